What follows belongs to an exercise in optimizing a design on an open flow for small area, a short achievable clock period and few clock cycles; a production flow would make more cautious choices.
Where RTL was checked, it was by simulation tests only, not by an equivalence proof against the original.
Runs are listed by start time; runs that overlapped did not see each other's results, and the first one shown may already differ from the original design.
Some runs may be left out. An edit can pass the tests and still lose a function that they never use.
Only the layout flow was run in runs 2 and 7; the RTL was not checked for function there.

===== design.v =====
`default_nettype none
package ble_pkg;
  localparam int SAMPLE_BITS_C = 12;
  localparam logic [13:0] MV_MAX = 14'd16383;
  typedef enum logic [2:0] {
    REG_BURST_LEN, REG_FULL_SCALE, REG_DIV_NUM, REG_DIV_DEN, REG_EMA_DIV
  } reg_idx_t;
  typedef enum logic [3:0] {
    ST_IDLE, ST_DIV_AVG, ST_MUL_FS, ST_DIV_FS, ST_MUL_NUM, ST_DIV_DEN,
    ST_EMA_SUB, ST_DIV_EMA, ST_EMA_ADD, ST_PCT_MUL, ST_PCT_DIV, ST_OUT
  } ble_state_t;
  typedef enum logic [3:0] {
    OP_NONE, OP_DIV_AVG, OP_MUL_FS, OP_DIV_FS, OP_MUL_NUM, OP_DIV_DEN,
    OP_EMA_SUB, OP_DIV_EMA, OP_EMA_ADD, OP_PCT_MUL, OP_PCT_DIV, OP_EMPTY
  } ble_op_t;
  typedef struct packed {
    ble_op_t op;
    logic    div_start;
    logic    out_load;
  } ble_cmd_t;
  typedef struct packed {
    logic div_done;
    logic empty;
  } ble_sts_t;
endpackage
`default_nettype wire
`default_nettype none
module ble_div (
  input  wire logic        clk,
  input  wire logic        rst_n,
  input  wire logic        start,
  input  wire logic [31:0] dividend,
  input  wire logic [15:0] divisor,
  output logic             done,
  output logic [31:0]      quotient
);
  logic [31:0] q_r, q_nxt;
  logic [16:0] rem_r, rem_nxt;
  logic [5:0]  cnt_r, cnt_nxt;
  logic        busy_r, busy_nxt;
  logic [16:0] trial;
  always_comb begin
    trial = {rem_r[15:0], q_r[31]};
    q_nxt = q_r;
    rem_nxt = rem_r;
    cnt_nxt = cnt_r;
    busy_nxt = busy_r;
    if (start) begin
      q_nxt = dividend;
      rem_nxt = '0;
      cnt_nxt = 6'd32;
      busy_nxt = 1'b1;
    end else if (busy_r) begin
      if (trial >= {1'b0, divisor}) begin
        rem_nxt = trial - {1'b0, divisor};
        q_nxt = {q_r[30:0], 1'b1};
      end else begin
        rem_nxt = trial;
        q_nxt = {q_r[30:0], 1'b0};
      end
      cnt_nxt = cnt_r - 6'd1;
      if (cnt_r == 6'd1) busy_nxt = 1'b0;
    end
  end
  always_ff @(posedge clk) begin
    if (!rst_n) begin
      busy_r <= 1'b0;
      cnt_r <= '0;
    end else begin
      busy_r <= busy_nxt;
      cnt_r <= cnt_nxt;
    end
    q_r <= q_nxt;
    rem_r <= rem_nxt;
  end
  assign done = busy_r && (cnt_r == 6'd1);
  assign quotient = q_nxt;
endmodule
`default_nettype wire
`default_nettype none
import ble_pkg::*;
module ble_datapath
#(
  parameter int MAX_BURST = 16
) (
  input  wire logic        clk,
  input  wire logic        rst_n,
  input  wire logic        acc_en,
  input  wire logic [11:0] raw_sample,
  input  wire logic        sample_ok,
  input  wire logic        acc_clear,
  input  wire logic [11:0] full_scale_mv,
  input  wire logic [2:0]  divider_num,
  input  wire logic [2:0]  divider_den,
  input  wire logic [4:0]  ema_divisor,
  input  ble_pkg::ble_cmd_t cmd,
  output ble_pkg::ble_sts_t sts,
  output logic [13:0]      filtered_mv,
  output logic [13:0]      cell_mv,
  output logic [11:0]      average_raw,
  output logic [6:0]       charge_percent,
  output logic             status
);
  localparam int CW = $clog2(MAX_BURST + 1);
  localparam int SW = 12 + CW;
  function [12:0] knee_mv;
    input [3:0] k;
    begin
      case (k)
        4'd0: knee_mv = 13'd4200;  4'd1: knee_mv = 13'd4100;  4'd2: knee_mv = 13'd4000;
        4'd3: knee_mv = 13'd3950;  4'd4: knee_mv = 13'd3900;  4'd5: knee_mv = 13'd3850;
        4'd6: knee_mv = 13'd3800;  4'd7: knee_mv = 13'd3750;  4'd8: knee_mv = 13'd3700;
        4'd9: knee_mv = 13'd3650;  4'd10: knee_mv = 13'd3600; 4'd11: knee_mv = 13'd3550;
        4'd12: knee_mv = 13'd3500; 4'd13: knee_mv = 13'd3400; 4'd14: knee_mv = 13'd3300;
        default: knee_mv = 13'd3000;
      endcase
    end
  endfunction
  function [6:0] knee_pct;
    input [3:0] k;
    begin
      case (k)
        4'd0: knee_pct = 7'd100; 4'd1: knee_pct = 7'd92;  4'd2: knee_pct = 7'd85;  4'd3: knee_pct = 7'd78;
        4'd4: knee_pct = 7'd70;  4'd5: knee_pct = 7'd62;  4'd6: knee_pct = 7'd55;  4'd7: knee_pct = 7'd48;
        4'd8: knee_pct = 7'd42;  4'd9: knee_pct = 7'd35;  4'd10: knee_pct = 7'd28; 4'd11: knee_pct = 7'd20;
        4'd12: knee_pct = 7'd14; 4'd13: knee_pct = 7'd8;  4'd14: knee_pct = 7'd4;
        default: knee_pct = 7'd0;
      endcase
    end
  endfunction
  logic [SW-1:0] sum_r;
  logic [CW-1:0] cnt_r;
  logic [13:0]   filt_r;
  logic [31:0]   acc_r, acc_nxt;
  logic          neg_r, neg_nxt;
  logic [3:0]    seg_r;
  logic [31:0]   div_a;
  logic [15:0]   div_b;
  logic          div_done;
  logic [31:0]   div_q;
  logic [13:0]   filt_nxt;
  logic [11:0]   avg_nxt;
  logic [13:0]   cell_nxt;
  logic [3:0]    seg_nxt;
  logic [6:0]    pct_nxt;
  logic [14:0]   ema_new;
  logic [24:0]   fs_sum;
  always_ff @(posedge clk) begin
    if (!rst_n) begin
      sum_r <= '0;
      cnt_r <= '0;
    end else if (acc_clear) begin
      sum_r <= '0;
      cnt_r <= '0;
    end else if (acc_en && sample_ok) begin
      sum_r <= sum_r + SW'(raw_sample);
      cnt_r <= cnt_r + CW'(1);
    end
  end
  always_comb begin
    div_a = acc_r;
    div_b = 16'd1;
    unique case (cmd.op)
      OP_DIV_AVG: begin div_a = 32'(sum_r); div_b = 16'(cnt_r); end
      OP_DIV_DEN: div_b = (divider_den == 3'd0) ? 16'd1 : 16'(divider_den);
      OP_DIV_EMA: div_b = (ema_divisor == 5'd0) ? 16'd1 : 16'(ema_divisor);
      OP_PCT_DIV: div_b = 16'(knee_mv(seg_r - 4'd1) - knee_mv(seg_r));
      default: ;
    endcase
  end
  ble_div u_div (
    .clk(clk), .rst_n(rst_n), .start(cmd.div_start), .dividend(div_a),
    .divisor(div_b), .done(div_done), .quotient(div_q)
  );
  always_comb begin
    seg_nxt = 4'd15;
    for (int k = 14; k >= 0; k--) begin
      if ({1'b0, filt_nxt} >= 15'(knee_mv(4'(k)))) seg_nxt = 4'(k);
    end
  end
  always_comb begin
    acc_nxt = acc_r;
    neg_nxt = neg_r;
    filt_nxt = filt_r;
    avg_nxt = average_raw;
    cell_nxt = cell_mv;
    pct_nxt = charge_percent;
    ema_new = 15'd0;
    fs_sum = 25'(acc_r[23:0]) + 25'(acc_r[23:12]) + 25'd1;
    case (cmd.op)
      OP_DIV_AVG: if (div_done) begin
        avg_nxt = div_q[11:0];
        acc_nxt = 32'(div_q[11:0]);
      end
      OP_MUL_FS:  acc_nxt = 32'(acc_r[11:0] * full_scale_mv);
      OP_DIV_FS:  acc_nxt = 32'(fs_sum[24:12]);
      OP_DIV_DEN, OP_DIV_EMA, OP_PCT_DIV: if (div_done) acc_nxt = div_q;
      OP_MUL_NUM: acc_nxt = 32'(acc_r[11:0] * divider_num);
      OP_EMA_SUB: begin
        cell_nxt = (acc_r > 32'(MV_MAX)) ? MV_MAX : acc_r[13:0];
        neg_nxt = (cell_nxt < filt_r);
        acc_nxt = neg_nxt ? 32'(filt_r - cell_nxt) : 32'(cell_nxt - filt_r);
        if (filt_r == 14'd0) begin
          filt_nxt = cell_nxt;
          acc_nxt = '0;
        end
      end
      OP_EMA_ADD: begin
        ema_new = neg_r ? (15'(filt_r) - 15'(acc_r[13:0])) : (15'(filt_r) + 15'(acc_r[13:0]));
        filt_nxt = ema_new[14] ? MV_MAX : ema_new[13:0];
      end
      OP_PCT_MUL: acc_nxt = 32'(({1'b0, filt_r} - 15'(knee_mv(seg_r)))
                                * 7'(knee_pct(seg_r - 4'd1) - knee_pct(seg_r)));
      OP_EMPTY: begin
        avg_nxt = '0;
        cell_nxt = '0;
      end
      default: ;
    endcase
    if (cmd.out_load) begin
      if (filt_r == 14'd0 || filt_r >= 14'd4200) pct_nxt = 7'd100;
      else if (filt_r < 14'd3000) pct_nxt = 7'd0;
      else pct_nxt = knee_pct(seg_r) + div_q[6:0];
    end
  end
  always_ff @(posedge clk) begin
    if (!rst_n) begin
      filt_r <= '0;
    end else begin
      filt_r <= filt_nxt;
    end
    acc_r <= acc_nxt;
    neg_r <= neg_nxt;
    seg_r <= seg_nxt;
    average_raw <= avg_nxt;
    cell_mv <= cell_nxt;
    charge_percent <= pct_nxt;
    if (cmd.out_load) status <= (cnt_r == '0);
  end
  assign filtered_mv = filt_r;
  assign sts.div_done = div_done;
  assign sts.empty = (cnt_r == '0);
endmodule
`default_nettype wire
`default_nettype none
import ble_pkg::*;
module ble_ctrl
#(
  parameter int MAX_BURST = 16
) (
  input  wire logic       clk,
  input  wire logic       rst_n,
  input  wire logic       in_valid,
  output logic            in_ready,
  output logic            out_valid,
  input  wire logic       out_ready,
  input  wire logic [4:0] burst_len,
  input  wire logic       empty,
  input  wire logic       div_done,
  output logic            acc_en,
  output logic            acc_clear,
  output ble_pkg::ble_cmd_t cmd
);
  localparam int CW = $clog2(MAX_BURST + 1);
  ble_pkg::ble_state_t state_r, state_nxt;
  logic [CW-1:0] pos_r, pos_nxt;
  logic          ovalid_r, ovalid_nxt;
  logic          empty_r, empty_nxt;
  logic [6:0]    len;
  logic          last;
  logic          div_done_seen_r;
  always_comb begin
    len = 7'(burst_len);
    if (len == 7'd0) len = 7'd1;
    if (len > 7'(MAX_BURST)) len = 7'(MAX_BURST);
  end
  assign in_ready = (state_r == ST_IDLE) && !(ovalid_r && last);
  assign acc_en = in_valid && in_ready;
  assign last = (7'(pos_r) + 7'd1) >= len;
  assign out_valid = ovalid_r;
  always_comb begin
    state_nxt = state_r;
    pos_nxt = pos_r;
    ovalid_nxt = ovalid_r && !out_ready;
    empty_nxt = empty_r;
    acc_clear = 1'b0;
    cmd = '0;
    cmd.op = OP_NONE;
    unique case (state_r)
      ST_IDLE: if (acc_en) begin
        if (last) begin
          pos_nxt = '0;
          state_nxt = ST_DIV_AVG;
        end else begin
          pos_nxt = pos_r + CW'(1);
        end
      end
      ST_DIV_AVG: begin
        empty_nxt = empty;
        if (empty) begin
          cmd.op = OP_EMPTY;
          state_nxt = ST_PCT_MUL;
        end else begin
          cmd.op = OP_DIV_AVG;
          cmd.div_start = 1'b1;
          state_nxt = ST_MUL_FS;
        end
      end
      ST_MUL_FS: begin
        cmd.op = OP_DIV_AVG;
        if (div_done) state_nxt = ST_DIV_FS;
      end
      ST_DIV_FS: begin
        cmd.op = OP_MUL_FS;
        state_nxt = ST_MUL_NUM;
      end
      ST_MUL_NUM: begin
        cmd.op = OP_DIV_FS;
        state_nxt = ST_DIV_DEN;
      end
      ST_DIV_DEN: begin
        cmd.op = OP_MUL_NUM;
        state_nxt = ST_EMA_SUB;
      end
      ST_EMA_SUB: begin
        cmd.op = OP_DIV_DEN;
        cmd.div_start = !div_done_seen_r;
        if (div_done) state_nxt = ST_DIV_EMA;
      end
      ST_DIV_EMA: begin
        cmd.op = OP_EMA_SUB;
        state_nxt = ST_EMA_ADD;
      end
      ST_EMA_ADD: begin
        cmd.op = OP_DIV_EMA;
        cmd.div_start = !div_done_seen_r;
        if (div_done) state_nxt = ST_PCT_MUL;
      end
      ST_PCT_MUL: begin
        cmd.op = empty_r ? OP_NONE : OP_EMA_ADD;
        state_nxt = ST_PCT_DIV;
      end
      ST_PCT_DIV: begin
        cmd.op = OP_PCT_MUL;
        state_nxt = ST_OUT;
      end
      ST_OUT: begin
        cmd.op = OP_PCT_DIV;
        cmd.div_start = !div_done_seen_r;
        if (div_done) begin
          cmd.out_load = 1'b1;
          ovalid_nxt = 1'b1;
          acc_clear = 1'b1;
          state_nxt = ST_IDLE;
        end
      end
      default: state_nxt = ST_IDLE;
    endcase
  end
  always_ff @(posedge clk) begin
    if (!rst_n) div_done_seen_r <= 1'b0;
    else if (state_nxt != state_r) div_done_seen_r <= 1'b0;
    else if (cmd.div_start) div_done_seen_r <= 1'b1;
  end
  always_ff @(posedge clk) begin
    if (!rst_n) begin
      state_r <= ST_IDLE;
      pos_r <= '0;
      ovalid_r <= 1'b0;
      empty_r <= 1'b0;
    end else begin
      state_r <= state_nxt;
      pos_r <= pos_nxt;
      ovalid_r <= ovalid_nxt;
      empty_r <= empty_nxt;
    end
  end
endmodule
`default_nettype wire
`default_nettype none
import ble_pkg::*;
module battery_level_estimator
#(
  parameter int MAX_BURST = 16
) (
  input  wire logic        clk,
  input  wire logic        rst_n,
  input  wire logic        in_valid,
  output logic             in_ready,
  input  wire logic [11:0] in_raw_sample,
  input  wire logic        in_sample_ok,
  output logic             out_valid,
  input  wire logic        out_ready,
  output logic [13:0]      out_filtered_mv,
  output logic [13:0]      out_cell_mv,
  output logic [11:0]      out_average_raw,
  output logic [6:0]       out_charge_percent,
  output logic             out_status,
  input  wire logic        cfg_we,
  input  wire logic [2:0]  cfg_index,
  input  wire logic [11:0] cfg_wdata
);
  logic [4:0]  burst_len_r;
  logic [11:0] full_scale_r;
  logic [2:0]  div_num_r, div_den_r;
  logic [4:0]  ema_div_r;
  logic        acc_en, acc_clear;
  ble_pkg::ble_cmd_t cmd;
  ble_pkg::ble_sts_t sts;
  always_ff @(posedge clk) begin
    if (!rst_n) begin
      burst_len_r <= 5'd16;
      full_scale_r <= 12'd2450;
      div_num_r <= 3'd2;
      div_den_r <= 3'd1;
      ema_div_r <= 5'd4;
    end else if (cfg_we) begin
      case (cfg_index)
        REG_BURST_LEN:  burst_len_r <= cfg_wdata[4:0];
        REG_FULL_SCALE: full_scale_r <= cfg_wdata;
        REG_DIV_NUM:    div_num_r <= cfg_wdata[2:0];
        REG_DIV_DEN:    div_den_r <= cfg_wdata[2:0];
        REG_EMA_DIV:    ema_div_r <= cfg_wdata[4:0];
        default: ;
      endcase
    end
  end
  ble_ctrl #(.MAX_BURST(MAX_BURST)) u_ctrl (
    .clk(clk), .rst_n(rst_n), .in_valid(in_valid), .in_ready(in_ready),
    .out_valid(out_valid), .out_ready(out_ready), .burst_len(burst_len_r),
    .empty(sts.empty), .div_done(sts.div_done), .acc_en(acc_en),
    .acc_clear(acc_clear), .cmd(cmd)
  );
  ble_datapath #(.MAX_BURST(MAX_BURST)) u_dp (
    .clk(clk), .rst_n(rst_n), .acc_en(acc_en), .raw_sample(in_raw_sample),
    .sample_ok(in_sample_ok), .acc_clear(acc_clear), .full_scale_mv(full_scale_r),
    .divider_num(div_num_r), .divider_den(div_den_r), .ema_divisor(ema_div_r),
    .cmd(cmd), .sts(sts), .filtered_mv(out_filtered_mv), .cell_mv(out_cell_mv),
    .average_raw(out_average_raw), .charge_percent(out_charge_percent),
    .status(out_status)
  );
endmodule
`default_nettype wire

===== run.sh =====
#!/bin/bash
# synth_recipe.tcl (not shown) runs the flow's synth.tcl, then flattens the netlist and writes it again
# the make line also repeats each setting of config.mk as NAME=value (left out here)
make -C /OpenROAD-flow-scripts/flow DESIGN_CONFIG=/design/flow/config.mk WORK_HOME=/design/flow/orfs CLKGATE_MAP_FILE= SYNTH_SCRIPT=/design/flow/synth_recipe.tcl finish

===== config.mk =====
export PLATFORM = sky130hd
export DESIGN_NAME = battery_level_estimator
export DESIGN_NICKNAME = battery_level_estimator
export VERILOG_FILES = /design/flow/design.v
export SDC_FILE = /design/flow/constraint.sdc
export NUM_CORES = 4
export LEC_CHECK = 0
export CAP_MARGIN = 20
export CORE_MARGIN = 2
export CORE_UTILIZATION = 40
export SLEW_MARGIN = 20

===== constraint.sdc =====
create_clock -name core_clock -period 10.0 [get_ports {clk}]
set_input_delay 2.0000 -clock core_clock [delete_from_list [all_inputs] [get_ports {clk}]]
set_output_delay 2.0000 -clock core_clock [all_outputs]
set_load 0.01 [all_outputs]

==> flow_summary.ini, run 1 <==
[outcome]
status = no timing/DRC/antenna violations

[die]
num_io_pins = 83
die_y_um = 257
die_w_um = 257
rows = 92
initial_core_util_pct = 40.5
die-area_um2 = 65900
core-area_um2 = 63100

[synthesis]
ys_ff_latch = 202
synth_seq_area_share_pct = 18.5
synth_area_per_cell_um2 = 8.12
postSynthNetCount = 3628
ys_types = 96
netlist_area_um2 = 25500
synth_flop_cell = dfxtp_1
synth-edff-count = 67
yosys_warnings = 4
async_flop_share_pct = 0
syn_inst = 3145

[placed_design]
dp_hpwl_um = 62100
portBuffers = 82
preCtsSetupSlack_ns = 0.692
gp_congestion = 0.983

[routing]
antenna_left = 0
drt-total-wl_um = 77900
vias = 22600
avgRoutedWirePerCell_um = 19.4
drc = 0
vias_per_cell = 5.61
drt-pass1-iter-count = 5
drtIter0Drc = 1780

[clock_network]
clk_pin_slew_ns = 0.06
cts_buffer_depth = 3
cts-root-buf = clkbuf_16
cts_made_buffers = 26
postCtsSetupRepairBufs = 0
cts.sinks = 202
h-tree-depth = 1
clk_latency_ns = 0.56
tritoncts = done

[sta]
fin_crit_ns = 9.12
tns_ns = 0
finalCritPeriodShare_pct = 91.2
fin_ws_ns = 0.875
rsz0062_at_grt = no
tightestPinTransition_ns = 1.08
final_max_slew_viol_count = 0
finalSetupViolations = 0
final_hold_viol_count = 0
skew_ns = 0.0165
max_freq_ghz = 0.110
maxSlewHeadroom_pct = 27.8

[worst_setup_path]
critPathMaxStageDelay_ns = 0.78
required_ns = 10.27
endpoint_kind = flip-flop
critical_path.top_delay_family = compound AO/OA/AOI/OAI gates
cp_slowest_cell = a2111oi_0
worstPathMaxFanout = 26
critPathArrivalTime_ns = 9.40
critical_path.most_common_cell = nor2_1
crit_type = flip-flop to flip-flop
crit_path_start_kind = flip-flop
timing.critical_path.buf_inv = 2

[grt]
grt_antenna_before_repair = 0
grt_pass1_wl_um = 124000
overflow = 0
grt_max_degree = 62
first_global_vias = 22200
grt_util_all_layers_pct = 23.6

[run]
cap_viol_max_count = 0

[finish]
antenna_cells = 0
area.growth.synth_to_final_pct = 10.2
drive_above_1_share_pct = 4.94
nNetsFinal = 3638
multiInputGateArea_um2 = 19000
num-fill-cells = 6460
register_area_um2 = 4720

[hold_path]
hold_path_class = flip-flop to flip-flop
cell type report:
cell class / count / share of cell area (%)
Clock buffer: 33 / 2.58
Clock inverter: 15 / 0.551
Inverter: 361 / 4.81
Multi-Input combinational cell: 2437 / 67.3
Sequential cell: 202 / 16.8
Tap cell: 846 / 3.76
Timing Repair Buffer: 127 / 4.19
synthesized netlist by cell type, drive strengths merged (21+ instances only):
master,n,area share [%]
inv,358,5.3
nand2,352,5.2
nor2,304,4.5
ha,247,12
fa,203,16
a21oi,181,3.6
o21ai,138,2.7
dfxtp,135,11
clkbuf,121,1.8
xnor2,97,3.3
and2,70,1.7
edfxtp,67,7.9
mux2i,65,2.5
a21o,61,1.8
xor2,60,2.1
nand3,51,1.0
nor3,51,1.0
a211oi,50,1.5
nor2b,40,0.98
nand2b,36,0.88
or2,30,0.73
o21a,27,0.79
nor4,25,0.70
a221oi,24,0.85
buf,24,0.41
a31oi,21,0.51
o211ai,21,0.62
o31ai,21,0.62
or3,21,0.51
per-stage QoR:
stage | instances | utilization (%) | area [um2] | hold slack [ns]
final | 4021 | 44.6 | 28100 | 0.468
after global routing | 4021 | 44.6 | 28100 | 0.502
after CTS | 4020 | 44.6 | 28100 | 0.469
after detailed placement | 3972 | 43.2 | 27200 | 0.455
after global placement | 3972 | 43.2 | 27200 | 0.459
after floorplan | 3145 | - | 25500 | 0.437
worst min-delay path, delay by kind of cell (launching register included):
family,cells,cell delay [ns]
AND/OR/NAND/NOR,1,0.06
multiplexers,1,0.06
flip-flops,1,0.32
flip-flops by register name, indices dropped and copies added, names as in the netlist, 12 cells and up:
name              count
u_dp.filt_r          14
u_dp.sum_r           17
u_dp.u_div.rem_r     16
u_dp.acc_r           32
full_scale_r         12
u_dp.cell_mv         14
u_dp.average_raw     12
u_dp.u_div.q_r       32
final timing paths:
path / startpoint / end / slack [ns] / cells after the start
max reg2reg: u_dp.seg_r[1] / u_dp.charge_percent[6] / 0.88 / 32
min reg2reg: div_den_r[0] / div_den_r[0] / 0.47 / 2
min: div_den_r[0] / div_den_r[0] / 0.47 / 2
max: u_dp.seg_r[1] / u_dp.charge_percent[6] / 0.88 / 32
kinds of logic (layout without fill, tap and decap cells):
| family | Yosys count | count (layout) | synth area share, % |
|---|---|---|---|
| mux | 73 | 73 | 2.90 |
| buf+inv | 506 | 536 | 7.49 |
| flops | 202 | 202 | 18.5 |
| compound gates | 707 | 707 | 18.4 |
| simple gates | 1046 | 1046 | 19.2 |
| xor+xnor | 157 | 157 | 5.38 |
| fa+ha+maj | 454 | 454 | 28.2 |
routing by layer:
metal / vias to the layer above / part of all wire [%] / wire [um] / track usage (%)
met5: - / 0 / 0 / 0
met4: 0 / 3.5 / 2740 / 7.95
met3: 134 / 6.1 / 4770 / 2.99
met2: 666 / 46 / 35500 / 38.5
met1: 10900 / 45 / 34900 / 32.2
li1: 10800 / - / - / -
cell usage in the layout (no fill, tap or decap), types with 18 or more instances in the layout:
master and instances:
a221oi_1 23, edfxtp_1 67, buf_4 44, inv_1 357
o211ai_1 21, nor2b_1 40, nor4_1 23, a31oi_1 21
dfxtp_1 134, or2_2 28, nand3_1 51, nand2_1 350
fa_1 203, xnor2_1 97, o21ai_0 135, o22ai_1 18
and2_1 67, a21o_1 61, o31ai_1 21, clkbuf_16 26
or3_1 21, clkdlybuf4s50_1 82, mux2i_1 65, nor2_1 300
a21oi_1 179, nand2b_1 36, a211oi_1 50, nor3_1 50
o21a_1 27, xor2_1 60, ha_1 246
what timing repair did:
action	4_1_cts	5_1_grt
hold buffers	0	0
gates resized for setup	0	1
endpoints found under the setup margin	0	1
Testbench counts, summed over its fixed seeds: cycles 103,424.
Power of run 1 is not shown: default switching activity piles up to over one toggle a cycle in this logic, so the estimate is an artifact.
==> run 2, diff against run 1 <==
==> design.v (replaced) <==
`default_nettype none
module battery_level_estimator (
  input  wire logic        clk,
  input  wire logic        rst_n,
  input  wire logic        in_valid,
  output logic             in_ready,
  input  wire logic [11:0] in_raw_sample,
  input  wire logic        in_sample_ok,
  output logic             out_valid,
  input  wire logic        out_ready,
  output logic [13:0]      out_filtered_mv,
  output logic [13:0]      out_cell_mv,
  output logic [11:0]      out_average_raw,
  output logic [6:0]       out_charge_percent,
  output logic             out_status,
  input  wire logic        cfg_we,
  input  wire logic [2:0]  cfg_index,
  input  wire logic [11:0] cfg_wdata
);
  localparam int KA = 3, NA = 4;    
  localparam int KM = 4, NM = 3;    
  localparam int KD = 8, ND = 2;    
  localparam int KE = 4, NE = 4;    
  localparam int SA = KA * NA;
  localparam int SD = KD * ND;
  localparam int SE = KE * NE;
  localparam logic [2:0] S_IDLE = 3'd0, S_AVG = 3'd1, S_MUL = 3'd2, S_SCALE = 3'd3,
                         S_DEN = 3'd4, S_PREP = 3'd5, S_EMA = 3'd6;
  logic [3:0]  lenm1_r, lenm1_n;
  logic [11:0] fs_r;
  logic [2:0]  num_r, den_r;
  logic [4:0]  ema_r;
  always_comb begin
    lenm1_n = lenm1_r;
    if (cfg_we && cfg_index == 3'd0) begin
      if (cfg_wdata[4:0] == 5'd0) lenm1_n = 4'd0;
      else if (cfg_wdata[4] && cfg_wdata[3:0] != 4'd0) lenm1_n = 4'd15;
      else lenm1_n = 4'(cfg_wdata[4:0] - 5'd1);
    end
  end
  always_ff @(posedge clk) begin
    if (!rst_n) begin
      lenm1_r <= 4'd15;
      fs_r <= 12'd2450;
      num_r <= 3'd2;
      den_r <= 3'd1;
      ema_r <= 5'd4;
    end else begin
      lenm1_r <= lenm1_n;
      if (cfg_we) begin
        case (cfg_index)
          3'd1: fs_r <= cfg_wdata;
          3'd2: num_r <= cfg_wdata[2:0];
          3'd3: den_r <= (cfg_wdata[2:0] == 3'd0) ? 3'd1 : cfg_wdata[2:0];
          3'd4: ema_r <= (cfg_wdata[4:0] == 5'd0) ? 5'd1 : cfg_wdata[4:0];
          default: ;
        endcase
      end
    end
  end
  logic [3:0]  pos_r, pos_n;
  logic [15:0] sum_r, sum_add;
  logic [4:0]  cnt_r, cnt_add;
  logic        last_r, efree_r, accept, load;
  assign in_ready = ~last_r | efree_r;
  assign accept = in_valid & in_ready;
  assign load = accept & last_r;
  assign sum_add = sum_r + (in_sample_ok ? {4'd0, in_raw_sample} : 16'd0);
  assign cnt_add = cnt_r + {4'd0, in_sample_ok};
  always_comb begin
    pos_n = pos_r;
    if (accept) pos_n = last_r ? 4'd0 : pos_r + 4'd1;
  end
  always_ff @(posedge clk) begin
    if (!rst_n) begin
      pos_r <= 4'd0;
      sum_r <= 16'd0;
      cnt_r <= 5'd0;
      last_r <= 1'b0;
    end else begin
      pos_r <= pos_n;
      last_r <= (pos_n == lenm1_n);
      if (accept) begin
        sum_r <= last_r ? 16'd0 : sum_add;
        cnt_r <= last_r ? 5'd0 : cnt_add;
      end
    end
  end
  logic [2:0]  st_r, st_n;
  logic [1:0]  cyc_r, cyc_n;
  logic [11:0] R_r, R_n;
  logic [15:0] Q_r, Q_n;
  logic [4:0]  n_r, n_n;
  logic        neg_r, neg_n;
  logic [13:0] o_filt, o_cell;
  logic [11:0] o_avg;
  logic [6:0]  o_pct;
  logic        o_status, o_valid;
  logic        p1_r, p2_r;
  logic [3:0]  pk_r;
  logic [8:0]  px_r;
  logic        own_ok, empty;
  logic        wr_avg, wr_cell, wr_filt, pct_go;
  logic [11:0] avg_d;
  logic [13:0] cell_d, filt_d;
  logic [4:0]  ar;  logic [SA-1:0] aq;  logic [4:0] at;
  logic [11:0] mp;  logic [11:0] mq;    logic [12:0] ms;
  logic [2:0]  dr;  logic [SD-1:0] dq;  logic [3:0] dt;
  logic [4:0]  er;  logic [SE-1:0] eq;  logic [5:0] et;
  logic        sc_c;
  logic [11:0] sc_adc;
  logic [14:0] sc_x;
  logic [13:0] cell_v;
  logic [14:0] diff;
  assign own_ok = ~o_valid & ~p1_r & ~p2_r;
  assign empty = (n_r == 5'd0);
  always_comb begin
    st_n = st_r;
    cyc_n = cyc_r;
    R_n = R_r;
    Q_n = Q_r;
    n_n = n_r;
    neg_n = neg_r;
    wr_avg = 1'b0;
    wr_cell = 1'b0;
    wr_filt = 1'b0;
    pct_go = 1'b0;
    avg_d = 12'd0;
    cell_d = 14'd0;
    filt_d = 14'd0;
    ar = '0; aq = '0; at = '0;
    mp = '0; mq = '0; ms = '0;
    dr = '0; dq = '0; dt = '0;
    er = '0; eq = '0; et = '0;
    sc_c = 1'b0; sc_adc = '0; sc_x = '0;
    cell_v = '0; diff = '0;
    case (st_r)
      S_AVG: begin
        ar = R_r[4:0];
        aq = Q_r[SA-1:0];
        for (int i = 0; i < KA; i++) begin
          at = {ar[3:0], aq[SA-1]};
          if (at >= n_r) begin
            ar = at - n_r;
            aq = {aq[SA-2:0], 1'b1};
          end else begin
            ar = at;
            aq = {aq[SA-2:0], 1'b0};
          end
        end
        if (cyc_r == 2'(NA - 1)) begin
          if (own_ok) begin
            wr_avg = 1'b1;
            avg_d = empty ? 12'd0 : aq[11:0];
            if (empty) begin
              wr_cell = 1'b1;
              pct_go = 1'b1;
              st_n = S_IDLE;
            end else begin
              st_n = S_MUL;
              cyc_n = 2'd0;
              R_n = 12'd0;
              Q_n = {4'd0, aq[11:0]};
            end
          end
        end else begin
          R_n = {7'd0, ar};
          Q_n = 16'(aq);
          cyc_n = cyc_r + 2'd1;
        end
      end
      S_MUL: begin
        mp = R_r;
        mq = Q_r[11:0];
        for (int i = 0; i < KM; i++) begin
          ms = {1'b0, mp} + (mq[0] ? {1'b0, fs_r} : 13'd0);
          mq = {ms[0], mq[11:1]};
          mp = ms[12:1];
        end
        R_n = mp;
        Q_n = {4'd0, mq};
        cyc_n = cyc_r + 2'd1;
        if (cyc_r == 2'(NM - 1)) begin
          st_n = S_SCALE;
          cyc_n = 2'd0;
        end
      end
      S_SCALE: begin
        sc_c = ({1'b0, Q_r[11:0]} + {1'b0, R_r}) >= 13'd4095;
        sc_adc = R_r + {11'd0, sc_c};
        sc_x = 15'(sc_adc * num_r);
        Q_n = {1'b0, sc_x};
        R_n = 12'd0;
        st_n = S_DEN;
        cyc_n = 2'd0;
      end
      S_DEN: begin
        dr = R_r[2:0];
        dq = Q_r[SD-1:0];
        for (int i = 0; i < KD; i++) begin
          dt = {dr, dq[SD-1]};
          if (dt >= {1'b0, den_r}) begin
            dr = 3'(dt - {1'b0, den_r});
            dq = {dq[SD-2:0], 1'b1};
          end else begin
            dr = dt[2:0];
            dq = {dq[SD-2:0], 1'b0};
          end
        end
        R_n = {9'd0, dr};
        Q_n = 16'(dq);
        cyc_n = cyc_r + 2'd1;
        if (cyc_r == 2'(ND - 1)) begin
          st_n = S_PREP;
          cyc_n = 2'd0;
        end
      end
      S_PREP: begin
        cell_v = (Q_r[15:14] != 2'd0) ? 14'd16383 : Q_r[13:0];
        wr_cell = 1'b1;
        cell_d = cell_v;
        if (o_filt == 14'd0) begin
          wr_filt = 1'b1;
          filt_d = cell_v;
          pct_go = 1'b1;
          st_n = S_IDLE;
        end else begin
          diff = {1'b0, cell_v} - {1'b0, o_filt};
          neg_n = diff[14];
          Q_n = {2'd0, diff[14] ? 14'(-diff) : diff[13:0]};
          R_n = 12'd0;
          st_n = S_EMA;
          cyc_n = 2'd0;
        end
      end
      S_EMA: begin
        er = R_r[4:0];
        eq = Q_r[SE-1:0];
        for (int i = 0; i < KE; i++) begin
          et = {er, eq[SE-1]};
          if (et >= {1'b0, ema_r}) begin
            er = 5'(et - {1'b0, ema_r});
            eq = {eq[SE-2:0], 1'b1};
          end else begin
            er = et[4:0];
            eq = {eq[SE-2:0], 1'b0};
          end
        end
        R_n = {7'd0, er};
        Q_n = 16'(eq);
        cyc_n = cyc_r + 2'd1;
        if (cyc_r == 2'(NE - 1)) begin
          wr_filt = 1'b1;
          filt_d = neg_r ? (o_filt - eq[13:0]) : (o_filt + eq[13:0]);
          pct_go = 1'b1;
          st_n = S_IDLE;
        end
      end
      default: ;
    endcase
    if (load) begin
      st_n = S_AVG;
      cyc_n = 2'd0;
      R_n = 12'(sum_add >> SA);
      Q_n = 16'(sum_add[SA-1:0]);
      n_n = cnt_add;
    end
  end
  always_ff @(posedge clk) begin
    if (!rst_n) begin
      st_r <= S_IDLE;
      cyc_r <= 2'd0;
      efree_r <= 1'b1;
    end else begin
      st_r <= st_n;
      cyc_r <= cyc_n;
      efree_r <= (st_n == S_IDLE) || (st_n == S_EMA && cyc_n == 2'(NE - 1));
    end
    R_r <= R_n;
    Q_r <= Q_n;
    n_r <= n_n;
    neg_r <= neg_n;
  end
  logic [3:0] seg;
  logic [8:0] segx;
  logic [3:0] dp;
  logic [6:0] pbase;
  logic [11:0] py;
  logic [17:0] pz;
  logic [2:0] pr;
  function automatic [12:0] knee_mv(input [3:0] k);
    case (k)
      4'd0: knee_mv = 13'd4200;  4'd1: knee_mv = 13'd4100;  4'd2: knee_mv = 13'd4000;
      4'd3: knee_mv = 13'd3950;  4'd4: knee_mv = 13'd3900;  4'd5: knee_mv = 13'd3850;
      4'd6: knee_mv = 13'd3800;  4'd7: knee_mv = 13'd3750;  4'd8: knee_mv = 13'd3700;
      4'd9: knee_mv = 13'd3650;  4'd10: knee_mv = 13'd3600; 4'd11: knee_mv = 13'd3550;
      4'd12: knee_mv = 13'd3500; 4'd13: knee_mv = 13'd3400; 4'd14: knee_mv = 13'd3300;
      default: knee_mv = 13'd3000;
    endcase
  endfunction
  always_comb begin
    seg = 4'd15;
    for (int k = 14; k >= 1; k--) begin
      if (o_filt >= 14'(knee_mv(4'(k)))) seg = 4'(k);
    end
    segx = 9'(o_filt - 14'(knee_mv(seg)));
    if (o_filt == 14'd0 || o_filt >= 14'd4200) begin
      seg = 4'd0;
      segx = 9'd0;
    end else if (o_filt < 14'd3000) begin
      segx = 9'd0;
    end
  end
  always_comb begin
    case (pk_r)
      4'd1: begin pbase = 7'd92; dp = 4'd8; end
      4'd2: begin pbase = 7'd85; dp = 4'd7; end
      4'd3: begin pbase = 7'd78; dp = 4'd7; end
      4'd4: begin pbase = 7'd70; dp = 4'd8; end
      4'd5: begin pbase = 7'd62; dp = 4'd8; end
      4'd6: begin pbase = 7'd55; dp = 4'd7; end
      4'd7: begin pbase = 7'd48; dp = 4'd7; end
      4'd8: begin pbase = 7'd42; dp = 4'd6; end
      4'd9: begin pbase = 7'd35; dp = 4'd7; end
      4'd10: begin pbase = 7'd28; dp = 4'd7; end
      4'd11: begin pbase = 7'd20; dp = 4'd8; end
      4'd12: begin pbase = 7'd14; dp = 4'd6; end
      4'd13: begin pbase = 7'd8; dp = 4'd6; end
      4'd14: begin pbase = 7'd4; dp = 4'd4; end
      4'd15: begin pbase = 7'd0; dp = 4'd0; end
      default: begin pbase = 7'd100; dp = 4'd0; end
    endcase
    py = 12'(px_r[6:0] * dp);
    pz = 18'(py * 41);
    if (pk_r == 4'd15)
      pr = (px_r >= 9'd225) ? 3'd3 : (px_r >= 9'd150) ? 3'd2 : (px_r >= 9'd75) ? 3'd1 : 3'd0;
    else if (pk_r <= 4'd2 || pk_r >= 4'd13)
      pr = 3'(pz >> 12);    
    else
      pr = 3'(pz >> 11);    
  end
  always_ff @(posedge clk) begin
    if (!rst_n) begin
      o_valid <= 1'b0;
      o_filt <= 14'd0;
      p1_r <= 1'b0;
      p2_r <= 1'b0;
    end else begin
      o_valid <= (o_valid & ~out_ready) | p2_r;
      p1_r <= pct_go;
      p2_r <= p1_r;
      if (wr_filt) o_filt <= filt_d;
    end
    if (wr_avg) begin
      o_avg <= avg_d;
      o_status <= empty;
    end
    if (wr_cell) o_cell <= cell_d;
    if (p1_r) begin
      pk_r <= seg;
      px_r <= segx;
    end
    if (p2_r) o_pct <= pbase + 7'(pr);
  end
  assign out_valid = o_valid;
  assign out_filtered_mv = o_filt;
  assign out_cell_mv = o_cell;
  assign out_average_raw = o_avg;
  assign out_charge_percent = o_pct;
  assign out_status = o_status;
endmodule
`default_nettype wire
==> run 2 against run 1 <==
Compared with the run above:
- the layout now fails its checks (negative setup slack)
- worst hold slack lost 0.011 ns
- critical endpoint is now R_r[1]
- setup slack lost 0.96 ns
- cell count shrank 24%
- via count shrank 22%
==> flow_summary.ini, run 2 <==
[outcome]
status = finished with violations
check-failures = negative setup slack

[synthesis]
async_flop_share_pct = 0
synth_area_per_cell_um2 = 8.17
synth-edff-count = 69
netlist_area_um2 = 19000
ys_types = 100
synth_flop_cell = dfxtp_1
synth_most_common_cell = ha_1
synth_seq_area_share_pct = 21.4
yosys-top-cells-area = ha_1 (17%), edfxtp_1 (11%), dfxtp_1 (10%), a21oi_1 (5.6%), fa_1 (5.4%)
synth_area_leader_cell = ha_1
yosys_warnings = 1
synth_commonest_cells = ha_1 (255), nor2_1 (214), a21oi_1 (213), inv_1 (200), nand2_1 (198)
syn_inst = 2324
ys_ff_latch = 168
yosys.area.top_type_share_pct = 16.8
postSynthNetCount = 2663

[worst_setup_path]
crit_path_start_kind = flip-flop
cp_slowest_cell = fa_2
crit_path_start = Q_r[15]
endpoint_kind = flip-flop
reg2reg_depth = 51
required_ns = 10.20
reg2reg_from = Q_r[15]
cp.depth = 51
worstPathMaxFanout = 4
critical_path.top_delay_family = compound AO/OA/AOI/OAI gates
crit_type = flip-flop to flip-flop
critPathMaxStageDelay_ns = 0.60
timing.critical_path.buf_inv = 9
r2r_slack_ns = -0.09
critPathArrivalTime_ns = 10.29
crit-reg2reg-capture = R_r[1]

[finish]
stdcell_count = 3058
largest_registers = Q_r: 16 flops, sum_r: 16 flops
post-route-util_pct = 46.8
antenna_cells = 0
drive_above_1_share_pct = 9.67
area.growth.synth_to_final_pct = 15.0
final_common_cell = ha_1
final_cell_mix = ha_1 (248), nor2_1 (212), a21oi_1 (201)
nNetsFinal = 2777

[routing]
maxUsedRoutingLayer = met4
dr_wl_met3_um = 3410
avgRoutedWirePerCell_um = 19.2
drt-pass1-iter-count = 17
antenna_left = 0
drt-total-wl_um = 58800
wl_met2_um = 28100
drt-met1-wl_um = 24700
vias = 17500
drtIter0Drc = 1428
vias_per_cell = 5.73
drc = 0

[die]
core-area_um2 = 46700
num_io_pins = 83
die_y_um = 222
rows = 79
initial_core_util_pct = 40.7
die_w_um = 222
die-area_um2 = 49200

[sta]
finalCritPeriodShare_pct = 101
skew_ns = 0.0125
tns_ns = -0.0885
maxSlewHeadroom_pct = 24.5
final_max_slew_viol_count = 0
finalSetupViolations = 1
rsz0062_at_grt = yes
fin_crit_ns = 10.09
fin_ws_ns = -0.0885
max_freq_ghz = 0.0991
final_hold_viol_count = 0
holdWs_ns = 0.457
tightestPinTransition_ns = 1.10

[grt]
overflow = 0
grt_pass1_wl_um = 92400
first_global_vias = 17100
grt_util_all_layers_pct = 23.7
grt_antenna_before_repair = 0
grt_max_degree = 61

[hold_path]
hold_depth = 2
hold_path_class = flip-flop to flip-flop
hold_start = sum_r[0]
hold_end = sum_r[0]

[clock_network]
cts.sinks = 168
tritoncts = done
cts_buffer_depth = 2
clk_pin_slew_ns = 0.07
h-tree-depth = 4
clk_latency_ns = 0.49
hold_buffers = 0
cts_made_buffers = 17
cts-root-buf = clkbuf_16

[run]
cap_viol_max_count = 0

[placed_design]
portBuffers = 82
dp_hpwl_um = 45800
gp_congestion = 0.962
dp_cells = 2995
run 2: cell types whose count changed after synthesis, moves of 17 or more:
cell / delta
nor3_1: -17
clkbuf_1: -55
or2_2: -24
mux2i_1: -39
a21oi_1: +33
nand2_1: -152
a211oi_1: -37
fa_1: -152
o21ai_0: -26
o21a_1: -21
nor2_1: -89
and2_1: +28
dfxtp_1: -36
inv_1: -157
run 2: per-layer routing:
metal | vias up | global-route usage [%]
met4 | 0 | 10.5
met1 | 8366 | 29.4
met3 | 141 | 3.27
met2 | 598 | 40.9
li1 | 8403 | -
met5 | - | 0
run 2: cell families after synthesis:
group	after synthesis	share of synthesized area [%]
flops	168	21.4
xor+xnor	172	7.94
simple gates	720	18.2
mux	41	2.37
fa+ha+maj	306	22.2
compound gates	637	22.0
buf+inv	280	5.89
run 2: repair_timing:
| action | CTS | global route |
|---|---|---|
| gates resized for setup | 8 | 49 |
| hold endpoints to repair | 0 | 0 |
| gates cloned | 0 | 0 |
| pin swaps | 15 | 37 |
| setup buffers | 16 | 15 |
| endpoints found under the setup margin | 3 | 10 |
run 2: worst max path at each step:
stage | to | slack, ns
detailed placement | R_r[1] | -0.23
finish | R_r[1] | -0.09
global placement | R_r[1] | 0.13
CTS | R_r[1] | 0.002
floorplan | R_r[1] | 0.03
global route | R_r[1] | -0.48
run 2: worst min-delay path: stages (launching register included):
cell and delay, ns:
dfxtp_1 0.31, nand2_1 0.05, a21oi_1 0.05
run 2: final cells by class:
| class | count | area (um2) |
|---|---|---|
| clock buffers | 20 | 468 |
| inverters | 203 | 767 |
| multi-input cells | 1876 | 14100 |
| flip-flops and latches | 168 | 4060 |
| fillers | 4591 | 24800 |
| clock inverters | 12 | 111 |
| repair buffers | 172 | 1510 |
| well taps | 607 | 759 |
run 2: stage by stage:
step,setup slack (ns),area [um2]
floorplan,0.0314,19100
global placement,0.126,20800
detailed placement,-0.229,20800
CTS,0.00201,21500
global route,-0.483,21800
finish,-0.0885,21800
Power of run 2 is not shown: the default activity estimate is doubtful for this run.
==> run 3, diff against run 2 <==
==> design.v (replaced) <==
`default_nettype none
module battery_level_estimator (
  input  wire logic        clk,
  input  wire logic        rst_n,
  input  wire logic        in_valid,
  output logic             in_ready,
  input  wire logic [11:0] in_raw_sample,
  input  wire logic        in_sample_ok,
  output logic             out_valid,
  input  wire logic        out_ready,
  output logic [13:0]      out_filtered_mv,
  output logic [13:0]      out_cell_mv,
  output logic [11:0]      out_average_raw,
  output logic [6:0]       out_charge_percent,
  output logic             out_status,
  input  wire logic        cfg_we,
  input  wire logic [2:0]  cfg_index,
  input  wire logic [11:0] cfg_wdata
);
  localparam logic [2:0] S_IDLE = 3'd0, S_AVG = 3'd1, S_MUL = 3'd2, S_SCALE = 3'd3,
                         S_DEN = 3'd4, S_PREP = 3'd5, S_EMA = 3'd6;
  logic [3:0]  lenm1_r, lenm1_n;
  logic [11:0] fs_r;
  logic [2:0]  num_r, den_r;
  logic [4:0]  ema_r;
  logic [13:0] fs3_r;
  logic [4:0]  den3_r;
  logic [6:0]  ema3_r;
  always_comb begin
    lenm1_n = lenm1_r;
    if (cfg_we && cfg_index == 3'd0) begin
      if (cfg_wdata[4:0] == 5'd0) lenm1_n = 4'd0;
      else if (cfg_wdata[4] && cfg_wdata[3:0] != 4'd0) lenm1_n = 4'd15;
      else lenm1_n = 4'(cfg_wdata[4:0] - 5'd1);
    end
  end
  always_ff @(posedge clk) begin
    if (!rst_n) begin
      lenm1_r <= 4'd15;
      fs_r <= 12'd2450;
      num_r <= 3'd2;
      den_r <= 3'd1;
      ema_r <= 5'd4;
    end else begin
      lenm1_r <= lenm1_n;
      if (cfg_we) begin
        case (cfg_index)
          3'd1: fs_r <= cfg_wdata;
          3'd2: num_r <= cfg_wdata[2:0];
          3'd3: den_r <= (cfg_wdata[2:0] == 3'd0) ? 3'd1 : cfg_wdata[2:0];
          3'd4: ema_r <= (cfg_wdata[4:0] == 5'd0) ? 5'd1 : cfg_wdata[4:0];
          default: ;
        endcase
      end
    end
    fs3_r <= {2'd0, fs_r} + {1'b0, fs_r, 1'b0};
    den3_r <= {2'd0, den_r} + {1'b0, den_r, 1'b0};
    ema3_r <= {2'd0, ema_r} + {1'b0, ema_r, 1'b0};
  end
  logic [3:0]  pos_r, pos_n;
  logic [15:0] sum_r, sum_add;
  logic [4:0]  cnt_r, cnt_add;
  logic [5:0]  cnt3_r, cnt3_add;
  logic        last_r, efree_r, accept, load;
  assign in_ready = ~last_r | efree_r;
  assign accept = in_valid & in_ready;
  assign load = accept & last_r;
  assign sum_add = sum_r + (in_sample_ok ? {4'd0, in_raw_sample} : 16'd0);
  assign cnt_add = cnt_r + {4'd0, in_sample_ok};
  assign cnt3_add = cnt3_r + (in_sample_ok ? 6'd3 : 6'd0);
  always_comb begin
    pos_n = pos_r;
    if (accept) pos_n = last_r ? 4'd0 : pos_r + 4'd1;
  end
  always_ff @(posedge clk) begin
    if (!rst_n) begin
      pos_r <= 4'd0;
      sum_r <= 16'd0;
      cnt_r <= 5'd0;
      cnt3_r <= 6'd0;
      last_r <= 1'b0;
    end else begin
      pos_r <= pos_n;
      last_r <= (pos_n == lenm1_n);
      if (accept) begin
        sum_r <= last_r ? 16'd0 : sum_add;
        cnt_r <= last_r ? 5'd0 : cnt_add;
        cnt3_r <= last_r ? 6'd0 : cnt3_add;
      end
    end
  end
  logic [2:0]  st_r, st_n;
  logic [1:0]  cyc_r, cyc_n;
  logic [11:0] R_r, R_n;
  logic [15:0] Q_r, Q_n;
  logic [4:0]  n_r, n_n;
  logic [5:0]  n3_r, n3_n;
  logic        neg_r, neg_n;
  logic [13:0] o_filt, o_cell;
  logic [11:0] o_avg;
  logic [6:0]  o_pct;
  logic        o_status, o_valid;
  logic        p1_r, p2_r;
  logic [3:0]  pk_r;
  logic [8:0]  px_r;
  logic        own_ok, empty;
  logic        wr_avg, wr_cell, wr_filt, pct_go;
  logic [11:0] avg_d;
  logic [13:0] cell_d, filt_d;
  function automatic [8:0] div4_step(input [6:0] t, input [6:0] d1, input [6:0] d2,
                                     input [6:0] d3);
    logic [7:0] s1, s2, s3;
    s1 = {1'b0, t} - {1'b0, d1};
    s2 = {1'b0, t} - {1'b0, d2};
    s3 = {1'b0, t} - {1'b0, d3};
    if (!s3[7]) div4_step = {2'd3, s3[6:0]};
    else if (!s2[7]) div4_step = {2'd2, s2[6:0]};
    else if (!s1[7]) div4_step = {2'd1, s1[6:0]};
    else div4_step = {2'd0, t};
  endfunction
  logic [6:0]  ar;  logic [11:0] aq;
  logic [11:0] mp;  logic [11:0] mq;  logic [13:0] ms;  logic [13:0] madd;
  logic [6:0]  dr;  logic [15:0] dq;
  logic [6:0]  er;  logic [13:0] eq;
  logic [8:0]  stp;
  logic        sc_c;
  logic [14:0] sc_x;
  logic [13:0] cell_v;
  logic [14:0] diff;
  assign own_ok = ~p1_r & ~p2_r & (~o_valid | out_ready);
  assign empty = (n_r == 5'd0);
  always_comb begin
    st_n = st_r;
    cyc_n = cyc_r;
    R_n = R_r;
    Q_n = Q_r;
    n_n = n_r;
    n3_n = n3_r;
    neg_n = neg_r;
    wr_avg = 1'b0;
    wr_cell = 1'b0;
    wr_filt = 1'b0;
    pct_go = 1'b0;
    avg_d = 12'd0;
    cell_d = 14'd0;
    filt_d = 14'd0;
    ar = '0; aq = '0;
    mp = '0; mq = '0; ms = '0; madd = '0;
    dr = '0; dq = '0;
    er = '0; eq = '0;
    stp = '0;
    sc_c = 1'b0; sc_x = '0;
    cell_v = '0; diff = '0;
    case (st_r)
      S_AVG: begin
        ar = {3'd0, R_r[3:0]};
        aq = Q_r[11:0];
        for (int i = 0; i < 2; i++) begin
          stp = div4_step({ar[4:0], aq[11:10]}, {2'd0, n_r}, {1'b0, n_r, 1'b0}, {1'b0, n3_r});
          ar = stp[6:0];
          aq = {aq[9:0], stp[8:7]};
        end
        if (cyc_r == 2'd2) begin
          if (own_ok) begin
            wr_avg = 1'b1;
            avg_d = empty ? 12'd0 : aq;
            if (empty) begin
              wr_cell = 1'b1;
              pct_go = 1'b1;
              st_n = S_IDLE;
            end else begin
              st_n = S_MUL;
              cyc_n = 2'd0;
              R_n = 12'd0;
              Q_n = {4'd0, aq};
            end
          end
        end else begin
          R_n = {8'd0, ar[3:0]};
          Q_n = {4'd0, aq};
          cyc_n = cyc_r + 2'd1;
        end
      end
      S_MUL: begin
        mp = R_r;
        mq = Q_r[11:0];
        for (int i = 0; i < 2; i++) begin
          case (mq[1:0])
            2'd0: madd = 14'd0;
            2'd1: madd = {2'd0, fs_r};
            2'd2: madd = {1'b0, fs_r, 1'b0};
            default: madd = fs3_r;
          endcase
          ms = {2'd0, mp} + madd;
          mq = {ms[1:0], mq[11:2]};
          mp = ms[13:2];
        end
        R_n = mp;
        Q_n = {4'd0, mq};
        cyc_n = cyc_r + 2'd1;
        if (cyc_r == 2'd2) begin
          st_n = S_SCALE;
          cyc_n = 2'd0;
        end
      end
      S_SCALE: begin
        sc_c = ({1'b0, Q_r[11:0]} + {1'b0, R_r}) >= 13'd4095;
        sc_x = ({3'd0, R_r} & {15{num_r[0]}}) + ({2'd0, R_r, 1'b0} & {15{num_r[1]}})
             + ({1'b0, R_r, 2'b0} & {15{num_r[2]}}) + (sc_c ? {12'd0, num_r} : 15'd0);
        Q_n = {1'b0, sc_x};
        R_n = 12'd0;
        st_n = S_DEN;
        cyc_n = 2'd0;
      end
      S_DEN: begin
        dr = {4'd0, R_r[2:0]};
        dq = Q_r;
        for (int i = 0; i < 2; i++) begin
          stp = div4_step({dr[4:0], dq[15:14]}, {4'd0, den_r}, {3'd0, den_r, 1'b0}, {2'd0, den3_r});
          dr = stp[6:0];
          dq = {dq[13:0], stp[8:7]};
        end
        R_n = {9'd0, dr[2:0]};
        Q_n = dq;
        cyc_n = cyc_r + 2'd1;
        if (cyc_r == 2'd3) begin
          st_n = S_PREP;
          cyc_n = 2'd0;
        end
      end
      S_PREP: begin
        cell_v = (Q_r[15:14] != 2'd0) ? 14'd16383 : Q_r[13:0];
        wr_cell = 1'b1;
        cell_d = cell_v;
        if (o_filt == 14'd0) begin
          wr_filt = 1'b1;
          filt_d = cell_v;
          pct_go = 1'b1;
          st_n = S_IDLE;
        end else begin
          diff = {1'b0, cell_v} - {1'b0, o_filt};
          neg_n = diff[14];
          Q_n = {2'd0, diff[14] ? 14'(-diff) : diff[13:0]};
          R_n = 12'd0;
          st_n = S_EMA;
          cyc_n = 2'd0;
        end
      end
      S_EMA: begin
        er = {2'd0, R_r[4:0]};
        eq = Q_r[13:0];
        stp = div4_step({er[4:0], eq[13:12]}, {2'd0, ema_r}, {1'b0, ema_r, 1'b0}, ema3_r);
        er = stp[6:0];
        eq = {eq[11:0], stp[8:7]};
        if (cyc_r != 2'd3) begin
          stp = div4_step({er[4:0], eq[13:12]}, {2'd0, ema_r}, {1'b0, ema_r, 1'b0}, ema3_r);
          er = stp[6:0];
          eq = {eq[11:0], stp[8:7]};
        end
        R_n = {7'd0, er[4:0]};
        Q_n = {2'd0, eq};
        cyc_n = cyc_r + 2'd1;
        if (cyc_r == 2'd3) begin
          wr_filt = 1'b1;
          filt_d = neg_r ? (o_filt - eq) : (o_filt + eq);
          pct_go = 1'b1;
          st_n = S_IDLE;
        end
      end
      default: ;
    endcase
    if (load) begin
      st_n = S_AVG;
      cyc_n = 2'd0;
      R_n = {8'd0, sum_add[15:12]};
      Q_n = {4'd0, sum_add[11:0]};
      n_n = cnt_add;
      n3_n = cnt3_add;
    end
  end
  always_ff @(posedge clk) begin
    if (!rst_n) begin
      st_r <= S_IDLE;
      cyc_r <= 2'd0;
      efree_r <= 1'b1;
    end else begin
      st_r <= st_n;
      cyc_r <= cyc_n;
      efree_r <= (st_n == S_IDLE) || (st_n == S_EMA && cyc_n == 2'd3);
    end
    R_r <= R_n;
    Q_r <= Q_n;
    n_r <= n_n;
    n3_r <= n3_n;
    neg_r <= neg_n;
  end
  logic [3:0]  seg;
  logic [8:0]  segx;
  logic [12:0] segmv;
  logic [6:0]  pbase;
  logic [9:0]  pa, pb, py;
  logic        psub;
  logic [2:0]  pr;
  function automatic [12:0] knee_mv(input [3:0] k);
    case (k)
      4'd0: knee_mv = 13'd4200;  4'd1: knee_mv = 13'd4100;  4'd2: knee_mv = 13'd4000;
      4'd3: knee_mv = 13'd3950;  4'd4: knee_mv = 13'd3900;  4'd5: knee_mv = 13'd3850;
      4'd6: knee_mv = 13'd3800;  4'd7: knee_mv = 13'd3750;  4'd8: knee_mv = 13'd3700;
      4'd9: knee_mv = 13'd3650;  4'd10: knee_mv = 13'd3600; 4'd11: knee_mv = 13'd3550;
      4'd12: knee_mv = 13'd3500; 4'd13: knee_mv = 13'd3400; 4'd14: knee_mv = 13'd3300;
      default: knee_mv = 13'd3000;
    endcase
  endfunction
  always_comb begin
    seg = 4'd15;
    for (int k = 14; k >= 1; k--) begin
      if (o_filt >= 14'(knee_mv(4'(k)))) seg = 4'(k);
    end
    segmv = knee_mv(seg);
    segx = o_filt[8:0] - segmv[8:0];
    if (o_filt == 14'd0 || o_filt >= 14'd4200) begin
      seg = 4'd0;
      segx = 9'd0;
    end else if (o_filt < 14'd3000) begin
      segx = 9'd0;
    end
  end
  always_comb begin
    pa = 10'd0;
    pb = 10'd0;
    psub = 1'b0;
    case (pk_r)
      4'd1: begin pbase = 7'd92; pa = {px_r[6:0], 3'd0}; end                                  
      4'd2: begin pbase = 7'd85; pa = {px_r[6:0], 3'd0}; pb = {3'd0, px_r[6:0]}; psub = 1'b1; end  
      4'd3: begin pbase = 7'd78; pa = {px_r[5:0], 4'd0}; pb = {2'd0, px_r[6:0], 1'b0}; psub = 1'b1; end  
      4'd4: begin pbase = 7'd70; pa = {px_r[5:0], 4'd0}; end                                  
      4'd5: begin pbase = 7'd62; pa = {px_r[5:0], 4'd0}; end
      4'd6: begin pbase = 7'd55; pa = {px_r[5:0], 4'd0}; pb = {2'd0, px_r[6:0], 1'b0}; psub = 1'b1; end
      4'd7: begin pbase = 7'd48; pa = {px_r[5:0], 4'd0}; pb = {2'd0, px_r[6:0], 1'b0}; psub = 1'b1; end
      4'd8: begin pbase = 7'd42; pa = {px_r[6:0], 3'd0}; pb = {1'b0, px_r[6:0], 2'd0}; end      
      4'd9: begin pbase = 7'd35; pa = {px_r[5:0], 4'd0}; pb = {2'd0, px_r[6:0], 1'b0}; psub = 1'b1; end
      4'd10: begin pbase = 7'd28; pa = {px_r[5:0], 4'd0}; pb = {2'd0, px_r[6:0], 1'b0}; psub = 1'b1; end
      4'd11: begin pbase = 7'd20; pa = {px_r[5:0], 4'd0}; end
      4'd12: begin pbase = 7'd14; pa = {px_r[6:0], 3'd0}; pb = {1'b0, px_r[6:0], 2'd0}; end
      4'd13: begin pbase = 7'd8; pa = {1'b0, px_r[6:0], 2'd0}; pb = {2'd0, px_r[6:0], 1'b0}; end  
      4'd14: begin pbase = 7'd4; pa = {1'b0, px_r[6:0], 2'd0}; end                             
      4'd15: pbase = 7'd0;
      default: pbase = 7'd100;
    endcase
    py = psub ? (pa - pb) : (pa + pb);
    if (pk_r == 4'd15)
      pr = (px_r >= 9'd225) ? 3'd3 : (px_r >= 9'd150) ? 3'd2 : (px_r >= 9'd75) ? 3'd1 : 3'd0;
    else
      pr = (py >= 10'd700) ? 3'd7 : (py >= 10'd600) ? 3'd6 : (py >= 10'd500) ? 3'd5 :
           (py >= 10'd400) ? 3'd4 : (py >= 10'd300) ? 3'd3 : (py >= 10'd200) ? 3'd2 :
           (py >= 10'd100) ? 3'd1 : 3'd0;
  end
  always_ff @(posedge clk) begin
    if (!rst_n) begin
      o_valid <= 1'b0;
      o_filt <= 14'd0;
      p1_r <= 1'b0;
      p2_r <= 1'b0;
    end else begin
      o_valid <= (o_valid & ~out_ready) | p2_r;
      p1_r <= pct_go;
      p2_r <= p1_r;
      if (wr_filt) o_filt <= filt_d;
    end
    if (wr_avg) begin
      o_avg <= avg_d;
      o_status <= empty;
    end
    if (wr_cell) o_cell <= cell_d;
    if (p1_r) begin
      pk_r <= seg;
      px_r <= segx;
    end
    if (p2_r) o_pct <= pbase + {4'd0, pr};
  end
  assign out_valid = o_valid;
  assign out_filtered_mv = o_filt;
  assign out_cell_mv = o_cell;
  assign out_average_raw = o_avg;
  assign out_charge_percent = o_pct;
  assign out_status = o_status;
endmodule
`default_nettype wire
==> run 3 against run 2 <==
Compared with the run above:
- now clean on timing, DRC and antenna
- largest cell class unchanged
- non-clock buffer count down 64
- worst hold slack is essentially flat
- sequential share of layout area increased by 1.9 points
- fmax increased by 30%
- count of clock-buffer cells in the layout rose by 5
- critical path depth shrank 21
- critical endpoint is now o_filt[11]
- global-route usage rose by 1.7 points
- sequential cell count up 27
- core utilization shrank 2.4 points
- highest routed layer is now met5
- synthesized cell count rose by 9.7%
- first-iteration DRC count increased by 9.1%
- setup slack better by 2.3 ns
==> flow_summary.ini, run 3 <==
[outcome]
status = no timing/DRC/antenna violations

[synthesis]
yosys_warnings = 1
synth_seq_area_share_pct = 22.6
synth-edff-count = 75
synth_most_common_cell = nor2_1
postSynthNetCount = 2871
synth_area_per_cell_um2 = 8.07
yosys.area.top_type_share_pct = 15.0
yosys-top-cells-area = ha_1 (15%), dfxtp_1 (12%), edfxtp_1 (11%), a21oi_1 (5.5%), nor2_1 (4.6%)
async_flop_share_pct = 0
ys_types = 98
syn_inst = 2549
synth_flop_cell = dfxtp_1
synth_commonest_cells = nor2_1 (250), ha_1 (246), nand2_1 (230), a21oi_1 (225), inv_1 (179)
netlist_area_um2 = 20600
synth_area_leader_cell = ha_1
ys_ff_latch = 195

[worst_setup_path]
crit_path_start_kind = flip-flop
critPathMaxStageDelay_ns = 0.69
crit-reg2reg-capture = o_filt[11]
critPathArrivalTime_ns = 8.11
required_ns = 10.36
cp_slowest_cell = nor3_1
r2r_slack_ns = 2.24
endpoint_kind = flip-flop
reg2reg_depth = 30
worstPathMaxFanout = 11
reg2reg_from = Q_r[13]
crit_type = flip-flop to flip-flop

[finish]
drive_above_1_share_pct = 4.78
final_common_cell = nor2_1
largest_registers = Q_r: 16 flops, sum_r: 16 flops
final_cell_mix = nor2_1 (250), ha_1 (246), nand2_1 (230)
area.growth.synth_to_final_pct = 10.2
design_area_um2 = 22700
antenna_cells = 0
nNetsFinal = 2903
stdcell_count = 3274

[die]
die_y_um = 231
num_io_pins = 83
rows = 83
die_w_um = 231
initial_core_util_pct = 40.2
die-area_um2 = 53200
core-area_um2 = 51100

[grt]
first_global_vias = 18600
overflow = 0
grt_antenna_before_repair = 1
grt_util_all_layers_pct = 25.4
grt_max_degree = 38
grt_pass1_wl_um = 105000

[hold_path]
hold_depth = 2
hold_path_class = flip-flop to flip-flop
hold_end = cnt3_r[0]
hold_start = cnt3_r[0]

[run]
cap_viol_max_count = 0

[sta]
final_max_slew_viol_count = 0
maxSlewHeadroom_pct = 18.4
fin_crit_ns = 7.76
finalCritPeriodShare_pct = 77.6
skew_ns = 0.0180
finalSetupViolations = 0
max_freq_ghz = 0.129
tightestPinTransition_ns = 1.19
final_hold_viol_count = 0
tns_ns = 0
rsz0062_at_grt = no

[clock_network]
postCtsSetupRepairBufs = 0
hold_buffers = 0
h-tree-depth = 4
clk_latency_ns = 0.51
cts-root-buf = clkbuf_16
cts_resized = 0
cts.sinks = 195
cts_made_buffers = 17
tritoncts = done
clk_pin_slew_ns = 0.08
cts_buffer_depth = 2

[routing]
drc = 0
vias_per_cell = 5.86
avgRoutedWirePerCell_um = 20.5
drt-pass1-iter-count = 8
drtIter0Drc = 1558
drt-total-wl_um = 67100
antenna_left = 0
vias = 19200

[placed_design]
gp_congestion = 0.952
post_dp_cell_area_um2 = 22100
dp_hpwl_um = 52000
dp_cells = 3242
portBuffers = 82
-- run 3: changes by cell type after synthesis, moves of 14 or more --
cell / previous run / this run
and2_1: 95 / 41
nor2_1: 214 / 250
nand2_1: 198 / 230
mux2i_1: 26 / 52
nor2b_1: 27 / 51
a21o_1: 76 / 53
dfxtp_1: 99 / 120
inv_1: 200 / 179
o21ai_0: 111 / 129
a22o_1: 5 / 22
nor3_1: 33 / 50
o21a_1: 6 / 21
or3_1: 6 / 20
-- run 3: cells by family (layout without fill, tap and decap cells) --
family                     Yosys count  count (layout)  share of synthesized area, %
adders and majority gates          290             290                          19.2
xor gates and xnor gates           164             164                          7.02
AOI/OAI and AO/OA                  737             737                          23.7
buffers and inverters              276             321                          5.12
muxes                               67              67                          3.37
DFF                                195             195                          22.6
and+or+nand+nor                    820             820                          19.0
-- run 3: how the worst max path moves through the flow --
stage	start	endpoint	slack [ns]	depth (start not counted)
2_1_floorplan	R_r[0]	o_filt[11]	3.58	30
3_3_place_gp	Q_r[13]	o_filt[11]	2.50	30
3_5_place_dp	Q_r[13]	o_filt[11]	2.30	30
4_1_cts	Q_r[13]	o_filt[11]	2.25	30
5_1_grt	Q_r[13]	o_filt[11]	1.54	30
6_report	Q_r[13]	o_filt[11]	2.24	30
-- run 3: stage by stage --
step                setup WS [ns]  utilization, %  hold slack, ns
floorplan                    3.58               -           0.400
global placement             2.50            43.2           0.443
detailed placement           2.30            43.2           0.450
CTS                          2.25            44.3           0.460
global route                 1.54            44.3           0.477
finish                       2.24            44.3           0.456
-- run 3: worst max-delay path: cells and delay by family (launching register included) --
family / cells / cell delay, ns
xor gates and xnor gates: 1 / 0.16
adders and majority gates: 5 / 1.47
muxes: 1 / 0.30
and+or+nand+nor: 6 / 1.24
buffers and inverters: 4 / 0.44
DFF: 1 / 0.47
AOI/OAI and AO/OA: 13 / 3.55
-- run 3: area by class of cell --
| type | count | area (um2) |
|---|---|---|
| inverters | 181 | 679 |
| clock buffers | 25 | 539 |
| repair buffers | 108 | 1020 |
| flip-flops and latches | 195 | 4650 |
| multi-input cells | 2078 | 14900 |
| clock inverters | 7 | 55.1 |
| well taps | 680 | 851 |
| fillers | 5192 | 28400 |
-- run 3: routing by layer --
| metal | up-vias | routed length, um | track usage (%) |
|---|---|---|---|
| met5 | - | 13 | 0 |
| met4 | 2 | 2340 | 10.4 |
| met3 | 136 | 4230 | 4.32 |
| met2 | 652 | 31300 | 42.1 |
| met1 | 9146 | 29300 | 32.7 |
| li1 | 9241 | - | - |
Testbench counts for the RTL of run 3, summed over its fixed seeds: cycles 11,668.
Power of run 3 is not shown: the default activity estimate is doubtful for this run.
==> run 4, diff against run 3 <==
--- a/config.mk
+++ b/config.mk
@@ -8,4 +8,5 @@
 export CAP_MARGIN = 20
 export CORE_MARGIN = 2
 export CORE_UTILIZATION = 40
+export SETUP_SLACK_MARGIN = 5
 export SLEW_MARGIN = 20
==> run 4 against run 3 <==
Compared with the run above:
- still clean on timing, DRC and antenna
- cell area rose by 12%
- synthesized area did not move
- via count rose by 5.9%
- non-clock buffer count rose by 151
- worst hold slack improved by 0.0020 ns
- setup slack improved by 1.7 ns
- critical path type unchanged
- critical endpoint is now o_filt[10]
==> flow_summary.ini, run 4 <==
[synthesis]
synth_most_common_cell = nor2_1
ys_types = 98
synth_xor_area_share_pct = 7.02
synth_flop_cell = dfxtp_1
yosys.area_share.simple_pct = 19.0
syn_inst = 2549
yosys_warnings = 1
synth_comb_area_leader = compound AO/OA/AOI/OAI gates
synth_commonest_cells = nor2_1 (250), ha_1 (246), nand2_1 (230), a21oi_1 (225), inv_1 (179)
yosys-top-cells-area = ha_1 (15%), dfxtp_1 (12%), edfxtp_1 (11%), a21oi_1 (5.5%), nor2_1 (4.6%)
async_flop_share_pct = 0
synth_compound_area_share_pct = 23.7
synth_area_leader_cell = ha_1
synth_seq_area_share_pct = 22.6
yosys.area.top_type_share_pct = 15.0
ys_ff_latch = 195
synth_area_per_cell_um2 = 8.07
yosys.area_share.adder_pct = 19.2
postSynthNetCount = 2871
synth-edff-count = 75
netlist_area_um2 = 20600
synth_mux_area_share_pct = 3.37

[worst_setup_path]
cp_slowest_cell = or4_4
required_ns = 10.37
critPathArrivalTime_ns = 6.39
reg2reg_from = Q_r[13]
critical_path.most_common_cell = a21o_1
cp.depth = 33
worstPathMaxFanout = 7
crit_path_start = Q_r[13]
timing.critical_path.buf_inv = 8
endpoint_kind = flip-flop
crit_type = flip-flop to flip-flop
crit_path_start_kind = flip-flop
reg2reg_depth = 33
critPathMaxStageDelay_ns = 0.44
critical_path.top_delay_family = compound AO/OA/AOI/OAI gates

[clock_network]
clk_pin_slew_ns = 0.08
h-tree-depth = 4
cts-root-buf = clkbuf_16
tritoncts = done
clk_latency_ns = 0.51
cts_made_buffers = 17
cts.sinks = 195
cts_buffer_depth = 2

[sta]
finalCritPeriodShare_pct = 60.1
tightestPinTransition_ns = 1.19
maxSlewHeadroom_pct = 20.9
fin_crit_ns = 6.01
finalSetupViolations = 0
rsz0062_at_grt = yes
max_freq_ghz = 0.166
tns_ns = 0
final_hold_viol_count = 0
final_max_slew_viol_count = 0
fin_ws_ns = 3.99
skew_ns = 0.0192

[die]
initial_core_util_pct = 40.2
rows = 83
die_y_um = 231
die_w_um = 231
core-area_um2 = 51100
die-area_um2 = 53200
num_io_pins = 83

[hold_path]
hold_depth = 2
hold_path_class = flip-flop to flip-flop
hold_start = cnt3_r[0]

[finish]
final_cell_mix = nor2_1 (238), nand2_1 (226), ha_1 (222)
area.growth.synth_to_final_pct = 23.6
nNetsFinal = 3054
post-route-util_pct = 49.7
final_common_cell = nor2_1
antenna_cells = 0
largest_registers = Q_r: 16 flops, sum_r: 16 flops
drive_above_1_share_pct = 18.3
num-fill-cells = 4908

[routing]
drt-total-wl_um = 71500
avgRoutedWirePerCell_um = 20.9
drt-pass1-iter-count = 6
vias = 20300
vias_per_cell = 5.93
antenna_left = 0
drtIter0Drc = 1801
drc = 0

[grt]
grt_util_all_layers_pct = 26.5
grt_antenna_before_repair = 0
first_global_vias = 19800
grt_pass1_wl_um = 110000
grt_max_degree = 38
overflow = 0

[outcome]
status = no timing/DRC/antenna violations

[placed_design]
portBuffers = 82
preCtsSetupSlack_ns = 3.07
gp_congestion = 1.00
dp_hpwl_um = 51900

[run]
cap_viol_max_count = 0
## run 4: changes by cell type in the layout (fill, tap and decap cells not counted), moves of 20 or more
cell,delta
o21ai_0,-34
a21oi_1,-40
ha_4,+20
a21oi_2,+34
inv_1,-22
buf_6,+23
buf_4,+123
ha_1,-24
## run 4: layout make-up
class	instances	area (um2)	area share (%)
clock inverter	12	126	0.497
clock buffer	20	458	1.80
timing repair buffer	259	2300	9.06
tap	680	851	3.35
multi-input combinational	2078	16300	64.1
sequential	195	4690	18.5
inverter	181	692	2.72
## run 4: cells by family (layout without fill, tap and decap cells)
kind of cell / after synthesis / after routing
xor+xnor: 164 / 164
compound gates: 737 / 737
mux: 67 / 67
flops: 195 / 195
buf+inv: 276 / 472
fa+ha+maj: 290 / 290
simple gates: 820 / 820
## run 4: final timing paths
path,endpoint,slack (ns)
setup / recovery,o_filt[10],3.99
hold / removal,cnt3_r[0],0.46
setup reg to reg,o_filt[10],3.99
hold reg to reg,cnt3_r[0],0.46
## run 4: per-stage QoR
step / instances / area (um2) / hold WS [ns]
global route: 3425 / 25400 / 0.488
CTS: 3388 / 24500 / 0.461
floorplan: 2549 / 20800 / 0.400
detailed placement: 3242 / 22300 / 0.452
finish: 3425 / 25400 / 0.458
global placement: 3242 / 22300 / 0.444
## run 4: routing by layer
layer | global-route usage (%) | wire, um
met1 | 33.4 | 30200
met2 | 44.0 | 33400
met3 | 4.46 | 4810
met4 | 12.7 | 3040
met5 | 0 | 0
## run 4: tightest hold or removal path, cell delays in order, from the launching register on
cell and delay [ns]:
dfxtp_1 0.31, nand2_1 0.05, a21oi_1 0.05
## run 4: what timing repair did
item / 4_1_cts / 5_1_grt
gates resized for setup: 171 / 148
endpoints found under the setup margin: 49 / 63
hold endpoints to repair: 0 / 0
pin swaps: 87 / 76
cloned: 1 / 0
hold buffers: 0 / 0
setup buffers: 113 / 37
Power of run 4 is not shown: the default activity estimate is doubtful for this run.
==> run 5, diff against run 4 <==
==> design.v (replaced) <==
`default_nettype none
module ble_div4_step #(
  parameter int W = 7
) (
  input  wire logic [W-1:0] t,
  input  wire logic [W-1:0] d1,
  input  wire logic [W-1:0] d2,
  input  wire logic [W-1:0] d3,
  output logic [1:0]        digit,
  output logic [W-1:0]      rem
);
  logic [W:0] s1, s2, s3;
  assign s1 = {1'b0, t} - {1'b0, d1};
  assign s2 = {1'b0, t} - {1'b0, d2};
  assign s3 = {1'b0, t} - {1'b0, d3};
  always_comb begin
    if (!s3[W]) begin
      digit = 2'd3;
      rem = s3[W-1:0];
    end else if (!s2[W]) begin
      digit = 2'd2;
      rem = s2[W-1:0];
    end else if (!s1[W]) begin
      digit = 2'd1;
      rem = s1[W-1:0];
    end else begin
      digit = 2'd0;
      rem = t;
    end
  end
endmodule
`default_nettype wire
`default_nettype none
module battery_level_estimator (
  input  wire logic        clk,
  input  wire logic        rst_n,
  input  wire logic        in_valid,
  output logic             in_ready,
  input  wire logic [11:0] in_raw_sample,
  input  wire logic        in_sample_ok,
  output logic             out_valid,
  input  wire logic        out_ready,
  output logic [13:0]      out_filtered_mv,
  output logic [13:0]      out_cell_mv,
  output logic [11:0]      out_average_raw,
  output logic [6:0]       out_charge_percent,
  output logic             out_status,
  input  wire logic        cfg_we,
  input  wire logic [2:0]  cfg_index,
  input  wire logic [11:0] cfg_wdata
);
  logic [3:0]  lenm1_r, lenm1_n;
  logic [11:0] fs_r;
  logic [2:0]  num_r, den_r;
  logic [4:0]  ema_r;
  logic [13:0] fs3_r;    
  always_comb begin
    lenm1_n = lenm1_r;
    if (cfg_we && cfg_index == 3'd0) begin
      if (cfg_wdata[4:0] == 5'd0) lenm1_n = 4'd0;
      else if (cfg_wdata[4] && cfg_wdata[3:0] != 4'd0) lenm1_n = 4'd15;
      else lenm1_n = 4'(cfg_wdata[4:0] - 5'd1);
    end
  end
  always_ff @(posedge clk) begin
    if (!rst_n) begin
      lenm1_r <= 4'd15;
      fs_r <= 12'd2450;
      num_r <= 3'd2;
      den_r <= 3'd1;
      ema_r <= 5'd4;
    end else begin
      lenm1_r <= lenm1_n;
      if (cfg_we) begin
        case (cfg_index)
          3'd1: fs_r <= cfg_wdata;
          3'd2: num_r <= cfg_wdata[2:0];
          3'd3: den_r <= (cfg_wdata[2:0] == 3'd0) ? 3'd1 : cfg_wdata[2:0];
          3'd4: ema_r <= (cfg_wdata[4:0] == 5'd0) ? 5'd1 : cfg_wdata[4:0];
          default: ;
        endcase
      end
    end
    fs3_r <= {2'd0, fs_r} + {1'b0, fs_r, 1'b0};
  end
  logic [3:0]  pos_r, pos_n;
  logic [15:0] sum_r, sum_add;
  logic [4:0]  cnt_r, cnt_add;
  logic [5:0]  cnt3_r, cnt3_add;
  logic        last_r, accept, load, s1_free, s2_free;
  assign in_ready = ~last_r | s1_free;
  assign accept = in_valid & in_ready;
  assign load = accept & last_r;
  assign sum_add = sum_r + (in_sample_ok ? {4'd0, in_raw_sample} : 16'd0);
  assign cnt_add = cnt_r + {4'd0, in_sample_ok};
  assign cnt3_add = cnt3_r + (in_sample_ok ? 6'd3 : 6'd0);
  always_comb begin
    pos_n = pos_r;
    if (accept) pos_n = last_r ? 4'd0 : pos_r + 4'd1;
  end
  always_ff @(posedge clk) begin
    if (!rst_n) begin
      pos_r <= 4'd0;
      sum_r <= 16'd0;
      cnt_r <= 5'd0;
      cnt3_r <= 6'd0;
      last_r <= 1'b0;
    end else begin
      pos_r <= pos_n;
      last_r <= (pos_n == lenm1_n);
      if (accept) begin
        sum_r <= last_r ? 16'd0 : sum_add;
        cnt_r <= last_r ? 5'd0 : cnt_add;
        cnt3_r <= last_r ? 6'd0 : cnt3_add;
      end
    end
  end
  localparam logic [2:0] S1_IDLE = 3'd0, S1_AVG = 3'd1, S1_MUL = 3'd2, S1_SCALE = 3'd3,
                         S1_HOLD = 3'd4;
  logic [2:0]  st1_r, st1_n;
  logic [1:0]  cyc1_r, cyc1_n;
  logic [11:0] R1_r, R1_n;     
  logic [11:0] A1_r, A1_n;     
  logic [14:0] Q1_r, Q1_n;     
  logic [4:0]  n_r, n_n;
  logic [5:0]  n3_r, n3_n;
  logic        handoff;
  logic [6:0]  a_t0, a_t1, a_r0, a_r1;
  logic [1:0]  a_q0, a_q1;
  logic [11:0] mp;
  logic [11:0] mq;
  logic [13:0] ms, madd;
  logic        sc_c;
  logic [14:0] sc_x;
  assign a_t0 = {1'b0, R1_r[3:0], A1_r[11:10]};
  ble_div4_step #(.W(7)) u_avg0 (.t(a_t0), .d1({2'd0, n_r}), .d2({1'b0, n_r, 1'b0}),
                                 .d3({1'b0, n3_r}), .digit(a_q0), .rem(a_r0));
  assign a_t1 = {1'b0, a_r0[3:0], A1_r[9:8]};
  ble_div4_step #(.W(7)) u_avg1 (.t(a_t1), .d1({2'd0, n_r}), .d2({1'b0, n_r, 1'b0}),
                                 .d3({1'b0, n3_r}), .digit(a_q1), .rem(a_r1));
  assign handoff = (st1_r == S1_HOLD) & s2_free;
  assign s1_free = (st1_r == S1_IDLE) | handoff;
  always_comb begin
    st1_n = st1_r;
    cyc1_n = cyc1_r;
    R1_n = R1_r;
    A1_n = A1_r;
    Q1_n = Q1_r;
    n_n = n_r;
    n3_n = n3_r;
    mp = '0; mq = '0; ms = '0; madd = '0;
    sc_c = 1'b0; sc_x = '0;
    case (st1_r)
      S1_AVG: begin
        R1_n = {8'd0, a_r1[3:0]};
        A1_n = {A1_r[7:0], a_q0, a_q1};
        cyc1_n = cyc1_r + 2'd1;
        if (cyc1_r == 2'd2) begin
          R1_n = 12'd0;
          cyc1_n = 2'd0;
          st1_n = (n_r == 5'd0) ? S1_HOLD : S1_MUL;
        end
      end
      S1_MUL: begin
        mp = R1_r;
        mq = Q1_r[11:0];
        for (int i = 0; i < 2; i++) begin
          case (A1_r[2*i+1 -: 2])
            2'd0: madd = 14'd0;
            2'd1: madd = {2'd0, fs_r};
            2'd2: madd = {1'b0, fs_r, 1'b0};
            default: madd = fs3_r;
          endcase
          ms = {2'd0, mp} + madd;
          mq = {ms[1:0], mq[11:2]};
          mp = ms[13:2];
        end
        R1_n = mp;
        Q1_n = {3'd0, mq};
        A1_n = {A1_r[3:0], A1_r[11:4]};
        cyc1_n = cyc1_r + 2'd1;
        if (cyc1_r == 2'd2) begin
          st1_n = S1_SCALE;
          cyc1_n = 2'd0;
        end
      end
      S1_SCALE: begin
        sc_c = ({1'b0, Q1_r[11:0]} + {1'b0, R1_r}) >= 13'd4095;
        sc_x = ({3'd0, R1_r} & {15{num_r[0]}}) + ({2'd0, R1_r, 1'b0} & {15{num_r[1]}})
             + ({1'b0, R1_r, 2'b0} & {15{num_r[2]}}) + (sc_c ? {12'd0, num_r} : 15'd0);
        Q1_n = sc_x;
        st1_n = S1_HOLD;
      end
      S1_HOLD: if (handoff) st1_n = S1_IDLE;
      default: ;
    endcase
    if (load) begin
      st1_n = S1_AVG;
      cyc1_n = 2'd0;
      R1_n = {8'd0, sum_add[15:12]};
      A1_n = sum_add[11:0];
      n_n = cnt_add;
      n3_n = cnt3_add;
    end
  end
  always_ff @(posedge clk) begin
    if (!rst_n) begin
      st1_r <= S1_IDLE;
      cyc1_r <= 2'd0;
    end else begin
      st1_r <= st1_n;
      cyc1_r <= cyc1_n;
    end
    R1_r <= R1_n;
    A1_r <= A1_n;
    Q1_r <= Q1_n;
    n_r <= n_n;
    n3_r <= n3_n;
  end
  localparam logic [1:0] S2_IDLE = 2'd0, S2_DEN = 2'd1, S2_PREP = 2'd2, S2_EMA = 2'd3;
  logic [1:0]  st2_r, st2_n;
  logic [1:0]  cyc2_r, cyc2_n;
  logic [15:0] Q2_r, Q2_n;     
  logic [4:0]  R2_r, R2_n;
  logic [4:0]  d_r, d_n;       
  logic [6:0]  d3_r, d3_n;
  logic [11:0] avg2_r, avg2_n;
  logic        empty2_r, empty2_n;
  logic        neg_r, neg_n;
  logic [13:0] o_filt, o_cell;
  logic [11:0] o_avg;
  logic [6:0]  o_pct;
  logic        o_status, o_valid;
  logic        p1_r, p2_r;
  logic [3:0]  pk_r;
  logic [8:0]  px_r;
  logic        own_ok;
  logic        wr_out, wr_filt, pct_go;
  logic [11:0] avg_d;
  logic [13:0] cell_d, filt_d;
  logic        status_d;
  logic [6:0]  b_t0, b_t1, b_r0, b_r1;
  logic [1:0]  b_q0, b_q1;
  logic [13:0] cell_v;
  logic [14:0] diff;
  logic [13:0] eq;
  assign b_t0 = {R2_r, Q2_r[15:14]};
  ble_div4_step #(.W(7)) u_div0 (.t(b_t0), .d1({2'd0, d_r}), .d2({1'b0, d_r, 1'b0}),
                                 .d3(d3_r), .digit(b_q0), .rem(b_r0));
  assign b_t1 = {b_r0[4:0], Q2_r[13:12]};
  ble_div4_step #(.W(7)) u_div1 (.t(b_t1), .d1({2'd0, d_r}), .d2({1'b0, d_r, 1'b0}),
                                 .d3(d3_r), .digit(b_q1), .rem(b_r1));
  assign own_ok = ~p1_r & ~p2_r & (~o_valid | out_ready);
  assign s2_free = (st2_r == S2_IDLE) | (st2_r == S2_EMA && cyc2_r == 2'd3);
  always_comb begin
    st2_n = st2_r;
    cyc2_n = cyc2_r;
    Q2_n = Q2_r;
    R2_n = R2_r;
    d_n = d_r;
    d3_n = d3_r;
    avg2_n = avg2_r;
    empty2_n = empty2_r;
    neg_n = neg_r;
    wr_out = 1'b0;
    wr_filt = 1'b0;
    pct_go = 1'b0;
    avg_d = avg2_r;
    cell_d = 14'd0;
    status_d = empty2_r;
    filt_d = 14'd0;
    cell_v = '0;
    diff = '0;
    eq = '0;
    case (st2_r)
      S2_DEN: begin
        Q2_n = {Q2_r[11:0], b_q0, b_q1};
        R2_n = b_r1[4:0];
        cyc2_n = cyc2_r + 2'd1;
        if (cyc2_r == 2'd3) st2_n = S2_PREP;
      end
      S2_PREP: if (own_ok) begin
        cell_v = (Q2_r[15:14] != 2'd0) ? 14'd16383 : Q2_r[13:0];
        wr_out = 1'b1;
        if (empty2_r) begin
          avg_d = 12'd0;
          cell_d = 14'd0;
          pct_go = 1'b1;
          st2_n = S2_IDLE;
        end else begin
          cell_d = cell_v;
          if (o_filt == 14'd0) begin
            wr_filt = 1'b1;
            filt_d = cell_v;
            pct_go = 1'b1;
            st2_n = S2_IDLE;
          end else begin
            diff = {1'b0, cell_v} - {1'b0, o_filt};
            neg_n = diff[14];
            Q2_n = {diff[14] ? 14'(-diff) : diff[13:0], 2'd0};
            R2_n = 5'd0;
            d_n = ema_r;
            d3_n = {2'd0, ema_r} + {1'b0, ema_r, 1'b0};
            cyc2_n = 2'd0;
            st2_n = S2_EMA;
          end
        end
      end
      S2_EMA: begin
        Q2_n = {Q2_r[11:0], b_q0, b_q1};
        R2_n = b_r1[4:0];
        cyc2_n = cyc2_r + 2'd1;
        if (cyc2_r == 2'd3) begin
          eq = {Q2_r[11:0], b_q0};
          wr_filt = 1'b1;
          filt_d = neg_r ? (o_filt - eq) : (o_filt + eq);
          pct_go = 1'b1;
          st2_n = S2_IDLE;
        end
      end
      default: ;
    endcase
    if (handoff) begin
      Q2_n = {1'b0, Q1_r};
      R2_n = 5'd0;
      d_n = {2'd0, den_r};
      d3_n = {2'd0, den_r} + {1'b0, den_r, 1'b0};
      avg2_n = A1_r;
      empty2_n = (n_r == 5'd0);
      cyc2_n = 2'd0;
      st2_n = (n_r == 5'd0) ? S2_PREP : S2_DEN;
    end
  end
  always_ff @(posedge clk) begin
    if (!rst_n) begin
      st2_r <= S2_IDLE;
      cyc2_r <= 2'd0;
    end else begin
      st2_r <= st2_n;
      cyc2_r <= cyc2_n;
    end
    Q2_r <= Q2_n;
    R2_r <= R2_n;
    d_r <= d_n;
    d3_r <= d3_n;
    avg2_r <= avg2_n;
    empty2_r <= empty2_n;
    neg_r <= neg_n;
  end
  logic [3:0]  seg;
  logic [8:0]  segx;
  logic [12:0] segmv;
  logic [6:0]  pbase;
  logic [9:0]  pa, pb, py;
  logic        psub;
  logic [2:0]  pr;
  function automatic [12:0] knee_mv(input [3:0] k);
    case (k)
      4'd0: knee_mv = 13'd4200;  4'd1: knee_mv = 13'd4100;  4'd2: knee_mv = 13'd4000;
      4'd3: knee_mv = 13'd3950;  4'd4: knee_mv = 13'd3900;  4'd5: knee_mv = 13'd3850;
      4'd6: knee_mv = 13'd3800;  4'd7: knee_mv = 13'd3750;  4'd8: knee_mv = 13'd3700;
      4'd9: knee_mv = 13'd3650;  4'd10: knee_mv = 13'd3600; 4'd11: knee_mv = 13'd3550;
      4'd12: knee_mv = 13'd3500; 4'd13: knee_mv = 13'd3400; 4'd14: knee_mv = 13'd3300;
      default: knee_mv = 13'd3000;
    endcase
  endfunction
  always_comb begin
    seg = 4'd15;
    for (int k = 14; k >= 1; k--) begin
      if (o_filt >= 14'(knee_mv(4'(k)))) seg = 4'(k);
    end
    segmv = knee_mv(seg);
    segx = o_filt[8:0] - segmv[8:0];
    if (o_filt == 14'd0 || o_filt >= 14'd4200) begin
      seg = 4'd0;
      segx = 9'd0;
    end else if (o_filt < 14'd3000) begin
      segx = 9'd0;
    end
  end
  always_comb begin
    pa = 10'd0;
    pb = 10'd0;
    psub = 1'b0;
    case (pk_r)
      4'd1: begin pbase = 7'd92; pa = {px_r[6:0], 3'd0}; end                                  
      4'd2: begin pbase = 7'd85; pa = {px_r[6:0], 3'd0}; pb = {3'd0, px_r[6:0]}; psub = 1'b1; end  
      4'd3: begin pbase = 7'd78; pa = {px_r[5:0], 4'd0}; pb = {2'd0, px_r[6:0], 1'b0}; psub = 1'b1; end  
      4'd4: begin pbase = 7'd70; pa = {px_r[5:0], 4'd0}; end                                  
      4'd5: begin pbase = 7'd62; pa = {px_r[5:0], 4'd0}; end
      4'd6: begin pbase = 7'd55; pa = {px_r[5:0], 4'd0}; pb = {2'd0, px_r[6:0], 1'b0}; psub = 1'b1; end
      4'd7: begin pbase = 7'd48; pa = {px_r[5:0], 4'd0}; pb = {2'd0, px_r[6:0], 1'b0}; psub = 1'b1; end
      4'd8: begin pbase = 7'd42; pa = {px_r[6:0], 3'd0}; pb = {1'b0, px_r[6:0], 2'd0}; end      
      4'd9: begin pbase = 7'd35; pa = {px_r[5:0], 4'd0}; pb = {2'd0, px_r[6:0], 1'b0}; psub = 1'b1; end
      4'd10: begin pbase = 7'd28; pa = {px_r[5:0], 4'd0}; pb = {2'd0, px_r[6:0], 1'b0}; psub = 1'b1; end
      4'd11: begin pbase = 7'd20; pa = {px_r[5:0], 4'd0}; end
      4'd12: begin pbase = 7'd14; pa = {px_r[6:0], 3'd0}; pb = {1'b0, px_r[6:0], 2'd0}; end
      4'd13: begin pbase = 7'd8; pa = {1'b0, px_r[6:0], 2'd0}; pb = {2'd0, px_r[6:0], 1'b0}; end  
      4'd14: begin pbase = 7'd4; pa = {1'b0, px_r[6:0], 2'd0}; end                             
      4'd15: pbase = 7'd0;
      default: pbase = 7'd100;
    endcase
    py = psub ? (pa - pb) : (pa + pb);
    if (pk_r == 4'd15)
      pr = (px_r >= 9'd225) ? 3'd3 : (px_r >= 9'd150) ? 3'd2 : (px_r >= 9'd75) ? 3'd1 : 3'd0;
    else
      pr = (py >= 10'd700) ? 3'd7 : (py >= 10'd600) ? 3'd6 : (py >= 10'd500) ? 3'd5 :
           (py >= 10'd400) ? 3'd4 : (py >= 10'd300) ? 3'd3 : (py >= 10'd200) ? 3'd2 :
           (py >= 10'd100) ? 3'd1 : 3'd0;
  end
  always_ff @(posedge clk) begin
    if (!rst_n) begin
      o_valid <= 1'b0;
      o_filt <= 14'd0;
      p1_r <= 1'b0;
      p2_r <= 1'b0;
    end else begin
      o_valid <= (o_valid & ~out_ready) | p2_r;
      p1_r <= pct_go;
      p2_r <= p1_r;
      if (wr_filt) o_filt <= filt_d;
    end
    if (wr_out) begin
      o_avg <= avg_d;
      o_cell <= cell_d;
      o_status <= status_d;
    end
    if (p1_r) begin
      pk_r <= seg;
      px_r <= segx;
    end
    if (p2_r) o_pct <= pbase + {4'd0, pr};
  end
  assign out_valid = o_valid;
  assign out_filtered_mv = o_filt;
  assign out_cell_mv = o_cell;
  assign out_average_raw = o_avg;
  assign out_charge_percent = o_pct;
  assign out_status = o_status;
endmodule
`default_nettype wire
==> run 5 against run 4 <==
Compared with the run above:
- non-clock buffer count fell by 79
- still clean
- critical path type unchanged
- sequential cell count rose by 47
- cell area fell by 4.2%
- count of clock-buffer cells in the layout rose by 26
- synthesized cell count fell by 5.8%
- cell count fell by 5.9%
- register-to-register slack improved by 0.23 ns
==> flow_summary.ini, run 5 <==
[synthesis]
async_flop_share_pct = 0
synth_area_leader_cell = edfxtp_1
ys_types = 86
yosys.area.top_type_share_pct = 18.5
synth_xor_area_share_pct = 6.94
synth_mux_area_share_pct = 2.87
synth_area_per_cell_um2 = 8.57
synth_most_common_cell = nand2_1
synth_seq_area_share_pct = 29.7
yosys_warnings = 2
yosys.area_share.simple_pct = 17.8
ys_ff_latch = 242
postSynthNetCount = 2696
yosys.area_share.adder_pct = 17.4
synth_commonest_cells = nand2_1 (231), ha_1 (226), nor2_1 (204), inv_1 (173), a21oi_1 (169)
synth_comb_area_leader = compound AO/OA/AOI/OAI gates
synth_compound_area_share_pct = 20.3
synth-edff-count = 127
synth_flop_cell = edfxtp_1
syn_inst = 2400
netlist_area_um2 = 20600
yosys-top-cells-area = edfxtp_1 (19%), ha_1 (14%), dfxtp_1 (11%), xnor2_1 (4.6%), nand2_1 (4.2%)

[clock_network]
h-tree-depth = 1
tritoncts = done
cts.sinks = 242
clk_latency_ns = 0.60
cts-root-buf = clkbuf_16
clk_pin_slew_ns = 0.06
cts_buffer_depth = 3
cts_made_buffers = 30

[placed_design]
post_dp_cell_area_um2 = 22100
portBuffers = 82
gp_congestion = 0.876
dp_hpwl_um = 41000

[run]
cap_viol_max_count = 0

[worst_setup_path]
worstPathMaxFanout = 2
critPathArrivalTime_ns = 6.10
crit_path_start_kind = flip-flop
crit_type = flip-flop to flip-flop
required_ns = 10.31
critPathMaxStageDelay_ns = 0.44
cp_slowest_cell = edfxtp_1
endpoint_kind = flip-flop
critical_path.most_common_cell = a21o_1

[die]
die_w_um = 231
die_y_um = 231
rows = 83
initial_core_util_pct = 40.3
core-area_um2 = 51100
num_io_pins = 83
die-area_um2 = 53300

[finish]
largest_registers = Q2_r: 16 flops, sum_r: 16 flops, Q1_r: 15 flops
nNetsFinal = 2816
post-route-util_pct = 47.6
drive_above_1_share_pct = 12.6
design_area_um2 = 24300
antenna_cells = 0
final_common_cell = nand2_1
final_cell_mix = nand2_1 (226), ha_1 (219), nor2_1 (200)
area.growth.synth_to_final_pct = 18.3

[sta]
tns_ns = 0
finalSetupViolations = 0
skew_ns = 0.0177
finalCritPeriodShare_pct = 57.8
final_hold_viol_count = 0
fin_crit_ns = 5.78
max_freq_ghz = 0.173
rsz0062_at_grt = yes
final_max_slew_viol_count = 0
maxSlewHeadroom_pct = 40.2
tightestPinTransition_ns = 0.897

[routing]
avgRoutedWirePerCell_um = 17.4
drt-total-wl_um = 56100
antenna_left = 0
vias_per_cell = 5.52
drc = 0
drtIter0Drc = 1134
vias = 17800
drt-pass1-iter-count = 5

[outcome]
status = no timing/DRC/antenna violations

[grt]
grt_pass1_wl_um = 89800
overflow = 0
grt_antenna_before_repair = 0
grt_util_all_layers_pct = 20.5
grt_max_degree = 84
first_global_vias = 17200

[hold_path]
hold_path_class = flip-flop to flip-flop
-- run 5: changes by cell type after synthesis, sizes merged, moves of 17 or more --
cell | before | now
edfxtp | 75 | 127
mux2i | 52 | 32
nand3 | 58 | 38
ha | 246 | 226
o22ai | 29 | 11
o21ai | 132 | 149
a21oi | 226 | 170
nor2 | 252 | 204
-- run 5: path summary, 6_finish.rpt --
check	startpoint	end	slack, ns	cells past startpoint
max	R1_r[0]	Q1_r[14]	4.22	28
min	d_r[4]	d_r[4]	0.46	2
max reg2reg	R1_r[0]	Q1_r[14]	4.22	28
min reg2reg	d_r[4]	d_r[4]	0.46	2
-- run 5: cell type report --
type                       count  area, um2
fill                        4906      26700
multi-input combinational   1890      14000
sequential                   242       6130
timing repair buffer         180       1580
clock buffer                  46        947
tap                          680        851
inverter                     175        673
clock inverter                10        114
timing repair inverter         1       5.00
-- run 5: cell families (layout without fill, tap and decap cells) --
| family | count (synthesis) | in the layout |
|---|---|---|
| AO/OA/AOI/OAI | 641 | 641 |
| multiplexers | 56 | 56 |
| buffers and inverters | 268 | 412 |
| AND/OR/NAND/NOR | 766 | 766 |
| XOR/XNOR | 163 | 163 |
| flip-flops | 242 | 242 |
| adder cells (fa/ha/maj) | 264 | 264 |
-- run 5: worst max-delay path: cells and delay by family (launching register included) --
family	cells	cell delay (ns)
compound gates	16	2.75
xor+xnor	1	0.19
fa+ha+maj	6	1.76
buf+inv	2	0.13
flops	1	0.44
simple gates	3	0.21
-- run 5: metrics by stage --
step                      setup WS [ns]  cells  hold WS, ns
after detailed placement           3.72   3085        0.448
after floorplan                    4.50   2400        0.400
after global routing               3.99   3224        0.479
after global placement             3.96   3085        0.443
after CTS                          4.33   3191        0.457
final                              4.22   3224        0.456
-- run 5: metal layers --
layer,track usage (%),wire length [um]
met1,27.6,25700
met2,34.4,26400
met3,2.73,2540
met4,5.91,1480
met5,0,0
-- run 5: timing repair --
item                                    CTS  global route
endpoints found under the hold margin     0             0
endpoints found under the setup margin   53            69
cloned                                    1             0
pin swaps                                25            45
gates resized for setup                  60            82
setup buffers                            49            33
hold buffers                              0             0
Testbench counts for the RTL of run 5, summed over its fixed seeds: cycles 8,434.
Power of run 5 is not shown: the default activity estimate is doubtful for this run.
==> run 6, diff against run 5 <==
--- a/design.v
+++ b/design.v
@@ -87,8 +87,8 @@
   logic [15:0] sum_r, sum_add;
   logic [4:0]  cnt_r, cnt_add;
   logic [5:0]  cnt3_r, cnt3_add;
-  logic        last_r, accept, load, s1_free, s2_free;
-  assign in_ready = ~last_r | s1_free;
+  logic        last_r, accept, load, s1_free, s2_free, inrdy_r, inrdy_n;
+  assign in_ready = inrdy_r;
   assign accept = in_valid & in_ready;
   assign load = accept & last_r;
   assign sum_add = sum_r + (in_sample_ok ? {4'd0, in_raw_sample} : 16'd0);
@@ -115,13 +115,13 @@
       end
     end
   end
-  localparam logic [2:0] S1_IDLE = 3'd0, S1_AVG = 3'd1, S1_MUL = 3'd2, S1_SCALE = 3'd3,
+  localparam logic [2:0] S1_IDLE = 3'd0, S1_AVG = 3'd1, S1_MUL = 3'd2, S1_ADC = 3'd3,
                          S1_HOLD = 3'd4;
   logic [2:0]  st1_r, st1_n;
   logic [1:0]  cyc1_r, cyc1_n;
   logic [11:0] R1_r, R1_n;     
   logic [11:0] A1_r, A1_n;     
-  logic [14:0] Q1_r, Q1_n;     
+  logic [11:0] Q1_r, Q1_n;     
   logic [4:0]  n_r, n_n;
   logic [5:0]  n3_r, n3_n;
   logic        handoff;
@@ -130,8 +130,8 @@
   logic [11:0] mp;
   logic [11:0] mq;
   logic [13:0] ms, madd;
-  logic        sc_c;
   logic [14:0] sc_x;
+  logic [12:0] sc_s;
   assign a_t0 = {1'b0, R1_r[3:0], A1_r[11:10]};
   ble_div4_step #(.W(7)) u_avg0 (.t(a_t0), .d1({2'd0, n_r}), .d2({1'b0, n_r, 1'b0}),
                                  .d3({1'b0, n3_r}), .digit(a_q0), .rem(a_r0));
@@ -139,6 +139,8 @@
   ble_div4_step #(.W(7)) u_avg1 (.t(a_t1), .d1({2'd0, n_r}), .d2({1'b0, n_r, 1'b0}),
                                  .d3({1'b0, n3_r}), .digit(a_q1), .rem(a_r1));
   assign handoff = (st1_r == S1_HOLD) & s2_free;
+  assign sc_x = ({3'd0, R1_r} & {15{num_r[0]}}) + ({2'd0, R1_r, 1'b0} & {15{num_r[1]}})
+              + ({1'b0, R1_r, 2'b0} & {15{num_r[2]}});
   assign s1_free = (st1_r == S1_IDLE) | handoff;
   always_comb begin
     st1_n = st1_r;
@@ -149,7 +151,7 @@
     n_n = n_r;
     n3_n = n3_r;
     mp = '0; mq = '0; ms = '0; madd = '0;
-    sc_c = 1'b0; sc_x = '0;
+    sc_s = '0;
     case (st1_r)
       S1_AVG: begin
         R1_n = {8'd0, a_r1[3:0]};
@@ -176,19 +178,17 @@
           mp = ms[13:2];
         end
         R1_n = mp;
-        Q1_n = {3'd0, mq};
+        Q1_n = mq;
         A1_n = {A1_r[3:0], A1_r[11:4]};
         cyc1_n = cyc1_r + 2'd1;
         if (cyc1_r == 2'd2) begin
-          st1_n = S1_SCALE;
+          st1_n = S1_ADC;
           cyc1_n = 2'd0;
         end
       end
-      S1_SCALE: begin
-        sc_c = ({1'b0, Q1_r[11:0]} + {1'b0, R1_r}) >= 13'd4095;
-        sc_x = ({3'd0, R1_r} & {15{num_r[0]}}) + ({2'd0, R1_r, 1'b0} & {15{num_r[1]}})
-             + ({1'b0, R1_r, 2'b0} & {15{num_r[2]}}) + (sc_c ? {12'd0, num_r} : 15'd0);
-        Q1_n = sc_x;
+      S1_ADC: begin
+        sc_s = {1'b0, Q1_r} + {1'b0, R1_r} + 13'd1;
+        R1_n = R1_r + {11'd0, sc_s[12]};
         st1_n = S1_HOLD;
       end
       S1_HOLD: if (handoff) st1_n = S1_IDLE;
@@ -232,8 +232,7 @@
   logic [6:0]  o_pct;
   logic        o_status, o_valid;
   logic        p1_r, p2_r;
-  logic [3:0]  pk_r;
-  logic [8:0]  px_r;
+  logic [6:0]  px_r;
   logic        own_ok;
   logic        wr_out, wr_filt, pct_go;
   logic [11:0] avg_d;
@@ -321,7 +320,7 @@
       default: ;
     endcase
     if (handoff) begin
-      Q2_n = {1'b0, Q1_r};
+      Q2_n = {1'b0, sc_x};
       R2_n = 5'd0;
       d_n = {2'd0, den_r};
       d3_n = {2'd0, den_r} + {1'b0, den_r, 1'b0};
@@ -331,13 +330,17 @@
       st2_n = (n_r == 5'd0) ? S2_PREP : S2_DEN;
     end
   end
+  assign inrdy_n = ~(pos_n == lenm1_n) | (st1_n == S1_IDLE) |
+                   ((st1_n == S1_HOLD) & ((st2_n == S2_IDLE) | (st2_n == S2_EMA && cyc2_n == 2'd3)));
   always_ff @(posedge clk) begin
     if (!rst_n) begin
       st2_r <= S2_IDLE;
       cyc2_r <= 2'd0;
+      inrdy_r <= 1'b1;
     end else begin
       st2_r <= st2_n;
       cyc2_r <= cyc2_n;
+      inrdy_r <= inrdy_n;
     end
     Q2_r <= Q2_n;
     R2_r <= R2_n;
@@ -348,11 +351,13 @@
     neg_r <= neg_n;
   end
   logic [3:0]  seg;
-  logic [8:0]  segx;
   logic [12:0] segmv;
-  logic [6:0]  pbase;
-  logic [9:0]  pa, pb, py;
-  logic        psub;
+  logic [8:0]  segx;
+  logic [6:0]  pb_n;
+  logic [2:0]  pm_n;
+  logic [6:0]  pb_r;
+  logic [2:0]  pm_r;
+  logic [9:0]  pa, pbb, py;
   logic [2:0]  pr;
   function automatic [12:0] knee_mv(input [3:0] k);
     case (k)
@@ -371,42 +376,52 @@
     end
     segmv = knee_mv(seg);
     segx = o_filt[8:0] - segmv[8:0];
+    case (seg)
+      4'd1: begin pb_n = 7'd92; pm_n = 3'd4; end
+      4'd2: begin pb_n = 7'd85; pm_n = 3'd3; end
+      4'd3: begin pb_n = 7'd78; pm_n = 3'd6; end
+      4'd4: begin pb_n = 7'd70; pm_n = 3'd7; end
+      4'd5: begin pb_n = 7'd62; pm_n = 3'd7; end
+      4'd6: begin pb_n = 7'd55; pm_n = 3'd6; end
+      4'd7: begin pb_n = 7'd48; pm_n = 3'd6; end
+      4'd8: begin pb_n = 7'd42; pm_n = 3'd5; end
+      4'd9: begin pb_n = 7'd35; pm_n = 3'd6; end
+      4'd10: begin pb_n = 7'd28; pm_n = 3'd6; end
+      4'd11: begin pb_n = 7'd20; pm_n = 3'd7; end
+      4'd12: begin pb_n = 7'd14; pm_n = 3'd5; end
+      4'd13: begin pb_n = 7'd8; pm_n = 3'd2; end
+      4'd14: begin pb_n = 7'd4; pm_n = 3'd1; end
+      default: begin
+        pb_n = (o_filt >= 14'd3225) ? 7'd3 : (o_filt >= 14'd3150) ? 7'd2 :
+               (o_filt >= 14'd3075) ? 7'd1 : 7'd0;
+        pm_n = 3'd0;
+      end
+    endcase
     if (o_filt == 14'd0 || o_filt >= 14'd4200) begin
-      seg = 4'd0;
-      segx = 9'd0;
+      pb_n = 7'd100;
+      pm_n = 3'd0;
     end else if (o_filt < 14'd3000) begin
-      segx = 9'd0;
+      pb_n = 7'd0;
+      pm_n = 3'd0;
     end
   end
   always_comb begin
     pa = 10'd0;
-    pb = 10'd0;
-    psub = 1'b0;
-    case (pk_r)
-      4'd1: begin pbase = 7'd92; pa = {px_r[6:0], 3'd0}; end                                  
-      4'd2: begin pbase = 7'd85; pa = {px_r[6:0], 3'd0}; pb = {3'd0, px_r[6:0]}; psub = 1'b1; end  
-      4'd3: begin pbase = 7'd78; pa = {px_r[5:0], 4'd0}; pb = {2'd0, px_r[6:0], 1'b0}; psub = 1'b1; end  
-      4'd4: begin pbase = 7'd70; pa = {px_r[5:0], 4'd0}; end                                  
-      4'd5: begin pbase = 7'd62; pa = {px_r[5:0], 4'd0}; end
-      4'd6: begin pbase = 7'd55; pa = {px_r[5:0], 4'd0}; pb = {2'd0, px_r[6:0], 1'b0}; psub = 1'b1; end
-      4'd7: begin pbase = 7'd48; pa = {px_r[5:0], 4'd0}; pb = {2'd0, px_r[6:0], 1'b0}; psub = 1'b1; end
-      4'd8: begin pbase = 7'd42; pa = {px_r[6:0], 3'd0}; pb = {1'b0, px_r[6:0], 2'd0}; end      
-      4'd9: begin pbase = 7'd35; pa = {px_r[5:0], 4'd0}; pb = {2'd0, px_r[6:0], 1'b0}; psub = 1'b1; end
-      4'd10: begin pbase = 7'd28; pa = {px_r[5:0], 4'd0}; pb = {2'd0, px_r[6:0], 1'b0}; psub = 1'b1; end
-      4'd11: begin pbase = 7'd20; pa = {px_r[5:0], 4'd0}; end
-      4'd12: begin pbase = 7'd14; pa = {px_r[6:0], 3'd0}; pb = {1'b0, px_r[6:0], 2'd0}; end
-      4'd13: begin pbase = 7'd8; pa = {1'b0, px_r[6:0], 2'd0}; pb = {2'd0, px_r[6:0], 1'b0}; end  
-      4'd14: begin pbase = 7'd4; pa = {1'b0, px_r[6:0], 2'd0}; end                             
-      4'd15: pbase = 7'd0;
-      default: pbase = 7'd100;
+    pbb = 10'd0;
+    case (pm_r)
+      3'd1: pa = {1'b0, px_r[6:0], 2'd0};                                    
+      3'd2: begin pa = {1'b0, px_r[6:0], 2'd0}; pbb = {2'd0, px_r[6:0], 1'b0}; end    
+      3'd3: begin pa = {px_r[6:0], 3'd0}; pbb = ~{3'd0, px_r[6:0]}; end      
+      3'd4: pa = {px_r[6:0], 3'd0};                                          
+      3'd5: begin pa = {px_r[6:0], 3'd0}; pbb = {1'b0, px_r[6:0], 2'd0}; end  
+      3'd6: begin pa = {px_r[5:0], 4'd0}; pbb = ~{2'd0, px_r[6:0], 1'b0}; end  
+      3'd7: pa = {px_r[5:0], 4'd0};                                          
+      default: ;
     endcase
-    py = psub ? (pa - pb) : (pa + pb);
-    if (pk_r == 4'd15)
-      pr = (px_r >= 9'd225) ? 3'd3 : (px_r >= 9'd150) ? 3'd2 : (px_r >= 9'd75) ? 3'd1 : 3'd0;
-    else
-      pr = (py >= 10'd700) ? 3'd7 : (py >= 10'd600) ? 3'd6 : (py >= 10'd500) ? 3'd5 :
-           (py >= 10'd400) ? 3'd4 : (py >= 10'd300) ? 3'd3 : (py >= 10'd200) ? 3'd2 :
-           (py >= 10'd100) ? 3'd1 : 3'd0;
+    py = pa + pbb + {9'd0, pm_r == 3'd3 || pm_r == 3'd6};
+    pr = (py >= 10'd700) ? 3'd7 : (py >= 10'd600) ? 3'd6 : (py >= 10'd500) ? 3'd5 :
+         (py >= 10'd400) ? 3'd4 : (py >= 10'd300) ? 3'd3 : (py >= 10'd200) ? 3'd2 :
+         (py >= 10'd100) ? 3'd1 : 3'd0;
   end
   always_ff @(posedge clk) begin
     if (!rst_n) begin
@@ -426,10 +441,11 @@
       o_status <= status_d;
     end
     if (p1_r) begin
-      pk_r <= seg;
-      px_r <= segx;
+      pb_r <= pb_n;
+      pm_r <= pm_n;
+      px_r <= segx[6:0];
     end
-    if (p2_r) o_pct <= pbase + {4'd0, pr};
+    if (p2_r) o_pct <= pb_r + {4'd0, pr};
   end
   assign out_valid = o_valid;
   assign out_filtered_mv = o_filt;
==> run 6 against run 5 <==
Compared with the run above:
- clock skew down 0.0079 ns
- synthesized cell count down 2.1%
- via count down 2.6%
- die area down 3.0%
- setup slack better by 0.96 ns
- critical endpoint is now R1_r[0]
- largest cell class unchanged
- highest routed layer unchanged
==> flow_summary.ini, run 6 <==
[outcome]
status = no timing/DRC/antenna violations

[finish]
num-fill-cells = 4801
register_area_um2 = 6170
nNetsFinal = 2690
drive_above_1_share_pct = 7.38
multiInputGateArea_um2 = 13000
final_cell_mix = nor2_1 (242), nand2_1 (222), ha_1 (206)
final_common_cell = nor2_1
largest_registers = Q2_r: 16 flops, sum_r: 16 flops
antenna_cells = 0
area.growth.synth_to_final_pct = 14.3

[clock_network]
cts.sinks = 244
tritoncts = done
clk_latency_ns = 0.57
hold_buffers = 0
clk_pin_slew_ns = 0.06
cts-root-buf = clkbuf_16
cts_made_buffers = 30
h-tree-depth = 1
cts_buffer_depth = 3

[routing]
drtIter0Drc = 1297
vias_per_cell = 5.58
avgRoutedWirePerCell_um = 17.8
vias = 17300
antenna_left = 0
drt-pass1-iter-count = 5
drc = 0
drt-total-wl_um = 55100

[sta]
tns_ns = 0
max_freq_ghz = 0.207
final_hold_viol_count = 0
tightestPinTransition_ns = 0.943
finalCritPeriodShare_pct = 48.2
holdWs_ns = 0.444
skew_ns = 0.00980
maxSlewHeadroom_pct = 36.9
rsz0062_at_grt = yes
fin_crit_ns = 4.82
final_max_slew_viol_count = 0
finalSetupViolations = 0

[grt]
grt_util_all_layers_pct = 21.2
grt_pass1_wl_um = 87800
grt_antenna_before_repair = 0
overflow = 0
grt_max_degree = 51
first_global_vias = 16700

[hold_path]
hold_path_class = flip-flop to flip-flop
hold_start = fs_r[0]
hold_end = fs3_r[0]
hold_depth = 0

[worst_setup_path]
crit_type = flip-flop to flip-flop
critPathArrivalTime_ns = 5.27
critPathMaxStageDelay_ns = 0.43
crit_path_start_kind = flip-flop
required_ns = 10.44
worstPathMaxFanout = 5
endpoint_kind = flip-flop
reg2reg_depth = 20
reg2reg_from = A1_r[10]
r2r_slack_ns = 5.18
cp_slowest_cell = edfxtp_1
path_cells = inv_1, ha_1, inv_1, fa_1, a21o_1, a21o_1, a211o_1, and3_1, mux2_2, mux2i_4, ha_1, nor2b_1, o21a_1, o21a_1, o21ai_0, nand2b_1, nor2b_2, mux2_2, o211ai_1, and3_1
crit-reg2reg-capture = R1_r[0]

[synthesis]
synth_area_leader_cell = edfxtp_1
synth_seq_area_share_pct = 30.9
async_flop_share_pct = 0
syn_inst = 2349
postSynthNetCount = 2623
yosys-top-cells-area = edfxtp_1 (19%), ha_1 (13%), dfxtp_1 (12%), a21oi_1 (5.0%), nor2_1 (4.6%)
synth_area_per_cell_um2 = 8.50
netlist_area_um2 = 20000
synth_commonest_cells = nor2_1 (243), nand2_1 (222), ha_1 (207), a21oi_1 (199), inv_1 (156)
ys_types = 83
ys_ff_latch = 244
synth_flop_cell = edfxtp_1
yosys.area.top_type_share_pct = 19.3
yosys_warnings = 2
synth-edff-count = 128
synth_most_common_cell = nor2_1

[die]
core-area_um2 = 49100
initial_core_util_pct = 40.7
num_io_pins = 83
rows = 81
die_w_um = 227
die-area_um2 = 51700
die_y_um = 227

[placed_design]
gp_congestion = 0.887
dp_hpwl_um = 41100
portBuffers = 82

[run]
cap_viol_max_count = 0
[run 6: timing repair]
| item | in CTS | in global routing |
|---|---|---|
| pin swaps | 0 | 9 |
| endpoints found under the setup margin | 17 | 27 |
| setup buffers | 6 | 23 |
| gates resized for setup | 5 | 46 |
[run 6: worst max path at each step]
stage	cells after the start	slack, ns	to	startpoint
after floorplan	10	5.42	inrdy_r	out_ready
after global placement	14	4.57	R1_r[2]	in_sample_ok
after detailed placement	20	4.51	o_pct[6]	pm_r[0]
after CTS	16	5.00	px_r[6]	o_filt[6]
after global routing	19	4.97	px_r[6]	o_filt[1]
final	20	5.18	R1_r[0]	A1_r[10]
[run 6: layout make-up]
class	count	area share, %
flip-flops and latches	244	27.1
well taps	664	3.64
inverters	160	2.72
clock inverters	12	0.527
clock buffers	44	3.93
multi-input cells	1851	56.9
repair buffers	129	5.17
[run 6: worst max-delay path, delay by kind of cell (launching register included)]
kind	cells	cell delay (ns)
buf+inv	2	0.20
mux	3	0.89
flops	1	0.43
fa+ha+maj	3	0.89
simple gates	5	0.89
compound gates	7	1.39
[run 6: layer usage]
layer | global-route usage, % | wire, um | part of all wire, % | vias up
met2 | 36.1 | 25800 | 47 | 500
met5 | 0 | 0 | 0 | -
met4 | 6.58 | 1670 | 3.0 | 0
met3 | 2.83 | 3150 | 5.7 | 103
li1 | - | - | - | 8516
met1 | 27.7 | 24500 | 45 | 8205
[run 6: cells by family (layout without fill, tap and decap cells)]
family	after synthesis	after routing	synth area share [%]
AO/OA/AOI/OAI	649	649	20.6
buffers and inverters	254	345	4.86
adder cells (fa/ha/maj)	243	243	16.5
AND/OR/NAND/NOR	740	740	17.0
flip-flops	244	244	30.9
multiplexers	59	59	3.15
XOR/XNOR	160	160	7.02
[run 6: stage by stage]
| stage | area [um2] | std cells | worst slack [ns] | utilization (%) |
|---|---|---|---|---|
| after floorplan | 20000 | 2349 | 5.42 | - |
| after global placement | 21400 | 3019 | 4.57 | 43.6 |
| after detailed placement | 21400 | 3019 | 4.51 | 43.6 |
| after CTS | 22500 | 3081 | 5.00 | 45.8 |
| after global routing | 22800 | 3104 | 4.97 | 46.5 |
| final | 22800 | 3104 | 5.18 | 46.5 |
Testbench counts for the RTL of run 6, summed over its fixed seeds: cycles 8,434.
Power of run 6 is not shown: the default activity estimate is doubtful for this run.
==> run 7, diff against run 6 <==
==> design.v (replaced) <==
`default_nettype none
module ble_div4_step #(
  parameter int W = 7
) (
  input  wire logic [W-1:0] t,
  input  wire logic [W-1:0] d1,
  input  wire logic [W-1:0] d2,
  input  wire logic [W-1:0] d3,
  output logic [1:0]        digit,
  output logic [W-1:0]      rem
);
  logic [W:0] s1, s2, s3;
  assign s1 = {1'b0, t} - {1'b0, d1};
  assign s2 = {1'b0, t} - {1'b0, d2};
  assign s3 = {1'b0, t} - {1'b0, d3};
  always_comb begin
    if (!s3[W]) begin
      digit = 2'd3;
      rem = s3[W-1:0];
    end else if (!s2[W]) begin
      digit = 2'd2;
      rem = s2[W-1:0];
    end else if (!s1[W]) begin
      digit = 2'd1;
      rem = s1[W-1:0];
    end else begin
      digit = 2'd0;
      rem = t;
    end
  end
endmodule
`default_nettype wire
`default_nettype none
module battery_level_estimator (
  input  wire logic        clk,
  input  wire logic        rst_n,
  input  wire logic        in_valid,
  output logic             in_ready,
  input  wire logic [11:0] in_raw_sample,
  input  wire logic        in_sample_ok,
  output logic             out_valid,
  input  wire logic        out_ready,
  output logic [13:0]      out_filtered_mv,
  output logic [13:0]      out_cell_mv,
  output logic [11:0]      out_average_raw,
  output logic [6:0]       out_charge_percent,
  output logic             out_status,
  input  wire logic        cfg_we,
  input  wire logic [2:0]  cfg_index,
  input  wire logic [11:0] cfg_wdata
);
  logic [3:0]  lenm1_r, lenm1_n;
  logic [11:0] fs_r;
  logic [2:0]  num_r, den_r;
  logic [4:0]  ema_r;
  logic [13:0] fs3_r;
  logic [4:0]  den3_r;
  logic [6:0]  ema3_r;
  always_comb begin
    lenm1_n = lenm1_r;
    if (cfg_we && cfg_index == 3'd0) begin
      if (cfg_wdata[4:0] == 5'd0) lenm1_n = 4'd0;
      else if (cfg_wdata[4] && cfg_wdata[3:0] != 4'd0) lenm1_n = 4'd15;
      else lenm1_n = 4'(cfg_wdata[4:0] - 5'd1);
    end
  end
  always_ff @(posedge clk) begin
    if (!rst_n) begin
      lenm1_r <= 4'd15;
      fs_r <= 12'd2450;
      num_r <= 3'd2;
      den_r <= 3'd1;
      ema_r <= 5'd4;
    end else begin
      lenm1_r <= lenm1_n;
      if (cfg_we) begin
        case (cfg_index)
          3'd1: fs_r <= cfg_wdata;
          3'd2: num_r <= cfg_wdata[2:0];
          3'd3: den_r <= (cfg_wdata[2:0] == 3'd0) ? 3'd1 : cfg_wdata[2:0];
          3'd4: ema_r <= (cfg_wdata[4:0] == 5'd0) ? 5'd1 : cfg_wdata[4:0];
          default: ;
        endcase
      end
    end
    fs3_r <= {2'd0, fs_r} + {1'b0, fs_r, 1'b0};
    den3_r <= {2'd0, den_r} + {1'b0, den_r, 1'b0};
    ema3_r <= {2'd0, ema_r} + {1'b0, ema_r, 1'b0};
  end
  logic [3:0]  pos_r, pos_n;
  logic [15:0] sum_r, sum_add;
  logic [4:0]  cnt_r, cnt_add;
  logic [5:0]  cnt3_r, cnt3_add;
  logic        last_r, accept, load, inrdy_r, inrdy_n;
  assign in_ready = inrdy_r;
  assign accept = in_valid & in_ready;
  assign load = accept & last_r;
  assign sum_add = sum_r + (in_sample_ok ? {4'd0, in_raw_sample} : 16'd0);
  assign cnt_add = cnt_r + {4'd0, in_sample_ok};
  assign cnt3_add = cnt3_r + (in_sample_ok ? 6'd3 : 6'd0);
  always_comb begin
    pos_n = pos_r;
    if (accept) pos_n = last_r ? 4'd0 : pos_r + 4'd1;
  end
  always_ff @(posedge clk) begin
    if (!rst_n) begin
      pos_r <= 4'd0;
      sum_r <= 16'd0;
      cnt_r <= 5'd0;
      cnt3_r <= 6'd0;
      last_r <= 1'b0;
    end else begin
      pos_r <= pos_n;
      last_r <= (pos_n == lenm1_n);
      if (accept) begin
        sum_r <= last_r ? 16'd0 : sum_add;
        cnt_r <= last_r ? 5'd0 : cnt_add;
        cnt3_r <= last_r ? 6'd0 : cnt3_add;
      end
    end
  end
  localparam logic [1:0] S_IDLE = 2'd0, S_RUN = 2'd1, S_DONE = 2'd2, S_LAST = 2'd3;
  logic [1:0] stA_r, stA_n, stB_r, stB_n, stC_r, stC_n, stD_r, stD_n;
  logic       handAB, handBC, handCD;
  logic       freeA, freeB, freeC, freeD;
  assign freeD = (stD_r == S_IDLE);
  assign handCD = (stC_r == S_DONE) & freeD;
  assign freeC = (stC_r == S_IDLE) | handCD;
  assign handBC = (stB_r == S_DONE) & freeC;
  assign freeB = (stB_r == S_IDLE) | handBC;
  assign handAB = (stA_r == S_DONE) & freeB;
  assign freeA = (stA_r == S_IDLE) | handAB;
  logic nfreeB, nfreeC;
  assign nfreeC = (stC_n == S_IDLE) | ((stC_n == S_DONE) & (stD_n == S_IDLE));
  assign nfreeB = (stB_n == S_IDLE) | ((stB_n == S_DONE) & nfreeC);
  assign inrdy_n = ~(pos_n == lenm1_n) | (stA_n == S_IDLE) | ((stA_n == S_DONE) & nfreeB);
  logic [2:0]  cycA_r, cycA_n;
  logic [3:0]  RA_r, RA_n;
  logic [11:0] QA_r, QA_n;      
  logic [4:0]  nA_r, nA_n;
  logic [5:0]  n3A_r, n3A_n;
  logic [1:0]  a_q;
  logic [6:0]  a_rem;
  ble_div4_step #(.W(7)) u_avg (.t({1'b0, RA_r, QA_r[11:10]}), .d1({2'd0, nA_r}),
                                .d2({1'b0, nA_r, 1'b0}), .d3({1'b0, n3A_r}),
                                .digit(a_q), .rem(a_rem));
  always_comb begin
    stA_n = stA_r;
    cycA_n = cycA_r;
    RA_n = RA_r;
    QA_n = QA_r;
    nA_n = nA_r;
    n3A_n = n3A_r;
    case (stA_r)
      S_RUN: begin
        RA_n = a_rem[3:0];
        QA_n = {QA_r[9:0], a_q};
        cycA_n = cycA_r + 3'd1;
        if (cycA_r == 3'd5) stA_n = S_DONE;
      end
      S_DONE: if (handAB) stA_n = S_IDLE;
      default: ;
    endcase
    if (load) begin
      stA_n = S_RUN;
      cycA_n = 3'd0;
      RA_n = sum_add[15:12];
      QA_n = sum_add[11:0];
      nA_n = cnt_add;
      n3A_n = cnt3_add;
    end
  end
  always_ff @(posedge clk) begin
    if (!rst_n) begin
      stA_r <= S_IDLE;
      cycA_r <= 3'd0;
      inrdy_r <= 1'b1;
    end else begin
      stA_r <= stA_n;
      cycA_r <= cycA_n;
      inrdy_r <= inrdy_n;
    end
    RA_r <= RA_n;
    QA_r <= QA_n;
    nA_r <= nA_n;
    n3A_r <= n3A_n;
  end
  logic [2:0]  cycB_r, cycB_n;
  logic [11:0] RB_r, RB_n;      
  logic [11:0] QB_r, QB_n;      
  logic [11:0] AB_r, AB_n;      
  logic        emptyB_r, emptyB_n;
  logic [13:0] madd, ms;
  logic [12:0] adc_s;
  always_comb begin
    stB_n = stB_r;
    cycB_n = cycB_r;
    RB_n = RB_r;
    QB_n = QB_r;
    AB_n = AB_r;
    emptyB_n = emptyB_r;
    madd = 14'd0;
    ms = 14'd0;
    adc_s = 13'd0;
    case (stB_r)
      S_RUN: begin
        case (AB_r[1:0])
          2'd0: madd = 14'd0;
          2'd1: madd = {2'd0, fs_r};
          2'd2: madd = {1'b0, fs_r, 1'b0};
          default: madd = fs3_r;
        endcase
        ms = {2'd0, RB_r} + madd;
        RB_n = ms[13:2];
        QB_n = {ms[1:0], QB_r[11:2]};
        AB_n = {AB_r[1:0], AB_r[11:2]};
        cycB_n = cycB_r + 3'd1;
        if (cycB_r == 3'd5) stB_n = S_LAST;
      end
      S_LAST: begin
        adc_s = {1'b0, QB_r} + {1'b0, RB_r} + 13'd1;
        RB_n = RB_r + {11'd0, adc_s[12]};
        stB_n = S_DONE;
      end
      S_DONE: if (handBC) stB_n = S_IDLE;
      default: ;
    endcase
    if (handAB) begin
      stB_n = (nA_r == 5'd0) ? S_DONE : S_RUN;
      cycB_n = 3'd0;
      RB_n = 12'd0;
      AB_n = QA_r;
      emptyB_n = (nA_r == 5'd0);
    end
  end
  always_ff @(posedge clk) begin
    if (!rst_n) begin
      stB_r <= S_IDLE;
      cycB_r <= 3'd0;
    end else begin
      stB_r <= stB_n;
      cycB_r <= cycB_n;
    end
    RB_r <= RB_n;
    QB_r <= QB_n;
    AB_r <= AB_n;
    emptyB_r <= emptyB_n;
  end
  logic [2:0]  cycC_r, cycC_n;
  logic [14:0] QC_r, QC_n;      
  logic [2:0]  RC_r, RC_n;
  logic [11:0] avgC_r, avgC_n;
  logic        emptyC_r, emptyC_n;
  logic [14:0] sc_x;
  logic [1:0]  c_q;
  logic [4:0]  c_rem;
  assign sc_x = ({3'd0, RB_r} & {15{num_r[0]}}) + ({2'd0, RB_r, 1'b0} & {15{num_r[1]}})
              + ({1'b0, RB_r, 2'b0} & {15{num_r[2]}});
  ble_div4_step #(.W(5)) u_den (.t({RC_r, QC_r[14:13]}), .d1({2'd0, den_r}),
                                .d2({1'b0, den_r, 1'b0}), .d3(den3_r),
                                .digit(c_q), .rem(c_rem));
  always_comb begin
    stC_n = stC_r;
    cycC_n = cycC_r;
    QC_n = QC_r;
    RC_n = RC_r;
    avgC_n = avgC_r;
    emptyC_n = emptyC_r;
    case (stC_r)
      S_RUN: begin
        QC_n = {QC_r[12:0], c_q};
        RC_n = c_rem[2:0];
        cycC_n = cycC_r + 3'd1;
        if (cycC_r == 3'd6) stC_n = S_DONE;
      end
      S_DONE: if (handCD) stC_n = S_IDLE;
      default: ;
    endcase
    if (handBC) begin
      QC_n = {sc_x[13:0], sc_x[14] & (den_r == 3'd1)};
      RC_n = {2'd0, sc_x[14] & (den_r != 3'd1)};
      avgC_n = AB_r;
      emptyC_n = emptyB_r;
      cycC_n = 3'd0;
      stC_n = emptyB_r ? S_DONE : S_RUN;
    end
  end
  always_ff @(posedge clk) begin
    if (!rst_n) begin
      stC_r <= S_IDLE;
      cycC_r <= 3'd0;
    end else begin
      stC_r <= stC_n;
      cycC_r <= cycC_n;
    end
    QC_r <= QC_n;
    RC_r <= RC_n;
    avgC_r <= avgC_n;
    emptyC_r <= emptyC_n;
  end
  logic [2:0]  cycD_r, cycD_n;
  logic [13:0] QD_r, QD_n;      
  logic [4:0]  RD_r, RD_n;
  logic        negD_r, negD_n;
  logic        seedD_r, seedD_n;
  logic        emptyD_r, emptyD_n;
  logic [13:0] cellD_r, cellD_n;
  logic [11:0] avgD_r, avgD_n;
  logic [1:0]  e_q;
  logic [6:0]  e_rem;
  logic [13:0] cell_v;
  logic [14:0] d_cf, d_fc;
  logic [13:0] o_filt, o_cell;
  logic [11:0] o_avg;
  logic [6:0]  o_pct;
  logic        o_status, o_valid;
  logic        v1_r, v2_r, v3_r, v4_r;
  logic        own_ok, upd;
  logic [13:0] filt_d;
  ble_div4_step #(.W(7)) u_ema (.t({RD_r, QD_r[13:12]}), .d1({2'd0, ema_r}),
                                .d2({1'b0, ema_r, 1'b0}), .d3(ema3_r),
                                .digit(e_q), .rem(e_rem));
  assign cell_v = QC_r[14] ? 14'd16383 : QC_r[13:0];
  assign d_cf = {1'b0, cell_v} - {1'b0, o_filt};
  assign d_fc = {1'b0, o_filt} - {1'b0, cell_v};
  assign own_ok = ~v1_r & ~v2_r & ~v3_r & ~v4_r & ~o_valid;
  assign upd = (stD_r == S_LAST) & own_ok;
  always_comb begin
    stD_n = stD_r;
    cycD_n = cycD_r;
    QD_n = QD_r;
    RD_n = RD_r;
    negD_n = negD_r;
    seedD_n = seedD_r;
    emptyD_n = emptyD_r;
    cellD_n = cellD_r;
    avgD_n = avgD_r;
    case (stD_r)
      S_RUN: begin
        QD_n = {QD_r[11:0], e_q};
        RD_n = e_rem[4:0];
        cycD_n = cycD_r + 3'd1;
        if (cycD_r == 3'd6) stD_n = S_LAST;
      end
      S_LAST: if (own_ok) stD_n = S_IDLE;
      default: ;
    endcase
    if (handCD) begin
      cellD_n = cell_v;
      avgD_n = avgC_r;
      emptyD_n = emptyC_r;
      seedD_n = (o_filt == 14'd0);
      negD_n = d_cf[14];
      QD_n = d_cf[14] ? d_fc[13:0] : d_cf[13:0];
      RD_n = 5'd0;
      cycD_n = 3'd0;
      stD_n = (emptyC_r || o_filt == 14'd0) ? S_LAST : S_RUN;
    end
  end
  always_comb begin
    if (emptyD_r) filt_d = o_filt;
    else if (seedD_r) filt_d = cellD_r;
    else filt_d = negD_r ? (o_filt - QD_r) : (o_filt + QD_r);
  end
  always_ff @(posedge clk) begin
    if (!rst_n) begin
      stD_r <= S_IDLE;
      cycD_r <= 3'd0;
    end else begin
      stD_r <= stD_n;
      cycD_r <= cycD_n;
    end
    QD_r <= QD_n;
    RD_r <= RD_n;
    negD_r <= negD_n;
    seedD_r <= seedD_n;
    emptyD_r <= emptyD_n;
    cellD_r <= cellD_n;
    avgD_r <= avgD_n;
  end
  logic [3:0]  seg, t1_seg;
  logic        t1_hi, t1_lo;
  logic [1:0]  r15, t1_r15;
  logic [12:0] segmv;
  logic [8:0]  segx;
  logic [6:0]  pb_n, t2_pb;
  logic [2:0]  pm_n, t2_pm;
  logic [6:0]  t2_x;
  logic [9:0]  pa, pbb, py;
  logic [2:0]  pr, t3_r;
  function automatic [12:0] knee_mv(input [3:0] k);
    case (k)
      4'd0: knee_mv = 13'd4200;  4'd1: knee_mv = 13'd4100;  4'd2: knee_mv = 13'd4000;
      4'd3: knee_mv = 13'd3950;  4'd4: knee_mv = 13'd3900;  4'd5: knee_mv = 13'd3850;
      4'd6: knee_mv = 13'd3800;  4'd7: knee_mv = 13'd3750;  4'd8: knee_mv = 13'd3700;
      4'd9: knee_mv = 13'd3650;  4'd10: knee_mv = 13'd3600; 4'd11: knee_mv = 13'd3550;
      4'd12: knee_mv = 13'd3500; 4'd13: knee_mv = 13'd3400; 4'd14: knee_mv = 13'd3300;
      default: knee_mv = 13'd3000;
    endcase
  endfunction
  always_comb begin
    seg = 4'd15;
    for (int k = 14; k >= 1; k--) begin
      if (o_filt >= 14'(knee_mv(4'(k)))) seg = 4'(k);
    end
    r15 = (o_filt >= 14'd3225) ? 2'd3 : (o_filt >= 14'd3150) ? 2'd2 :
          (o_filt >= 14'd3075) ? 2'd1 : 2'd0;
  end
  always_comb begin
    segmv = knee_mv(t1_seg);
    segx = o_filt[8:0] - segmv[8:0];
    case (t1_seg)
      4'd1: begin pb_n = 7'd92; pm_n = 3'd4; end
      4'd2: begin pb_n = 7'd85; pm_n = 3'd3; end
      4'd3: begin pb_n = 7'd78; pm_n = 3'd6; end
      4'd4: begin pb_n = 7'd70; pm_n = 3'd7; end
      4'd5: begin pb_n = 7'd62; pm_n = 3'd7; end
      4'd6: begin pb_n = 7'd55; pm_n = 3'd6; end
      4'd7: begin pb_n = 7'd48; pm_n = 3'd6; end
      4'd8: begin pb_n = 7'd42; pm_n = 3'd5; end
      4'd9: begin pb_n = 7'd35; pm_n = 3'd6; end
      4'd10: begin pb_n = 7'd28; pm_n = 3'd6; end
      4'd11: begin pb_n = 7'd20; pm_n = 3'd7; end
      4'd12: begin pb_n = 7'd14; pm_n = 3'd5; end
      4'd13: begin pb_n = 7'd8; pm_n = 3'd2; end
      4'd14: begin pb_n = 7'd4; pm_n = 3'd1; end
      default: begin pb_n = {5'd0, t1_r15}; pm_n = 3'd0; end
    endcase
    if (t1_hi) begin
      pb_n = 7'd100;
      pm_n = 3'd0;
    end else if (t1_lo) begin
      pb_n = 7'd0;
      pm_n = 3'd0;
    end
  end
  always_comb begin
    pa = 10'd0;
    pbb = 10'd0;
    case (t2_pm)
      3'd1: pa = {1'b0, t2_x, 2'd0};                                    
      3'd2: begin pa = {1'b0, t2_x, 2'd0}; pbb = {2'd0, t2_x, 1'b0}; end    
      3'd3: begin pa = {t2_x, 3'd0}; pbb = ~{3'd0, t2_x}; end            
      3'd4: pa = {t2_x, 3'd0};                                          
      3'd5: begin pa = {t2_x, 3'd0}; pbb = {1'b0, t2_x, 2'd0}; end       
      3'd6: begin pa = {t2_x[5:0], 4'd0}; pbb = ~{2'd0, t2_x, 1'b0}; end  
      3'd7: pa = {t2_x[5:0], 4'd0};                                     
      default: ;
    endcase
    py = pa + pbb + {9'd0, t2_pm == 3'd3 || t2_pm == 3'd6};
    pr = (py >= 10'd700) ? 3'd7 : (py >= 10'd600) ? 3'd6 : (py >= 10'd500) ? 3'd5 :
         (py >= 10'd400) ? 3'd4 : (py >= 10'd300) ? 3'd3 : (py >= 10'd200) ? 3'd2 :
         (py >= 10'd100) ? 3'd1 : 3'd0;
  end
  always_ff @(posedge clk) begin
    if (!rst_n) begin
      o_valid <= 1'b0;
      o_filt <= 14'd0;
      v1_r <= 1'b0;
      v2_r <= 1'b0;
      v3_r <= 1'b0;
      v4_r <= 1'b0;
    end else begin
      o_valid <= (o_valid & ~out_ready) | v4_r;
      v1_r <= upd;
      v2_r <= v1_r;
      v3_r <= v2_r;
      v4_r <= v3_r;
      if (upd) o_filt <= filt_d;
    end
    if (upd) begin
      o_avg <= emptyD_r ? 12'd0 : avgD_r;
      o_cell <= emptyD_r ? 14'd0 : cellD_r;
      o_status <= emptyD_r;
    end
    if (v1_r) begin
      t1_seg <= seg;
      t1_hi <= (o_filt == 14'd0) || (o_filt >= 14'd4200);
      t1_lo <= (o_filt < 14'd3000);
      t1_r15 <= r15;
    end
    if (v2_r) begin
      t2_pb <= pb_n;
      t2_pm <= pm_n;
      t2_x <= segx[6:0];
    end
    if (v3_r) t3_r <= pr;
    if (v4_r) o_pct <= t2_pb + {4'd0, t3_r};
  end
  assign out_valid = o_valid;
  assign out_filtered_mv = o_filt;
  assign out_cell_mv = o_cell;
  assign out_average_raw = o_avg;
  assign out_charge_percent = o_pct;
  assign out_status = o_status;
endmodule
`default_nettype wire
--- a/config.mk
+++ b/config.mk
@@ -7,6 +7,7 @@
 export LEC_CHECK = 0
 export CAP_MARGIN = 20
 export CORE_MARGIN = 2
-export CORE_UTILIZATION = 40
+export CORE_UTILIZATION = 60
+export CTS_BUF_LIST = sky130_fd_sc_hd__clkbuf_4
 export SETUP_SLACK_MARGIN = 5
 export SLEW_MARGIN = 20
==> run 7 against run 6 <==
Compared with the run above:
- critical path type is now primary input to flip-flop
- fmax increased by 1.0%
- count of clock-buffer cells in the layout increased by 96
- via count increased by 2.2%
- synthesized cell count increased by 2.3%
- setup slack improved by 0.049 ns
- wire length decreased by 3.7%
- cell count decreased by 2.5%
- register-to-register slack improved by 0.45 ns
- die area decreased by 26%
- first-iteration DRC count decreased by 15%
- critical path depth decreased by 8
==> flow_summary.ini, run 7 <==
[outcome]
status = no timing/DRC/antenna violations

[worst_setup_path]
endpoint_kind = flip-flop
crit_type = primary input to flip-flop
critPathArrivalTime_ns = 5.27
crit_path_start_kind = primary input
worstPathMaxFanout = 16
required_ns = 10.50

[sta]
finalCritPeriodShare_pct = 47.7
tns_ns = 0
skew_ns = 0.0470
fin_ws_ns = 5.23
final_max_slew_viol_count = 0
fin_crit_ns = 4.77
maxSlewHeadroom_pct = 28.5
rsz0062_at_grt = no
final_hold_viol_count = 0
finalSetupViolations = 0
tightestPinTransition_ns = 1.07
max_freq_ghz = 0.209

[routing]
vias = 17700
antenna_left = 0
vias_per_cell = 5.85
drtIter0Drc = 1107
drt-pass1-iter-count = 8
drt-total-wl_um = 53100
avgRoutedWirePerCell_um = 17.5
drc = 0

[grt]
grt_max_degree = 57
first_global_vias = 17400
grt_util_all_layers_pct = 28.0
overflow = 0
grt_antenna_before_repair = 1
grt_pass1_wl_um = 86500

[synthesis]
yosys.area.top_type_share_pct = 25.5
syn_inst = 2404
postSynthNetCount = 2667
async_flop_share_pct = 0
synth_seq_area_share_pct = 38.7
synth_area_leader_cell = edfxtp_1
synth_area_per_cell_um2 = 9.11
yosys_warnings = 3
synth_flop_cell = edfxtp_1
yosys-top-cells-area = edfxtp_1 (25%), dfxtp_1 (13%), ha_1 (11%), nand2_1 (4.7%), a21oi_1 (4.0%)
synth_most_common_cell = nand2_1
synth_commonest_cells = nand2_1 (275), ha_1 (199), edfxtp_1 (186), inv_1 (175)
ys_types = 81
netlist_area_um2 = 21900
ys_ff_latch = 330
synth-edff-count = 186

[clock_network]
tritoncts = done
cts-root-buf = clkbuf_4
cts_buffer_depth = 3
clk_pin_slew_ns = 0.06
hold_buffers = 0
postCtsSetupRepairBufs = 0
cts_made_buffers = 91
cts_resized = 0
h-tree-depth = 3
cts.sinks = 330
clk_latency_ns = 0.78

[run]
cap_viol_max_count = 0

[finish]
final_cell_mix = nand2_1 (275), ha_1 (199), edfxtp_1 (186)
largest_reg_flops = 16
nNetsFinal = 2752
final_common_cell = nand2_1
register_area_um2 = 8470
multiInputGateArea_um2 = 12400
top_register = sum_r
drive_above_1_share_pct = 9.12
num-fill-cells = 2984
area.growth.synth_to_final_pct = 10.6
largest_registers = sum_r: 16 flops, QC_r: 15 flops

[die]
die-area_um2 = 38100
core-area_um2 = 35700
initial_core_util_pct = 61.3
num_io_pins = 83
rows = 69
die_y_um = 195
die_w_um = 195

[placed_design]
preCtsSetupSlack_ns = 4.47
portBuffers = 82
dp_hpwl_um = 39100
gp_congestion = 0.893

[hold_path]
hold_path_class = flip-flop to flip-flop
[run 7: critical path: stages]
cell and delay (ns):
clkdlybuf4s50_1 0.79, and2_1 0.21, ha_1 0.18, fa_1 0.22, a21o_1 0.13, a21oi_1 0.09
o21bai_1 0.19, a21oi_1 0.12, o311ai_0 0.83, and3_1 0.30, xnor2_1 0.12, mux2i_1 0.08
[run 7: stage by stage]
step / util (%) / instances / hold WS, ns / area, um2
global placement: 64.4 / 2857 / 0.394 / 23000
detailed placement: 64.4 / 2857 / 0.405 / 23000
floorplan: - / 2404 / 0.377 / 21900
finish: 67.8 / 3027 / 0.420 / 24200
CTS: 67.8 / 3026 / 0.419 / 24200
global route: 67.8 / 3027 / 0.419 / 24200
[run 7: layout make-up]
cell class | instances | share of cell area (%)
clock inverters | 29 | 0.656
flip-flops and latches | 330 | 35.0
diodes | 1 | 0.0103
well taps | 461 | 2.38
inverters | 177 | 2.74
repair buffers | 99 | 3.89
clock buffers | 140 | 4.34
multi-input cells | 1790 | 51.0
[run 7: layer usage]
metal  routed length (um)  global-route usage [%]  vias to the layer above
li1                     -                       -                     8744
met1                22400                    33.9                     8322
met2                26100                    49.3                      510
met3                 2430                    4.44                      133
met4                 2130                    12.8                        0
met5                    0                       0                        -
[run 7: kinds of logic after synthesis]
group / share of synthesized area (%)
simple gates: 16.6
compound gates: 17.7
flops: 38.7
buf+inv: 4.99
fa+ha+maj: 14.2
xor+xnor: 5.16
mux: 2.66
[run 7: final timing paths]
| check | startpoint | end | slack (ns) | cells past startpoint |
|---|---|---|---|---|
| max reg2reg | t2_pm[0] | t3_r[0] | 5.63 | 13 |
| max | in_sample_ok | RA_r[2] | 5.23 | 12 |
| min | avgC_r[1] | avgD_r[1] | 0.42 | 0 |
| min reg2reg | avgC_r[1] | avgD_r[1] | 0.42 | 0 |
Power of run 7 is not shown: the default activity estimate is doubtful for this run.
==> run 8, diff against run 7 <==
--- a/design.v
+++ b/design.v
@@ -87,17 +87,31 @@
     den3_r <= {2'd0, den_r} + {1'b0, den_r, 1'b0};
     ema3_r <= {2'd0, ema_r} + {1'b0, ema_r, 1'b0};
   end
+  localparam logic [1:0] S_IDLE = 2'd0, S_RUN = 2'd1, S_DONE = 2'd2, S_LAST = 2'd3;
+  logic [1:0] stA_r, stA_n, stB_r, stB_n, stC_r, stC_n, stD_r, stD_n;
+  logic       handAB, handBC, handCD;
+  logic       freeA, freeB, freeC, freeD;
   logic [3:0]  pos_r, pos_n;
+  logic [11:0] smp_r;
+  logic        ok_r, vld_r, lst_r, pend_r, pend_n;
   logic [15:0] sum_r, sum_add;
   logic [4:0]  cnt_r, cnt_add;
   logic [5:0]  cnt3_r, cnt3_add;
-  logic        last_r, accept, load, inrdy_r, inrdy_n;
+  logic        last_r, accept, load, done_burst, inrdy_r, inrdy_n;
+  logic [15:0] ld_sum;
+  logic [4:0]  ld_cnt;
+  logic [5:0]  ld_cnt3;
   assign in_ready = inrdy_r;
   assign accept = in_valid & in_ready;
-  assign load = accept & last_r;
-  assign sum_add = sum_r + (in_sample_ok ? {4'd0, in_raw_sample} : 16'd0);
-  assign cnt_add = cnt_r + {4'd0, in_sample_ok};
-  assign cnt3_add = cnt3_r + (in_sample_ok ? 6'd3 : 6'd0);
+  assign sum_add = sum_r + (ok_r ? {4'd0, smp_r} : 16'd0);
+  assign cnt_add = cnt_r + {4'd0, ok_r};
+  assign cnt3_add = cnt3_r + (ok_r ? 6'd3 : 6'd0);
+  assign done_burst = vld_r & lst_r;
+  assign load = (done_burst | pend_r) & freeA;
+  assign pend_n = (done_burst | pend_r) & ~freeA;
+  assign ld_sum = pend_r ? sum_r : sum_add;
+  assign ld_cnt = pend_r ? cnt_r : cnt_add;
+  assign ld_cnt3 = pend_r ? cnt3_r : cnt3_add;
   always_comb begin
     pos_n = pos_r;
     if (accept) pos_n = last_r ? 4'd0 : pos_r + 4'd1;
@@ -109,20 +123,28 @@
       cnt_r <= 5'd0;
       cnt3_r <= 6'd0;
       last_r <= 1'b0;
+      vld_r <= 1'b0;
+      lst_r <= 1'b0;
+      pend_r <= 1'b0;
     end else begin
       pos_r <= pos_n;
       last_r <= (pos_n == lenm1_n);
-      if (accept) begin
-        sum_r <= last_r ? 16'd0 : sum_add;
-        cnt_r <= last_r ? 5'd0 : cnt_add;
-        cnt3_r <= last_r ? 6'd0 : cnt3_add;
+      vld_r <= accept;
+      lst_r <= accept & last_r;
+      pend_r <= pend_n;
+      if (load) begin
+        sum_r <= 16'd0;
+        cnt_r <= 5'd0;
+        cnt3_r <= 6'd0;
+      end else if (vld_r) begin
+        sum_r <= sum_add;
+        cnt_r <= cnt_add;
+        cnt3_r <= cnt3_add;
       end
     end
+    smp_r <= in_raw_sample;
+    ok_r <= in_sample_ok;
   end
-  localparam logic [1:0] S_IDLE = 2'd0, S_RUN = 2'd1, S_DONE = 2'd2, S_LAST = 2'd3;
-  logic [1:0] stA_r, stA_n, stB_r, stB_n, stC_r, stC_n, stD_r, stD_n;
-  logic       handAB, handBC, handCD;
-  logic       freeA, freeB, freeC, freeD;
   assign freeD = (stD_r == S_IDLE);
   assign handCD = (stC_r == S_DONE) & freeD;
   assign freeC = (stC_r == S_IDLE) | handCD;
@@ -130,10 +152,11 @@
   assign freeB = (stB_r == S_IDLE) | handBC;
   assign handAB = (stA_r == S_DONE) & freeB;
   assign freeA = (stA_r == S_IDLE) | handAB;
-  logic nfreeB, nfreeC;
+  logic nfreeA, nfreeB, nfreeC;
   assign nfreeC = (stC_n == S_IDLE) | ((stC_n == S_DONE) & (stD_n == S_IDLE));
   assign nfreeB = (stB_n == S_IDLE) | ((stB_n == S_DONE) & nfreeC);
-  assign inrdy_n = ~(pos_n == lenm1_n) | (stA_n == S_IDLE) | ((stA_n == S_DONE) & nfreeB);
+  assign nfreeA = (stA_n == S_IDLE) | ((stA_n == S_DONE) & nfreeB);
+  assign inrdy_n = ~((pend_n | (accept & last_r)) & ~nfreeA);
   logic [2:0]  cycA_r, cycA_n;
   logic [3:0]  RA_r, RA_n;
   logic [11:0] QA_r, QA_n;      
@@ -164,10 +187,10 @@
     if (load) begin
       stA_n = S_RUN;
       cycA_n = 3'd0;
-      RA_n = sum_add[15:12];
-      QA_n = sum_add[11:0];
-      nA_n = cnt_add;
-      n3A_n = cnt3_add;
+      RA_n = ld_sum[15:12];
+      QA_n = ld_sum[11:0];
+      nA_n = ld_cnt;
+      n3A_n = ld_cnt3;
     end
   end
   always_ff @(posedge clk) begin
==> flow/run.sh (new file) <==
#!/bin/bash
set -euo pipefail
bash standard.sh SETUP_SLACK_MARGIN=6.5 finish > flow_make.log 2>&1
==> standard.sh (new file) <==
#!/bin/bash
# synth_recipe.tcl (not shown) runs the flow's synth.tcl, then flattens the netlist and writes it again
# the make line also repeats each setting of config.mk as NAME=value (left out here)
make -C /OpenROAD-flow-scripts/flow DESIGN_CONFIG=/design/flow/config.mk WORK_HOME=/design/flow/orfs CLKGATE_MAP_FILE= SYNTH_SCRIPT=/design/flow/synth_recipe.tcl "${@:-finish}"
--- a/config.mk
+++ b/config.mk
@@ -9,5 +9,4 @@
 export CORE_MARGIN = 2
 export CORE_UTILIZATION = 60
 export CTS_BUF_LIST = sky130_fd_sc_hd__clkbuf_4
-export SETUP_SLACK_MARGIN = 5
 export SLEW_MARGIN = 20
removed: run.sh
==> run 8 against run 7 <==
Compared with the run above:
- still clean on timing, DRC and antenna
- first-iteration DRC count shrank 10%
- setup slack gained 1.4 ns
- via count shrank 0.86%
- sequential share of layout area grew 0.15 points
- count of clock-buffer cells in the layout shrank 5
- die area grew 1.9%
- synthesized area grew 1.9%
- worst hold slack lost 0.0015 ns
- clock skew is essentially flat
- synthesized cell count shrank 0.12%
- sequential cell count grew 16
- critical endpoint is now out_filtered_mv[10]
==> flow_summary.ini, run 8 <==
[synthesis]
synth_area_per_cell_um2 = 9.30
yosys.area_share.simple_pct = 16.1
synth_commonest_cells = nand2_1 (264), ha_1 (200), nor2_1 (187), edfxtp_1 (186), inv_1 (172)
netlist_area_um2 = 22300
synth_comb_area_leader = compound AO/OA/AOI/OAI gates
postSynthNetCount = 2665
ys_ff_latch = 346
synth_seq_area_share_pct = 39.4
yosys.area_share.adder_pct = 14.0
synth-edff-count = 186
yosys_warnings = 3
syn_inst = 2401
yosys-top-cells-area = edfxtp_1 (25%), dfxtp_1 (14%), ha_1 (11%), nand2_1 (4.4%), a21oi_1 (3.5%)
ys_types = 93
synth_flop_cell = edfxtp_1
yosys.area.top_type_share_pct = 25.0
synth_most_common_cell = nand2_1
synth_mux_area_share_pct = 3.33
synth_area_leader_cell = edfxtp_1
synth_xor_area_share_pct = 5.83
async_flop_share_pct = 0
synth_compound_area_share_pct = 16.3

[sta]
fin_crit_ns = 3.42
finalCritPeriodShare_pct = 34.2
tightestPinTransition_ns = 1.12
tns_ns = 0
final_hold_viol_count = 0
max_freq_ghz = 0.293
skew_ns = 0.0470
finalSetupViolations = 0
final_max_slew_viol_count = 0
rsz0062_at_grt = yes
maxSlewHeadroom_pct = 25.3

[worst_setup_path]
required_ns = 8.00
endpoint_kind = primary output
r2r_slack_ns = 6.61
worstPathMaxFanout = 2
crit_type = flip-flop to primary output
critPathArrivalTime_ns = 1.42
crit_path_start_kind = flip-flop

[grt]
grt_antenna_before_repair = 2
grt_util_all_layers_pct = 26.6
first_global_vias = 17100
overflow = 0
grt_pass1_wl_um = 83700
grt_max_degree = 69

[die]
num_io_pins = 83
die_w_um = 197
die_y_um = 197
rows = 70
core-area_um2 = 36600
initial_core_util_pct = 61.0
die-area_um2 = 38800

[routing]
avgRoutedWirePerCell_um = 16.6
drt-pass1-iter-count = 5
vias = 17600
drt-total-wl_um = 51200
antenna_left = 0
drtIter0Drc = 992
drc = 0
vias_per_cell = 5.69

[run]
cap_viol_max_count = 0

[finish]
final_cell_mix = nand2_1 (263), ha_1 (194), nor2_1 (187)
top_register = sum_r
final_common_cell = nand2_1
drive_above_1_share_pct = 13.2
largest_reg_flops = 16
area.growth.synth_to_final_pct = 12.8
largest_registers = sum_r: 16 flops, QC_r: 15 flops
nNetsFinal = 2796
num-fill-cells = 3008

[clock_network]
hold_buffers = 0
cts_made_buffers = 94
tritoncts = done
cts.sinks = 346
cts_buffer_depth = 3
clk_latency_ns = 0.81
h-tree-depth = 3
clk_pin_slew_ns = 0.06
cts-root-buf = clkbuf_4

[placed_design]
dp_hpwl_um = 36700
portBuffers = 82
gp_congestion = 0.877

[outcome]
status = no timing/DRC/antenna violations

[hold_path]
hold_path_class = flip-flop to flip-flop
==> run 8: worst max-delay path, cell delays in order, from the launching register on <==
cell and delay [ns]:
dfxtp_1 0.33, buf_6 0.10, clkdlybuf4s15_2 0.21
==> run 8: final timing paths <==
| path | startpoint | to | cells past startpoint |
|---|---|---|---|
| min reg2reg | avgC_r[3] | avgD_r[3] | 0 |
| max | o_filt[10] | out_filtered_mv[10] | 2 |
| max reg2reg | t2_pm[1] | t3_r[0] | 14 |
| min | avgC_r[3] | avgD_r[3] | 0 |
==> run 8: area by class of cell <==
cell class | count | area, um2 | area share, %
Clock buffer | 135 | 1010 | 4.03
Multi-Input combinational cell | 1783 | 12700 | 50.3
Antenna cell | 3 | 7.51 | 0.0298
Clock inverter | 41 | 214 | 0.850
Timing Repair Buffer | 129 | 1160 | 4.61
Sequential cell | 346 | 8840 | 35.1
Inverter | 178 | 697 | 2.77
Tap cell | 468 | 586 | 2.33
==> run 8: kinds of logic (layout without fill, tap and decap cells) <==
group | count (synthesis) | after routing
flops | 346 | 346
other cells | 0 | 3
mux | 72 | 72
compound gates | 569 | 569
buf+inv | 275 | 483
fa+ha+maj | 232 | 232
simple gates | 760 | 763
xor+xnor | 147 | 147
==> run 8: stage by stage <==
step                hold WS [ns]  utilization [%]  setup slack [ns]  instances  area, um2
global placement           0.400             64.1              5.79       2870      23500
finish                     0.418             68.8              6.58       3083      25200
floorplan                  0.377                -              6.53       2401      22400
CTS                        0.420             68.0              6.27       3070      24900
global route               0.433             68.8              6.32       3083      25200
detailed placement         0.406             64.1              5.77       2870      23500
==> run 8: per-layer routing <==
metal	global-route usage, %	share of wire [%]
met1	33.8	44
met2	45.6	48
met3	4.83	5.0
met4	9.61	2.7
met5	0	0
==> run 8: what timing repair did <==
action	4_1_cts	5_1_grt
endpoints found under the setup margin	141	99
pin swaps	1	4
setup buffers	21	9
endpoints found under the hold margin	0	0
gates resized for setup	150	57
cloned	3	0
Testbench counts for the RTL of run 8, summed over its fixed seeds: cycles 8,978.
Power of run 8 is not shown: the default activity estimate is doubtful for this run.
==> run 9, diff against run 8 <==
==> flow/run.sh (replaced) <==
#!/bin/bash
set -euo pipefail
bash standard.sh SETUP_SLACK_MARGIN=6.7 finish > flow_make.log 2>&1
--- a/config.mk
+++ b/config.mk
@@ -8,5 +8,4 @@
 export CAP_MARGIN = 20
 export CORE_MARGIN = 2
 export CORE_UTILIZATION = 60
-export CTS_BUF_LIST = sky130_fd_sc_hd__clkbuf_4
 export SLEW_MARGIN = 20
==> run 9 against run 8 <==
Compared with the run above:
- non-clock buffer count up 26
- first-iteration DRC count up 10%
- sequential share of layout area down 0.73 points
- worst hold slack better by 0.00068 ns
- register-to-register slack better by 0.10 ns
- sequential cell count unchanged
- clock skew down 0.027 ns
- fmax up 4.0%
==> flow_summary.ini, run 9 <==
[routing]
drt-met1-wl_um = 22900
drt-total-wl_um = 52100
vias_per_cell = 5.80
drtIter0Drc = 1092
vias = 17400
drc = 0
wl_met2_um = 25800
dr_wl_met3_um = 2220
drt-pass1-iter-count = 5
antenna_left = 0
avgRoutedWirePerCell_um = 17.4
maxUsedRoutingLayer = met4

[synthesis]
synth-edff-count = 186
synth_most_common_cell = nand2_1
ys_ff_latch = 346
yosys_warnings = 3
ys_types = 93
yosys.area.top_type_share_pct = 25.0
synth_seq_area_share_pct = 39.4
async_flop_share_pct = 0
yosys-top-cells-area = edfxtp_1 (25%), dfxtp_1 (14%), ha_1 (11%), nand2_1 (4.4%), a21oi_1 (3.5%)
postSynthNetCount = 2665
synth_area_leader_cell = edfxtp_1
netlist_area_um2 = 22300
synth_commonest_cells = nand2_1 (264), ha_1 (200), nor2_1 (187), edfxtp_1 (186), inv_1 (172)
synth_flop_cell = edfxtp_1
syn_inst = 2401
synth_area_per_cell_um2 = 9.30

[clock_network]
cts_made_buffers = 39
clk_latency_ns = 0.58
cts_buffer_depth = 3
cts-root-buf = clkbuf_16
tritoncts = done
hold_buffers = 0
h-tree-depth = 2
cts.sinks = 346
clk_pin_slew_ns = 0.06

[die]
die_y_um = 197
num_io_pins = 83
rows = 70
initial_core_util_pct = 61.0
die-area_um2 = 38800
die_w_um = 197
core-area_um2 = 36600

[finish]
antenna_cells = 0
multiInputGateArea_um2 = 12900
num-fill-cells = 2901
largest_reg_flops = 16
final_cell_mix = nand2_1 (263), ha_1 (187), edfxtp_1 (186)
design_area_um2 = 25800
area.growth.synth_to_final_pct = 15.4
nNetsFinal = 2767
largest_registers = sum_r: 16 flops, QC_r: 15 flops
top_register = sum_r
final_common_cell = nand2_1
drive_above_1_share_pct = 12.2
stdcell_count = 3002
register_area_um2 = 8860

[grt]
first_global_vias = 16900
grt_pass1_wl_um = 84600
overflow = 0
grt_antenna_before_repair = 0
grt_max_degree = 69
grt_util_all_layers_pct = 26.9

[sta]
max_freq_ghz = 0.304
skew_ns = 0.0200
fin_crit_ns = 3.29
final_hold_viol_count = 0
finalSetupViolations = 0
finalCritPeriodShare_pct = 32.9
tightestPinTransition_ns = 1.16
rsz0062_at_grt = yes
tns_ns = 0
maxSlewHeadroom_pct = 22.6
final_max_slew_viol_count = 0
fin_ws_ns = 6.71

[worst_setup_path]
crit_path_start_kind = flip-flop
crit-reg2reg-capture = t3_r[0]
reg2reg_depth = 16
worstPathMaxFanout = 6
crit_path_start = t2_pm[1]
crit_type = flip-flop to flip-flop
reg2reg_from = t2_pm[1]
endpoint = t3_r[0]
required_ns = 10.31
endpoint_kind = flip-flop
critPathArrivalTime_ns = 3.59
r2r_slack_ns = 6.71

[run]
cap_viol_max_count = 0

[placed_design]
dp_cells = 2865
gp_congestion = 0.892
post_dp_cell_area_um2 = 23400
preCtsSetupSlack_ns = 5.73
dp_hpwl_um = 36600
portBuffers = 82

[outcome]
status = no timing/DRC/antenna violations

[hold_path]
hold_path_class = flip-flop to flip-flop
hold_start = avgC_r[0]
run 9: cell types whose count changed in the layout (fill, tap and decap cells not counted), moves of 11 or more:
cell	before	now
dlygate4sd2_1	7	47
clkinv_1	29	5
clkbuf_16	0	39
clkbuf_4	135	0
clkdlybuf4s15_1	22	2
clkbuf_1	0	11
buf_4	36	64
run 9: stage by stage:
stage	hold WS, ns	util (%)
global route	0.433	70.4
detailed placement	0.406	64.0
global placement	0.401	64.0
CTS	0.420	68.9
finish	0.419	70.4
floorplan	0.377	-
run 9: worst min path at each step:
stage | endpoint | slack [ns] | cells past startpoint
after floorplan | fs3_r[0] | 0.38 | 0
after global placement | avgD_r[11] | 0.40 | 0
after detailed placement | avgD_r[10] | 0.41 | 0
after CTS | avgD_r[10] | 0.42 | 0
after global routing | avgD_r[8] | 0.43 | 0
final | avgD_r[0] | 0.42 | 0
run 9: kinds of logic after synthesis:
| logic type | after synthesis | share of synthesized area [%] |
|---|---|---|
| flip-flops | 346 | 39.4 |
| XOR/XNOR | 147 | 5.83 |
| multiplexers | 72 | 3.33 |
| AND/OR/NAND/NOR | 760 | 16.1 |
| adder cells (fa/ha/maj) | 232 | 14.0 |
| buffers and inverters | 275 | 4.98 |
| AO/OA/AOI/OAI | 569 | 16.3 |
run 9: cell type report:
type	instances	share of cell area, %
Clock inverter	20	1.24
Sequential cell	346	34.4
Tap cell	468	2.27
Inverter	178	2.76
Clock buffer	52	4.06
Timing Repair Buffer	155	5.26
Multi-Input combinational cell	1783	50.0
run 9: repair_timing:
action	CTS	global route
setup buffers	33	28
endpoints found under the setup margin	193	98
pin swaps	8	32
hold endpoints to repair	0	0
gates cloned	3	0
resized for setup	132	87
run 9: routing by layer:
layer	up-vias	track usage, %
met5	-	0
met3	94	3.22
li1	8632	-
met4	0	8.27
met2	421	47.2
met1	8252	34.8
run 9: critical path: stages (launching register included):
cell	delay, ns
edfxtp_1	0.36
buf_4	0.14
clkinvlp_4	0.13
nand3_1	0.11
o21ai_0	0.09
nand2_1	0.07
o21ai_0	0.09
ha_1	0.35
nand3_1	0.11
or3_1	0.36
nand3b_1	0.15
xor2_2	0.25
and2_1	0.21
o21a_1	0.14
nor2_2	0.05
a2111oi_2	0.33
nor3_2	0.09
Power of run 9 is not shown: the default activity estimate is doubtful for this run.
==> run 10, diff against run 9 <==
--- a/design.v
+++ b/design.v
@@ -56,6 +56,7 @@
   logic [13:0] fs3_r;
   logic [4:0]  den3_r;
   logic [6:0]  ema3_r;
+  logic [4:0]  emam1_r;    
   always_comb begin
     lenm1_n = lenm1_r;
     if (cfg_we && cfg_index == 3'd0) begin
@@ -86,6 +87,7 @@
     fs3_r <= {2'd0, fs_r} + {1'b0, fs_r, 1'b0};
     den3_r <= {2'd0, den_r} + {1'b0, den_r, 1'b0};
     ema3_r <= {2'd0, ema_r} + {1'b0, ema_r, 1'b0};
+    emam1_r <= ema_r - 5'd1;
   end
   localparam logic [1:0] S_IDLE = 2'd0, S_RUN = 2'd1, S_DONE = 2'd2, S_LAST = 2'd3;
   logic [1:0] stA_r, stA_n, stB_r, stB_n, stC_r, stC_n, stD_r, stD_n;
@@ -145,15 +147,15 @@
     smp_r <= in_raw_sample;
     ok_r <= in_sample_ok;
   end
-  assign freeD = (stD_r == S_IDLE);
+  assign freeD = (stD_r == S_IDLE) | upd;
   assign handCD = (stC_r == S_DONE) & freeD;
   assign freeC = (stC_r == S_IDLE) | handCD;
   assign handBC = (stB_r == S_DONE) & freeC;
   assign freeB = (stB_r == S_IDLE) | handBC;
   assign handAB = (stA_r == S_DONE) & freeB;
   assign freeA = (stA_r == S_IDLE) | handAB;
-  logic nfreeA, nfreeB, nfreeC;
-  assign nfreeC = (stC_n == S_IDLE) | ((stC_n == S_DONE) & (stD_n == S_IDLE));
+  logic nfreeA, nfreeB, nfreeC, nfreeD;
+  assign nfreeC = (stC_n == S_IDLE) | ((stC_n == S_DONE) & nfreeD);
   assign nfreeB = (stB_n == S_IDLE) | ((stB_n == S_DONE) & nfreeC);
   assign nfreeA = (stA_n == S_IDLE) | ((stA_n == S_DONE) & nfreeB);
   assign inrdy_n = ~((pend_n | (accept & last_r)) & ~nfreeA);
@@ -163,9 +165,9 @@
   logic [4:0]  nA_r, nA_n;
   logic [5:0]  n3A_r, n3A_n;
   logic [1:0]  a_q;
-  logic [6:0]  a_rem;
-  ble_div4_step #(.W(7)) u_avg (.t({1'b0, RA_r, QA_r[11:10]}), .d1({2'd0, nA_r}),
-                                .d2({1'b0, nA_r, 1'b0}), .d3({1'b0, n3A_r}),
+  logic [5:0]  a_rem;
+  ble_div4_step #(.W(6)) u_avg (.t({RA_r, QA_r[11:10]}), .d1({1'b0, nA_r}),
+                                .d2({nA_r, 1'b0}), .d3(n3A_r),
                                 .digit(a_q), .rem(a_rem));
   always_comb begin
     stA_n = stA_r;
@@ -332,7 +334,10 @@
   logic [1:0]  e_q;
   logic [6:0]  e_rem;
   logic [13:0] cell_v;
-  logic [14:0] d_cf, d_fc;
+  logic [14:0] fa, fb, f_sum, d_next;
+  logic        fc;
+  logic        lq_r, lq_n, ls_r, ls_n;    
+  logic        e_fix;
   logic [13:0] o_filt, o_cell;
   logic [11:0] o_avg;
   logic [6:0]  o_pct;
@@ -340,12 +345,28 @@
   logic        v1_r, v2_r, v3_r, v4_r;
   logic        own_ok, upd;
   logic [13:0] filt_d;
-  ble_div4_step #(.W(7)) u_ema (.t({RD_r, QD_r[13:12]}), .d1({2'd0, ema_r}),
+  ble_div4_step #(.W(7)) u_ema (.t({RD_r, QD_r[13:12] ^ {2{negD_r}}}), .d1({2'd0, ema_r}),
                                 .d2({1'b0, ema_r, 1'b0}), .d3(ema3_r),
                                 .digit(e_q), .rem(e_rem));
   assign cell_v = QC_r[14] ? 14'd16383 : QC_r[13:0];
-  assign d_cf = {1'b0, cell_v} - {1'b0, o_filt};
-  assign d_fc = {1'b0, o_filt} - {1'b0, cell_v};
+  assign e_fix = (RD_r == emam1_r);
+  assign nfreeD = (stD_n == S_IDLE) |
+                  ((stD_n == S_LAST) & ~upd & ~v1_r & ~v2_r & ~v3_r & ~v4_r & ~o_valid);
+  always_comb begin
+    fa = ls_r ? {1'b0, cellD_r} : {1'b0, o_filt};
+    fb = lq_r ? {negD_r, QD_r ^ {14{negD_r}}} : 15'd0;
+    fc = lq_r & negD_r & ~e_fix;
+  end
+  assign lq_n = (stD_n == S_LAST) & ~emptyD_n & ~seedD_n;
+  assign ls_n = (stD_n == S_LAST) & ~emptyD_n & seedD_n;
+  assign f_sum = fa + fb + {14'd0, fc};
+  logic [14:0] dx, dy, dz, ds, dc;
+  assign dx = {1'b0, cell_v};
+  assign dy = ~fa;
+  assign dz = ~fb;
+  assign ds = dx ^ dy ^ dz;
+  assign dc = (dx & dy) | (dx & dz) | (dy & dz);
+  assign d_next = ds + {dc[13:0], ~fc} + 15'd1;
   assign own_ok = ~v1_r & ~v2_r & ~v3_r & ~v4_r & ~o_valid;
   assign upd = (stD_r == S_LAST) & own_ok;
   always_comb begin
@@ -364,6 +385,10 @@
         RD_n = e_rem[4:0];
         cycD_n = cycD_r + 3'd1;
         if (cycD_r == 3'd6) stD_n = S_LAST;
+        if (cycD_r == 3'd0 && o_filt == 14'd0) begin
+          seedD_n = 1'b1;
+          stD_n = S_LAST;
+        end
       end
       S_LAST: if (own_ok) stD_n = S_IDLE;
       default: ;
@@ -372,19 +397,15 @@
       cellD_n = cell_v;
       avgD_n = avgC_r;
       emptyD_n = emptyC_r;
-      seedD_n = (o_filt == 14'd0);
-      negD_n = d_cf[14];
-      QD_n = d_cf[14] ? d_fc[13:0] : d_cf[13:0];
+      seedD_n = 1'b0;
+      negD_n = d_next[14];
+      QD_n = d_next[13:0];
       RD_n = 5'd0;
       cycD_n = 3'd0;
-      stD_n = (emptyC_r || o_filt == 14'd0) ? S_LAST : S_RUN;
+      stD_n = emptyC_r ? S_LAST : S_RUN;
     end
   end
-  always_comb begin
-    if (emptyD_r) filt_d = o_filt;
-    else if (seedD_r) filt_d = cellD_r;
-    else filt_d = negD_r ? (o_filt - QD_r) : (o_filt + QD_r);
-  end
+  assign filt_d = f_sum[13:0];
   always_ff @(posedge clk) begin
     if (!rst_n) begin
       stD_r <= S_IDLE;
@@ -395,6 +416,8 @@
     end
     QD_r <= QD_n;
     RD_r <= RD_n;
+    lq_r <= lq_n;
+    ls_r <= ls_n;
     negD_r <= negD_n;
     seedD_r <= seedD_n;
     emptyD_r <= emptyD_n;
==> run 10 against run 9 <==
Compared with the run above:
- count of clock-buffer cells in the layout down 3
- setup slack worse by 0.15 ns
- global-route usage down 0.41 points
- fmax down 4.4%
- die area up 2.3%
- wire length up 1.6%
- first-iteration DRC count up 2.8%
- sequential share of layout area down 0.70 points
- synthesized area up 2.4%
- worst hold slack worse by 0.0032 ns
- synthesized cell count up 3.2%
- cell area up 3.7%
- critical endpoint is now QD_r[12]
- largest cell class unchanged
==> flow_summary.ini, run 10 <==
[outcome]
status = no timing/DRC/antenna violations

[routing]
vias = 17900
drt-total-wl_um = 52900
avgRoutedWirePerCell_um = 16.9
drc = 0
antenna_left = 0
vias_per_cell = 5.69
drtIter0Drc = 1123
drt-pass1-iter-count = 6

[worst_setup_path]
crit_type = flip-flop to flip-flop
required_ns = 10.32
endpoint_kind = flip-flop
worstPathMaxFanout = 6
crit_path_start_kind = flip-flop
critPathArrivalTime_ns = 3.76
r2r_slack_ns = 6.56

[synthesis]
synth_most_common_cell = nand2_1
synth_xor_area_share_pct = 5.75
ys_types = 84
synth_comb_area_leader = simple AND/OR/NAND/NOR gates
synth_area_leader_cell = edfxtp_1
netlist_area_um2 = 22900
synth_mux_area_share_pct = 3.37
synth_area_per_cell_um2 = 9.23
yosys.area_share.simple_pct = 16.1
synth_seq_area_share_pct = 39.0
yosys.area_share.adder_pct = 15.0
async_flop_share_pct = 0
yosys.area.top_type_share_pct = 24.2
synth_commonest_cells = nand2_1 (313), inv_1 (228), ha_1 (202), edfxtp_1 (184), dfxtp_1 (169)
synth_flop_cell = edfxtp_1
ys_ff_latch = 353
yosys-top-cells-area = edfxtp_1 (24%), dfxtp_1 (15%), ha_1 (11%), nand2_1 (5.1%), fa_1 (3.9%)
yosys_warnings = 4
syn_inst = 2478
postSynthNetCount = 2758
synth-edff-count = 184
synth_compound_area_share_pct = 15.2

[sta]
tightestPinTransition_ns = 1.11
maxSlewHeadroom_pct = 25.8
final_max_slew_viol_count = 0
skew_ns = 0.0144
finalCritPeriodShare_pct = 34.4
fin_crit_ns = 3.44
final_hold_viol_count = 0
max_freq_ghz = 0.291
finalSetupViolations = 0
rsz0062_at_grt = yes
fin_ws_ns = 6.56
tns_ns = 0

[placed_design]
dp_hpwl_um = 37600
portBuffers = 82
gp_congestion = 0.926
preCtsSetupSlack_ns = 5.64

[finish]
drive_above_1_share_pct = 13.5
multiInputGateArea_um2 = 13400
antenna_cells = 0
largest_registers = sum_r: 16 flops, QC_r: 15 flops
num-fill-cells = 2878
nNetsFinal = 2876
register_area_um2 = 8990
top_register = sum_r
largest_reg_flops = 16
final_common_cell = nand2_1
area.growth.synth_to_final_pct = 16.8
post-route-util_pct = 71.1
final_cell_mix = nand2_1 (306), inv_1 (219), ha_1 (192)

[grt]
grt_antenna_before_repair = 0
grt_max_degree = 70
overflow = 0
grt_util_all_layers_pct = 26.5
grt_pass1_wl_um = 84300
first_global_vias = 16900

[die]
core-area_um2 = 37600
die-area_um2 = 39700
num_io_pins = 83
rows = 71
die_y_um = 199
die_w_um = 199
initial_core_util_pct = 60.8

[clock_network]
cts_buffer_depth = 3
clk_pin_slew_ns = 0.07
clk_latency_ns = 0.57
cts_made_buffers = 39
cts.sinks = 353
hold_buffers = 0
cts-root-buf = clkbuf_16
h-tree-depth = 2
tritoncts = done

[run]
cap_viol_max_count = 0

[hold_path]
hold_path_class = flip-flop to flip-flop
run 10: timing repair:
action | 4_1_cts | 5_1_grt
pin swaps | 22 | 40
setup buffers | 45 | 30
gates resized for setup | 182 | 124
gates cloned | 2 | 0
endpoints found under the hold margin | 0 | 0
setup endpoints to repair | 264 | 67
run 10: cell families (layout without fill, tap and decap cells):
| group | Yosys count | in the layout |
|---|---|---|
| compound gates | 538 | 538 |
| xor+xnor | 150 | 150 |
| fa+ha+maj | 248 | 248 |
| buf+inv | 327 | 473 |
| flops | 353 | 353 |
| mux | 75 | 75 |
| simple gates | 787 | 788 |
run 10: routing by layer:
metal / track usage (%) / part of all wire [%] / vias up / wire length [um]
li1: - / - / 8850 / -
met1: 35.2 / 44 / 8445 / 23500
met2: 45.7 / 48 / 463 / 25600
met3: 2.80 / 4.6 / 93 / 2410
met4: 7.99 / 2.5 / 0 / 1350
met5: 0 / 0 / - / 0
run 10: per-stage QoR:
| step | hold WS, ns | instances | instance area, um2 |
|---|---|---|---|
| 2_1_floorplan | 0.377 | 2478 | 22900 |
| 3_3_place_gp | 0.403 | 2989 | 24100 |
| 3_5_place_dp | 0.406 | 2989 | 24100 |
| 4_1_cts | 0.421 | 3106 | 26100 |
| 5_1_grt | 0.435 | 3136 | 26700 |
| 6_report | 0.416 | 3136 | 26700 |
run 10: path summary, 6_finish.rpt:
kind | startpoint | endpoint | depth (start not counted)
worst max-delay path | negD_r | QD_r[12] | 17
worst min-delay path | fs_r[0] | fs3_r[0] | 0
worst max register to register | negD_r | QD_r[12] | 17
worst min register to register | fs_r[0] | fs3_r[0] | 0
run 10: final cells by class:
class / count / area share (%)
clock inverter: 21 / 1.01
multi-input combinational: 1799 / 50.1
timing repair buffer: 169 / 5.44
inverter: 234 / 3.45
sequential: 353 / 33.7
clock buffer: 49 / 3.95
tap: 511 / 2.39
run 10: worst max-delay path: stages (launching register included):
cell      delay (ns)
edfxtp_1        0.39
buf_6           0.16
buf_4           0.14
xor2_1          0.16
nand2_1         0.11
inv_1           0.08
fa_1            0.50
inv_1           0.06
ha_4            0.25
a21o_1          0.19
a21oi_2         0.17
o21ba_4         0.17
o21ai_4         0.08
a211oi_2        0.26
buf_4           0.16
nor2_2          0.04
nor2_1          0.17
o31ai_1         0.08
Testbench counts for the RTL of run 10, summed over its fixed seeds: cycles 8,520.
Power of run 10 is not shown: the default activity estimate is doubtful for this run.
==> run 11, diff against run 10 <==
==> design.v: back to that of run 8 <==
--- a/config.mk
+++ b/config.mk
@@ -8,4 +8,6 @@
 export CAP_MARGIN = 20
 export CORE_MARGIN = 2
 export CORE_UTILIZATION = 60
+export CTS_CLUSTER_DIAMETER = 100
+export CTS_CLUSTER_SIZE = 20
 export SLEW_MARGIN = 20
==> run 11 against run 10 <==
Compared with the run above:
- core utilization down 2.5 points
- synthesized cell count down 3.1%
- synthesized area down 2.3%
- via count down 3.6%
- setup slack better by 0.15 ns
- fmax up 4.5%
- wire length down 2.2%
- clock skew up 0.016 ns
==> flow_summary.ini, run 11 <==
[outcome]
status = no timing/DRC/antenna violations

[worst_setup_path]
path_cells = or2_2, ha_1, nand2b_1, a21oi_1, o41ai_1, o21ai_0, a211oi_1, nand2_1, a31oi_1, xor2_1, o21ai_1
required_ns = 10.30
crit_path_start_kind = flip-flop
critPathMaxStageDelay_ns = 0.51
endpoint_kind = flip-flop
cp_slowest_cell = edfxtp_1
critPathArrivalTime_ns = 3.59
worstPathMaxFanout = 7
reg2reg_depth = 11
crit_type = flip-flop to flip-flop

[clock_network]
cts_buffer_depth = 3
h-tree-depth = 1
cts_made_buffers = 21
clk_pin_slew_ns = 0.09
cts-root-buf = clkbuf_16
clk_latency_ns = 0.56
tritoncts = done
cts.sinks = 346
hold_buffers = 0

[sta]
finalSetupViolations = 0
tns_ns = 0
max_freq_ghz = 0.304
skew_ns = 0.0304
fin_crit_ns = 3.29
tightestPinTransition_ns = 1.10
holdWs_ns = 0.425
finalCritPeriodShare_pct = 32.9
final_hold_viol_count = 0
rsz0062_at_grt = yes
final_max_slew_viol_count = 0
maxSlewHeadroom_pct = 25.6

[die]
rows = 70
die-area_um2 = 38800
initial_core_util_pct = 61.0
core-area_um2 = 36600
num_io_pins = 83
die_y_um = 197
die_w_um = 197

[synthesis]
ys_ff_latch = 346
postSynthNetCount = 2665
yosys-top-cells-area = edfxtp_1 (25%), dfxtp_1 (14%), ha_1 (11%), nand2_1 (4.4%), a21oi_1 (3.5%)
synth_most_common_cell = nand2_1
async_flop_share_pct = 0
synth-edff-count = 186
yosys_warnings = 3
ys_types = 93
synth_commonest_cells = nand2_1 (264), ha_1 (200), nor2_1 (187), edfxtp_1 (186), inv_1 (172)
netlist_area_um2 = 22300
synth_flop_cell = edfxtp_1
yosys.area.top_type_share_pct = 25.0
synth_area_leader_cell = edfxtp_1
syn_inst = 2401
synth_area_per_cell_um2 = 9.30
synth_seq_area_share_pct = 39.4

[placed_design]
post_dp_cell_area_um2 = 23400
dp_hpwl_um = 36600
portBuffers = 82
gp_congestion = 0.892

[routing]
vias = 17200
vias_per_cell = 5.79
drc = 0
drt-pass1-iter-count = 5
drt-total-wl_um = 51700
drtIter0Drc = 1044
antenna_left = 0
avgRoutedWirePerCell_um = 17.4

[grt]
grt_antenna_before_repair = 0
grt_util_all_layers_pct = 26.3
overflow = 0
grt_max_degree = 69
grt_pass1_wl_um = 83500
first_global_vias = 16800

[run]
cap_viol_max_count = 0

[hold_path]
hold_path_class = flip-flop to flip-flop
hold_depth = 0

[finish]
top_register = sum_r
multiInputGateArea_um2 = 13000
post-route-util_pct = 68.6
register_area_um2 = 8860
nNetsFinal = 2752
drive_above_1_share_pct = 11.2
area.growth.synth_to_final_pct = 12.4
design_area_um2 = 25100
largest_reg_flops = 16
antenna_cells = 0
final_common_cell = nand2_1
largest_registers = sum_r: 16 flops, QC_r: 15 flops
final_cell_mix = nand2_1 (263), edfxtp_1 (186), ha_1 (186)
num-fill-cells = 2994
run 11: cell types whose count changed after synthesis, sizes merged, moves of 12 or more:
cell,before,now
a21oi,120,160
fa,45,31
a21boi,28,16
nand3,60,40
nand2,314,267
a31oi,27,13
o21ai,141,153
nor2,152,188
nand2b,21,33
inv,232,176
run 11: metrics by stage:
stage,setup WS (ns),cells
3_5_place_dp,5.73,2865
4_1_cts,6.70,2944
2_1_floorplan,6.53,2401
6_report,6.71,2971
3_3_place_gp,5.83,2865
5_1_grt,6.53,2971
run 11: timing repair:
item | CTS | global route
setup buffers | 38 | 25
endpoints found under the setup margin | 195 | 94
pin swaps | 9 | 27
resized for setup | 133 | 98
cloned | 3 | 1
run 11: cells by family after synthesis:
logic type,share of synthesized area [%]
AND/OR/NAND/NOR,16.1
adder cells (fa/ha/maj),14.0
XOR/XNOR,5.83
multiplexers,3.33
AO/OA/AOI/OAI,16.3
buffers and inverters,4.98
flip-flops,39.4
run 11: area by class of cell:
class / count / area share (%)
multi-input combinational: 1784 / 51.6
sequential: 346 / 35.3
timing repair buffer: 157 / 5.49
inverter: 178 / 2.84
tap: 468 / 2.33
clock buffer: 35 / 2.30
clock inverter: 3 / 0.120
run 11: path summary, 6_finish.rpt:
kind	startpoint	end	slack (ns)
worst max-delay path	QC_r[14]	QD_r[13]	6.71
worst min-delay path	avgC_r[5]	avgD_r[5]	0.43
worst max register to register	QC_r[14]	QD_r[13]	6.71
worst min register to register	avgC_r[5]	avgD_r[5]	0.43
run 11: per-layer routing:
| layer | up-vias | track usage [%] | routed length (um) |
|---|---|---|---|
| li1 | 8586 | - | - |
| met1 | 8134 | 34.8 | 23000 |
| met2 | 402 | 46.4 | 25300 |
| met3 | 87 | 2.96 | 2330 |
| met4 | 0 | 6.35 | 1180 |
| met5 | - | 0 | 0 |
run 11: worst max-delay path: cells and delay by family, from the launching register on:
kind	cells	cell delay [ns]
AO/OA/AOI/OAI	6	1.40
AND/OR/NAND/NOR	3	0.65
flip-flops	1	0.51
adder cells (fa/ha/maj)	1	0.32
XOR/XNOR	1	0.16
Testbench counts for the RTL of run 11, summed over its fixed seeds: cycles 8,978.
Power of run 11 is not shown: the default activity estimate is doubtful for this run.
==> run 12, diff against run 11 <==
==> design.v: back to that of run 10 <==
==> run 12 against run 11 <==
Compared with the run above:
- still clean on timing, DRC and antenna
- synthesized cell count grew 3.2%
- core utilization is 0.53 points higher
- sequential cell count grew 7
- die area is 2.3% higher
- via count increased by 3.0%
- global-route usage fell by 0.46 points
- wire length rose by 0.96%
- critical path depth up 5
- critical path type unchanged
==> flow_summary.ini, run 12 <==
[run]
cap_viol_max_count = 0

[synthesis]
ys_ff_latch = 353
postSynthNetCount = 2758
yosys.area_share.simple_pct = 16.1
yosys-top-cells-area = edfxtp_1 (24%), dfxtp_1 (15%), ha_1 (11%), nand2_1 (5.1%), fa_1 (3.9%)
yosys.area_share.adder_pct = 15.0
synth_compound_area_share_pct = 15.2
synth_area_per_cell_um2 = 9.23
synth_comb_area_leader = simple AND/OR/NAND/NOR gates
synth_xor_area_share_pct = 5.75
yosys_warnings = 4
syn_inst = 2478
synth-edff-count = 184
async_flop_share_pct = 0
netlist_area_um2 = 22900
synth_seq_area_share_pct = 39.0
synth_area_leader_cell = edfxtp_1
synth_commonest_cells = nand2_1 (313), inv_1 (228), ha_1 (202), edfxtp_1 (184), dfxtp_1 (169)
ys_types = 84
synth_flop_cell = edfxtp_1
synth_mux_area_share_pct = 3.37
synth_most_common_cell = nand2_1
yosys.area.top_type_share_pct = 24.2

[sta]
final_hold_viol_count = 0
finalSetupViolations = 0
tightestPinTransition_ns = 1.11
tns_ns = 0
finalCritPeriodShare_pct = 33.7
final_max_slew_viol_count = 0
rsz0062_at_grt = yes
maxSlewHeadroom_pct = 26.0
max_freq_ghz = 0.296
fin_crit_ns = 3.37
skew_ns = 0.0351

[clock_network]
hold_buffers = 0
clk_pin_slew_ns = 0.09
clk_latency_ns = 0.57
cts_made_buffers = 21
h-tree-depth = 1
cts-root-buf = clkbuf_16
cts_buffer_depth = 3
tritoncts = done
cts.sinks = 353

[grt]
first_global_vias = 16700
grt_antenna_before_repair = 2
overflow = 0
grt_pass1_wl_um = 83100
grt_max_degree = 70
grt_util_all_layers_pct = 25.9

[finish]
post-route-util_pct = 69.1
register_area_um2 = 9000
largest_registers = sum_r: 16 flops, QC_r: 15 flops
final_cell_mix = nand2_1 (303), inv_1 (216), ha_1 (194)
final_common_cell = nand2_1
num-fill-cells = 2977
antenna_cells = 0
largest_reg_flops = 16
nNetsFinal = 2856
multiInputGateArea_um2 = 13300
top_register = sum_r
area.growth.synth_to_final_pct = 13.6
drive_above_1_share_pct = 12.2

[die]
initial_core_util_pct = 60.8
die_y_um = 199
die_w_um = 199
die-area_um2 = 39700
core-area_um2 = 37600
num_io_pins = 83
rows = 71

[routing]
vias_per_cell = 5.71
antenna_left = 0
avgRoutedWirePerCell_um = 16.8
drt-total-wl_um = 52200
vias = 17700
drtIter0Drc = 1115
drt-pass1-iter-count = 5
drc = 0

[worst_setup_path]
worstPathMaxFanout = 10
required_ns = 10.30
crit_path_start_kind = flip-flop
critPathArrivalTime_ns = 3.67
crit_type = flip-flop to flip-flop
endpoint_kind = flip-flop

[outcome]
status = no timing/DRC/antenna violations

[hold_path]
hold_path_class = flip-flop to flip-flop

[placed_design]
dp_hpwl_um = 37600
portBuffers = 82
gp_congestion = 0.926
run 12: changes by cell type after synthesis, moves of 9 or more:
cell / before / now
a31oi_1: 13 / 27
a21boi_0: 9 / 28
nand2b_1: 33 / 21
a21oi_1: 158 / 120
inv_1: 172 / 228
nand3_1: 40 / 59
dfxtp_1: 160 / 169
o21ai_1: 65 / 8
nor2_1: 187 / 151
o21ai_0: 86 / 130
nand2_1: 264 / 313
fa_1: 31 / 45
run 12: worst paths after layout:
kind	from	to	slack, ns	depth (start not counted)
worst max-delay path	o_filt[1]	QD_r[12]	6.63	16
worst max register to register	o_filt[1]	QD_r[12]	6.63	16
worst min register to register	fs_r[0]	fs3_r[0]	0.41	0
worst min-delay path	fs_r[0]	fs3_r[0]	0.41	0
run 12: critical path, cell delays in order (launching register included):
cell and delay [ns]:
dfxtp_4 0.36, buf_4 0.18, inv_2 0.10, o21a_1 0.15, inv_2 0.07, fa_1 0.55
inv_2 0.05, fa_2 0.39, a21o_1 0.18, a21oi_2 0.17, o21ba_4 0.17, o21ai_4 0.08
a211oi_2 0.27, buf_4 0.16, nor2_1 0.05, nor2_1 0.13, o31ai_1 0.08
run 12: logic make-up after synthesis:
kind of cell               Yosys count
buffers and inverters              327
AOI/OAI and AO/OA                  538
DFF                                353
muxes                               75
xor gates and xnor gates           150
and+or+nand+nor                    787
adders and majority gates          248
run 12: repair_timing:
action                     CTS  global route
setup buffers               53            21
gates cloned                 1             0
setup endpoints to repair  264            65
resized for setup          173           115
pin swaps                   24            41
run 12: per-stage QoR:
| stage | hold WS (ns) | setup slack, ns | cells | area [um2] |
|---|---|---|---|---|
| global route | 0.429 | 6.46 | 3102 | 26000 |
| global placement | 0.403 | 5.81 | 2989 | 24100 |
| floorplan | 0.377 | 6.53 | 2478 | 22900 |
| finish | 0.406 | 6.63 | 3102 | 26000 |
| detailed placement | 0.406 | 5.64 | 2989 | 24100 |
| CTS | 0.415 | 6.61 | 3081 | 25400 |
run 12: metal layers:
| layer | vias up | global-route usage (%) | share of wire, % |
|---|---|---|---|
| met5 | - | 0 | 0.033 |
| met3 | 81 | 2.78 | 4.3 |
| met2 | 427 | 44.9 | 49 |
| met4 | 4 | 6.00 | 2.2 |
| met1 | 8424 | 34.9 | 45 |
| li1 | 8781 | - | - |
run 12: final cells by class:
cell class / instances / share of cell area [%]
multi-input cells: 1799 / 51.4
flip-flops and latches: 353 / 34.7
repair buffers: 167 / 5.55
inverters: 234 / 3.53
well taps: 511 / 2.46
clock buffers: 37 / 2.38
clock inverters: 1 / 0.0337
Testbench counts for the RTL of run 12, summed over its fixed seeds: cycles 8,520.
Power of run 12 is not shown: the default activity estimate is doubtful for this run.
==> run 13, diff against run 12 <==
--- a/design.v
+++ b/design.v
@@ -353,8 +353,8 @@
   assign nfreeD = (stD_n == S_IDLE) |
                   ((stD_n == S_LAST) & ~upd & ~v1_r & ~v2_r & ~v3_r & ~v4_r & ~o_valid);
   always_comb begin
-    fa = ls_r ? {1'b0, cellD_r} : {1'b0, o_filt};
-    fb = lq_r ? {negD_r, QD_r ^ {14{negD_r}}} : 15'd0;
+    fa = {1'b0, o_filt};
+    fb = ls_r ? {1'b0, cellD_r} : lq_r ? {negD_r, QD_r ^ {14{negD_r}}} : 15'd0;
     fc = lq_r & negD_r & ~e_fix;
   end
   assign lq_n = (stD_n == S_LAST) & ~emptyD_n & ~seedD_n;
==> run 13 against run 12 <==
Compared with the run above:
- still clean on timing, DRC and antenna
- cell area decreased by 1.1%
- fmax decreased by 5.7%
- die area decreased by 1.3%
- setup slack got worse by 0.20 ns
- synthesized area decreased by 1.4%
- critical path depth decreased by 2
- core utilization decreased by 0.26 points
- cell count decreased by 3.5%
==> flow_summary.ini, run 13 <==
[clock_network]
hold_buffers = 0
cts_buffer_depth = 3
clk_pin_slew_ns = 0.09
cts-root-buf = clkbuf_16
cts.sinks = 353
tritoncts = done
h-tree-depth = 1
cts_made_buffers = 21
clk_latency_ns = 0.56

[routing]
antenna_left = 0
vias = 17300
drt-total-wl_um = 52100
drtIter0Drc = 920
drc = 0
drt-pass1-iter-count = 6
avgRoutedWirePerCell_um = 17.4
vias_per_cell = 5.77

[synthesis]
synth_area_leader_cell = edfxtp_1
synth_flop_cell = edfxtp_1
synth_commonest_cells = nand2_1 (264), ha_1 (202), edfxtp_1 (184), inv_1 (178), dfxtp_1 (169)
ys_types = 84
synth_most_common_cell = nand2_1
netlist_area_um2 = 22600
yosys.area.top_type_share_pct = 24.5
synth_seq_area_share_pct = 39.5
async_flop_share_pct = 0
ys_ff_latch = 353
yosys-top-cells-area = edfxtp_1 (25%), dfxtp_1 (15%), ha_1 (11%), nand2_1 (4.4%), fa_1 (4.0%)
synth-edff-count = 184
yosys_warnings = 4
postSynthNetCount = 2664
syn_inst = 2384
synth_area_per_cell_um2 = 9.46

[worst_setup_path]
endpoint_kind = flip-flop
critPathMaxStageDelay_ns = 0.56
reg2reg_depth = 14
critPathArrivalTime_ns = 3.88
crit_path_start_kind = flip-flop
crit_type = flip-flop to flip-flop
cp_slowest_cell = edfxtp_1
cp.depth = 14
path_cells = xor2_1, a22o_1, fa_1, ha_2, inv_2, fa_2, a21o_1, a21oi_2, nor2b_2, o211ai_1, a31oi_2, a21o_1, a21oi_2, xnor2_1
worstPathMaxFanout = 7
critical_path.top_delay_family = compound AO/OA/AOI/OAI gates
timing.critical_path.buf_inv = 1
required_ns = 10.30

[finish]
final_cell_mix = nand2_1 (259), ha_1 (192), edfxtp_1 (184)
area.growth.synth_to_final_pct = 13.9
largest_reg_flops = 16
antenna_cells = 0
top_register = sum_r
largest_registers = sum_r: 16 flops, QC_r: 15 flops
nNetsFinal = 2786
final_common_cell = nand2_1
drive_above_1_share_pct = 13.0

[sta]
rsz0062_at_grt = yes
final_max_slew_viol_count = 0
tns_ns = 0
finalSetupViolations = 0
skew_ns = 0.0182
maxSlewHeadroom_pct = 31.9
final_hold_viol_count = 0
finalCritPeriodShare_pct = 35.8
fin_crit_ns = 3.58
tightestPinTransition_ns = 1.02
max_freq_ghz = 0.279
holdWs_ns = 0.422

[die]
die_y_um = 198
die-area_um2 = 39200
die_w_um = 198
num_io_pins = 83
core-area_um2 = 37300
initial_core_util_pct = 60.4
rows = 71

[outcome]
status = no timing/DRC/antenna violations

[grt]
grt_util_all_layers_pct = 26.3
grt_antenna_before_repair = 0
first_global_vias = 16800
grt_max_degree = 66
grt_pass1_wl_um = 83500
overflow = 0

[placed_design]
portBuffers = 82
gp_congestion = 0.899
dp_hpwl_um = 36600

[run]
cap_viol_max_count = 0

[hold_path]
hold_depth = 0
hold_path_class = flip-flop to flip-flop
run 13: cells by family (layout without fill, tap and decap cells):
group	count (synthesis)	count (layout)	share of synthesized area, %
mux	68	68	3.11
simple gates	744	745	15.7
flops	353	353	39.5
compound gates	541	541	15.5
xor+xnor	158	158	6.20
buf+inv	272	407	4.73
fa+ha+maj	248	248	15.2
run 13: layer usage:
| layer | vias up | wire, um | track usage (%) |
|---|---|---|---|
| met2 | 376 | 25800 | 47.6 |
| met3 | 91 | 2260 | 3.08 |
| li1 | 8556 | - | - |
| met5 | - | 0 | 0 |
| met1 | 8262 | 22200 | 33.1 |
| met4 | 0 | 1800 | 7.30 |
run 13: final timing paths:
path	slack, ns	from	to
max	6.42	negD_r	negD_r
min	0.42	avgC_r[2]	avgD_r[2]
max reg2reg	6.42	negD_r	negD_r
min reg2reg	0.42	avgC_r[2]	avgD_r[2]
run 13: stage by stage:
stage                     setup WS [ns]  util, %  area (um2)  std cells
final                              6.42     68.8       25700       2994
after CTS                          6.44     67.3       25100       2962
after global routing               6.27     68.8       25700       2994
after floorplan                    6.53        -       22600       2384
after detailed placement           5.68     63.5       23700       2859
after global placement             5.76     63.5       23700       2859
run 13: area by class of cell:
type,count,area (um2)
clock buffers,34,574
clock inverters,3,35.0
fillers,2980,11600
inverters,181,701
multi-input cells,1760,13200
flip-flops and latches,353,9000
well taps,474,593
repair buffers,189,1600
run 13: worst register-to-register path, cell delays in order, from the launching register on:
cell,delay (ns)
edfxtp_1,0.56
xor2_1,0.22
a22o_1,0.22
fa_1,0.49
ha_2,0.19
inv_2,0.04
fa_2,0.35
a21o_1,0.17
a21oi_2,0.17
nor2b_2,0.07
o211ai_1,0.29
a31oi_2,0.17
a21o_1,0.19
a21oi_2,0.13
xnor2_1,0.07
run 13: what timing repair did:
action                                  CTS  global route
endpoints found under the setup margin  208            80
gates resized for setup                 176            97
endpoints found under the hold margin     0             0
gates cloned                              0             1
pin swaps                                36            52
setup buffers                            66            31
Testbench counts for the RTL of run 13, summed over its fixed seeds: cycles 8,520.
Power of run 13 is not shown: the default activity estimate is doubtful for this run.
==> run 14, diff against run 13 <==
--- a/design.v
+++ b/design.v
@@ -353,8 +353,8 @@
   assign nfreeD = (stD_n == S_IDLE) |
                   ((stD_n == S_LAST) & ~upd & ~v1_r & ~v2_r & ~v3_r & ~v4_r & ~o_valid);
   always_comb begin
-    fa = {1'b0, o_filt};
-    fb = ls_r ? {1'b0, cellD_r} : lq_r ? {negD_r, QD_r ^ {14{negD_r}}} : 15'd0;
+    fa = ls_r ? {1'b0, cellD_r} : {1'b0, o_filt};
+    fb = lq_r ? {negD_r, QD_r ^ {14{negD_r}}} : 15'd0;
     fc = lq_r & negD_r & ~e_fix;
   end
   assign lq_n = (stD_n == S_LAST) & ~emptyD_n & ~seedD_n;
==> flow/run.sh (replaced) <==
#!/bin/bash
set -euo pipefail
bash standard.sh SETUP_SLACK_MARGIN=6.55 finish > flow_make.log 2>&1
==> run 14 against run 13 <==
Compared with the run above:
- still clean on timing, DRC and antenna
- clock skew is 0.0098 ns higher
- non-clock buffer count fell by 45
- global-route usage down 0.25 points
- fmax grew 3.0%
- synthesized cell count grew 3.9%
- worst hold slack got worse by 0.022 ns
- die area grew 1.3%
- via count is 1.8% higher
- wire length increased by 0.11%
- cell area is 0.52% lower
- setup slack improved by 0.11 ns
==> flow_summary.ini, run 14 <==
[synthesis]
yosys.area.top_type_share_pct = 24.2
synth_flop_cell = edfxtp_1
synth_most_common_cell = nand2_1
synth_comb_area_leader = simple AND/OR/NAND/NOR gates
yosys.area_share.simple_pct = 16.1
ys_ff_latch = 353
syn_inst = 2478
yosys-top-cells-area = edfxtp_1 (24%), dfxtp_1 (15%), ha_1 (11%), nand2_1 (5.1%), fa_1 (3.9%)
netlist_area_um2 = 22900
postSynthNetCount = 2758
synth_seq_area_share_pct = 39.0
synth_area_leader_cell = edfxtp_1
synth-edff-count = 184
async_flop_share_pct = 0
synth_xor_area_share_pct = 5.75
yosys_warnings = 4
yosys.area_share.adder_pct = 15.0
ys_types = 84
synth_mux_area_share_pct = 3.37
synth_compound_area_share_pct = 15.2
synth_area_per_cell_um2 = 9.23
synth_commonest_cells = nand2_1 (313), inv_1 (228), ha_1 (202), edfxtp_1 (184), dfxtp_1 (169)

[die]
initial_core_util_pct = 60.8
die_y_um = 199
die-area_um2 = 39700
core-area_um2 = 37600
num_io_pins = 83
die_w_um = 199
rows = 71

[grt]
grt.busiest_layer = met2
grt_util_met3_pct = 2.51
grt_util_all_layers_pct = 26.0
grt_antenna_before_repair = 0
met1_usage_pct = 34.8
first_global_vias = 16700
grt_pass1_wl_um = 83200
grt_use_met2_pct = 45.3
overflow = 0
grt_max_degree = 70

[placed_design]
gp_congestion = 0.917
dp_hpwl_um = 37900
portBuffers = 82

[clock_network]
cts_buffer_depth = 3
cts-root-buf = clkbuf_16
cts.sinks = 353
h-tree-depth = 1
clk_latency_ns = 0.56
tritoncts = done
clk_pin_slew_ns = 0.09
cts_made_buffers = 21

[worst_setup_path]
r2r_slack_ns = 6.53
endpoint = t3_r[0]
endpoint_kind = flip-flop
reg2reg_depth = 16
required_ns = 10.30
critPathArrivalTime_ns = 3.77
crit-reg2reg-capture = t3_r[0]
crit_path_start_kind = flip-flop
crit_type = flip-flop to flip-flop
reg2reg_from = t2_pm[1]
worstPathMaxFanout = 11
crit_path_start = t2_pm[1]

[finish]
area.growth.synth_to_final_pct = 11.7
final_cell_mix = nand2_1 (309), inv_1 (220), ha_1 (195)
largest_registers = sum_r: 16 flops, QC_r: 15 flops
drive_above_1_share_pct = 9.51
antenna_cells = 0
top_register = sum_r
largest_reg_flops = 16
final_common_cell = nand2_1
nNetsFinal = 2832

[sta]
maxSlewHeadroom_pct = 39.5
finalCritPeriodShare_pct = 34.7
max_freq_ghz = 0.288
tns_ns = 0
fin_crit_ns = 3.47
rsz0062_at_grt = yes
tightestPinTransition_ns = 0.904
final_hold_viol_count = 0
skew_ns = 0.0280
final_max_slew_viol_count = 0
finalSetupViolations = 0

[routing]
drc = 0
vias_per_cell = 5.72
drt-total-wl_um = 52100
drt-pass1-iter-count = 5
antenna_left = 0
avgRoutedWirePerCell_um = 16.9
drtIter0Drc = 1137
vias = 17600

[outcome]
status = no timing/DRC/antenna violations

[hold_path]
hold_path_class = flip-flop to flip-flop
hold_start = avgC_r[1]

[run]
cap_viol_max_count = 0
==> run 14: cell types whose count changed in the layout (fill, tap and decap cells not counted), sizes merged, moves of 9 or more <==
cell	previous run	this run
dlymetal6s2s	2	12
dlygate4sd2	47	33
inv	178	232
nor2	163	152
o21a	19	29
nor2b	71	62
nand2	267	314
buf	108	62
nand2b	36	21
xor2	79	65
a22o	23	11
nand3	51	60
o21ai	150	141
==> run 14: what timing repair did <==
action                                  4_1_cts  5_1_grt
gates resized for setup                     102      104
gates cloned                                  0        0
hold buffers                                  0        0
endpoints found under the setup margin      221       96
setup buffers                                23       26
pin swaps                                     5       19
==> run 14: cells by family (layout without fill, tap and decap cells) <==
family / count (synthesis) / in the layout
fa+ha+maj: 248 / 248
flops: 353 / 353
xor+xnor: 150 / 150
simple gates: 787 / 787
compound gates: 538 / 538
buf+inv: 327 / 416
mux: 75 / 75
==> run 14: stage by stage <==
step                      hold slack [ns]  setup slack (ns)  utilization [%]  std cells  cell area [um2]
final                               0.399              6.53             68.0       3078            25500
after global routing                0.423              6.30             68.0       3078            25500
after CTS                           0.409              6.40             66.5       3051            25000
after detailed placement            0.403              5.68             64.0       2990            24100
after global placement              0.398              5.83             64.0       2989            24000
after floorplan                     0.377              6.53                -       2478            22900
==> run 14: layout make-up <==
class	count	area, um2
clock buffers	36	602
clock inverters	2	13.8
fillers	3096	12000
inverters	234	922
multi-input cells	1798	13100
flip-flops and latches	353	9000
well taps	511	639
repair buffers	144	1310
==> run 14: how the worst min path moves through the flow <==
| stage | cells past startpoint | slack [ns] | to |
|---|---|---|---|
| 2_1_floorplan | 0 | 0.38 | fs3_r[0] |
| 3_3_place_gp | 0 | 0.40 | fs3_r[0] |
| 3_5_place_dp | 0 | 0.40 | fs3_r[0] |
| 4_1_cts | 0 | 0.41 | avgD_r[1] |
| 5_1_grt | 0 | 0.42 | fs3_r[0] |
| 6_report | 0 | 0.40 | avgD_r[1] |
==> run 14: metal layers <==
layer	vias to the layer above	wire length, um
met5	-	0
met4	0	1170
met3	65	2220
met2	410	25400
met1	8396	23300
li1	8732	-
==> run 14: worst max-delay path: stages, from the launching register on <==
cell       delay, ns
edfxtp_1        0.51
buf_6           0.18
clkinv_8        0.06
nand3_1         0.07
o21ai_1         0.11
nand2_1         0.08
o21ai_2         0.08
ha_4            0.24
nand3_4         0.08
a211oi_4        0.05
or4_4           0.59
a2111oi_4       0.48
nor3_4          0.11
buf_6           0.14
a31oi_4         0.16
o22ai_1         0.10
o22a_1          0.18
Testbench counts for the RTL of run 14, summed over its fixed seeds: cycles 8,520.
Power of run 14 is not shown: the default activity estimate is doubtful for this run.

==> what the ideal ports hide <==
The flow's constraints put no driver on any port. The routed layouts listed below were extracted and timed again, unchanged, in two steps.
Step 1, drivers: a clkbuf_16 drives clk and a buf_2 each remaining input, both assumed.
Step 2 adds t to the input delays and takes it off the output delays; t is the mean of the earliest and latest rising clock arrival at the registers after step 1. Input paths then give back, and output paths get back, about the clock's delay inside the block.
Slacks: ideal / step 1 / step 2; pairs: ideal / step 1.
run | shift t [ns] | setup WS [ns] | worst setup path at the end | clock arrival spread, ns | worst data-port slew with drivers (ns)
run 1 | 0.615 | 0.875 / 0.875 / 0.875 | register to register | 0.016 / 0.017 | 0.04
run 2 | 0.538 | -0.089 / -0.089 / -0.089 | register to register | 0.015 / 0.015 | 0.04
run 3 | 0.562 | 2.243 / 2.243 / 2.243 | register to register | 0.018 / 0.018 | 0.04
run 4 | 0.566 | 3.986 / 3.986 / 3.986 | register to register | 0.020 / 0.020 | 0.04
run 5 | 0.645 | 4.215 / 4.215 / 4.215 | register to register | 0.019 / 0.019 | 0.06
run 6 | 0.624 | 5.177 / 5.177 / 4.887 | input to register | 0.012 / 0.012 | 0.04
run 7 | 0.808 | 5.227 / 5.256 / 4.448 | input to register | 0.049 / 0.049 | 0.04
run 8 | 0.839 | 6.582 / 6.529 / 5.789 | input to register | 0.055 / 0.055 | 0.04
run 9 | 0.627 | 6.715 / 6.673 / 6.162 | input to register | 0.023 / 0.023 | 0.04
run 10 | 0.623 | 6.564 / 6.564 / 6.179 | input to register | 0.017 / 0.017 | 0.06
run 11 | 0.595 | 6.710 / 6.686 / 6.205 | input to register | 0.030 / 0.031 | 0.04
run 12 | 0.606 | 6.625 / 6.625 / 6.191 | input to register | 0.038 / 0.038 | 0.05
run 13 | 0.603 | 6.421 / 6.421 / 6.203 | input to register | 0.019 / 0.020 | 0.04
run 14 | 0.601 | 6.527 / 6.527 / 6.102 | input to register | 0.029 / 0.028 | 0.04
For run 8, which loses most, drivers alone change the setup slack by -0.053 ns; drivers and shift together by -0.793 ns.
